Background: an optimization exercise with open tools, aiming at small area, a short achievable clock period and few clock cycles per item. Do not read the settings as production practice.
Where RTL was checked, it was by simulation tests only, not by an equivalence proof against the original.
Runs are listed by start time; runs that overlapped did not see each other's results, and the first one shown may already differ from the original design.
Some runs may be left out. An edit can pass the tests and still lose a function that they never use.
Function not checked in runs 1 to 3, 10, 11, 13, 14, 19 to 21, 23, 24 and 28: the RTL went through the layout flow alone.
No activity file was given, so power comes from the tool's default toggle rates.

--- design/flow/design.v ---
package asre_pkg;
  localparam int SAMPLE_W    = 16;
  localparam int CFG_INDEX_W = 2;
  localparam int CFG_DATA_W  = 16;
  typedef logic signed [SAMPLE_W-1:0] sample_t;
  typedef logic        [SAMPLE_W-1:0] delta_t;
  typedef enum logic [CFG_INDEX_W-1:0] {
    REG_DELTA_THRESHOLD = 2'd0,
    REG_UPPER_LIMIT     = 2'd1,
    REG_LOWER_LIMIT     = 2'd2
  } cfg_index_t;
  localparam delta_t  DELTA_THRESHOLD_RESET = '0;
  localparam sample_t UPPER_LIMIT_RESET     = 16'sh7FFF;
  localparam sample_t LOWER_LIMIT_RESET     = 16'sh8000;
endpackage
module asre_avg_div_a (
  input  logic [19:0] sum_i,    
  input  logic [2:0]  m5_i,     
  output logic [15:0] t_o
);
  logic        neg;
  logic [3:0]  m;               
  logic signed [4:0] c;         
  logic [15:0] w0;
  always_comb begin
    neg = sum_i[19];
    if (m5_i[0] == sum_i[0]) m = {1'b0, m5_i};
    else                     m = {1'b0, m5_i} + 4'd5;
    case (m)
      4'd0: c = 5'sd1;
      4'd1: c = neg ? -5'sd4 : 5'sd1;
      4'd2: c = neg ? -5'sd3 : 5'sd2;
      4'd3: c = neg ? -5'sd3 : 5'sd2;
      4'd4: c = neg ? -5'sd2 : 5'sd3;
      4'd5: c = neg ? -5'sd2 : 5'sd3;
      4'd6: c = neg ? -5'sd1 : 5'sd4;
      4'd7: c = neg ? -5'sd1 : 5'sd4;
      4'd8: c = neg ?  5'sd0 : 5'sd5;
      4'd9: c = neg ?  5'sd0 : 5'sd5;
      default: c = 5'sd0;
    endcase
    w0  = ~sum_i[16:1];
    t_o = w0 + {w0[14:0], 1'b0} + {{11{c[4]}}, c} + {{10{c[4]}}, c, 1'b0};
  end
endmodule
module asre_avg_div_b (
  input  logic [15:0] t_i,
  output logic [15:0] avg_o
);
  logic [15:0] u;
  always_comb begin
    u     = t_i + {t_i[11:0], 4'b0};
    avg_o = u + {u[7:0], 8'b0};
  end
endmodule
module averaged_sensor_range_event_unit #(
  parameter int AVERAGE_COUNT = 10
) (
  input  logic                                      clk,
  input  logic                                      rst_n,
  input  logic                                      in_valid,
  output logic                                      in_ready,
  input  logic signed [asre_pkg::SAMPLE_W-1:0]      in_sample,
  output logic                                      out_valid,
  input  logic                                      out_ready,
  output logic signed [asre_pkg::SAMPLE_W-1:0]      out_reported_value,
  output logic                                      out_range_event,
  input  logic                                      cfg_we,
  input  logic [asre_pkg::CFG_INDEX_W-1:0]          cfg_index,
  input  logic [asre_pkg::CFG_DATA_W-1:0]           cfg_wdata
);
  localparam int SAMPLE_W = asre_pkg::SAMPLE_W;
  localparam logic [asre_pkg::CFG_INDEX_W-1:0] REG_DELTA_THRESHOLD = asre_pkg::REG_DELTA_THRESHOLD;
  localparam logic [asre_pkg::CFG_INDEX_W-1:0] REG_UPPER_LIMIT     = asre_pkg::REG_UPPER_LIMIT;
  localparam logic [asre_pkg::CFG_INDEX_W-1:0] REG_LOWER_LIMIT     = asre_pkg::REG_LOWER_LIMIT;
  localparam logic        [SAMPLE_W-1:0] DELTA_THRESHOLD_RESET = asre_pkg::DELTA_THRESHOLD_RESET;
  localparam logic signed [SAMPLE_W-1:0] UPPER_LIMIT_RESET     = asre_pkg::UPPER_LIMIT_RESET;
  localparam logic signed [SAMPLE_W-1:0] LOWER_LIMIT_RESET     = asre_pkg::LOWER_LIMIT_RESET;
  logic        [SAMPLE_W-1:0] delta_thr_r;
  logic signed [SAMPLE_W-1:0] upper_r;
  logic signed [SAMPLE_W-1:0] lower_r;
  logic                       adv;
  logic                       k_valid;
  logic signed [SAMPLE_W-1:0] k_sample;
  logic                       a_valid, b_valid, c_valid;
  logic signed [SAMPLE_W-1:0] a_sample, b_sample, c_sample;
  logic                       b_first, c_first, b_end, c_end;
  logic                       seen_a;
  logic                       out_valid_r;
  logic signed [SAMPLE_W-1:0] held_r, held_nxt;
  logic                       event_r, event_nxt;
  logic [3:0]  cnt_r;
  logic [19:0] sum_r;
  logic [2:0]  m5_r;
  logic        a_first, a_end, a_acc;
  logic [6:0]  dsum;
  logic [2:0]  m5_nxt;
  logic [15:0] t_nxt, t_r, avg;
  logic signed [SAMPLE_W+1:0] dp, dn;
  logic                       hit;
  assign adv      = !out_valid_r || out_ready;
  assign in_ready = !k_valid;
  assign out_valid          = out_valid_r;
  assign out_reported_value = held_r;
  assign out_range_event    = event_r;
  assign a_first = !seen_a;
  assign a_acc   = a_valid && !a_first;
  assign a_end   = (cnt_r == 4'd9);
  always_comb begin
    dsum = {3'b0, a_sample[3:0]} + {3'b0, a_sample[7:4]} + {3'b0, a_sample[11:8]}
         + {4'b0, a_sample[14:12]} + {5'b0, a_sample[15], 1'b0}
         + ((cnt_r == 4'd0) ? 7'd0 : {4'b0, m5_r});
    case (dsum)
      7'd0, 7'd5, 7'd10, 7'd15, 7'd20, 7'd25, 7'd30, 7'd35, 7'd40, 7'd45, 7'd50, 7'd55:
        m5_nxt = 3'd0;
      7'd1, 7'd6, 7'd11, 7'd16, 7'd21, 7'd26, 7'd31, 7'd36, 7'd41, 7'd46, 7'd51, 7'd56:
        m5_nxt = 3'd1;
      7'd2, 7'd7, 7'd12, 7'd17, 7'd22, 7'd27, 7'd32, 7'd37, 7'd42, 7'd47, 7'd52, 7'd57:
        m5_nxt = 3'd2;
      7'd3, 7'd8, 7'd13, 7'd18, 7'd23, 7'd28, 7'd33, 7'd38, 7'd43, 7'd48, 7'd53, 7'd58:
        m5_nxt = 3'd3;
      default:
        m5_nxt = 3'd4;
    endcase
  end
  asre_avg_div_a u_div_a (
    .sum_i (sum_r),
    .m5_i  (m5_r),
    .t_o   (t_nxt)
  );
  asre_avg_div_b u_div_b (
    .t_i   (t_r),
    .avg_o (avg)
  );
  always_comb begin
    dp  = {{2{c_sample[SAMPLE_W-1]}}, c_sample} - {{2{held_r[SAMPLE_W-1]}}, held_r}
        - {2'b0, delta_thr_r};
    dn  = {{2{held_r[SAMPLE_W-1]}}, held_r} - {{2{c_sample[SAMPLE_W-1]}}, c_sample}
        - {2'b0, delta_thr_r};
    hit = (!dp[SAMPLE_W+1] || !dn[SAMPLE_W+1]) &&
          ((c_sample >= upper_r) || (c_sample <= lower_r));
    held_nxt  = held_r;
    event_nxt = 1'b0;
    if (c_first || hit) begin
      held_nxt  = c_sample;
      event_nxt = 1'b1;
    end else if (c_end) begin
      held_nxt  = avg;
    end
  end
  always_ff @(posedge clk) begin
    if (!rst_n) begin
      delta_thr_r <= DELTA_THRESHOLD_RESET;
      upper_r     <= UPPER_LIMIT_RESET;
      lower_r     <= LOWER_LIMIT_RESET;
      k_valid     <= 1'b0;
      a_valid     <= 1'b0;
      b_valid     <= 1'b0;
      c_valid     <= 1'b0;
      out_valid_r <= 1'b0;
      seen_a      <= 1'b0;
      cnt_r       <= '0;
    end else begin
      if (cfg_we) begin
        case (cfg_index)
          REG_DELTA_THRESHOLD: delta_thr_r <= cfg_wdata;
          REG_UPPER_LIMIT:     upper_r     <= cfg_wdata;
          REG_LOWER_LIMIT:     lower_r     <= cfg_wdata;
          default: ;
        endcase
      end
      if (adv) begin
        k_valid     <= 1'b0;
        a_valid     <= k_valid || in_valid;
        b_valid     <= a_valid;
        c_valid     <= b_valid;
        out_valid_r <= c_valid;
        if (a_valid) seen_a <= 1'b1;
        if (a_acc) cnt_r <= a_end ? 4'd0 : cnt_r + 4'd1;
      end else if (in_valid && !k_valid) begin
        k_valid <= 1'b1;
      end
    end
  end
  always_ff @(posedge clk) begin
    if (!adv && !k_valid) begin
      k_sample <= in_sample;
    end
    if (adv) begin
      a_sample <= k_valid ? k_sample : in_sample;
      b_sample <= a_sample;
      c_sample <= b_sample;
      b_first  <= a_first;
      c_first  <= b_first;
      b_end    <= a_end;
      c_end    <= b_end;
      t_r      <= t_nxt;
      if (a_acc) begin
        sum_r <= ((cnt_r == 4'd0) ? 20'd0 : sum_r)
               + {{(20-SAMPLE_W){a_sample[SAMPLE_W-1]}}, a_sample};
        m5_r  <= m5_nxt;
      end
      if (c_valid) begin
        held_r  <= held_nxt;
        event_r <= event_nxt;
      end
    end
  end
endmodule
--- design/flow/run.sh ---
#!/bin/bash
# synth_recipe.tcl (not shown) runs the flow's synth.tcl, then flattens the netlist and writes it again
# the make line also repeats each setting of config.mk as NAME=value (left out here)
make -C /OpenROAD-flow-scripts/flow DESIGN_CONFIG=/design/flow/config.mk WORK_HOME=/design/flow/orfs CLKGATE_MAP_FILE= SYNTH_SCRIPT=/design/flow/synth_recipe.tcl finish
--- design/flow/config.mk ---
export PLATFORM = sky130hd
export DESIGN_NAME = averaged_sensor_range_event_unit
export DESIGN_NICKNAME = averaged_sensor_range_event_unit
export VERILOG_FILES = /design/flow/design.v
export SDC_FILE = /design/flow/constraint.sdc
export NUM_CORES = 4
export LEC_CHECK = 0
export CAP_MARGIN = 20
export CORE_MARGIN = 2
export CORE_UTILIZATION = 40
export SLEW_MARGIN = 20
--- design/flow/constraint.sdc ---
create_clock -name core_clock -period 12.0 [get_ports {clk}]
set_input_delay 2.4000 -clock core_clock [delete_from_list [all_inputs] [get_ports {clk}]]
set_output_delay 2.4000 -clock core_clock [all_outputs]
set_load 0.01 [all_outputs]
==> notes.md, run 1 <==
outcome=complete, no violations; clock tree buffer depth=2; CP startpoint kind=flop; Max stage delay on crit path=0.57 ns; initial antenna violation count=1; Crit path required time=12.17 ns; initial core utilization=40.7%; global-route wire length before repair=42.8 mm; critical path type=flop to flop; synth unique cells=67; Worst-path clk slew=0.07 ns; area grow syn2layout=12.7%; number of global-route vias before repair=8275; Rows=64; vias per cell=5.03; commonest non-fill, non-tap cells in the layout=inv_1, ha_1, edfxtp_1; final hold violations=0; min cycle time layout=5.06 ns; Synth Net Count=1417; unrepaired setup endpoints after global routing=no; share of layout cells above drive strength 1=6.10%; IO Port Bufs=57; CTS tree=done; final worst-path cycle share=42.2%; Fin Hold WS=0.416 ns; H-tree depth=4; Die Y=180 µm; ranking of synthesized cells by area=edfxtp_1, ha_1, fa_1; CP Capture Type=flop; sequential share of the synthesized area=39.2%; largest net degree at the start of global routing=80; Worst-Margin Slew=0.939 ns; EDFF count, synth=124; Synth Register Bits=182; clock latency (worst-skew pair)=0.43 ns; HP Class=flop to flop; post-synthesis average cell area=10.6 µm²; Comb pwr share=49.1%; Slew Viols, Final=0; Async SR Flop Fraction=0%; die area=32600 µm²; leakage=5.84 nW; Synth Instances=1174; f_max=198 MHz; area of the mapped netlist=12500 µm²; worst vdd ir=0.000190 V; max-cap violations=0; Worst EP arrival=5.23 ns; cts repair resizes=0; grt total ovfl=0; drt pass-1 iters=5; share of the synthesized area in the top cell type=29.9%; Top Ports=58; Ys Warns=3; Clk pwr share=20.1%; CP max FO=5; sw frac=37.4%; power share of the sequential group=30.8%; ANT nets after route=0; setup TNS=0 ns; Slowest-stage cell, CP=fa_1; cell-internal power=1.66 mW; vias=8267; Num CTS Buffers=17; Sw Pwr=0.994 mW; postcts setup bufs=0; RD Place Congestion=0.883; CP Cell Sequence=ha_1, nand2b_1, xnor2_1, or2_2, o2bb2ai_1, a21oi_1, fa_1, fa_1, inv_1, ha_1, a211oi_1, o21bai_1, o311ai_0, o211ai_1, a31o_2, a21oi_1, xnor2_1; chip width=180 µm; Final Skew=0.0132 ns; Post-Route WL=25.8 mm; power per cell area=189 nW/µm²; Residual DRC=0; Final setup viols=0; WL/cell=15.7 µm; CTS sink count=182; DRT iter0 DRCs=440; top_reg_cell synth=edfxtp_1; gr usage total=16.4%; core box area=30600 µm²; Worst slew margin=37.4%; cell taking the most area after synthesis=edfxtp_1; Detail Placement HPWL=20.1 mm; Final #Nets=1476; CTS Hold Bufs=0; Root Driver=clkbuf_16
-- final timing paths --
check / slack (ns) / to / startpoint / depth (start not counted)
worst max-delay path: 6.94 / t_r[15]$_DFFE_PN_ / m5_r[0]$_SDFFCE_PP0P_ / 17
worst min-delay path: 0.42 / c_sample[1]$_DFFE_PN_ / b_sample[1]$_DFFE_PN_ / 0
worst max register to register: 6.94 / t_r[15]$_DFFE_PN_ / m5_r[0]$_SDFFCE_PP0P_ / 17
worst min register to register: 0.42 / c_sample[1]$_DFFE_PN_ / b_sample[1]$_DFFE_PN_ / 0
-- power by group through the flow --
stage | clock network, mW | logic, mW | registers [mW]
2_1_floorplan | 0 | 1.06 | 0.803
3_3_place_gp | 0 | 1.28 | 0.832
3_5_place_dp | 0 | 1.31 | 0.832
4_1_cts | 0.547 | 1.32 | 0.819
5_1_grt | 0.572 | 1.48 | 0.825
6_report | 0.534 | 1.30 | 0.817
-- logic make-up (layout without fill, tap and decap cells) --
group,Yosys count,in the layout,share of synthesized area (%)
adders and majority gates,204,204,24.1
other,0,1,0
AOI/OAI and AO/OA,243,243,12.9
buffers and inverters,170,242,5.32
DFF,182,182,39.2
muxes,43,43,3.88
and+or+nand+nor,275,275,10.5
xor gates and xnor gates,57,57,4.13
-- metal layers --
layer / global-route usage [%] / wire, µm
met5: 0 / 0
met3: 3.07 / 770
met2: 26.3 / 11800
met1: 23.1 / 12800
met4: 4.03 / 371
-- stage by stage --
stage	std cells	instance area, µm²	setup WS, ns	utilization (%)	total power [mW]
after global routing	1642	14000	6.57	45.9	2.88
after global placement	1610	13500	6.98	44.1	2.12
final	1643	14000	6.94	45.9	2.65
after CTS	1642	14000	6.93	45.9	2.68
after floorplan	1174	12500	6.07	-	1.86
after detailed placement	1610	13500	6.87	44.1	2.14
-- cell usage after synthesis (all sizes together), types with 31 or more instances --
library cell	n
nor2b	31
inv	145
a21oi	60
xnor2	43
dfxtp	58
nand2	118
nor2	48
fa	59
edfxtp	124
o21ai	43
ha	145
a21boi	37
-- worst max-delay path: cells and delay by family, from the launching register on --
kind	cells	cell delay, ns
adder cells (fa/ha/maj)	4	1.60
AND/OR/NAND/NOR	2	0.46
buffers and inverters	1	0.06
AO/OA/AOI/OAI	8	1.96
flip-flops	1	0.45
XOR/XNOR	2	0.27
-- registers in the layout, indices dropped and copies added (netlist names), 3 cells and up --
| signal | count |
|---|---|
| held_r | 16 |
| upper_r | 16 |
| delta_thr_r | 16 |
| c_sample | 16 |
| k_sample | 16 |
| m5_r | 3 |
| cnt_r | 4 |
| t_r | 16 |
| lower_r | 16 |
| sum_r | 20 |
| a_sample | 16 |
| b_sample | 16 |
-- final cells by class --
cell class | instances | area (µm²)
clock buffers | 20 | 437
well taps | 396 | 495
clock inverters | 12 | 116
fillers | 2888 | 16600
flip-flops and latches | 182 | 4880
diodes | 1 | 2.50
inverters | 146 | 548
repair buffers | 64 | 623
multi-input cells | 822 | 6930
==> run 2: changes to the inputs <==
--- a/design/flow/design.v
+++ b/design/flow/design.v
@@ -18,40 +18,42 @@
   input  logic [2:0]  m5_i,     
   output logic [15:0] t_o
 );
-  logic        neg;
-  logic [3:0]  m;               
-  logic signed [4:0] c;         
-  logic [15:0] w0;
-  always_comb begin
-    neg = sum_i[19];
-    if (m5_i[0] == sum_i[0]) m = {1'b0, m5_i};
-    else                     m = {1'b0, m5_i} + 4'd5;
-    case (m)
-      4'd0: c = 5'sd1;
-      4'd1: c = neg ? -5'sd4 : 5'sd1;
-      4'd2: c = neg ? -5'sd3 : 5'sd2;
-      4'd3: c = neg ? -5'sd3 : 5'sd2;
-      4'd4: c = neg ? -5'sd2 : 5'sd3;
-      4'd5: c = neg ? -5'sd2 : 5'sd3;
-      4'd6: c = neg ? -5'sd1 : 5'sd4;
-      4'd7: c = neg ? -5'sd1 : 5'sd4;
-      4'd8: c = neg ?  5'sd0 : 5'sd5;
-      4'd9: c = neg ?  5'sd0 : 5'sd5;
-      default: c = 5'sd0;
-    endcase
-    w0  = ~sum_i[16:1];
-    t_o = w0 + {w0[14:0], 1'b0} + {{11{c[4]}}, c} + {{10{c[4]}}, c, 1'b0};
-  end
+  logic              neg;
+  logic signed [4:0] c3;        
+  logic [15:0]       w0;
+  assign neg = sum_i[19];
+  assign c3 =
+      ({neg, sum_i[0], m5_i} == 5'b0_0_000) ? 5'sd3 :   
+      ({neg, sum_i[0], m5_i} == 5'b0_0_001) ? 5'sd12 :   
+      ({neg, sum_i[0], m5_i} == 5'b0_0_010) ? 5'sd6 :   
+      ({neg, sum_i[0], m5_i} == 5'b0_0_011) ? 5'sd15 :   
+      ({neg, sum_i[0], m5_i} == 5'b0_0_100) ? 5'sd9 :   
+      ({neg, sum_i[0], m5_i} == 5'b0_1_000) ? 5'sd9 :   
+      ({neg, sum_i[0], m5_i} == 5'b0_1_001) ? 5'sd3 :   
+      ({neg, sum_i[0], m5_i} == 5'b0_1_010) ? 5'sd12 :   
+      ({neg, sum_i[0], m5_i} == 5'b0_1_011) ? 5'sd6 :   
+      ({neg, sum_i[0], m5_i} == 5'b0_1_100) ? 5'sd15 :   
+      ({neg, sum_i[0], m5_i} == 5'b1_0_000) ? 5'sd3 :   
+      ({neg, sum_i[0], m5_i} == 5'b1_0_001) ? -5'sd3 :   
+      ({neg, sum_i[0], m5_i} == 5'b1_0_010) ? -5'sd9 :   
+      ({neg, sum_i[0], m5_i} == 5'b1_0_011) ? 5'sd0 :   
+      ({neg, sum_i[0], m5_i} == 5'b1_0_100) ? -5'sd6 :   
+      ({neg, sum_i[0], m5_i} == 5'b1_1_000) ? -5'sd6 :   
+      ({neg, sum_i[0], m5_i} == 5'b1_1_001) ? -5'sd12 :   
+      ({neg, sum_i[0], m5_i} == 5'b1_1_010) ? -5'sd3 :   
+      ({neg, sum_i[0], m5_i} == 5'b1_1_011) ? -5'sd9 :   
+      ({neg, sum_i[0], m5_i} == 5'b1_1_100) ? 5'sd0 :   
+      5'sd0;
+  assign w0  = ~sum_i[16:1];
+  assign t_o = w0 + {w0[14:0], 1'b0} + {{11{c3[4]}}, c3};
 endmodule
 module asre_avg_div_b (
   input  logic [15:0] t_i,
   output logic [15:0] avg_o
 );
   logic [15:0] u;
-  always_comb begin
-    u     = t_i + {t_i[11:0], 4'b0};
-    avg_o = u + {u[7:0], 8'b0};
-  end
+  assign u     = t_i + {t_i[11:0], 4'b0};
+  assign avg_o = u + {u[7:0], 8'b0};
 endmodule
 module averaged_sensor_range_event_unit #(
   parameter int AVERAGE_COUNT = 10
@@ -84,17 +86,16 @@
   logic signed [SAMPLE_W-1:0] k_sample;
   logic                       a_valid, b_valid, c_valid;
   logic signed [SAMPLE_W-1:0] a_sample, b_sample, c_sample;
-  logic                       b_first, c_first, b_end, c_end;
+  logic                       b_first, c_first, b_end, c_end, c_range;
   logic                       seen_a;
   logic                       out_valid_r;
   logic signed [SAMPLE_W-1:0] held_r, held_nxt;
   logic                       event_r, event_nxt;
   logic [3:0]  cnt_r;
-  logic [19:0] sum_r;
-  logic [2:0]  m5_r;
-  logic        a_first, a_end, a_acc;
-  logic [6:0]  dsum;
-  logic [2:0]  m5_nxt;
+  logic        start_r, end_r;
+  logic [19:0] sum_r, sum_nxt;
+  logic [2:0]  m5_r, m5_nxt, a5;
+  logic        a_first, a_acc;
   logic [15:0] t_nxt, t_r, avg;
   logic signed [SAMPLE_W+1:0] dp, dn;
   logic                       hit;
@@ -103,26 +104,29 @@
   assign out_valid          = out_valid_r;
   assign out_reported_value = held_r;
   assign out_range_event    = event_r;
+  function automatic logic [2:0] mod5_4(input logic [3:0] d);
+    mod5_4[0] = ((d == 4'd1) || (d == 4'd3) || (d == 4'd6) || (d == 4'd8) || (d == 4'd11) || (d == 4'd13));
+    mod5_4[1] = ((d == 4'd2) || (d == 4'd3) || (d == 4'd7) || (d == 4'd8) || (d == 4'd12) || (d == 4'd13));
+    mod5_4[2] = ((d == 4'd4) || (d == 4'd9) || (d == 4'd14));
+  endfunction
+  function automatic logic [2:0] mod5_top(input logic [3:0] d);
+    mod5_top[0] = ((d == 4'd1) || (d == 4'd3) || (d == 4'd6) || (d == 4'd9) || (d == 4'd12) || (d == 4'd14));
+    mod5_top[1] = ((d == 4'd2) || (d == 4'd3) || (d == 4'd7) || (d == 4'd8) || (d == 4'd9) || (d == 4'd13) || (d == 4'd14));
+    mod5_top[2] = ((d == 4'd4) || (d == 4'd10) || (d == 4'd15));
+  endfunction
+  function automatic logic [2:0] add5(input logic [2:0] x, input logic [2:0] y);
+    add5[0] = (({x, y} == 6'd1) || ({x, y} == 6'd3) || ({x, y} == 6'd8) || ({x, y} == 6'd10) || ({x, y} == 6'd17) || ({x, y} == 6'd20) || ({x, y} == 6'd24) || ({x, y} == 6'd27) || ({x, y} == 6'd34) || ({x, y} == 6'd36));
+    add5[1] = (({x, y} == 6'd2) || ({x, y} == 6'd3) || ({x, y} == 6'd9) || ({x, y} == 6'd10) || ({x, y} == 6'd16) || ({x, y} == 6'd17) || ({x, y} == 6'd24) || ({x, y} == 6'd28) || ({x, y} == 6'd35) || ({x, y} == 6'd36));
+    add5[2] = (({x, y} == 6'd4) || ({x, y} == 6'd11) || ({x, y} == 6'd18) || ({x, y} == 6'd25) || ({x, y} == 6'd32));
+  endfunction
   assign a_first = !seen_a;
   assign a_acc   = a_valid && !a_first;
-  assign a_end   = (cnt_r == 4'd9);
-  always_comb begin
-    dsum = {3'b0, a_sample[3:0]} + {3'b0, a_sample[7:4]} + {3'b0, a_sample[11:8]}
-         + {4'b0, a_sample[14:12]} + {5'b0, a_sample[15], 1'b0}
-         + ((cnt_r == 4'd0) ? 7'd0 : {4'b0, m5_r});
-    case (dsum)
-      7'd0, 7'd5, 7'd10, 7'd15, 7'd20, 7'd25, 7'd30, 7'd35, 7'd40, 7'd45, 7'd50, 7'd55:
-        m5_nxt = 3'd0;
-      7'd1, 7'd6, 7'd11, 7'd16, 7'd21, 7'd26, 7'd31, 7'd36, 7'd41, 7'd46, 7'd51, 7'd56:
-        m5_nxt = 3'd1;
-      7'd2, 7'd7, 7'd12, 7'd17, 7'd22, 7'd27, 7'd32, 7'd37, 7'd42, 7'd47, 7'd52, 7'd57:
-        m5_nxt = 3'd2;
-      7'd3, 7'd8, 7'd13, 7'd18, 7'd23, 7'd28, 7'd33, 7'd38, 7'd43, 7'd48, 7'd53, 7'd58:
-        m5_nxt = 3'd3;
-      default:
-        m5_nxt = 3'd4;
-    endcase
-  end
+  assign a5 = add5(add5(mod5_4(a_sample[3:0]), mod5_4(a_sample[7:4])),
+                   add5(mod5_4(a_sample[11:8]), mod5_top(a_sample[15:12])));
+  assign m5_nxt  = a_acc ? (start_r ? a5 : add5(m5_r, a5)) : m5_r;
+  assign sum_nxt = a_acc ? (start_r ? 20'd0 : sum_r)
+                           + {{(20-SAMPLE_W){a_sample[SAMPLE_W-1]}}, a_sample}
+                         : sum_r;
   asre_avg_div_a u_div_a (
     .sum_i (sum_r),
     .m5_i  (m5_r),
@@ -137,15 +141,17 @@
         - {2'b0, delta_thr_r};
     dn  = {{2{held_r[SAMPLE_W-1]}}, held_r} - {{2{c_sample[SAMPLE_W-1]}}, c_sample}
         - {2'b0, delta_thr_r};
-    hit = (!dp[SAMPLE_W+1] || !dn[SAMPLE_W+1]) &&
-          ((c_sample >= upper_r) || (c_sample <= lower_r));
+    hit = (!dp[SAMPLE_W+1] || !dn[SAMPLE_W+1]) && c_range;
     held_nxt  = held_r;
-    event_nxt = 1'b0;
-    if (c_first || hit) begin
-      held_nxt  = c_sample;
-      event_nxt = 1'b1;
-    end else if (c_end) begin
-      held_nxt  = avg;
+    event_nxt = event_r;
+    if (c_valid) begin
+      event_nxt = 1'b0;
+      if (c_first || hit) begin
+        held_nxt  = c_sample;
+        event_nxt = 1'b1;
+      end else if (c_end) begin
+        held_nxt  = avg;
+      end
     end
   end
   always_ff @(posedge clk) begin
@@ -160,6 +166,8 @@
       out_valid_r <= 1'b0;
       seen_a      <= 1'b0;
       cnt_r       <= '0;
+      start_r     <= 1'b1;
+      end_r       <= 1'b0;
     end else begin
       if (cfg_we) begin
         case (cfg_index)
@@ -175,15 +183,19 @@
         b_valid     <= a_valid;
         c_valid     <= b_valid;
         out_valid_r <= c_valid;
-        if (a_valid) seen_a <= 1'b1;
-        if (a_acc) cnt_r <= a_end ? 4'd0 : cnt_r + 4'd1;
-      end else if (in_valid && !k_valid) begin
+        seen_a      <= seen_a || a_valid;
+        if (a_acc) begin
+          cnt_r   <= end_r ? 4'd0 : cnt_r + 4'd1;
+          start_r <= end_r;
+          end_r   <= (cnt_r == 4'd8);
+        end
+      end else if (in_valid) begin
         k_valid <= 1'b1;
       end
     end
   end
   always_ff @(posedge clk) begin
-    if (!adv && !k_valid) begin
+    if (!k_valid) begin
       k_sample <= in_sample;
     end
     if (adv) begin
@@ -192,18 +204,14 @@
       c_sample <= b_sample;
       b_first  <= a_first;
       c_first  <= b_first;
-      b_end    <= a_end;
+      b_end    <= end_r;
       c_end    <= b_end;
+      c_range  <= (b_sample >= upper_r) || (b_sample <= lower_r);
       t_r      <= t_nxt;
-      if (a_acc) begin
-        sum_r <= ((cnt_r == 4'd0) ? 20'd0 : sum_r)
-               + {{(20-SAMPLE_W){a_sample[SAMPLE_W-1]}}, a_sample};
-        m5_r  <= m5_nxt;
-      end
-      if (c_valid) begin
-        held_r  <= held_nxt;
-        event_r <= event_nxt;
-      end
+      sum_r    <= sum_nxt;
+      m5_r     <= m5_nxt;
+      held_r   <= held_nxt;
+      event_r  <= event_nxt;
     end
   end
 endmodule
==> run 2 against run 1 <==
Clock skew decreased by 0.0015 ns. Final area increased by 7.0%. Routed wire length increased by 15%. Sequential share of layout area decreased by 2.9 points. Largest power group is now registers. Clock power increased by 3%. Maximum frequency decreased by 0.46%. Critical path depth increased by 2. Total power decreased by 28%. Clock-buffer cell count decreased by 1.
==> notes.md, run 2 <==
CP startpoint kind=flop; clock tree buffer depth=2; ranking of synthesized cells by area=edfxtp_1, ha_1, dfxtp_1; Synth Instances=1392; final worst-path cycle share=42.4%; commonest non-fill, non-tap cell in the layout=inv_1; vias per cell=5.29; min cycle time layout=5.09 ns; commonest non-fill, non-tap cells in the layout=inv_1, nand2_1, ha_1; HP Class=flop to flop; chip width=188 µm; design area=15000 µm²; DP Area=14400 µm²; Final WS setup=6.91 ns; share of the synthesized area in the top cell type=24.3%; worst vdd ir=0.0000855 V; outcome=complete, no violations; postcts setup bufs=0; Root Driver=clkbuf_16; initial antenna violation count=0; top_reg_cell synth=edfxtp_1; max-cap violations=0; flip-flop count of the largest register after layout=20; Worst-path clk slew=0.08 ns; RD Place Congestion=0.859; DRT iter0 DRCs=611; Detail Placement HPWL=22.1 mm; dpl ws=6.65 ns; vias=9945; Final Skew=0.0117 ns; top post-synthesis cells by count=inv_1, nand2_1, ha_1, edfxtp_1, nor2_1; gr usage total=17.1%; Synth Register Bits=185; setup TNS=0 ns; Top Ports=58; Crit path required time=12.18 ns; drt pass-1 iters=5; Residual DRC=0; CP max FO=24; CTS Hold Bufs=0; leakage=6.08 nW; sequential share of the synthesized area=35.6%; Synth Net Count=1601; ANT cells=0; R2R Setup Slk=6.91 ns; CTS sink count=185; power per cell area=127 nW/µm²; CP Capture Type=flop; Placed Cells=1849; number of global-route vias before repair=9554; initial core utilization=40.4%; area grow syn2layout=11.5%; f_max=197 MHz; Rows=67; die area=35200 µm²; cell taking the most area after synthesis=edfxtp_1; synth unique cells=97; post-synthesis average cell area=9.68 µm²; Worst EP arrival=5.26 ns; Die Y=188 µm; IO Port Bufs=57; Non-Filler Instances=1881; Async SR Flop Fraction=0%; cts repair resizes=0; H-tree depth=4; Ys Warns=1; Worst-Margin Slew=1.03 ns; critical path type=flop to flop; Post-Route WL=29.6 mm; final hold violations=0; global-route wire length before repair=48.9 mm; Slew Viols, Final=0; Num CTS Buffers=17; Final setup viols=0; ANT nets after route=0; Final #Nets=1629; area of the mapped netlist=13500 µm²; Worst slew margin=31.3%; unrepaired setup endpoints after global routing=no; Top reg by flops=sum_r; CTS tree=done; cell with the most instances after synthesis=inv_1; WL/cell=15.7 µm; share of layout cells above drive strength 1=7.26%; clock latency (worst-skew pair)=0.43 ns; grt total ovfl=0; fin util=45.0%; core box area=33400 µm²; largest net degree at the start of global routing=78; EDFF count, synth=109
run 2: cell types whose count changed after synthesis, sizes merged, moves of 12 or more:
cell / change
fa: -13
nor2: +36
clkbuf: +21
dfxtp: +18
nand3: +21
nand2: +16
nor3: +12
o21ai: +21
ha: -21
nand2b: +22
a21o: +12
edfxtp: -15
run 2: worst paths after layout:
kind | start | endpoint | cells past startpoint
hold / removal | delta_thr_r[4]$_SDFFE_PN0P_ | delta_thr_r[4]$_SDFFE_PN0P_ | 2
hold reg to reg | delta_thr_r[4]$_SDFFE_PN0P_ | delta_thr_r[4]$_SDFFE_PN0P_ | 2
setup / recovery | m5_r[1]$_DFFE_PP_ | t_r[15]$_DFFE_PN_ | 19
setup reg to reg | m5_r[1]$_DFFE_PP_ | t_r[15]$_DFFE_PN_ | 19
run 2: cells by family after synthesis:
kind of cell / Yosys count / share of synthesized area [%]
adder cells (fa/ha/maj): 171 / 18.4
AO/OA/AOI/OAI: 341 / 18.1
multiplexers: 45 / 3.66
XOR/XNOR: 53 / 3.45
AND/OR/NAND/NOR: 402 / 15.1
buffers and inverters: 195 / 5.65
flip-flops: 185 / 35.6
run 2: layer usage:
metal / track usage [%] / wire length [µm] / part of all wire (%)
met1: 22.6 / 14000 / 47
met5: 0 / 0 / 0
met2: 29.6 / 14200 / 48
met3: 2.15 / 975 / 3.3
met4: 4.27 / 420 / 1.4
run 2: cell type report:
| cell class | count | area (µm²) |
|---|---|---|
| Timing Repair Buffer | 64 | 623 |
| Fill cell | 3204 | 18300 |
| Sequential cell | 185 | 4790 |
| Tap cell | 448 | 561 |
| Clock inverter | 13 | 135 |
| Clock buffer | 19 | 443 |
| Multi-Input combinational cell | 1012 | 7940 |
| Inverter | 140 | 526 |
run 2: per-stage QoR:
step	hold WS [ns]	total power [mW]
floorplan	0.400	1.24
global placement	0.452	1.36
detailed placement	0.459	1.37
CTS	0.469	1.92
global route	0.483	2.03
finish	0.465	1.91
run 2: worst max-delay path, stage by stage (launching register included):
cell and delay, ns:
edfxtp_1 0.67, nand2b_1 0.29, o21ai_0 0.21, a21oi_1 0.11, nor2_2 0.56, fa_1 0.54
ha_1 0.34, o21ai_0 0.14, a21boi_0 0.17, o21ai_0 0.22, a21boi_0 0.14, o21ai_0 0.22
a21boi_0 0.15, o21ai_0 0.23, a21boi_0 0.14, o21ai_0 0.16, nand2b_1 0.10, a21o_1 0.18
a21oi_1 0.17, xnor2_1 0.09
run 2: where the power goes:
group          internal (mW)  switching [mW]
combinational          0.277           0.317
clock                  0.282           0.270
sequential             0.720          0.0442
==> run 3: changes to the inputs <==
==> design/flow/flow/run.sh (new file) <==
#!/bin/bash
set -euo pipefail
bash standard.sh \
  SETUP_SLACK_MARGIN=8.5 \
  "BUFFER_PORTS_ARGS=-buffer_cell sky130_fd_sc_hd__buf_4" \
  finish > standard.log 2>&1
==> design/flow/standard.sh (new file) <==
#!/bin/bash
# synth_recipe.tcl (not shown) runs the flow's synth.tcl, then flattens the netlist and writes it again
# the make line also repeats each setting of config.mk as NAME=value (left out here)
make -C /OpenROAD-flow-scripts/flow DESIGN_CONFIG=/design/flow/config.mk WORK_HOME=/design/flow/orfs CLKGATE_MAP_FILE= SYNTH_SCRIPT=/design/flow/synth_recipe.tcl "${@:-finish}"
removed: design/flow/run.sh
==> run 3 against run 2 <==
Combinational power increased by 26%. Final area increased by 13%. Sequential share of layout area decreased by 3.5 points. Synthesized cell count unchanged. Non-clock buffer count increased by 130. Maximum frequency increased by 22%. Sequential power decreased by 1%. Utilization increased by 5.7 points. Largest cell class unchanged. Worst setup slack improved by 0.93 ns. Critical endpoint unchanged. Clock-buffer cell count increased by 1. Register-to-register slack improved by 0.93 ns.
==> notes.md, run 3 <==
R2R Setup Slk=7.84 ns; critical path type=flop to flop; Top Ports=58; core box area=33400 µm²; max-cap violations=0; share of layout cells above drive strength 1=26.8%; Root Driver=clkbuf_16; chip width=188 µm; reg-to-reg startpoint=sum_r[0]$_DFFE_PP_; Final setup viols=0; cell taking the most area after synthesis=edfxtp_1; Fill cells=3068; commonest non-fill, non-tap cells in the layout=buf_4, inv_1, nand2_1; H-tree depth=4; Rows=67; min cycle time layout=4.16 ns; CP startpoint kind=flop; post-synthesis average cell area=9.68 µm²; Synth Net Count=1601; clock latency (worst-skew pair)=0.44 ns; Ys Warns=1; total power=2.11 mW; clock tree buffer depth=2; synth unique cells=97; ANT nets after route=0; Worst slew margin=48.1%; Die Y=188 µm; vias=10800; Worst EP arrival=4.34 ns; Final #Nets=1767; area of the mapped netlist=13500 µm²; M1 wire length=15.4 mm; routed wl met2=17.8 mm; Post-Route WL=35.2 mm; Synth Instances=1392; Worst-path clk slew=0.08 ns; DRT iter0 DRCs=884; ANT cells=0; Final Skew=0.0151 ns; dpl ws=7.50 ns; highest metal used=met4; power per cell area=125 nW/µm²; worst vdd ir=0.0000958 V; Crit path required time=12.18 ns; Async SR Flop Fraction=0%; Hold Path Cell Cnt=0; largest net degree at the start of global routing=61; Worst-Margin Slew=0.770 ns; Multi-input gate area=8730 µm²; HP Class=flop to flop; ranking of synthesized cells by area=edfxtp_1, ha_1, dfxtp_1; Final WS setup=7.84 ns; sequential share of the synthesized area=35.6%; CP max FO=6; unrepaired setup endpoints after global routing=yes; top_reg_cell synth=edfxtp_1; flip-flop count of the largest register after layout=20; Synth Register Bits=185; share of the synthesized area in the top cell type=24.3%; commonest non-fill, non-tap cell in the layout=buf_4; RD Place Congestion=0.900; CTS tree=done; WL/cell=17.4 µm; Top reg by flops=sum_r; EDFF count, synth=109; met3 wire len=1.24 mm; Hold EP=c_end$_DFFE_PN_; die area=35200 µm²; setup TNS=0 ns; Residual DRC=0; area grow syn2layout=25.5%; CTS sink count=185; grt total ovfl=0; number of global-route vias before repair=10900; global-route wire length before repair=55.6 mm; final hold violations=0; Slew Viols, Final=0; leakage=7.07 nW; cell with the most instances after synthesis=inv_1; Reg area=4800 µm²; crit path from=sum_r[0]$_DFFE_PP_; Min-Delay Startpoint=b_end$_DFFE_PN_; top post-synthesis cells by count=inv_1, nand2_1, ha_1, edfxtp_1, nor2_1; f_max=240 MHz; IO Port Bufs=57; initial core utilization=40.4%; gr usage total=19.6%; r2r worst-path depth=22; vias per cell=5.33; final worst-path cycle share=34.7%; CTS Hold Bufs=0; drt pass-1 iters=5; Worst R2R End=t_r[15]$_DFFE_PN_; Detail Placement HPWL=22.8 mm; Num CTS Buffers=17; outcome=complete, no violations; CP Capture Type=flop; initial antenna violation count=0
## run 3: cell types whose count changed in the layout (fill, tap and decap cells not counted), moves of 8 or more
cell             delta
a21boi_2            +9
a21oi_2            +13
clkdlybuf4s50_1    -57
o21ai_2            +12
o21ai_1            +14
a21oi_1            -13
buf_6              +30
a211oi_1            -8
o21ai_0            -29
a21boi_0            -9
buf_4             +150
## run 3: worst max-delay path by stage
stage | to | slack, ns | cells after the start
finish | t_r[15]$_DFFE_PN_ | 7.84 | 22
global route | t_r[15]$_DFFE_PN_ | 7.62 | 22
CTS | t_r[15]$_DFFE_PN_ | 7.92 | 22
detailed placement | m5_r[0]$_DFFE_PP_ | 7.50 | 13
global placement | held_r[13]$_DFFE_PP_ | 7.55 | 18
floorplan | m5_r[1]$_DFFE_PP_ | 8.08 | 16
## run 3: area by class of cell
cell class | instances | share of cell area [%]
Tap cell | 448 | 3.32
Clock inverter | 12 | 1.02
Inverter | 140 | 3.15
Sequential cell | 185 | 28.4
Multi-Input combinational cell | 1019 | 51.7
Timing Repair Buffer | 194 | 9.65
Timing Repair inverter | 1 | 0.0444
Clock buffer | 20 | 2.77
## run 3: routing by layer
metal | track usage (%) | vias up
li1 | - | 5276
met1 | 24.5 | 5136
met2 | 35.6 | 270
met3 | 2.26 | 71
met4 | 5.72 | 0
met5 | 0 | -
## run 3: cell families (layout without fill, tap and decap cells)
logic type | Yosys count | after routing | share of synthesized area, %
compound gates | 341 | 343 | 18.1
xor+xnor | 53 | 53 | 3.45
fa+ha+maj | 171 | 171 | 18.4
buf+inv | 195 | 367 | 5.65
flops | 185 | 185 | 35.6
mux | 45 | 45 | 3.66
simple gates | 402 | 407 | 15.1
## run 3: what timing repair did
action,CTS,global route
cloned,7,2
resized for setup,118,85
setup buffers,95,36
endpoints found under the setup margin,110,61
pin swaps,41,59
## run 3: through the flow
stage          instance area, µm²  hold WS (ns)  instances  util (%)
2_1_floorplan               13600         0.400       1392         -
3_5_place_dp                14300         0.458       1847      43.0
6_report                    16900         0.454       2019      50.7
3_3_place_gp                14300         0.452       1847      43.0
5_1_grt                     16900         0.474       2019      50.7
4_1_cts                     16200         0.467       1981      48.6
## run 3: critical path, cell delays in order, from the launching register on
cell and delay [ns]:
edfxtp_1 0.43, buf_6 0.15, maj3_2 0.31, o21ai_2 0.13, o22ai_2 0.09, fa_1 0.50
ha_2 0.18, inv_2 0.04, fa_2 0.34, nor2b_2 0.13, o21ai_2 0.07, a21boi_2 0.18
o21ai_2 0.09, a21boi_2 0.23, o21ai_2 0.11, a21boi_2 0.19, o21ai_2 0.08, a21boi_2 0.16
o21ai_1 0.07, nand2b_1 0.10, a21o_1 0.13, a21oi_2 0.06, xnor2_1 0.11
## run 3: where the power goes
group	switching, mW	internal (mW)	total, mW
sequential	0.0345	0.719	0.754
combinational	0.390	0.359	0.749
clock	0.269	0.336	0.605
total	0.693	1.41	2.11
==> run 4: changes to the inputs <==
--- a/design/flow/design.v
+++ b/design/flow/design.v
@@ -14,46 +14,20 @@
   localparam sample_t LOWER_LIMIT_RESET     = 16'sh8000;
 endpackage
 module asre_avg_div_a (
-  input  logic [19:0] sum_i,    
-  input  logic [2:0]  m5_i,     
-  output logic [15:0] t_o
+  input  logic [20:0] acc_i,    
+  output logic [20:0] y1_o
 );
-  logic              neg;
-  logic signed [4:0] c3;        
-  logic [15:0]       w0;
-  assign neg = sum_i[19];
-  assign c3 =
-      ({neg, sum_i[0], m5_i} == 5'b0_0_000) ? 5'sd3 :   
-      ({neg, sum_i[0], m5_i} == 5'b0_0_001) ? 5'sd12 :   
-      ({neg, sum_i[0], m5_i} == 5'b0_0_010) ? 5'sd6 :   
-      ({neg, sum_i[0], m5_i} == 5'b0_0_011) ? 5'sd15 :   
-      ({neg, sum_i[0], m5_i} == 5'b0_0_100) ? 5'sd9 :   
-      ({neg, sum_i[0], m5_i} == 5'b0_1_000) ? 5'sd9 :   
-      ({neg, sum_i[0], m5_i} == 5'b0_1_001) ? 5'sd3 :   
-      ({neg, sum_i[0], m5_i} == 5'b0_1_010) ? 5'sd12 :   
-      ({neg, sum_i[0], m5_i} == 5'b0_1_011) ? 5'sd6 :   
-      ({neg, sum_i[0], m5_i} == 5'b0_1_100) ? 5'sd15 :   
-      ({neg, sum_i[0], m5_i} == 5'b1_0_000) ? 5'sd3 :   
-      ({neg, sum_i[0], m5_i} == 5'b1_0_001) ? -5'sd3 :   
-      ({neg, sum_i[0], m5_i} == 5'b1_0_010) ? -5'sd9 :   
-      ({neg, sum_i[0], m5_i} == 5'b1_0_011) ? 5'sd0 :   
-      ({neg, sum_i[0], m5_i} == 5'b1_0_100) ? -5'sd6 :   
-      ({neg, sum_i[0], m5_i} == 5'b1_1_000) ? -5'sd6 :   
-      ({neg, sum_i[0], m5_i} == 5'b1_1_001) ? -5'sd12 :   
-      ({neg, sum_i[0], m5_i} == 5'b1_1_010) ? -5'sd3 :   
-      ({neg, sum_i[0], m5_i} == 5'b1_1_011) ? -5'sd9 :   
-      ({neg, sum_i[0], m5_i} == 5'b1_1_100) ? 5'sd0 :   
-      5'sd0;
-  assign w0  = ~sum_i[16:1];
-  assign t_o = w0 + {w0[14:0], 1'b0} + {{11{c3[4]}}, c3};
+  logic neg;
+  assign neg  = (acc_i < 21'd983043);            
+  assign y1_o = acc_i + {4'b0, acc_i[20:4]} + {16'b0, neg, neg, neg, 2'b0};
 endmodule
 module asre_avg_div_b (
-  input  logic [15:0] t_i,
+  input  logic [20:0] y1_i,
   output logic [15:0] avg_o
 );
-  logic [15:0] u;
-  assign u     = t_i + {t_i[11:0], 4'b0};
-  assign avg_o = u + {u[7:0], 8'b0};
+  logic [20:0] y3;
+  assign y3    = y1_i + {8'b0, y1_i[20:8]} + {16'b0, y1_i[20:16]};
+  assign avg_o = {~y3[20], y3[19:5]};
 endmodule
 module averaged_sensor_range_event_unit #(
   parameter int AVERAGE_COUNT = 10
@@ -93,10 +67,10 @@
   logic                       event_r, event_nxt;
   logic [3:0]  cnt_r;
   logic        start_r, end_r;
-  logic [19:0] sum_r, sum_nxt;
-  logic [2:0]  m5_r, m5_nxt, a5;
+  logic [20:0] acc_r, acc_nxt, a_add;
   logic        a_first, a_acc;
-  logic [15:0] t_nxt, t_r, avg;
+  logic [20:0] y1_nxt, y1_r;
+  logic [15:0] avg;
   logic signed [SAMPLE_W+1:0] dp, dn;
   logic                       hit;
   assign adv      = !out_valid_r || out_ready;
@@ -104,36 +78,16 @@
   assign out_valid          = out_valid_r;
   assign out_reported_value = held_r;
   assign out_range_event    = event_r;
-  function automatic logic [2:0] mod5_4(input logic [3:0] d);
-    mod5_4[0] = ((d == 4'd1) || (d == 4'd3) || (d == 4'd6) || (d == 4'd8) || (d == 4'd11) || (d == 4'd13));
-    mod5_4[1] = ((d == 4'd2) || (d == 4'd3) || (d == 4'd7) || (d == 4'd8) || (d == 4'd12) || (d == 4'd13));
-    mod5_4[2] = ((d == 4'd4) || (d == 4'd9) || (d == 4'd14));
-  endfunction
-  function automatic logic [2:0] mod5_top(input logic [3:0] d);
-    mod5_top[0] = ((d == 4'd1) || (d == 4'd3) || (d == 4'd6) || (d == 4'd9) || (d == 4'd12) || (d == 4'd14));
-    mod5_top[1] = ((d == 4'd2) || (d == 4'd3) || (d == 4'd7) || (d == 4'd8) || (d == 4'd9) || (d == 4'd13) || (d == 4'd14));
-    mod5_top[2] = ((d == 4'd4) || (d == 4'd10) || (d == 4'd15));
-  endfunction
-  function automatic logic [2:0] add5(input logic [2:0] x, input logic [2:0] y);
-    add5[0] = (({x, y} == 6'd1) || ({x, y} == 6'd3) || ({x, y} == 6'd8) || ({x, y} == 6'd10) || ({x, y} == 6'd17) || ({x, y} == 6'd20) || ({x, y} == 6'd24) || ({x, y} == 6'd27) || ({x, y} == 6'd34) || ({x, y} == 6'd36));
-    add5[1] = (({x, y} == 6'd2) || ({x, y} == 6'd3) || ({x, y} == 6'd9) || ({x, y} == 6'd10) || ({x, y} == 6'd16) || ({x, y} == 6'd17) || ({x, y} == 6'd24) || ({x, y} == 6'd28) || ({x, y} == 6'd35) || ({x, y} == 6'd36));
-    add5[2] = (({x, y} == 6'd4) || ({x, y} == 6'd11) || ({x, y} == 6'd18) || ({x, y} == 6'd25) || ({x, y} == 6'd32));
-  endfunction
   assign a_first = !seen_a;
   assign a_acc   = a_valid && !a_first;
-  assign a5 = add5(add5(mod5_4(a_sample[3:0]), mod5_4(a_sample[7:4])),
-                   add5(mod5_4(a_sample[11:8]), mod5_top(a_sample[15:12])));
-  assign m5_nxt  = a_acc ? (start_r ? a5 : add5(m5_r, a5)) : m5_r;
-  assign sum_nxt = a_acc ? (start_r ? 20'd0 : sum_r)
-                           + {{(20-SAMPLE_W){a_sample[SAMPLE_W-1]}}, a_sample}
-                         : sum_r;
+  assign a_add   = a_acc ? {{(21-SAMPLE_W){a_sample[SAMPLE_W-1]}}, a_sample} : 21'd0;
+  assign acc_nxt = ((a_acc && start_r) ? 21'd983043 : acc_r) + a_add + {a_add[19:0], 1'b0};
   asre_avg_div_a u_div_a (
-    .sum_i (sum_r),
-    .m5_i  (m5_r),
-    .t_o   (t_nxt)
+    .acc_i (acc_r),
+    .y1_o  (y1_nxt)
   );
   asre_avg_div_b u_div_b (
-    .t_i   (t_r),
+    .y1_i  (y1_r),
     .avg_o (avg)
   );
   always_comb begin
@@ -207,9 +161,8 @@
       b_end    <= end_r;
       c_end    <= b_end;
       c_range  <= (b_sample >= upper_r) || (b_sample <= lower_r);
-      t_r      <= t_nxt;
-      sum_r    <= sum_nxt;
-      m5_r     <= m5_nxt;
+      y1_r     <= y1_nxt;
+      acc_r    <= acc_nxt;
       held_r   <= held_nxt;
       event_r  <= event_nxt;
     end
==> design/flow/run.sh (new file) <==
#!/bin/bash
# synth_recipe.tcl (not shown) runs the flow's synth.tcl, then flattens the netlist and writes it again
# the make line also repeats each setting of config.mk as NAME=value (left out here)
make -C /OpenROAD-flow-scripts/flow DESIGN_CONFIG=/design/flow/config.mk WORK_HOME=/design/flow/orfs CLKGATE_MAP_FILE= SYNTH_SCRIPT=/design/flow/synth_recipe.tcl finish
removed: design/flow/flow/run.sh
removed: design/flow/standard.sh
==> run 4 against run 3 <==
Global-route usage shrank 1.9 points. Critical path depth decreased by 18. Register-to-register slack worse by 0.13 ns. Sequential cell count is 3 higher. Total power up 41%. Synthesized cell count fell by 18%. Die area fell by 9.6%. Clock skew shrank 0.0031 ns. Synthesized area is 9.8% lower. Combinational power up 95%. Clock-buffer cell count increased by 1. Clock power fell by 8.4%. Critical path type is now primary input to flop. Critical endpoint is now held_r[1]$_DFFE_PP_. Highest routed layer unchanged.
==> notes.md, run 4 <==
outcome=complete, no violations; final worst-path cycle share=36.5%; H-tree depth=4; Rows=63; r2r worst-path depth=11; drt pass-1 iters=5; CTS Hold Bufs=0; worst vdd ir=0.000116 V; Worst slew margin=30.0%; Synth Net Count=1384; synth unique cells=66; R2R Setup Slk=7.71 ns; XOR/XNOR Fraction of Synth Area=2.59%; post-synthesis mux area share=2.23%; top post-synthesis cells by count=ha_1, inv_1, nand2_1, edfxtp_1, dfxtp_1; initial core utilization=40.8%; vias per cell=5.15; area of the mapped netlist=12200 µm²; vias=8256; CTS tree=done; Ys Warns=1; Worst-Margin Slew=1.05 ns; grt total ovfl=0; post-synthesis average cell area=10.6 µm²; leakage=5.79 nW; clock latency (worst-skew pair)=0.43 ns; power per cell area=217 nW/µm²; gr usage total=17.7%; core box area=29800 µm²; Async SR Flop Fraction=0%; cts repair resizes=0; cell taking the most area after synthesis=edfxtp_1; Root Driver=clkbuf_16; commonest non-fill, non-tap cells in the layout=ha_1, inv_1, nand2_1; CP max FO=66; largest family of logic cells by synthesized area=adder cells; Worst-path clk slew=0.08 ns; RD Place Congestion=0.835; Final #Nets=1436; top_reg_cell synth=edfxtp_1; Post-Route WL=26.6 mm; area grow syn2layout=12.8%; number of global-route vias before repair=8157; Crit path required time=12.06 ns; IO Port Bufs=57; Slew Viols, Final=0; CP startpoint kind=primary input; CTS sink count=188; postcts setup bufs=0; f_max=228 MHz; Num CTS Buffers=17; EDFF count, synth=112; critical path type=primary input to flop; ANT cells=0; Max stage delay on crit path=0.65 ns; ranking of synthesized cells by area=edfxtp_1, ha_1, dfxtp_1; initial antenna violation count=0; cell with the most instances after synthesis=ha_1; fin util=46.0%; min cycle time layout=4.38 ns; HP Class=flop to flop; setup TNS=0 ns; Hold Path Cell Cnt=0; max-cap violations=0; total number of cells along the worst setup path=4; kind of cell adding the most delay to the critical path=simple AND/OR/NAND/NOR gates; Top Ports=58; largest net degree at the start of global routing=67; ANT nets after route=0; Fin Hold WS=0.430 ns; Synth Instances=1148; Residual DRC=0; Die Y=178 µm; simple logic cell fraction of the synthesized area=12.1%; Compound-Gate Fraction of Synth Area=14.7%; chip width=178 µm; biggest regs=acc_r x21, y1_r x21; Slowest-stage cell, CP=nand2b_4; final hold violations=0; Final Skew=0.0120 ns; CP Capture Type=flop; unrepaired setup endpoints after global routing=no; Buf+Inv Stages, Crit Path=1; CP Cell Sequence=clkdlybuf4s50_1, nand2b_4, and2_1, o21a_1; Synth Register Bits=188; DRT iter0 DRCs=437; Worst EP arrival=4.44 ns; Detail Placement HPWL=21.2 mm; global-route wire length before repair=43.4 mm; share of layout cells above drive strength 1=5.03%; WL/cell=16.6 µm; adder-cell share of the synthesized area=23.5%; share of the synthesized area in the top cell type=27.7%; clock tree buffer depth=2; commonest non-fill, non-tap cell in the layout=ha_1; die area=31800 µm²; sequential share of the synthesized area=40.2%; Final setup viols=0
## run 4: changes by cell type in the layout (fill, tap and decap cells not counted), moves of 14 or more
cell	previous run	this run
buf_4	157	1
a21oi_2	14	0
nand2b_1	27	11
nor2_1	75	29
ha_1	121	145
mux2_2	31	17
buf_6	30	0
clkdlybuf4s50_1	0	56
and3_1	4	20
## run 4: through the flow
stage / setup WS [ns] / instance area, µm² / instances / total power, mW
2_1_floorplan: 5.45 / 12200 / 1148 / 2.05
3_3_place_gp: 7.16 / 13100 / 1571 / 2.41
3_5_place_dp: 7.13 / 13100 / 1571 / 2.43
4_1_cts: 7.58 / 13700 / 1603 / 2.99
5_1_grt: 7.35 / 13700 / 1603 / 3.21
6_report: 7.62 / 13700 / 1603 / 2.98
## run 4: final timing paths
path                          to                  from
min reg2reg      c_end$_DFFE_PN_       b_end$_DFFE_PN_
max reg2reg  acc_r[19]$_DFFE_PN_  a_valid$_SDFFE_PN0N_
max          held_r[1]$_DFFE_PP_             out_ready
min              c_end$_DFFE_PN_       b_end$_DFFE_PN_
## run 4: kinds of logic (layout without fill, tap and decap cells)
family / count (synthesis) / after routing
buf+inv: 150 / 215
compound gates: 264 / 264
flops: 188 / 188
fa+ha+maj: 197 / 197
mux: 24 / 24
simple gates: 289 / 289
xor+xnor: 36 / 36
## run 4: area by class of cell
type                            count  area (µm²)
Tap cell                          390         488
Clock buffer                       21         462
Multi-Input combinational cell    810        6710
Sequential cell                   188        4880
Inverter                          125         472
Clock inverter                     11         119
Timing Repair Buffer               58         573
Fill cell                        2822       16100
## run 4: worst register-to-register path: stages (launching register included)
cell	delay, ns
dfxtp_1	0.59
and2_1	0.46
nand2_1	0.40
and2_1	0.30
fa_1	0.44
ha_1	0.34
o21ai_0	0.29
a211oi_1	0.13
o21ai_0	0.19
or3b_1	0.42
o31a_1	0.29
o311ai_1	0.26
## run 4: where the power goes
| part | leakage (nW) | switching, mW | internal (mW) |
|---|---|---|---|
| registers | 1.78 | 0.112 | 0.852 |
| logic | 3.73 | 0.816 | 0.642 |
| clock network | 0.284 | 0.265 | 0.289 |
## run 4: metal layers
layer	up-vias	global-route usage, %	share of wire (%)
met5	-	0	0
met4	0	5.66	1.8
met3	24	1.90	2.6
met2	130	27.8	44
met1	3916	25.5	51
li1	4186	-	-
Testbench counts for the RTL of run 4, summed over its fixed seeds: cycles 16,032, items 16,000.
==> run 5: changes to the inputs <==
==> design/flow/flow/run.sh (new file) <==
#!/bin/bash
set -euo pipefail
bash standard.sh \
  SETUP_SLACK_MARGIN=8.5 \
  "BUFFER_PORTS_ARGS=-buffer_cell sky130_fd_sc_hd__buf_4" \
  finish > standard.log 2>&1
==> design/flow/standard.sh (new file) <==
#!/bin/bash
# synth_recipe.tcl (not shown) runs the flow's synth.tcl, then flattens the netlist and writes it again
# the make line also repeats each setting of config.mk as NAME=value (left out here)
make -C /OpenROAD-flow-scripts/flow DESIGN_CONFIG=/design/flow/config.mk WORK_HOME=/design/flow/orfs CLKGATE_MAP_FILE= SYNTH_SCRIPT=/design/flow/synth_recipe.tcl "${@:-finish}"
removed: design/flow/run.sh
==> run 5 against run 4 <==
Die area stayed put. Clock power increased by 5.1%. Synthesized cell count stayed put. Register-to-register slack improved by 0.73 ns. Cell count is 2.9% higher. Via count is 4.1% higher. Sequential cell count did not move. Still clean.
==> notes.md, run 5 <==
top_reg_cell synth=edfxtp_1; ANT nets after route=0; CP max FO=4; vias=8596; dpl ws=7.27 ns; DP Area=13000 µm²; Synth Register Bits=188; Final WS setup=8.44 ns; Worst slew margin=49.6%; global-route wire length before repair=45.8 mm; number of global-route vias before repair=8548; CP startpoint kind=flop; Multi-input gate area=7020 µm²; commonest non-fill, non-tap cell in the layout=ha_1; IO Port Bufs=57; design area=14400 µm²; drt pass-1 iters=5; biggest regs=acc_r x21, y1_r x21; die area=31800 µm²; Worst-path clk slew=0.08 ns; ranking of synthesized cells by area=edfxtp_1, ha_1, dfxtp_1; commonest non-fill, non-tap cells in the layout=ha_1, inv_1, nand2_1; CTS sink count=188; clock tree buffer depth=2; f_max=281 MHz; vias per cell=5.21; critical path type=flop to flop; Synth Instances=1148; setup TNS=0 ns; Worst-Margin Slew=0.757 ns; post-synthesis average cell area=10.6 µm²; final hold violations=0; max-cap violations=0; Reg area=4900 µm²; H-tree depth=4; Top Ports=58; top post-synthesis cells by count=ha_1, inv_1, nand2_1, edfxtp_1, dfxtp_1; area grow syn2layout=18.2%; CTS tree=done; Ys Warns=1; Worst EP arrival=3.75 ns; Async SR Flop Fraction=0%; clock latency (worst-skew pair)=0.44 ns; Detail Placement HPWL=21.4 mm; Rows=63; Placed Cells=1572; DRT iter0 DRCs=589; Global Route met3 Usage=2.20%; total power=3.25 mW; initial core utilization=40.8%; power per cell area=226 nW/µm²; gr usage total=18.7%; area of the mapped netlist=12200 µm²; Slew Viols, Final=0; Fill cells=2721; ANT cells=0; HP Class=flop to flop; largest net degree at the start of global routing=61; Residual DRC=0; Final Skew=0.0124 ns; initial antenna violation count=0; worst vdd ir=0.000141 V; Non-Filler Instances=1650; cell taking the most area after synthesis=edfxtp_1; Root Driver=clkbuf_16; Final #Nets=1483; Synth Net Count=1384; outcome=complete, no violations; chip width=178 µm; leakage=6.18 nW; Num CTS Buffers=17; RD Place Congestion=0.829; synth unique cells=66; core box area=29800 µm²; Die Y=178 µm; M2 GR Usage=29.6%; WL/cell=17.3 µm; min cycle time layout=3.56 ns; cell with the most instances after synthesis=ha_1; Crit path required time=12.18 ns; final worst-path cycle share=29.7%; Final setup viols=0; share of layout cells above drive strength 1=17.5%; EDFF count, synth=112; Fin Hold WS=0.447 ns; unrepaired setup endpoints after global routing=yes; sequential share of the synthesized area=40.2%; M1 GR Usage=26.7%; CP Capture Type=flop; busiest grt layer=met2; fin util=48.2%; grt total ovfl=0; share of the synthesized area in the top cell type=27.7%; Post-Route WL=28.5 mm
-- run 5: cell counts after synthesis --
No cell type changed its count.
-- run 5: critical path, cell delays in order (launching register included) --
cell and delay [ns]:
edfxtp_1 0.46, nor4_2 0.29, nand4_1 0.15, a41o_1 0.28
fa_1 0.48, buf_4 0.16, fa_2 0.36, nor2b_4 0.12
o31a_1 0.18, o21ai_2 0.08, a31oi_4 0.18, a21boi_4 0.09
o211a_1 0.21, a311o_1 0.28
-- run 5: area by class of cell --
| type | instances | share of cell area, % |
|---|---|---|
| repair buffers | 102 | 6.02 |
| inverters | 125 | 3.30 |
| clock inverters | 12 | 0.932 |
| clock buffers | 20 | 3.34 |
| flip-flops and latches | 188 | 34.1 |
| multi-input cells | 813 | 48.9 |
| well taps | 390 | 3.40 |
-- run 5: cell families after synthesis --
group	after synthesis	share of synthesized area, %
buffers and inverters	150	4.75
multiplexers	24	2.23
adder cells (fa/ha/maj)	197	23.5
AND/OR/NAND/NOR	289	12.1
XOR/XNOR	36	2.59
flip-flops	188	40.2
AO/OA/AOI/OAI	264	14.7
-- run 5: per-layer routing --
layer / vias to the layer above / share of wire (%) / routed length (µm)
met2: 179 / 45 / 12900
met1: 4084 / 49 / 13900
met4: 0 / 2.3 / 654
li1: 4290 / - / -
met5: - / 0 / 0
met3: 43 / 3.7 / 1050
-- run 5: power by group --
group          switching (mW)  internal (mW)
combinational           0.922          0.794
sequential              0.103          0.851
clock                   0.278          0.304
total                    1.30           1.95
-- run 5: path summary, 6_finish.rpt --
kind,start,to,slack [ns],depth (start not counted)
max,acc_r[5]$_DFFE_PN_,y1_r[19]$_DFFE_PN_,8.44,13
min,a_sample[14]$_DFFE_PN_,b_sample[14]$_DFFE_PN_,0.45,0
max reg2reg,acc_r[5]$_DFFE_PN_,y1_r[19]$_DFFE_PN_,8.44,13
min reg2reg,a_sample[14]$_DFFE_PN_,b_sample[14]$_DFFE_PN_,0.45,0
-- run 5: timing repair --
| action | in CTS | in global routing |
|---|---|---|
| pin swaps | 21 | 23 |
| gates cloned | 2 | 2 |
| hold buffers | 0 | 0 |
| setup endpoints to repair | 119 | 55 |
| resized for setup | 42 | 46 |
| setup buffers | 25 | 17 |
==> run 6: changes to the inputs <==
==> design/flow/flow/run.sh (replaced) <==
#!/bin/bash
set -euo pipefail
bash standard.sh \
  SETUP_SLACK_MARGIN=9.2 \
  "BUFFER_PORTS_ARGS=-buffer_cell sky130_fd_sc_hd__buf_4" \
  finish > standard.log 2>&1
--- a/design/flow/config.mk
+++ b/design/flow/config.mk
@@ -5,6 +5,7 @@
 export SDC_FILE = /design/flow/constraint.sdc
 export NUM_CORES = 4
 export LEC_CHECK = 0
+export ABC_AREA = 1
 export CAP_MARGIN = 20
 export CORE_MARGIN = 2
 export CORE_UTILIZATION = 40
==> run 6 against run 5 <==
Combinational power rose by about 50%. Clock skew rose by 0.0054 ns. Register-to-register slack improved by 0.25 ns. Sequential cell count did not move.
==> notes.md, run 6 <==
setup TNS=0 ns; grt total ovfl=0; critical path type=flop to output port; top post-synthesis cells by count=nand2_1, inv_1, ha_1, edfxtp_1, a21oi_1; final hold violations=0; power per cell area=240 nW/µm²; DRT iter0 DRCs=781; global-route wire length before repair=55.1 mm; dpl ws=7.83 ns; largest net degree at the start of global routing=54; EDFF count, synth=112; clock tree buffer depth=2; Final Skew=0.0179 ns; Slowest-stage cell, CP=edfxtp_1; core box area=31300 µm²; Fin Hold WS=0.436 ns; ANT nets after route=0; Async SR Flop Fraction=0%; Ys Warns=1; Worst R2R End=y1_r[12]$_DFFE_PN_; outcome=complete, no violations; Final #Nets=1877; kind of cell adding the most delay to the critical path=flip-flops; commonest non-fill, non-tap cell in the layout=nand2_1; die area=33000 µm²; Crit path required time=9.60 ns; initial antenna violation count=0; initial core utilization=40.3%; ANT cells=0; IO Port Bufs=57; CP startpoint kind=flop; CTS tree=done; Num CTS Buffers=17; post-synthesis average cell area=8.71 µm²; R2R Setup Slk=8.69 ns; area of the mapped netlist=12600 µm²; Buf+Inv Stages, Crit Path=1; Worst slew margin=22.9%; min cycle time layout=3.45 ns; Fill cells=2630; sequential share of the synthesized area=38.7%; ranking of synthesized cells by area=edfxtp_1, ha_1, dfxtp_1; reg-to-reg startpoint=acc_r[15]$_DFFE_PN_; Worst EP arrival=1.05 ns; Hold Path Cell Cnt=0; Die Y=182 µm; Max stage delay on crit path=0.46 ns; unrepaired setup endpoints after global routing=yes; biggest regs=acc_r x21, y1_r x21; Synth Register Bits=188; r2r worst-path depth=18; clock latency (worst-skew pair)=0.44 ns; Slew Viols, Final=0; drt pass-1 iters=5; gr usage total=21.2%; Final WS setup=8.55 ns; share of layout cells above drive strength 1=27.3%; number of global-route vias before repair=10500; Post-Route WL=35.4 mm; CTS sink count=188; CP Cell Sequence=buf_6; worst vdd ir=0.000181 V; fin util=55.3%; Synth Instances=1450; cell with the most instances after synthesis=nand2_1; f_max=290 MHz; CP Capture Type=output port; share of the synthesized area in the top cell type=26.6%; vias=10600; HP Class=flop to flop; H-tree depth=4; WL/cell=17.2 µm; chip width=182 µm; Worst-Margin Slew=1.15 ns; Root Driver=clkbuf_16; Top Ports=58; Worst-path clk slew=0.08 ns; vias per cell=5.15; Min-Delay Startpoint=b_end$_DFFE_PN_; commonest non-fill, non-tap cells in the layout=nand2_1, inv_1, ha_1; Residual DRC=0; cell taking the most area after synthesis=edfxtp_1; Final setup viols=0; Synth Net Count=1686; leakage=7.94 nW; Rows=65; RD Place Congestion=0.863; synth unique cells=45; Detail Placement HPWL=23.5 mm; top_reg_cell synth=edfxtp_1; final worst-path cycle share=28.8%; total power=4.17 mW; CP max FO=3; area grow syn2layout=37.1%; max-cap violations=0; CTS Hold Bufs=0; Hold EP=c_end$_DFFE_PN_
==> run 6: where the power goes <==
group / internal, mW / switching, mW / total [mW]
combinational: 1.12 / 1.46 / 2.58
sequential: 0.873 / 0.135 / 1.01
clock: 0.286 / 0.293 / 0.580
==> run 6: how the worst max path moves through the flow <==
| stage | cells past startpoint | from | endpoint | slack [ns] |
|---|---|---|---|---|
| 2_1_floorplan | 4 | out_ready | a_valid$_SDFFE_PN0N_ | 7.60 |
| 3_3_place_gp | 4 | out_ready | y1_r[16]$_DFFE_PN_ | 7.87 |
| 3_5_place_dp | 4 | out_ready | y1_r[16]$_DFFE_PN_ | 7.83 |
| 4_1_cts | 1 | held_r[6]$_DFFE_PP_ | out_reported_value[6] | 8.51 |
| 5_1_grt | 1 | held_r[6]$_DFFE_PP_ | out_reported_value[6] | 8.52 |
| 6_report | 1 | held_r[6]$_DFFE_PP_ | out_reported_value[6] | 8.55 |
==> run 6: routing by layer <==
metal  wire, µm  global-route usage, %
met2      17600                   36.6
met3       1360                   2.27
met1      15600                   28.3
met4        827                   5.85
met5          0                      0
==> run 6: what timing repair did <==
action,CTS,global route
hold endpoints to repair,0,0
gates cloned,28,3
pin swaps,67,82
gates resized for setup,250,145
setup endpoints to repair,244,234
setup buffers,70,36
==> run 6: logic make-up (layout without fill, tap and decap cells) <==
family                   Yosys count  after routing  share of synthesized area [%]
buffers and inverters            255            453                           7.70
AO/OA/AOI/OAI                    230            230                           10.3
XOR/XNOR                          47             47                           3.26
AND/OR/NAND/NOR                  533            539                           17.5
adder cells (fa/ha/maj)          197            197                           22.6
flip-flops                       188            188                           38.7
==> run 6: stage by stage <==
step | instance area (µm²) | std cells
floorplan | 12900 | 1450
global placement | 13600 | 1887
detailed placement | 13600 | 1887
CTS | 16400 | 2017
global route | 17300 | 2056
finish | 17300 | 2056
==> run 6: layout make-up <==
type / count / area (µm²) / share of cell area (%)
sequential: 188 / 4900 / 28.3
multi-input combinational: 1013 / 8090 / 46.7
tap: 402 / 503 / 2.90
inverter: 232 / 940 / 5.43
clock inverter: 15 / 190 / 1.10
timing repair buffer: 184 / 2220 / 12.8
clock buffer: 17 / 425 / 2.46
timing repair inverter: 5 / 56.3 / 0.325
==> run 7: changes to the inputs <==
==> design/flow/flow/run.sh (replaced) <==
#!/bin/bash
set -euo pipefail
bash standard.sh \
  SETUP_SLACK_MARGIN=8.5 \
  "BUFFER_PORTS_ARGS=-buffer_cell sky130_fd_sc_hd__buf_4" \
  finish > standard.log 2>&1
--- a/design/flow/config.mk
+++ b/design/flow/config.mk
@@ -8,5 +8,5 @@
 export ABC_AREA = 1
 export CAP_MARGIN = 20
 export CORE_MARGIN = 2
-export CORE_UTILIZATION = 40
+export CORE_UTILIZATION = 72
 export SLEW_MARGIN = 20
==> run 7 against run 6 <==
Still clean. Non-clock buffer count decreased by 103. Via count is 4.9% lower. Final area down 18%. Clock-buffer cell count stayed put. Critical endpoint is now out_reported_value[10]. Clock power grew 4.5%.
==> notes.md, run 7 <==
ANT cells=0; Final #Nets=1763; CP startpoint kind=flop; drt pass-1 iters=5; CP Cell Sequence=buf_6; CP max FO=3; Num CTS Buffers=17; global-route wire length before repair=47.0 mm; Synth Net Count=1686; dpl ws=7.88 ns; max-cap violations=0; Worst slew margin=55.9%; cell taking the most area after synthesis=edfxtp_1; post-synthesis average cell area=8.71 µm²; biggest regs=acc_r x21, y1_r x21; sequential share of the synthesized area=38.7%; Crit path required time=9.60 ns; top_reg_cell synth=edfxtp_1; commonest non-fill, non-tap cell in the layout=nand2_1; setup TNS=0 ns; EDFF count, synth=112; fin util=82.7%; Synth Register Bits=188; min cycle time layout=3.48 ns; leakage=6.96 nW; top post-synthesis cells by count=nand2_1, inv_1, ha_1, edfxtp_1, a21oi_1; core box area=17200 µm²; outcome=complete, no violations; commonest non-fill, non-tap cells in the layout=nand2_1, inv_1, ha_1; ANT nets after route=0; initial antenna violation count=0; Rows=48; Root Driver=clkbuf_16; Final Skew=0.0158 ns; largest net degree at the start of global routing=92; gr usage total=33.1%; RD Place Congestion=1.00; IO Port Bufs=57; critical path type=flop to output port; number of global-route vias before repair=9637; Buf+Inv Stages, Crit Path=1; Fill cells=1044; R2R Setup Slk=8.60 ns; worst vdd ir=0.000211 V; Async SR Flop Fraction=0%; Top Ports=58; unrepaired setup endpoints after global routing=yes; share of layout cells above drive strength 1=9.74%; share of the synthesized area in the top cell type=26.6%; die area=18600 µm²; CTS tree=done; power per cell area=255 nW/µm²; Detail Placement HPWL=22.4 mm; grt total ovfl=0; synth unique cells=45; final worst-path cycle share=29.0%; chip width=136 µm; DRT iter0 DRCs=704; Post-Route WL=30.0 mm; CTS sink count=188; Worst EP arrival=1.08 ns; Ys Warns=1; WL/cell=17.0 µm; area grow syn2layout=12.8%; initial core utilization=73.3%; vias=10100; ranking of synthesized cells by area=edfxtp_1, ha_1, dfxtp_1; vias per cell=5.70; f_max=288 MHz; H-tree depth=4; Worst-Margin Slew=0.662 ns; clock tree buffer depth=2; area of the mapped netlist=12600 µm²; Slew Viols, Final=0; Max stage delay on crit path=0.47 ns; Slowest-stage cell, CP=edfxtp_1; Multi-input gate area=6890 µm²; Reg area=4890 µm²; CTS Hold Bufs=0; Final WS setup=8.52 ns; CP Capture Type=output port; clock latency (worst-skew pair)=0.45 ns; HP Class=flop to flop; Synth Instances=1450; cell with the most instances after synthesis=nand2_1; Die Y=136 µm; final hold violations=0; Residual DRC=0; Final setup viols=0; kind of cell adding the most delay to the critical path=flip-flops; Worst-path clk slew=0.08 ns
## run 7: cell count changes in the layout (fill, tap and decap cells not counted), sizes merged, moves of 3 or more
| cell | previous run | this run |
|---|---|---|
| clkbuf | 20 | 17 |
| inv | 232 | 235 |
| buf | 181 | 81 |
| nand2 | 331 | 328 |
| clkinv | 15 | 9 |
| clkinvlp | 5 | 2 |
## run 7: repair_timing
item                       4_1_cts  5_1_grt
gates cloned                     0        0
pin swaps                        0        8
setup buffers                    6       16
resized for setup               15       26
setup endpoints to repair      128       42
## run 7: logic make-up (layout without fill, tap and decap cells)
kind of cell	Yosys count	in the layout	share of synthesized area, %
AND/OR/NAND/NOR	533	533	17.5
buffers and inverters	255	345	7.70
AO/OA/AOI/OAI	230	230	10.3
adder cells (fa/ha/maj)	197	197	22.6
flip-flops	188	188	38.7
XOR/XNOR	47	47	3.26
## run 7: where the power goes
group | leakage [nW] | internal, mW | switching (mW)
logic | 4.86 | 0.770 | 1.26
clock network | 0.314 | 0.311 | 0.295
registers | 1.78 | 0.874 | 0.122
## run 7: path summary, 6_finish.rpt
kind                        startpoint                      to  cells past startpoint
setup / recovery  held_r[10]$_DFFE_PP_  out_reported_value[10]                      1
hold / removal         b_end$_DFFE_PN_         c_end$_DFFE_PN_                      0
setup reg to reg    acc_r[2]$_DFFE_PN_      y1_r[16]$_DFFE_PN_                     17
hold reg to reg        b_end$_DFFE_PN_         c_end$_DFFE_PN_                      0
## run 7: stage by stage
step | instances | total power, mW | cell area, µm² | hold slack (ns)
floorplan | 1450 | 2.38 | 12600 | 0.400
global placement | 1711 | 2.79 | 13300 | 0.406
detailed placement | 1711 | 2.87 | 13300 | 0.405
CTS | 1749 | 3.50 | 14000 | 0.423
global route | 1765 | 3.92 | 14200 | 0.429
finish | 1765 | 3.63 | 14200 | 0.424
## run 7: final cells by class
cell class                      count  share of cell area (%)
Multi-Input combinational cell   1007                    48.4
Sequential cell                   188                    34.3
Inverter                          232                    6.26
Timing Repair Buffer               81                    4.49
Clock buffer                       17                    2.99
Tap cell                          225                    1.98
Clock inverter                     15                    1.62
## run 7: per-layer routing
| layer | wire [µm] | global-route usage, % |
|---|---|---|
| met1 | 12500 | 43.1 |
| met4 | 906 | 12.0 |
| met5 | 0 | 0 |
| met2 | 14700 | 56.0 |
| met3 | 1880 | 5.37 |
==> run 8: changes to the inputs <==
--- a/design/flow/config.mk
+++ b/design/flow/config.mk
@@ -8,5 +8,5 @@
 export ABC_AREA = 1
 export CAP_MARGIN = 20
 export CORE_MARGIN = 2
-export CORE_UTILIZATION = 72
+export CORE_UTILIZATION = 60
 export SLEW_MARGIN = 20
==> run 8 against run 7 <==
Critical endpoint is now out_reported_value[11]. Final area is 0.11% higher. Clock-buffer cell count stayed put. Still clean on timing, DRC and antenna. Highest routed layer unchanged. Synthesized area did not move.
==> notes.md, run 8 <==
Post-Route WL=28.3 mm; CTS Hold Bufs=0; Fin Hold WS=0.436 ns; commonest non-fill, non-tap cell in the layout=nand2_1; Non-Filler Instances=1815; HP Class=flop to flop; final worst-path cycle share=29.1%; grt total ovfl=0; clock tree buffer depth=2; H-tree depth=4; Final WS setup=8.51 ns; outcome=complete, no violations; cell with the most instances after synthesis=nand2_1; CP startpoint kind=flop; Slowest-stage cell, CP=edfxtp_1; area of the mapped netlist=12600 µm²; die area=22200 µm²; IO Port Bufs=57; synth unique cells=45; Worst-path clk slew=0.09 ns; top post-synthesis cells by count=nand2_1, inv_1, ha_1, edfxtp_1, a21oi_1; biggest regs=acc_r x21, y1_r x21; ANT nets after route=0; Top Ports=58; Worst-Margin Slew=0.675 ns; sequential share of the synthesized area=38.7%; EDFF count, synth=112; Reg area=4890 µm²; kind of cell adding the most delay to the critical path=flip-flops; area grow syn2layout=12.9%; setup TNS=0 ns; core box area=20800 µm²; initial antenna violation count=0; cell taking the most area after synthesis=edfxtp_1; dpl ws=7.90 ns; Final Skew=0.0230 ns; clock latency (worst-skew pair)=0.45 ns; Ys Warns=1; gr usage total=26.1%; share of layout cells above drive strength 1=9.48%; number of global-route vias before repair=9124; Num CTS Buffers=17; final hold violations=0; global-route wire length before repair=45.5 mm; DRT iter0 DRCs=439; CTS tree=done; M2 GR Usage=42.2%; largest net degree at the start of global routing=77; Slew Viols, Final=0; Synth Instances=1450; max-cap violations=0; initial core utilization=60.7%; unrepaired setup endpoints after global routing=yes; drt pass-1 iters=5; Detail Placement HPWL=22.3 mm; M1 GR Usage=37.0%; min cycle time layout=3.49 ns; Crit path required time=9.60 ns; ranking of synthesized cells by area=edfxtp_1, ha_1, dfxtp_1; Final setup viols=0; power per cell area=251 nW/µm²; busiest grt layer=met2; CP Cell Sequence=buf_6; Multi-input gate area=6870 µm²; Placed Cells=1761; CTS sink count=188; Worst EP arrival=1.09 ns; commonest non-fill, non-tap cells in the layout=nand2_1, inv_1, ha_1; Max stage delay on crit path=0.48 ns; vias per cell=5.27; critical path type=flop to output port; design area=14300 µm²; Synth Register Bits=188; Async SR Flop Fraction=0%; vias=9567; DP Area=13300 µm²; WL/cell=15.6 µm; Fill cells=1725; chip width=149 µm; Die Y=149 µm; share of the synthesized area in the top cell type=26.6%; ANT cells=0; fin util=68.5%; Root Driver=clkbuf_16; total power=3.57 mW; CP Capture Type=output port; f_max=286 MHz; worst vdd ir=0.000150 V; leakage=6.95 nW; Residual DRC=0; Buf+Inv Stages, Crit Path=1; Final #Nets=1763; RD Place Congestion=0.921; post-synthesis average cell area=8.71 µm²; Worst slew margin=55.0%; CP max FO=3; Global Route met3 Usage=3.06%; top_reg_cell synth=edfxtp_1; Synth Net Count=1686; Rows=53
## run 8: cell type report
cell class | instances | share of cell area (%)
multi-input combinational | 1007 | 48.1
sequential | 188 | 34.3
inverter | 232 | 6.23
timing repair buffer | 80 | 4.38
clock buffer | 17 | 2.98
tap | 275 | 2.41
clock inverter | 15 | 1.55
timing repair inverter | 1 | 0.0351
## run 8: cells by family (layout without fill, tap and decap cells)
| logic type | Yosys count | in the layout | share of synthesized area (%) |
|---|---|---|---|
| adders and majority gates | 197 | 197 | 22.6 |
| and+or+nand+nor | 533 | 533 | 17.5 |
| DFF | 188 | 188 | 38.7 |
| AOI/OAI and AO/OA | 230 | 230 | 10.3 |
| xor gates and xnor gates | 47 | 47 | 3.26 |
| buffers and inverters | 255 | 345 | 7.70 |
## run 8: repair_timing
item,in CTS,in global routing
setup endpoints to repair,117,114
pin swaps,1,2
setup buffers,7,14
gates cloned,0,1
gates resized for setup,19,14
## run 8: power breakdown
group          switching, mW  internal [mW]  total, mW  leakage (nW)
logic                   1.22          0.751       1.97          4.85
clock network          0.308          0.297      0.605         0.312
registers              0.122          0.874      0.996          1.78
total                   1.65           1.92       3.57          6.95
## run 8: worst paths after layout
path                          start                      to  slack (ns)  depth (start not counted)
max            held_r[11]$_DFFE_PP_  out_reported_value[11]        8.51                          1
min          a_sample[14]$_DFFE_PN_  b_sample[14]$_DFFE_PN_        0.44                          0
max reg2reg      acc_r[6]$_DFFE_PN_      y1_r[16]$_DFFE_PN_        8.58                         17
min reg2reg  a_sample[14]$_DFFE_PN_  b_sample[14]$_DFFE_PN_        0.44                          0
## run 8: routing by layer
layer  part of all wire (%)  wire length (µm)
met1                     46             13200
met2                     47             13400
met3                    3.7              1060
met4                    2.5               721
met5                      0                 0
==> run 9: changes to the inputs <==
--- a/design/flow/config.mk
+++ b/design/flow/config.mk
@@ -8,5 +8,5 @@
 export ABC_AREA = 1
 export CAP_MARGIN = 20
 export CORE_MARGIN = 2
-export CORE_UTILIZATION = 60
+export CORE_UTILIZATION = 40
 export SLEW_MARGIN = 20
==> run 9 against run 8 <==
Still clean on timing, DRC and antenna. Die area increased by 49%. Utilization down 22 points. First-iteration DRC count grew 24%. Worst hold slack worse by 0.0036 ns. Register-to-register slack barely moved. Via count increased by 0.76%. Critical endpoint is now out_reported_value[3]. Highest routed layer unchanged.
==> notes.md, run 9 <==
Final setup viols=0; outcome=complete, no violations; CP max FO=3; min cycle time layout=3.45 ns; ANT cells=0; ANT nets after route=0; initial core utilization=40.3%; Worst slew margin=61.7%; power share of the sequential group=27.7%; max-cap violations=0; Async SR Flop Fraction=0%; synth unique cells=45; drt pass-1 iters=5; Detail Placement HPWL=23.4 mm; commonest non-fill, non-tap cells in the layout=nand2_1, inv_1, ha_1; share of layout cells above drive strength 1=10.4%; Num CTS Buffers=17; number of global-route vias before repair=9324; DP Area=13500 µm²; setup TNS=0 ns; Rows=65; share of the synthesized area in the top cell type=26.6%; die area=33000 µm²; DRT iter0 DRCs=544; grt total ovfl=0; EDFF count, synth=112; Crit path required time=9.60 ns; cell taking the most area after synthesis=edfxtp_1; CTS tree=done; Worst-Margin Slew=0.574 ns; dpl ws=7.88 ns; power per cell area=249 nW/µm²; Max stage delay on crit path=0.44 ns; post-synthesis average cell area=8.71 µm²; clock latency (worst-skew pair)=0.44 ns; Ys Warns=1; Synth Net Count=1686; cell with the most instances after synthesis=nand2_1; Root Driver=clkbuf_16; Residual DRC=0; WL/cell=15.0 µm; clock tree buffer depth=2; sw frac=45.6%; Slowest-stage cell, CP=edfxtp_1; biggest regs=acc_r x21, y1_r x21; CTS sink count=188; Comb pwr share=56.6%; initial antenna violation count=0; worst vdd ir=0.000137 V; top post-synthesis cells by count=nand2_1, inv_1, ha_1, edfxtp_1, a21oi_1; Clk pwr share=15.7%; critical path type=flop to output port; vias=9640; total power=3.61 mW; Final #Nets=1767; HP Class=flop to flop; core box area=31300 µm²; area grow syn2layout=14.5%; Slew Viols, Final=0; commonest non-fill, non-tap cell in the layout=nand2_1; Buf+Inv Stages, Crit Path=1; CP startpoint kind=flop; largest net degree at the start of global routing=79; area of the mapped netlist=12600 µm²; sequential share of the synthesized area=38.7%; global-route wire length before repair=47.3 mm; IO Port Bufs=57; Synth Instances=1450; vias per cell=4.95; design area=14500 µm²; CP Capture Type=output port; CP Cell Sequence=buf_4; chip width=182 µm; final hold violations=0; Die Y=182 µm; leakage=6.94 nW; top_reg_cell synth=edfxtp_1; final worst-path cycle share=28.8%; kind of cell adding the most delay to the critical path=flip-flops; Worst EP arrival=1.05 ns; Final WS setup=8.55 ns; f_max=290 MHz; unrepaired setup endpoints after global routing=yes; gr usage total=18.1%; Top Ports=58; cell-internal power=1.96 mW; H-tree depth=4; Synth Register Bits=188; RD Place Congestion=0.862; Post-Route WL=29.3 mm; Sw Pwr=1.65 mW; Final Skew=0.0145 ns; Worst-path clk slew=0.08 ns; ranking of synthesized cells by area=edfxtp_1, ha_1, dfxtp_1
## run 9: layer usage
layer	wire length [µm]	global-route usage, %
met2	13800	30.1
met3	869	1.85
met5	0	0
met4	444	5.20
met1	14200	25.2
## run 9: worst reg2reg max path: stages, from the launching register on
cell,delay [ns]
edfxtp_1,0.42
nor2_2,0.16
nand3_2,0.10
a2111oi_4,0.31
nand3_1,0.13
a21oi_2,0.19
inv_2,0.08
fa_1,0.47
inv_1,0.06
ha_4,0.24
a21oi_4,0.16
nand2_2,0.11
a21oi_4,0.17
o21ai_2,0.10
a21oi_2,0.19
nor2_1,0.08
o21bai_1,0.14
nand2_1,0.06
## run 9: area by class of cell
type                    instances  area [µm²]
flip-flops and latches        188        4890
multi-input cells            1007        6940
clock buffers                  18         429
inverters                     232         887
repair buffers                 84         654
well taps                     402         503
fillers                      3022       16800
repair inverters                1        5.00
clock inverters                14         164
## run 9: what timing repair did
item / CTS / global route
endpoints found under the setup margin: 119 / 121
gates cloned: 0 / 1
gates resized for setup: 17 / 31
pin swaps: 0 / 20
hold buffers: 0 / 0
setup buffers: 6 / 19
## run 9: power groups by stage
stage / Combinational, mW / Clock, mW / Sequential, mW
floorplan: 1.42 / 0 / 0.958
global placement: 1.82 / 0 / 1.01
detailed placement: 1.84 / 0 / 1.02
CTS: 1.87 / 0.577 / 1.00
global route: 2.31 / 0.605 / 1.01
finish: 2.04 / 0.565 / 1.00
## run 9: path summary, 6_finish.rpt
check / to / start / cells after the start / slack (ns)
hold reg to reg: c_first$_DFFE_PN_ / b_first$_DFFE_PN_ / 0 / 0.43
setup / recovery: out_reported_value[3] / held_r[3]$_DFFE_PP_ / 1 / 8.55
setup reg to reg: y1_r[16]$_DFFE_PN_ / acc_r[13]$_DFFE_PN_ / 17 / 8.58
hold / removal: c_first$_DFFE_PN_ / b_first$_DFFE_PN_ / 0 / 0.43
## run 9: cell families (layout without fill, tap and decap cells)
| family | count (synthesis) | in the layout | synth area share [%] |
|---|---|---|---|
| adder cells (fa/ha/maj) | 197 | 197 | 22.6 |
| AO/OA/AOI/OAI | 230 | 230 | 10.3 |
| flip-flops | 188 | 188 | 38.7 |
| AND/OR/NAND/NOR | 533 | 533 | 17.5 |
| buffers and inverters | 255 | 349 | 7.70 |
| XOR/XNOR | 47 | 47 | 3.26 |
## run 9: through the flow
step	instances	utilization [%]	hold slack [ns]
after floorplan	1450	-	0.400
after global placement	1888	43.1	0.403
after detailed placement	1888	43.1	0.418
after CTS	1926	45.3	0.437
after global routing	1946	46.2	0.441
final	1946	46.2	0.433
==> run 10: changes to the inputs <==
--- a/design/flow/design.v
+++ b/design/flow/design.v
@@ -60,13 +60,13 @@
   logic signed [SAMPLE_W-1:0] k_sample;
   logic                       a_valid, b_valid, c_valid;
   logic signed [SAMPLE_W-1:0] a_sample, b_sample, c_sample;
-  logic                       b_first, c_first, b_end, c_end, c_range;
-  logic                       seen_a;
+  logic                       b_end, c_end, c_first, c_range;
+  logic                       seen_a, seen_c;
   logic                       out_valid_r;
   logic signed [SAMPLE_W-1:0] held_r, held_nxt;
   logic                       event_r, event_nxt;
   logic [3:0]  cnt_r;
-  logic        start_r, end_r;
+  logic        start_r, a_end;
   logic [20:0] acc_r, acc_nxt, a_add;
   logic        a_first, a_acc;
   logic [20:0] y1_nxt, y1_r;
@@ -74,12 +74,14 @@
   logic signed [SAMPLE_W+1:0] dp, dn;
   logic                       hit;
   assign adv      = !out_valid_r || out_ready;
+  assign c_first  = !seen_c;
   assign in_ready = !k_valid;
   assign out_valid          = out_valid_r;
   assign out_reported_value = held_r;
   assign out_range_event    = event_r;
   assign a_first = !seen_a;
   assign a_acc   = a_valid && !a_first;
+  assign a_end   = (cnt_r == 4'd9);
   assign a_add   = a_acc ? {{(21-SAMPLE_W){a_sample[SAMPLE_W-1]}}, a_sample} : 21'd0;
   assign acc_nxt = ((a_acc && start_r) ? 21'd983043 : acc_r) + a_add + {a_add[19:0], 1'b0};
   asre_avg_div_a u_div_a (
@@ -91,11 +93,12 @@
     .avg_o (avg)
   );
   always_comb begin
-    dp  = {{2{c_sample[SAMPLE_W-1]}}, c_sample} - {{2{held_r[SAMPLE_W-1]}}, held_r}
-        - {2'b0, delta_thr_r};
-    dn  = {{2{held_r[SAMPLE_W-1]}}, held_r} - {{2{c_sample[SAMPLE_W-1]}}, c_sample}
-        - {2'b0, delta_thr_r};
-    hit = (!dp[SAMPLE_W+1] || !dn[SAMPLE_W+1]) && c_range;
+    dp  = {{2{c_sample[SAMPLE_W-1]}}, c_sample} + {{2{~held_r[SAMPLE_W-1]}}, ~held_r}
+        + {2'b11, ~delta_thr_r} + 18'd2;
+    dn  = {{2{c_sample[SAMPLE_W-1]}}, c_sample} + {{2{~held_r[SAMPLE_W-1]}}, ~held_r}
+        + {2'b00, delta_thr_r};
+    c_range = (c_sample >= upper_r) || (c_sample <= lower_r);
+    hit = (!dp[SAMPLE_W+1] || dn[SAMPLE_W+1]) && c_range;
     held_nxt  = held_r;
     event_nxt = event_r;
     if (c_valid) begin
@@ -119,9 +122,9 @@
       c_valid     <= 1'b0;
       out_valid_r <= 1'b0;
       seen_a      <= 1'b0;
+      seen_c      <= 1'b0;
       cnt_r       <= '0;
       start_r     <= 1'b1;
-      end_r       <= 1'b0;
     end else begin
       if (cfg_we) begin
         case (cfg_index)
@@ -138,10 +141,10 @@
         c_valid     <= b_valid;
         out_valid_r <= c_valid;
         seen_a      <= seen_a || a_valid;
+        seen_c      <= seen_c || c_valid;
         if (a_acc) begin
-          cnt_r   <= end_r ? 4'd0 : cnt_r + 4'd1;
-          start_r <= end_r;
-          end_r   <= (cnt_r == 4'd8);
+          cnt_r   <= a_end ? 4'd0 : cnt_r + 4'd1;
+          start_r <= a_end;
         end
       end else if (in_valid) begin
         k_valid <= 1'b1;
@@ -156,11 +159,8 @@
       a_sample <= k_valid ? k_sample : in_sample;
       b_sample <= a_sample;
       c_sample <= b_sample;
-      b_first  <= a_first;
-      c_first  <= b_first;
-      b_end    <= end_r;
+      b_end    <= a_end;
       c_end    <= b_end;
-      c_range  <= (b_sample >= upper_r) || (b_sample <= lower_r);
       y1_r     <= y1_nxt;
       acc_r    <= acc_nxt;
       held_r   <= held_nxt;
==> run 10 against run 9 <==
Total power rose by 0.78%. Via count fell by 1.1%. Synthesized cell count is 5.5% lower. Clock skew grew 0.0012 ns. First-iteration DRC count rose by 38%. Non-clock buffer count increased by 42. Clock-buffer cell count unchanged. Clock power hardly changed. Register-to-register slack worse by 0.65 ns. Critical path type is now flop to flop.
==> notes.md, run 10 <==
routed wl met2=13.6 mm; die area=31700 µm²; commonest non-fill, non-tap cell in the layout=nand2_1; area of the mapped netlist=12100 µm²; area grow syn2layout=21.0%; CTS tree=done; share of the synthesized area in the top cell type=27.0%; Worst EP arrival=4.27 ns; cell with the most instances after synthesis=nand2_1; CP Capture Type=flop; Hold Path Cell Cnt=0; Num CTS Buffers=17; Detail Placement HPWL=21.5 mm; Synth Instances=1370; Residual DRC=0; M1 wire length=14.3 mm; Worst-path clk slew=0.07 ns; Sw Pwr=1.57 mW; sequential share of the synthesized area=39.6%; final hold violations=0; WL/cell=15.5 µm; Post-Route WL=29.3 mm; Ys Warns=1; Buf+Inv Stages, Crit Path=6; IO Port Bufs=57; ANT nets after route=0; largest net degree at the start of global routing=61; Min-Delay Startpoint=b_sample[3]$_DFFE_PN_; Fill cells=2737; Synth Register Bits=185; final worst-path cycle share=33.9%; top_reg_cell synth=edfxtp_1; sw frac=43.2%; top post-synthesis cells by count=nand2_1, inv_1, ha_1, a21oi_1, edfxtp_1; drt pass-1 iters=7; synth unique cells=46; HP Class=flop to flop; clock latency (worst-skew pair)=0.45 ns; global-route wire length before repair=46.0 mm; power share of the sequential group=27.1%; CP max FO=13; chip width=178 µm; Slowest-stage cell, CP=edfxtp_1; Final #Nets=1729; Synth Net Count=1607; share of layout cells above drive strength 1=18.1%; cell taking the most area after synthesis=edfxtp_1; vias per cell=5.03; ANT cells=0; Fin Hold WS=0.418 ns; leakage=6.94 nW; setup TNS=0 ns; grt total ovfl=0; Max stage delay on crit path=0.39 ns; Top Ports=58; cell-internal power=2.07 mW; f_max=246 MHz; initial core utilization=40.8%; reg-to-reg startpoint=held_r[0]$_DFFE_PP_; post-synthesis average cell area=8.84 µm²; CTS sink count=185; CTS Hold Bufs=0; Comb pwr share=57.4%; power per cell area=248 nW/µm²; Slew Viols, Final=0; number of global-route vias before repair=9073; outcome=complete, no violations; Worst slew margin=37.2%; Hold EP=c_sample[3]$_DFFE_PN_; max-cap violations=0; commonest non-fill, non-tap cells in the layout=nand2_1, inv_1, ha_1; gr usage total=18.7%; Crit path required time=12.20 ns; clock tree buffer depth=2; Clk pwr share=15.5%; RD Place Congestion=0.830; Worst-Margin Slew=0.940 ns; r2r worst-path depth=26; R2R Setup Slk=7.93 ns; vias=9535; DRT iter0 DRCs=750; CP startpoint kind=flop; Final setup viols=0; Die Y=178 µm; EDFF count, synth=109; initial antenna violation count=0; Final Skew=0.0156 ns; Worst R2R End=held_r[14]$_DFFE_PP_; Async SR Flop Fraction=0%; critical path type=flop to flop; kind of cell adding the most delay to the critical path=adder cells; min cycle time layout=4.07 ns; biggest regs=acc_r x21, y1_r x21; ranking of synthesized cells by area=edfxtp_1, ha_1, dfxtp_1; unrepaired setup endpoints after global routing=yes; highest metal used=met4; worst vdd ir=0.000197 V; H-tree depth=4; met3 wire len=1.08 mm; core box area=29700 µm²; Root Driver=clkbuf_16; Rows=63
run 10: cell count changes after synthesis, sizes merged, moves of 4 or more:
cell	delta
a31oi	+4
ha	+28
a21oi	+12
xor2	+15
nand3	-14
inv	-39
fa	-27
a21o	-8
nor2	-16
o21bai	-6
nand2	-31
run 10: stage by stage:
step | power, mW | std cells | utilization (%) | area [µm²] | setup slack [ns]
after floorplan | 2.25 | 1370 | - | 12200 | 7.66
after global placement | 2.62 | 1794 | 43.9 | 13100 | 7.65
after detailed placement | 2.64 | 1794 | 43.9 | 13100 | 7.56
after CTS | 3.43 | 1868 | 47.6 | 14100 | 7.97
after global routing | 3.92 | 1895 | 49.3 | 14700 | 7.71
final | 3.64 | 1895 | 49.3 | 14700 | 7.93
run 10: worst max path at each step:
| stage | startpoint | endpoint | slack (ns) | depth (start not counted) |
|---|---|---|---|---|
| detailed placement | held_r[0]$_DFFE_PP_ | held_r[14]$_DFFE_PP_ | 7.56 | 25 |
| global placement | out_ready | y1_r[18]$_DFFE_PN_ | 7.65 | 4 |
| finish | held_r[0]$_DFFE_PP_ | held_r[14]$_DFFE_PP_ | 7.93 | 26 |
| CTS | held_r[0]$_DFFE_PP_ | held_r[14]$_DFFE_PP_ | 7.97 | 26 |
| global route | held_r[0]$_DFFE_PP_ | held_r[14]$_DFFE_PP_ | 7.71 | 26 |
| floorplan | out_ready | a_sample[0]$_DFFE_PN_ | 7.66 | 2 |
run 10: cells by family after synthesis:
group,Yosys count,synth area share [%]
and+or+nand+nor,466,15.8
AOI/OAI and AO/OA,242,11.2
buffers and inverters,216,6.80
adders and majority gates,198,22.0
DFF,185,39.6
xor gates and xnor gates,63,4.56
run 10: per-layer routing:
layer	GRT usage, %	up-vias
met5	0	-
met4	4.47	0
met3	2.54	27
met2	30.5	182
met1	26.2	4492
li1	-	4834
run 10: area by class of cell:
class / instances / area (µm²) / share of cell area (%)
Inverter: 191 / 734 / 5.01
Clock buffer: 18 / 429 / 2.93
Timing Repair Buffer: 126 / 1010 / 6.87
Tap cell: 390 / 488 / 3.33
Clock inverter: 14 / 154 / 1.05
Multi-Input combinational cell: 971 / 7040 / 48.0
Sequential cell: 185 / 4800 / 32.8
run 10: repair_timing:
| item | 4_1_cts | 5_1_grt |
|---|---|---|
| resized for setup | 36 | 79 |
| gates cloned | 2 | 0 |
| setup buffers | 40 | 27 |
| endpoints found under the hold margin | 0 | 0 |
| pin swaps | 27 | 34 |
| endpoints found under the setup margin | 145 | 153 |
run 10: power by group through the flow:
stage / sequential [mW] / clock, mW / combinational (mW)
CTS: 0.984 / 0.570 / 1.88
detailed placement: 0.999 / 0 / 1.64
floorplan: 0.940 / 0 / 1.31
global route: 1.00 / 0.593 / 2.32
global placement: 0.999 / 0 / 1.62
finish: 0.986 / 0.562 / 2.09
==> run 11: changes to the inputs <==
--- a/design/flow/design.v
+++ b/design/flow/design.v
@@ -93,12 +93,12 @@
     .avg_o (avg)
   );
   always_comb begin
-    dp  = {{2{c_sample[SAMPLE_W-1]}}, c_sample} + {{2{~held_r[SAMPLE_W-1]}}, ~held_r}
-        + {2'b11, ~delta_thr_r} + 18'd2;
-    dn  = {{2{c_sample[SAMPLE_W-1]}}, c_sample} + {{2{~held_r[SAMPLE_W-1]}}, ~held_r}
-        + {2'b00, delta_thr_r};
+    dp  = {{2{c_sample[SAMPLE_W-1]}}, c_sample} - {{2{held_r[SAMPLE_W-1]}}, held_r}
+        - {2'b0, delta_thr_r};
+    dn  = {{2{held_r[SAMPLE_W-1]}}, held_r} - {{2{c_sample[SAMPLE_W-1]}}, c_sample}
+        - {2'b0, delta_thr_r};
     c_range = (c_sample >= upper_r) || (c_sample <= lower_r);
-    hit = (!dp[SAMPLE_W+1] || dn[SAMPLE_W+1]) && c_range;
+    hit = (!dp[SAMPLE_W+1] || !dn[SAMPLE_W+1]) && c_range;
     held_nxt  = held_r;
     event_nxt = event_r;
     if (c_valid) begin
==> run 11 against run 10 <==
Worst setup slack improved by 0.60 ns. Sequential share of layout area increased by 1.1 points. Clock-buffer cell count decreased by 1. Largest power group unchanged. Sequential cell count unchanged. Worst hold slack improved by 0.0045 ns. Still clean. Die area increased by 1.5%. Clock power increased by 5.2%.
==> notes.md, run 11 <==
Fill cells=2982; busiest grt layer=met2; Post-Route WL=28.8 mm; final hold violations=0; CP Cell Sequence=buf_4; Sw Pwr=1.55 mW; Placed Cells=1835; RD Place Congestion=0.886; top post-synthesis cells by count=nand2_1, inv_1, ha_1, edfxtp_1, a21oi_1; CP max FO=3; Root Driver=clkbuf_16; Fin Hold WS=0.423 ns; worst vdd ir=0.000149 V; gr usage total=18.5%; number of global-route vias before repair=9183; commonest non-fill, non-tap cells in the layout=nand2_1, inv_1, ha_1; area of the mapped netlist=12300 µm²; Slowest-stage cell, CP=edfxtp_1; biggest regs=acc_r x21, y1_r x21; crit path from=held_r[1]$_DFFE_PP_; synth unique cells=40; grt total ovfl=0; R2R Setup Slk=8.66 ns; Final WS setup=8.53 ns; fin util=46.5%; initial core utilization=40.4%; H-tree depth=4; Residual DRC=0; Final setup viols=0; largest family of logic cells by synthesized area=adder cells; area grow syn2layout=15.1%; ranking of synthesized cells by area=edfxtp_1, ha_1, dfxtp_1; Die Y=179 µm; ANT nets after route=0; Top Ports=58; HP Class=flop to flop; Max stage delay on crit path=0.46 ns; unrepaired setup endpoints after global routing=yes; Synth Register Bits=185; kind of cell adding the most delay to the critical path=flip-flops; sequential share of the synthesized area=39.0%; EDFF count, synth=109; min cycle time layout=3.47 ns; DP Area=13200 µm²; CP Capture Type=output port; share of layout cells above drive strength 1=11.0%; CTS sink count=185; DRT iter0 DRCs=592; sw frac=45.2%; Detail Placement HPWL=22.4 mm; Slew Viols, Final=0; cell taking the most area after synthesis=edfxtp_1; critical path type=flop to output port; final worst-path cycle share=28.9%; r2r worst-path depth=15; clock tree buffer depth=2; Crit path required time=9.60 ns; WL/cell=15.2 µm; Async SR Flop Fraction=0%; Worst R2R End=y1_r[17]$_DFFE_PN_; f_max=288 MHz; design area=14200 µm²; Clk pwr share=17.3%; initial antenna violation count=0; Worst-path clk slew=0.08 ns; simple logic cell fraction of the synthesized area=17.3%; Final #Nets=1717; dpl ws=7.93 ns; Synth Instances=1404; largest net degree at the start of global routing=84; outcome=complete, no violations; total number of cells along the worst setup path=1; Rows=64; ANT cells=0; Reg area=4800 µm²; global-route wire length before repair=46.3 mm; setup TNS=0 ns; Global Route met3 Usage=2.97%; power share of the sequential group=28.7%; vias per cell=4.96; Comb pwr share=54.0%; adder-cell share of the synthesized area=22.9%; XOR/XNOR Fraction of Synth Area=3.35%; cell-internal power=1.88 mW; Synth Net Count=1637; total power=3.42 mW; clock latency (worst-skew pair)=0.44 ns; reg-to-reg startpoint=acc_r[11]$_DFFE_PN_; CP startpoint kind=flop; Worst-Margin Slew=0.753 ns; M1 GR Usage=25.4%; Final Skew=0.0259 ns; Num CTS Buffers=17; commonest non-fill, non-tap cell in the layout=nand2_1; Multi-input gate area=6760 µm²; chip width=179 µm; power per cell area=242 nW/µm²; top_reg_cell synth=edfxtp_1; leakage=6.83 nW; Buf+Inv Stages, Crit Path=1; drt pass-1 iters=4; die area=32200 µm²; cell with the most instances after synthesis=nand2_1; Worst EP arrival=1.07 ns; Ys Warns=1; post-synthesis mux area share=0%; Worst slew margin=49.8%; share of the synthesized area in the top cell type=26.6%; CTS tree=done; IO Port Bufs=57; Compound-Gate Fraction of Synth Area=10.2%; post-synthesis average cell area=8.76 µm²; vias=9391; M2 GR Usage=29.6%; crit path to=out_reported_value[1]; max-cap violations=0; Non-Filler Instances=1893; core box area=30400 µm²
run 11: changes by cell type in the layout (fill, tap and decap cells not counted), sizes merged, moves of 13 or more:
cell / delta
nor2: +14
buf: -41
ha: -31
nand2: +33
inv: +22
xor2: -15
fa: +27
nand3: +13
run 11: final cells by class:
type	instances	share of cell area (%)
Clock buffer	17	3.00
Clock inverter	15	1.43
Inverter	213	5.77
Multi-Input combinational cell	982	47.8
Sequential cell	185	33.9
Tap cell	396	3.50
Timing Repair Buffer	85	4.65
run 11: timing repair:
action                                  in CTS  in global routing
endpoints found under the setup margin     154                 39
resized for setup                           17                 30
cloned                                       0                  0
hold buffers                                 0                  0
pin swaps                                    0                 10
setup buffers                               12                 14
run 11: logic make-up after synthesis:
logic type	Yosys count
AOI/OAI and AO/OA	223
xor gates and xnor gates	47
adders and majority gates	194
buffers and inverters	237
DFF	185
and+or+nand+nor	518
run 11: power by group through the flow:
| stage | Sequential, mW | Combinational, mW | Clock (mW) |
|---|---|---|---|
| finish | 0.983 | 1.85 | 0.591 |
| CTS | 0.982 | 1.73 | 0.604 |
| global placement | 1.00 | 1.67 | 0 |
| detailed placement | 1.00 | 1.68 | 0 |
| floorplan | 0.942 | 1.31 | 0 |
| global route | 0.996 | 2.11 | 0.625 |
run 11: how the worst min path moves through the flow:
stage | depth (start not counted) | slack (ns) | end | from
final | 0 | 0.42 | c_sample[9]$_DFFE_PN_ | b_sample[9]$_DFFE_PN_
after global routing | 0 | 0.44 | c_sample[3]$_DFFE_PN_ | b_sample[3]$_DFFE_PN_
after CTS | 0 | 0.42 | c_sample[4]$_DFFE_PN_ | b_sample[4]$_DFFE_PN_
after detailed placement | 0 | 0.40 | c_sample[4]$_DFFE_PN_ | b_sample[4]$_DFFE_PN_
after global placement | 0 | 0.40 | c_sample[3]$_DFFE_PN_ | b_sample[3]$_DFFE_PN_
after floorplan | 0 | 0.40 | c_end$_DFFE_PN_ | b_end$_DFFE_PN_
run 11: per-layer routing:
metal / share of wire (%) / vias up
met5: 0 / -
met4: 2.6 / 0
met3: 3.9 / 44
met2: 46 / 189
met1: 47 / 4377
li1: - / 4781
==> run 12: changes to the inputs <==
==> design/flow/design.v: back to that of run 4 <==
--- a/design/flow/config.mk
+++ b/design/flow/config.mk
@@ -9,4 +9,6 @@
 export CAP_MARGIN = 20
 export CORE_MARGIN = 2
 export CORE_UTILIZATION = 40
+export CTS_CLUSTER_DIAMETER = 120
+export CTS_CLUSTER_SIZE = 40
 export SLEW_MARGIN = 20
==> run 12 against run 11 <==
Sequential share of layout area decreased by 0.095 points. Die area increased by 2.6%. Combinational power increased by about 10%. Global-route usage is 0.36 points lower. Critical path depth is the same. Sequential power hardly changed. Via count rose by 2.7%. Sequential cell count up 3. Clock power decreased by 4.4%. First-iteration DRC count decreased by 8.1%. Critical endpoint is now out_reported_value[3]. Largest power group unchanged. Highest routed layer unchanged.
==> notes.md, run 12 <==
vias=9640; H-tree depth=4; unrepaired setup endpoints after global routing=yes; IO Port Bufs=57; power per cell area=249 nW/µm²; commonest non-fill, non-tap cells in the layout=nand2_1, inv_1, ha_1; clock tree buffer depth=2; CP startpoint kind=flop; ANT nets after route=0; Final #Nets=1767; power share of the sequential group=27.7%; Rows=65; sw frac=45.6%; M1 GR Usage=25.2%; total number of cells along the worst setup path=1; Ys Warns=1; Final WS setup=8.55 ns; ranking of synthesized cells by area=edfxtp_1, ha_1, dfxtp_1; dpl ws=7.88 ns; Worst-path clk slew=0.08 ns; Detail Placement HPWL=23.4 mm; grt total ovfl=0; share of layout cells above drive strength 1=10.4%; drt pass-1 iters=5; final hold violations=0; cell-internal power=1.96 mW; post-synthesis average cell area=8.71 µm²; synth unique cells=45; Worst R2R End=y1_r[16]$_DFFE_PN_; Post-Route WL=29.3 mm; fin util=46.2%; Buf+Inv Stages, Crit Path=1; clock latency (worst-skew pair)=0.44 ns; CTS tree=done; max-cap violations=0; initial core utilization=40.3%; share of the synthesized area in the top cell type=26.6%; commonest non-fill, non-tap cell in the layout=nand2_1; CP Capture Type=output port; Async SR Flop Fraction=0%; Top Ports=58; Fill cells=3022; outcome=complete, no violations; M2 GR Usage=30.1%; Global Route met3 Usage=1.85%; global-route wire length before repair=47.3 mm; core box area=31300 µm²; die area=33000 µm²; Final Skew=0.0145 ns; Sw Pwr=1.65 mW; initial antenna violation count=0; number of global-route vias before repair=9324; top post-synthesis cells by count=nand2_1, inv_1, ha_1, edfxtp_1, a21oi_1; R2R Setup Slk=8.58 ns; EDFF count, synth=112; CTS sink count=188; sequential share of the synthesized area=38.7%; Synth Instances=1450; Residual DRC=0; Slew Viols, Final=0; r2r worst-path depth=17; ANT cells=0; WL/cell=15.0 µm; Num CTS Buffers=17; largest net degree at the start of global routing=79; critical path type=flop to output port; Synth Register Bits=188; CP max FO=3; final worst-path cycle share=28.8%; DRT iter0 DRCs=544; setup TNS=0 ns; Slowest-stage cell, CP=edfxtp_1; CP Cell Sequence=buf_4; cell taking the most area after synthesis=edfxtp_1; reg-to-reg startpoint=acc_r[13]$_DFFE_PN_; kind of cell adding the most delay to the critical path=flip-flops; cell with the most instances after synthesis=nand2_1; Synth Net Count=1686; Die Y=182 µm; Clk pwr share=15.7%; Worst-Margin Slew=0.574 ns; worst vdd ir=0.000137 V; gr usage total=18.1%; Crit path required time=9.60 ns; chip width=182 µm; vias per cell=4.95; area grow syn2layout=14.5%; HP Class=flop to flop; Worst slew margin=61.7%; Root Driver=clkbuf_16; crit path to=out_reported_value[3]; Final setup viols=0; Worst EP arrival=1.05 ns; Comb pwr share=56.6%; total power=3.61 mW; f_max=290 MHz; busiest grt layer=met2; CTS Hold Bufs=0; crit path from=held_r[3]$_DFFE_PP_; RD Place Congestion=0.862; biggest regs=acc_r x21, y1_r x21; min cycle time layout=3.45 ns; Max stage delay on crit path=0.44 ns; area of the mapped netlist=12600 µm²; leakage=6.94 nW; top_reg_cell synth=edfxtp_1
==> run 12: changes by cell type after synthesis, moves of 4 or more <==
cell     previous run  this run
inv_1             211       229
a21o_1              8        13
nand4_1            10        16
o21a_1              5         1
==> run 12: final cells by class <==
cell class                 instances  area, µm²  area share, %
clock buffer                      18        429           2.97
clock inverter                    14        164           1.13
inverter                         232        887           6.13
multi-input combinational       1007       6940           47.9
sequential                       188       4890           33.8
tap                              402        503           3.48
timing repair buffer              84        654           4.52
timing repair inverter             1       5.00         0.0346
==> run 12: logic make-up (layout without fill, tap and decap cells) <==
| family | count (synthesis) | after routing | synth area share [%] |
|---|---|---|---|
| compound gates | 230 | 230 | 10.3 |
| xor+xnor | 47 | 47 | 3.26 |
| fa+ha+maj | 197 | 197 | 22.6 |
| buf+inv | 255 | 349 | 7.70 |
| simple gates | 533 | 533 | 17.5 |
| flops | 188 | 188 | 38.7 |
==> run 12: repair_timing <==
item                                   in CTS  in global routing
pin swaps                                   0                 20
setup endpoints to repair                 119                121
resized for setup                          17                 31
endpoints found under the hold margin       0                  0
setup buffers                               6                 19
gates cloned                                0                  1
==> run 12: metal layers <==
| metal | vias to the layer above | share of wire, % |
|---|---|---|
| met5 | - | 0 |
| met4 | 0 | 1.5 |
| met3 | 26 | 3.0 |
| met2 | 169 | 47 |
| met1 | 4497 | 48 |
| li1 | 4948 | - |
==> run 12: how the worst min path moves through the flow <==
stage	startpoint	end	slack, ns	cells after the start
CTS	b_first$_DFFE_PN_	c_first$_DFFE_PN_	0.44	0
global placement	b_first$_DFFE_PN_	c_first$_DFFE_PN_	0.40	0
global route	b_first$_DFFE_PN_	c_first$_DFFE_PN_	0.44	0
finish	b_first$_DFFE_PN_	c_first$_DFFE_PN_	0.43	0
floorplan	b_end$_DFFE_PN_	c_end$_DFFE_PN_	0.40	0
detailed placement	b_first$_DFFE_PN_	c_first$_DFFE_PN_	0.42	0
==> run 12: power by group through the flow <==
stage	Clock, mW	Sequential, mW	Combinational, mW
final	0.565	1.00	2.04
after global routing	0.605	1.01	2.31
after CTS	0.577	1.00	1.87
after detailed placement	0	1.02	1.84
after global placement	0	1.01	1.82
after floorplan	0	0.958	1.42
==> run 12: per-stage QoR <==
stage	std cells	hold WS, ns	area, µm²
floorplan	1450	0.400	12600
global placement	1888	0.403	13500
detailed placement	1888	0.418	13500
CTS	1926	0.437	14200
global route	1946	0.441	14500
finish	1946	0.433	14500
==> run 12: worst register-to-register path: stages (launching register included) <==
cell,delay (ns)
edfxtp_1,0.42
nor2_2,0.16
nand3_2,0.10
a2111oi_4,0.31
nand3_1,0.13
a21oi_2,0.19
inv_2,0.08
fa_1,0.47
inv_1,0.06
ha_4,0.24
a21oi_4,0.16
nand2_2,0.11
a21oi_4,0.17
o21ai_2,0.10
a21oi_2,0.19
nor2_1,0.08
o21bai_1,0.14
nand2_1,0.06
Testbench counts for the RTL of run 12, summed over its fixed seeds: cycles 16,032, items 16,000.
==> run 13: changes to the inputs <==
--- a/design/flow/design.v
+++ b/design/flow/design.v
@@ -56,17 +56,17 @@
   logic signed [SAMPLE_W-1:0] upper_r;
   logic signed [SAMPLE_W-1:0] lower_r;
   logic                       adv;
-  logic                       k_valid;
+  logic                       k_free;      
   logic signed [SAMPLE_W-1:0] k_sample;
   logic                       a_valid, b_valid, c_valid;
   logic signed [SAMPLE_W-1:0] a_sample, b_sample, c_sample;
-  logic                       b_first, c_first, b_end, c_end, c_range;
-  logic                       seen_a;
+  logic                       b_end, c_end, c_first, c_range;
+  logic                       seen_a, seen_c;
   logic                       out_valid_r;
   logic signed [SAMPLE_W-1:0] held_r, held_nxt;
   logic                       event_r, event_nxt;
   logic [3:0]  cnt_r;
-  logic        start_r, end_r;
+  logic        start_r, a_end;
   logic [20:0] acc_r, acc_nxt, a_add;
   logic        a_first, a_acc;
   logic [20:0] y1_nxt, y1_r;
@@ -74,12 +74,14 @@
   logic signed [SAMPLE_W+1:0] dp, dn;
   logic                       hit;
   assign adv      = !out_valid_r || out_ready;
-  assign in_ready = !k_valid;
+  assign c_first  = !seen_c;
+  assign in_ready = k_free;
   assign out_valid          = out_valid_r;
   assign out_reported_value = held_r;
   assign out_range_event    = event_r;
   assign a_first = !seen_a;
   assign a_acc   = a_valid && !a_first;
+  assign a_end   = (cnt_r == 4'd9);
   assign a_add   = a_acc ? {{(21-SAMPLE_W){a_sample[SAMPLE_W-1]}}, a_sample} : 21'd0;
   assign acc_nxt = ((a_acc && start_r) ? 21'd983043 : acc_r) + a_add + {a_add[19:0], 1'b0};
   asre_avg_div_a u_div_a (
@@ -95,6 +97,7 @@
         - {2'b0, delta_thr_r};
     dn  = {{2{held_r[SAMPLE_W-1]}}, held_r} - {{2{c_sample[SAMPLE_W-1]}}, c_sample}
         - {2'b0, delta_thr_r};
+    c_range = (c_sample >= upper_r) || (c_sample <= lower_r);
     hit = (!dp[SAMPLE_W+1] || !dn[SAMPLE_W+1]) && c_range;
     held_nxt  = held_r;
     event_nxt = event_r;
@@ -113,15 +116,15 @@
       delta_thr_r <= DELTA_THRESHOLD_RESET;
       upper_r     <= UPPER_LIMIT_RESET;
       lower_r     <= LOWER_LIMIT_RESET;
-      k_valid     <= 1'b0;
+      k_free      <= 1'b1;
       a_valid     <= 1'b0;
       b_valid     <= 1'b0;
       c_valid     <= 1'b0;
       out_valid_r <= 1'b0;
       seen_a      <= 1'b0;
+      seen_c      <= 1'b0;
       cnt_r       <= '0;
       start_r     <= 1'b1;
-      end_r       <= 1'b0;
     end else begin
       if (cfg_we) begin
         case (cfg_index)
@@ -132,35 +135,32 @@
         endcase
       end
       if (adv) begin
-        k_valid     <= 1'b0;
-        a_valid     <= k_valid || in_valid;
+        k_free      <= 1'b1;
+        a_valid     <= !k_free || in_valid;
         b_valid     <= a_valid;
         c_valid     <= b_valid;
         out_valid_r <= c_valid;
         seen_a      <= seen_a || a_valid;
+        seen_c      <= seen_c || c_valid;
         if (a_acc) begin
-          cnt_r   <= end_r ? 4'd0 : cnt_r + 4'd1;
-          start_r <= end_r;
-          end_r   <= (cnt_r == 4'd8);
+          cnt_r   <= a_end ? 4'd0 : cnt_r + 4'd1;
+          start_r <= a_end;
         end
       end else if (in_valid) begin
-        k_valid <= 1'b1;
+        k_free  <= 1'b0;
       end
     end
   end
   always_ff @(posedge clk) begin
-    if (!k_valid) begin
+    if (k_free) begin
       k_sample <= in_sample;
     end
     if (adv) begin
-      a_sample <= k_valid ? k_sample : in_sample;
+      a_sample <= k_free ? in_sample : k_sample;
       b_sample <= a_sample;
       c_sample <= b_sample;
-      b_first  <= a_first;
-      c_first  <= b_first;
-      b_end    <= end_r;
+      b_end    <= a_end;
       c_end    <= b_end;
-      c_range  <= (b_sample >= upper_r) || (b_sample <= lower_r);
       y1_r     <= y1_nxt;
       acc_r    <= acc_nxt;
       held_r   <= held_nxt;
==> design/flow/flow/run.sh (replaced) <==
#!/bin/bash
set -euo pipefail
bash standard.sh \
  SETUP_SLACK_MARGIN=8.65 \
  "BUFFER_PORTS_ARGS=-buffer_cell sky130_fd_sc_hd__buf_4" \
  finish > standard.log 2>&1
--- a/design/flow/config.mk
+++ b/design/flow/config.mk
@@ -9,6 +9,4 @@
 export CAP_MARGIN = 20
 export CORE_MARGIN = 2
 export CORE_UTILIZATION = 40
-export CTS_CLUSTER_DIAMETER = 120
-export CTS_CLUSTER_SIZE = 40
 export SLEW_MARGIN = 20
==> run 13 against run 12 <==
Sequential cell count decreased by 3. Sequential share of layout area decreased by 0.94 points. Via count decreased by 3.1%. Register-to-register slack improved by 0.14 ns. Sequential power about the same. Still clean on timing, DRC and antenna. Maximum frequency decreased by 0.25%. Critical endpoint is now out_reported_value[0].
==> notes.md, run 13 <==
Worst-Margin Slew=0.689 ns; initial core utilization=40.5%; Top Ports=58; Worst slew margin=54.0%; power share of the sequential group=26.2%; final hold violations=0; Synth Register Bits=185; Slowest-stage cell, CP=edfxtp_1; initial antenna violation count=0; clock tree buffer depth=2; Die Y=180 µm; CTS tree=done; reg-to-reg startpoint=acc_r[15]$_DFFE_PN_; Synth Net Count=1613; Num CTS Buffers=17; CTS sink count=185; cell taking the most area after synthesis=edfxtp_1; WL/cell=15.4 µm; EDFF count, synth=109; Hold Path Cell Cnt=0; cell with the most instances after synthesis=nand2_1; Reg area=4800 µm²; drt pass-1 iters=5; share of layout cells above drive strength 1=14.2%; kind of cell adding the most delay to the critical path=flip-flops; commonest non-fill, non-tap cell in the layout=nand2_1; ranking of synthesized cells by area=edfxtp_1, ha_1, dfxtp_1; Async SR Flop Fraction=0%; Fill cells=2864; DRT iter0 DRCs=507; min cycle time layout=3.46 ns; power per cell area=255 nW/µm²; share of the synthesized area in the top cell type=26.5%; Slew Viols, Final=0; setup TNS=0 ns; Root Driver=clkbuf_16; grt total ovfl=0; max-cap violations=0; unrepaired setup endpoints after global routing=yes; leakage=6.92 nW; f_max=289 MHz; largest net degree at the start of global routing=63; synth unique cells=41; Detail Placement HPWL=22.6 mm; Final #Nets=1719; Ys Warns=1; top post-synthesis cells by count=nand2_1, inv_1, ha_1, edfxtp_1, a21oi_1; CP startpoint kind=flop; r2r worst-path depth=16; CTS Hold Bufs=0; vias=9343; Synth Instances=1380; Fin Hold WS=0.427 ns; worst vdd ir=0.000179 V; Comb pwr share=57.5%; Post-Route WL=29.3 mm; CP max FO=2; Sw Pwr=1.67 mW; core box area=30500 µm²; biggest regs=acc_r x21, y1_r x21; outcome=complete, no violations; die area=32300 µm²; Max stage delay on crit path=0.46 ns; Worst R2R End=y1_r[17]$_DFFE_PN_; RD Place Congestion=0.899; HP Class=flop to flop; Final Skew=0.0231 ns; Worst EP arrival=1.06 ns; ANT cells=0; vias per cell=4.93; top_reg_cell synth=edfxtp_1; sequential share of the synthesized area=38.8%; Worst-path clk slew=0.09 ns; IO Port Bufs=57; chip width=180 µm; area of the mapped netlist=12400 µm²; critical path type=flop to output port; Min-Delay Startpoint=b_sample[14]$_DFFE_PN_; Clk pwr share=16.3%; area grow syn2layout=18.2%; number of global-route vias before repair=9449; Residual DRC=0; H-tree depth=4; gr usage total=18.8%; sw frac=44.9%; ANT nets after route=0; Final setup viols=0; CP Cell Sequence=buf_6; Crit path required time=9.60 ns; Rows=64; DP Area=13200 µm²; Hold EP=c_sample[14]$_DFFE_PN_; commonest non-fill, non-tap cells in the layout=nand2_1, inv_1, ha_1; final worst-path cycle share=28.9%; global-route wire length before repair=48.5 mm; clock latency (worst-skew pair)=0.44 ns; Multi-input gate area=6920 µm²; Buf+Inv Stages, Crit Path=1; R2R Setup Slk=8.72 ns; CP Capture Type=output port; post-synthesis average cell area=8.96 µm²; design area=14600 µm²; cell-internal power=2.05 mW
## run 13: cell count changes after synthesis, sizes merged, moves of 4 or more
cell   change
nand3      -6
inv       -12
nand2     -57
nor3       +4
mux2      +16
o21a       +4
## run 13: kinds of logic (layout without fill, tap and decap cells)
family / count (synthesis) / count (layout) / synth area share, %
muxes: 16 / 16 / 1.46
and+or+nand+nor: 462 / 462 / 15.4
AOI/OAI and AO/OA: 235 / 235 / 10.8
DFF: 185 / 185 / 38.8
xor gates and xnor gates: 47 / 47 / 3.33
adders and majority gates: 194 / 194 / 22.8
buffers and inverters: 241 / 360 / 7.41
## run 13: power by group through the flow
stage	logic [mW]	clock network, mW	registers [mW]
after floorplan	1.35	0	0.940
after global placement	1.73	0	0.996
after detailed placement	1.75	0	0.998
after CTS	1.93	0.620	0.973
after global routing	2.42	0.646	0.990
final	2.14	0.606	0.974
## run 13: what timing repair did
action,4_1_cts,5_1_grt
pin swaps,10,21
cloned,1,0
setup buffers,35,15
gates resized for setup,42,44
setup endpoints to repair,145,62
## run 13: area by class of cell
class | instances | area share, %
Multi-Input combinational cell | 954 | 47.3
Sequential cell | 185 | 32.9
Timing Repair Buffer | 109 | 6.22
Inverter | 218 | 5.70
Tap cell | 396 | 3.39
Clock buffer | 17 | 2.91
Clock inverter | 15 | 1.55
Timing Repair inverter | 1 | 0.0514
## run 13: routing by layer
metal  wire [µm]  GRT usage (%)  part of all wire [%]  up-vias
met3         794           2.41                   2.7       23
met2       13700           30.7                    47      151
met1       14400           26.4                    49     4372
met4         386           4.59                   1.3        0
li1            -              -                     -     4797
met5           0              0                     0        -
## run 13: worst max path at each step
stage,start,end,slack [ns],cells past startpoint
after detailed placement,out_ready,y1_r[4]$_DFFE_PN_,7.69,4
after global placement,out_ready,y1_r[0]$_DFFE_PN_,7.73,4
after global routing,held_r[0]$_DFFE_PP_,out_reported_value[0],8.51,1
final,held_r[0]$_DFFE_PP_,out_reported_value[0],8.54,1
after CTS,held_r[0]$_DFFE_PP_,out_reported_value[0],8.53,1
after floorplan,out_ready,a_valid$_SDFFE_PN0N_,7.64,4
## run 13: through the flow
stage / utilization (%) / power, mW / setup WS (ns) / std cells
6_report: 47.9 / 3.72 / 8.54 / 1895
5_1_grt: 47.9 / 4.06 / 8.51 / 1895
4_1_cts: 46.9 / 3.52 / 8.53 / 1880
3_5_place_dp: 43.4 / 2.75 / 7.69 / 1812
3_3_place_gp: 43.4 / 2.72 / 7.73 / 1812
2_1_floorplan: - / 2.29 / 7.64 / 1380
==> run 14: changes to the inputs <==
==> design/flow/flow/run.sh (replaced) <==
#!/bin/bash
set -euo pipefail
bash standard.sh \
  SETUP_SLACK_MARGIN=8.5 \
  "BUFFER_PORTS_ARGS=-buffer_cell sky130_fd_sc_hd__buf_4" \
  finish > standard.log 2>&1
==> run 14 against run 13 <==
Sequential power increased by 0.4%. Synthesized cell count unchanged. Final area decreased by 1.5%. Critical path depth unchanged. Maximum frequency decreased by 0.38%. Routed wire length increased by 0.50%. Combinational power decreased by 11%. Highest routed layer unchanged.
==> notes.md, run 14 <==
DP Area=13200 µm²; worst vdd ir=0.000117 V; cell with the most instances after synthesis=nand2_1; CTS Hold Bufs=0; ANT cells=0; chip width=180 µm; dpl ws=7.92 ns; Placed Cells=1812; Max stage delay on crit path=0.47 ns; Crit path required time=9.60 ns; clock latency (worst-skew pair)=0.45 ns; drt pass-1 iters=8; Synth Net Count=1613; critical path type=flop to output port; design area=14400 µm²; fin util=47.2%; clock tree buffer depth=2; initial antenna violation count=0; top_reg_cell synth=edfxtp_1; min cycle time layout=3.48 ns; Worst EP arrival=1.08 ns; die area=32300 µm²; gr usage total=18.4%; Top Ports=58; CP startpoint kind=flop; max-cap violations=0; grt total ovfl=0; RD Place Congestion=0.879; sequential share of the synthesized area=38.8%; Worst-path clk slew=0.08 ns; EDFF count, synth=109; final hold violations=0; CTS tree=done; CTS sink count=185; area of the mapped netlist=12400 µm²; Fin Hold WS=0.421 ns; kind of cell adding the most delay to the critical path=flip-flops; Ys Warns=1; CP max FO=3; ANT nets after route=0; area grow syn2layout=16.5%; biggest regs=acc_r x21, y1_r x21; final worst-path cycle share=29.0%; Final #Nets=1719; commonest non-fill, non-tap cell in the layout=nand2_1; ranking of synthesized cells by area=edfxtp_1, ha_1, dfxtp_1; Slew Viols, Final=0; f_max=288 MHz; IO Port Bufs=57; cell taking the most area after synthesis=edfxtp_1; CP Capture Type=output port; commonest non-fill, non-tap cells in the layout=nand2_1, inv_1, ha_1; Worst slew margin=44.4%; Worst-Margin Slew=0.834 ns; core box area=30500 µm²; HP Class=flop to flop; leakage=6.85 nW; DRT iter0 DRCs=628; initial core utilization=40.5%; synth unique cells=41; unrepaired setup endpoints after global routing=yes; vias per cell=4.98; Detail Placement HPWL=22.6 mm; Slowest-stage cell, CP=edfxtp_1; Die Y=180 µm; vias=9442; number of global-route vias before repair=9136; Final Skew=0.0182 ns; total power=3.48 mW; Synth Register Bits=185; Non-Filler Instances=1895; largest net degree at the start of global routing=97; Final setup viols=0; Final WS setup=8.52 ns; post-synthesis average cell area=8.96 µm²; Synth Instances=1380; top post-synthesis cells by count=nand2_1, inv_1, ha_1, edfxtp_1, a21oi_1; setup TNS=0 ns; Root Driver=clkbuf_16; power per cell area=242 nW/µm²; CP Cell Sequence=buf_6; outcome=complete, no violations; Async SR Flop Fraction=0%; Post-Route WL=29.4 mm; global-route wire length before repair=47.4 mm; H-tree depth=4; Rows=64; Residual DRC=0; share of layout cells above drive strength 1=12.8%; Buf+Inv Stages, Crit Path=1; WL/cell=15.5 µm; share of the synthesized area in the top cell type=26.5%; Num CTS Buffers=17
## run 14: changes by cell type in the layout (fill, tap and decap cells not counted), moves of 3 or more
cell / change
o21ai_0: +3
o21ai_1: -3
nor2_2: -5
nor3_1: +3
buf_4: +18
nor2_1: +6
buf_6: -18
## run 14: report_power, final
part | total [mW] | switching, mW | internal [mW]
Clock | 0.598 | 0.303 | 0.295
Combinational | 1.90 | 1.13 | 0.768
Sequential | 0.978 | 0.122 | 0.856
## run 14: kinds of logic after synthesis
family | Yosys count | synth area share, %
AND/OR/NAND/NOR | 462 | 15.4
XOR/XNOR | 47 | 3.33
multiplexers | 16 | 1.46
buffers and inverters | 241 | 7.41
adder cells (fa/ha/maj) | 194 | 22.8
flip-flops | 185 | 38.8
AO/OA/AOI/OAI | 235 | 10.8
## run 14: path summary, 6_finish.rpt
path | from | end | slack (ns) | cells after the start
hold / removal | b_sample[2]$_DFFE_PN_ | c_sample[2]$_DFFE_PN_ | 0.42 | 0
setup / recovery | held_r[12]$_DFFE_PP_ | out_reported_value[12] | 8.52 | 1
hold reg to reg | b_sample[2]$_DFFE_PN_ | c_sample[2]$_DFFE_PN_ | 0.42 | 0
setup reg to reg | acc_r[12]$_DFFE_PN_ | y1_r[16]$_DFFE_PN_ | 8.60 | 16
## run 14: layout make-up
type / instances / area [µm²]
fill: 2865 / 16100
multi-input combinational: 955 / 6790
sequential: 185 / 4800
timing repair buffer: 109 / 842
inverter: 218 / 831
tap: 396 / 495
clock buffer: 17 / 425
clock inverter: 15 / 220
## run 14: metal layers
metal	vias to the layer above	global-route usage, %	share of wire (%)
li1	4809	-	-
met2	184	29.6	47
met4	0	5.89	2.0
met1	4406	25.9	48
met3	43	2.03	3.3
met5	-	0	0
## run 14: timing repair
action,CTS,global route
endpoints found under the setup margin,64,58
setup buffers,19,31
pin swaps,0,11
resized for setup,18,19
gates cloned,0,1
==> run 15: changes to the inputs <==
--- a/design/flow/design.v
+++ b/design/flow/design.v
@@ -52,9 +52,11 @@
   localparam logic        [SAMPLE_W-1:0] DELTA_THRESHOLD_RESET = asre_pkg::DELTA_THRESHOLD_RESET;
   localparam logic signed [SAMPLE_W-1:0] UPPER_LIMIT_RESET     = asre_pkg::UPPER_LIMIT_RESET;
   localparam logic signed [SAMPLE_W-1:0] LOWER_LIMIT_RESET     = asre_pkg::LOWER_LIMIT_RESET;
-  logic        [SAMPLE_W-1:0] delta_thr_r;
-  logic signed [SAMPLE_W-1:0] upper_r;
-  logic signed [SAMPLE_W-1:0] lower_r;
+  logic        [SAMPLE_W-1:0] nthr_r;
+  logic        [SAMPLE_W-1:0] nupper_r;
+  logic        [SAMPLE_W-1:0] nlower_r;
+  logic        [SAMPLE_W:0]   ge_u, gt_l;
+  logic        [SAMPLE_W-1:0] c_off;
   logic                       adv;
   logic                       k_free;      
   logic signed [SAMPLE_W-1:0] k_sample;
@@ -93,11 +95,14 @@
     .avg_o (avg)
   );
   always_comb begin
-    dp  = {{2{c_sample[SAMPLE_W-1]}}, c_sample} - {{2{held_r[SAMPLE_W-1]}}, held_r}
-        - {2'b0, delta_thr_r};
-    dn  = {{2{held_r[SAMPLE_W-1]}}, held_r} - {{2{c_sample[SAMPLE_W-1]}}, c_sample}
-        - {2'b0, delta_thr_r};
-    c_range = (c_sample >= upper_r) || (c_sample <= lower_r);
+    dp  = {{2{c_sample[SAMPLE_W-1]}}, c_sample} + {{2{~held_r[SAMPLE_W-1]}}, ~held_r}
+        + {2'b11, nthr_r} + 18'd2;
+    dn  = {{2{held_r[SAMPLE_W-1]}}, held_r} + {{2{~c_sample[SAMPLE_W-1]}}, ~c_sample}
+        + {2'b11, nthr_r} + 18'd2;
+    c_off   = c_sample ^ 16'h8000;
+    ge_u    = {1'b0, c_off} + {1'b0, nupper_r ^ 16'h8000} + 17'd1;
+    gt_l    = {1'b0, c_off} + {1'b0, nlower_r ^ 16'h8000};
+    c_range = ge_u[SAMPLE_W] || !gt_l[SAMPLE_W];
     hit = (!dp[SAMPLE_W+1] || !dn[SAMPLE_W+1]) && c_range;
     held_nxt  = held_r;
     event_nxt = event_r;
@@ -113,9 +118,9 @@
   end
   always_ff @(posedge clk) begin
     if (!rst_n) begin
-      delta_thr_r <= DELTA_THRESHOLD_RESET;
-      upper_r     <= UPPER_LIMIT_RESET;
-      lower_r     <= LOWER_LIMIT_RESET;
+      nthr_r      <= ~DELTA_THRESHOLD_RESET;
+      nupper_r    <= ~UPPER_LIMIT_RESET;
+      nlower_r    <= ~LOWER_LIMIT_RESET;
       k_free      <= 1'b1;
       a_valid     <= 1'b0;
       b_valid     <= 1'b0;
@@ -128,9 +133,9 @@
     end else begin
       if (cfg_we) begin
         case (cfg_index)
-          REG_DELTA_THRESHOLD: delta_thr_r <= cfg_wdata;
-          REG_UPPER_LIMIT:     upper_r     <= cfg_wdata;
-          REG_LOWER_LIMIT:     lower_r     <= cfg_wdata;
+          REG_DELTA_THRESHOLD: nthr_r   <= ~cfg_wdata;
+          REG_UPPER_LIMIT:     nupper_r <= ~cfg_wdata;
+          REG_LOWER_LIMIT:     nlower_r <= ~cfg_wdata;
           default: ;
         endcase
       end
--- a/design/flow/config.mk
+++ b/design/flow/config.mk
@@ -5,7 +5,6 @@
 export SDC_FILE = /design/flow/constraint.sdc
 export NUM_CORES = 4
 export LEC_CHECK = 0
-export ABC_AREA = 1
 export CAP_MARGIN = 20
 export CORE_MARGIN = 2
 export CORE_UTILIZATION = 40
==> run 15 against run 14 <==
Register-to-register slack worse by 0.14 ns. Still clean. Maximum frequency down 3.5%. Final area down 2.2%. Critical path type unchanged. Sequential cell count unchanged. Routed wire length down 14%. Clock skew down 0.0035 ns. Largest cell class unchanged. Critical path depth up 2. Utilization up 3.1 points.
==> notes.md, run 15 <==
unrepaired setup endpoints after global routing=yes; CP Capture Type=output port; grt total ovfl=0; Synth Instances=1000; CTS tree=done; post-synthesis average cell area=11.5 µm²; r2r worst-path depth=14; clock latency (worst-skew pair)=0.44 ns; cell with the most instances after synthesis=ha_1; Detail Placement HPWL=18.4 mm; Final Skew=0.0147 ns; HP Class=flop to flop; fin util=50.3%; Async SR Flop Fraction=0%; Rows=61; drt pass-1 iters=5; Worst-Margin Slew=0.666 ns; EDFF count, synth=109; synth unique cells=59; reg-to-reg startpoint=c_sample[4]$_DFFE_PN_; number of global-route vias before repair=7554; Final #Nets=1367; Residual DRC=0; initial core utilization=41.0%; Worst R2R End=held_r[7]$_DFFE_PP_; top_reg_cell synth=edfxtp_1; Top Ports=58; final hold violations=0; global-route wire length before repair=40.7 mm; power per cell area=223 nW/µm²; min cycle time layout=3.60 ns; core box area=28000 µm²; cell taking the most area after synthesis=edfxtp_1; gr usage total=17.1%; Slew Viols, Final=0; DRT iter0 DRCs=346; ANT cells=0; f_max=278 MHz; crit path from=held_r[10]$_DFFE_PP_; share of layout cells above drive strength 1=24.7%; Root Driver=clkbuf_16; Ys Warns=1; vias per cell=5.06; Post-Route WL=25.3 mm; area of the mapped netlist=11500 µm²; CP max FO=2; top post-synthesis cells by count=ha_1, edfxtp_1, dfxtp_1, nand2_1, inv_1; dpl ws=7.55 ns; design area=14100 µm²; clock tree buffer depth=2; vias=7705; ranking of synthesized cells by area=edfxtp_1, ha_1, dfxtp_1; Final WS setup=8.40 ns; IO Port Bufs=57; biggest regs=acc_r x21, y1_r x21; Num CTS Buffers=17; DP Area=12300 µm²; worst vdd ir=0.000127 V; RD Place Congestion=0.848; Synth Register Bits=185; WL/cell=16.6 µm; Worst slew margin=55.5%; commonest non-fill, non-tap cells in the layout=ha_1, buf_4, edfxtp_1; CTS Hold Bufs=0; Synth Net Count=1235; Final setup viols=0; ANT nets after route=0; commonest non-fill, non-tap cell in the layout=ha_1; crit path to=out_reported_value[10]; setup TNS=0 ns; largest net degree at the start of global routing=99; R2R Setup Slk=8.46 ns; die area=30100 µm²; outcome=complete, no violations; Min-Delay Startpoint=b_sample[12]$_DFFE_PN_; CTS sink count=185; Fill cells=2474; Crit path required time=9.60 ns; Fin Hold WS=0.423 ns; area grow syn2layout=22.7%; H-tree depth=4; initial antenna violation count=0; max-cap violations=0; critical path type=flop to output port; leakage=6.30 nW; share of the synthesized area in the top cell type=28.5%; CP startpoint kind=flop; Die Y=173 µm; Worst-path clk slew=0.08 ns; Worst EP arrival=1.20 ns; sequential share of the synthesized area=41.8%; final worst-path cycle share=30.0%; chip width=173 µm
## run 15: cell count changes in the layout (fill, tap and decap cells not counted), moves of 22 or more
cell     change
a21oi_1     -68
inv_1      -157
nand2_1    -193
nand3_1     -44
nor2_1      -66
o21ai_0     -44
xnor2_1     +22
## run 15: worst max-delay path, stage by stage, from the launching register on
cell	delay (ns)
edfxtp_1	0.42
buf_6	0.14
buf_6	0.10
buf_6	0.12
## run 15: power by group
part | internal, mW | total [mW] | switching [mW] | leakage [nW]
clock | 0.296 | 0.581 | 0.285 | 0.303
combinational | 0.792 | 1.61 | 0.820 | 4.24
sequential | 0.843 | 0.949 | 0.106 | 1.76
total | 1.93 | 3.14 | 1.21 | 6.30
## run 15: repair_timing
item,4_1_cts,5_1_grt
gates resized for setup,50,70
setup buffers,53,28
setup endpoints to repair,71,58
gates cloned,1,1
pin swaps,31,41
## run 15: through the flow
stage / power [mW] / cells
after floorplan: 1.97 / 1000
final: 3.14 / 1523
after CTS: 3.04 / 1494
after global placement: 2.27 / 1407
after global routing: 3.39 / 1523
after detailed placement: 2.29 / 1408
## run 15: layout make-up
type / count / area, µm² / share of cell area, %
inverter: 68 / 275 / 1.96
sequential: 185 / 4810 / 34.2
clock buffer: 18 / 450 / 3.20
timing repair buffer: 141 / 1180 / 8.40
multi-input combinational: 719 / 6720 / 47.7
tap: 378 / 473 / 3.36
clock inverter: 14 / 168 / 1.19
## run 15: worst min path at each step
stage / cells after the start / to / slack, ns
after floorplan: 0 / c_end$_DFFE_PN_ / 0.40
after global placement: 0 / c_sample[15]$_DFFE_PN_ / 0.40
after detailed placement: 0 / c_sample[12]$_DFFE_PN_ / 0.40
after CTS: 0 / c_sample[15]$_DFFE_PN_ / 0.42
after global routing: 0 / c_sample[11]$_DFFE_PN_ / 0.43
final: 0 / c_sample[12]$_DFFE_PN_ / 0.42
## run 15: kinds of logic after synthesis
kind of cell	count (synthesis)	share of synthesized area (%)
AND/OR/NAND/NOR	224	9.84
multiplexers	34	3.23
AO/OA/AOI/OAI	211	12.8
buffers and inverters	97	3.38
flip-flops	185	41.8
adder cells (fa/ha/maj)	196	24.9
XOR/XNOR	53	4.05
## run 15: per-layer routing
layer	GRT usage (%)	part of all wire, %	vias up
li1	-	-	3890
met1	23.5	48	3685
met2	27.8	48	108
met3	2.98	3.2	22
met4	5.08	1.6	0
met5	0	0	-
Testbench counts for the RTL of run 15, summed over its fixed seeds: cycles 16,032, items 16,000.
==> run 16: changes to the inputs <==
--- a/design/flow/config.mk
+++ b/design/flow/config.mk
@@ -5,6 +5,7 @@
 export SDC_FILE = /design/flow/constraint.sdc
 export NUM_CORES = 4
 export LEC_CHECK = 0
+export ABC_AREA = 1
 export CAP_MARGIN = 20
 export CORE_MARGIN = 2
 export CORE_UTILIZATION = 40
==> run 16 against run 15 <==
Still clean on timing, DRC and antenna. Global-route usage up 1.0 points. Critical path depth decreased by 2. Clock power about the same. Synthesized area increased by 6.9%. Worst hold slack worse by 0.00078 ns. Via count up 17%. Final area grew 0.23%. Clock-buffer cell count fell by 1. Die area up 6.7%. Worst setup slack improved by 0.16 ns. Critical endpoint unchanged.
==> notes.md, run 16 <==
dpl ws=7.96 ns; biggest regs=acc_r x21, y1_r x21; power share of the sequential group=28.8%; CP Cell Sequence=buf_4; vias=9045; Fill cells=2859; initial core utilization=40.4%; top post-synthesis cells by count=nand2_1, inv_1, ha_1, a21oi_1, edfxtp_1; highest metal used=met4; Worst slew margin=45.1%; critical path type=flop to output port; Num CTS Buffers=17; met3 wire len=721 µm; clock tree buffer depth=2; drt pass-1 iters=5; crit path from=held_r[10]$_DFFE_PP_; Reg area=4800 µm²; R2R Setup Slk=8.69 ns; WL/cell=15.4 µm; H-tree depth=4; f_max=291 MHz; CTS Hold Bufs=0; grt total ovfl=0; Worst-Margin Slew=0.823 ns; ranking of synthesized cells by area=edfxtp_1, ha_1, dfxtp_1; largest net degree at the start of global routing=93; Post-Route WL=27.9 mm; Slew Viols, Final=0; Final WS setup=8.56 ns; Top Ports=58; Synth Instances=1314; setup TNS=0 ns; post-synthesis average cell area=9.33 µm²; cell taking the most area after synthesis=edfxtp_1; total power=3.44 mW; vias per cell=4.99; die area=32100 µm²; Residual DRC=0; r2r worst-path depth=13; RD Place Congestion=0.903; min cycle time layout=3.44 ns; gr usage total=18.2%; EDFF count, synth=109; routed wl met2=13.0 mm; global-route wire length before repair=45.1 mm; Async SR Flop Fraction=0%; M1 wire length=13.7 mm; final worst-path cycle share=28.7%; top_reg_cell synth=edfxtp_1; power per cell area=244 nW/µm²; Synth Register Bits=185; unrepaired setup endpoints after global routing=yes; CTS tree=done; commonest non-fill, non-tap cell in the layout=nand2_1; share of the synthesized area in the top cell type=26.7%; reg-to-reg startpoint=acc_r[7]$_DFFE_PN_; kind of cell adding the most delay to the critical path=flip-flops; area of the mapped netlist=12300 µm²; commonest non-fill, non-tap cells in the layout=nand2_1, inv_1, ha_1; leakage=6.53 nW; sequential share of the synthesized area=39.1%; Non-Filler Instances=1811; Crit path required time=9.60 ns; ANT nets after route=0; DRT iter0 DRCs=490; IO Port Bufs=57; max-cap violations=0; crit path to=out_reported_value[10]; core box area=30300 µm²; CP startpoint kind=flop; Rows=64; ANT cells=0; worst vdd ir=0.000122 V; cell with the most instances after synthesis=nand2_1; HP Class=flop to flop; Multi-input gate area=6840 µm²; fin util=46.5%; Root Driver=clkbuf_16; outcome=complete, no violations; Worst EP arrival=1.04 ns; Worst-path clk slew=0.09 ns; final hold violations=0; sw frac=45.4%; Sw Pwr=1.56 mW; clock latency (worst-skew pair)=0.45 ns; Buf+Inv Stages, Crit Path=1; initial antenna violation count=0; share of layout cells above drive strength 1=14.3%; synth unique cells=47; Placed Cells=1745; total number of cells along the worst setup path=1; number of global-route vias before repair=8798; CP max FO=2; Final setup viols=0; cell-internal power=1.88 mW; CP Capture Type=output port; Die Y=179 µm; Ys Warns=1; chip width=179 µm; Final #Nets=1637; Synth Net Count=1549; Detail Placement HPWL=22.2 mm; Worst R2R End=y1_r[17]$_DFFE_PN_; CTS sink count=185; Max stage delay on crit path=0.43 ns; Slowest-stage cell, CP=edfxtp_1; Final Skew=0.0195 ns; Comb pwr share=54.2%; area grow syn2layout=15.1%; Clk pwr share=16.9%
## run 16: cell types whose count changed after synthesis, moves of 20 or more
cell	change
xnor2_1	-22
and2_1	-20
nor2_1	+54
a21oi_1	+78
nand3_1	+44
nand2_1	+151
inv_1	+93
nand2_2	+22
o211ai_1	-30
o21ai_0	+45
## run 16: final cells by class
| cell class | instances | share of cell area (%) |
|---|---|---|
| inverter | 162 | 4.38 |
| clock inverter | 15 | 1.46 |
| sequential | 185 | 34.0 |
| tap | 396 | 3.51 |
| multi-input combinational | 942 | 48.5 |
| clock buffer | 17 | 3.01 |
| timing repair buffer | 94 | 5.12 |
## run 16: timing repair
action                                  in CTS  in global routing
pin swaps                                    1                  9
endpoints found under the setup margin      69                 55
setup buffers                               10                 24
hold endpoints to repair                     0                  0
gates resized for setup                      9                 22
## run 16: metal layers
layer | global-route usage [%] | up-vias
met5 | 0 | -
met4 | 4.23 | 0
met3 | 2.46 | 26
met2 | 29.9 | 127
met1 | 25.4 | 4252
li1 | - | 4640
## run 16: metrics by stage
stage | area (µm²) | hold WS, ns
finish | 14100 | 0.422
global route | 14100 | 0.424
CTS | 13800 | 0.424
detailed placement | 13100 | 0.405
global placement | 13100 | 0.402
floorplan | 12300 | 0.400
## run 16: power by group through the flow
stage	registers (mW)	clock network, mW	logic [mW]
CTS	0.993	0.595	1.78
detailed placement	1.01	0	1.76
global placement	1.00	0	1.75
finish	0.991	0.583	1.86
global route	1.01	0.618	2.14
floorplan	0.942	0	1.37
## run 16: worst min-delay path by stage
stage                     slack (ns)  cells after the start                    from                     end
after floorplan                 0.40                      0         b_end$_DFFE_PN_         c_end$_DFFE_PN_
after global placement          0.40                      0  b_sample[13]$_DFFE_PN_  c_sample[13]$_DFFE_PN_
after detailed placement        0.40                      0  b_sample[13]$_DFFE_PN_  c_sample[13]$_DFFE_PN_
after CTS                       0.42                      0   b_sample[5]$_DFFE_PN_   c_sample[5]$_DFFE_PN_
after global routing            0.42                      0   b_sample[5]$_DFFE_PN_   c_sample[5]$_DFFE_PN_
final                           0.42                      0   b_sample[1]$_DFFE_PN_   c_sample[1]$_DFFE_PN_
## run 16: logic make-up (layout without fill, tap and decap cells)
| kind of cell | after synthesis | count (layout) | share of synthesized area, % |
|---|---|---|---|
| buf+inv | 187 | 288 | 6.05 |
| fa+ha+maj | 196 | 196 | 23.3 |
| simple gates | 432 | 432 | 15.4 |
| mux | 16 | 16 | 1.47 |
| compound gates | 251 | 251 | 11.3 |
| flops | 185 | 185 | 39.1 |
| xor+xnor | 47 | 47 | 3.36 |
==> run 17: changes to the inputs <==
==> design/flow/flow/run.sh (replaced) <==
#!/bin/bash
set -euo pipefail
here=$(pwd)
bash standard.sh \
  SETUP_SLACK_MARGIN=8.5 \
  "BUFFER_PORTS_ARGS=-buffer_cell sky130_fd_sc_hd__buf_4" \
  "POST_GLOBAL_PLACE_TCL=$here/flow/small_input_buffers.tcl" \
  finish > standard.log 2>&1
==> design/flow/flow/small_input_buffers.tcl (new file) <==
# After global placement: the port buffers of inputs that feed only a few
# registers' data pins get the smallest buffer; the later repair steps
# resize any that end up on a path that needs it.
foreach port [all_inputs] {
  set pname [get_full_name $port]
  if {$pname eq "clk" || $pname eq "out_ready"} { continue }
  set net [get_nets -quiet -of_objects $port]
  if {$net eq ""} { continue }
  foreach pin [get_pins -quiet -of_objects $net] {
    set inst [get_cells -of_objects $pin]
    set master [get_property $inst ref_name]
    if {[string match "sky130_fd_sc_hd__buf_*" $master]} {
      replace_cell $inst sky130_fd_sc_hd__buf_1
    }
  }
}
==> run 17 against run 16 <==
The run now fails in global placement. Synthesized cell count unchanged. Synthesized area unchanged.
==> notes.md, run 17 <==
post-synthesis average cell area=9.33 µm²; cell with the most instances after synthesis=nand2_1; initial core utilization=40.4%; outcome=aborted with a tool error; Synth Net Count=1549; IO Port Bufs=57; Top Ports=58; area of the mapped netlist=12300 µm²; Error=[ERROR STA-0100] unsupported object type Port.; Synth Instances=1314; Die Y=179 µm; sequential share of the synthesized area=39.1%; Synth Register Bits=185; top_reg_cell synth=edfxtp_1; cell taking the most area after synthesis=edfxtp_1; chip width=179 µm; Fail Step=global placement; Ys Warns=1; Async SR Flop Fraction=0%; share of the synthesized area in the top cell type=26.7%; EDFF count, synth=109; synth unique cells=47; top post-synthesis cells by count=nand2_1, inv_1, ha_1, a21oi_1, edfxtp_1; ranking of synthesized cells by area=edfxtp_1, ha_1, dfxtp_1; Rows=64
run 17: cell counts after synthesis:
Identical to the previous run, type by type.
run 17: logic make-up after synthesis:
| kind of cell | after synthesis | synth area share [%] |
|---|---|---|
| AO/OA/AOI/OAI | 251 | 11.3 |
| adder cells (fa/ha/maj) | 196 | 23.3 |
| buffers and inverters | 187 | 6.05 |
| XOR/XNOR | 47 | 3.36 |
| AND/OR/NAND/NOR | 432 | 15.4 |
| multiplexers | 16 | 1.47 |
| flip-flops | 185 | 39.1 |
==> run 18: changes to the inputs <==
==> design/flow/flow/small_input_buffers.tcl (replaced) <==
# After global placement: the port buffers of the inputs other than clk and
# out_ready get the smallest buffer; the later repair steps resize any that
# end up on a path that needs it.
foreach port [all_inputs] {
  set pname [get_full_name $port]
  if {$pname eq "clk" || $pname eq "out_ready"} { continue }
  set net [get_nets -quiet $pname]
  if {[llength $net] == 0} { continue }
  foreach pin [get_pins -quiet -of_objects $net] {
    set inst [get_cells -of_objects $pin]
    set master [get_property $inst ref_name]
    if {[string match "sky130_fd_sc_hd__buf_*" $master]} {
      replace_cell $inst sky130_fd_sc_hd__buf_1
    }
  }
}
==> run 18 against run 17 <==
Now clean on timing, DRC and antenna. Synthesized area stayed put. Synthesized cell count stayed put.
==> notes.md, run 18 <==
sw frac=45.5%; ANT cells=0; Synth Instances=1314; Final setup viols=0; Max stage delay on crit path=0.48 ns; Min-Delay Startpoint=b_sample[3]$_DFFE_PN_; design area=14000 µm²; cell taking the most area after synthesis=edfxtp_1; cell-internal power=1.85 mW; clock tree buffer depth=2; final worst-path cycle share=28.9%; grt total ovfl=0; core box area=30300 µm²; fin util=46.0%; unrepaired setup endpoints after global routing=yes; die area=32100 µm²; Sw Pwr=1.54 mW; synth unique cells=47; vias per cell=5.02; Worst EP arrival=1.07 ns; top_reg_cell synth=edfxtp_1; Ys Warns=1; largest net degree at the start of global routing=93; final hold violations=0; f_max=288 MHz; HP Class=flop to flop; IO Port Bufs=57; DP Area=12900 µm²; crit path from=held_r[6]$_DFFE_PP_; Synth Register Bits=185; Die Y=179 µm; initial core utilization=40.4%; Worst-path clk slew=0.08 ns; DRT iter0 DRCs=587; total power=3.39 mW; outcome=complete, no violations; number of global-route vias before repair=8676; cell with the most instances after synthesis=nand2_1; commonest non-fill, non-tap cell in the layout=nand2_1; gr usage total=18.0%; kind of cell adding the most delay to the critical path=flip-flops; Residual DRC=0; WL/cell=15.5 µm; power per cell area=243 nW/µm²; drt pass-1 iters=5; vias=9118; ranking of synthesized cells by area=edfxtp_1, ha_1, dfxtp_1; Root Driver=clkbuf_16; biggest regs=acc_r x21, y1_r x21; area of the mapped netlist=12300 µm²; Worst slew margin=45.6%; critical path type=flop to output port; min cycle time layout=3.47 ns; global-route wire length before repair=44.5 mm; max-cap violations=0; Async SR Flop Fraction=0%; leakage=6.39 nW; Placed Cells=1745; Post-Route WL=28.1 mm; area grow syn2layout=13.8%; worst vdd ir=0.000105 V; CTS tree=done; setup TNS=0 ns; Clk pwr share=17.0%; Synth Net Count=1549; initial antenna violation count=0; reg-to-reg startpoint=acc_r[13]$_DFFE_PN_; top post-synthesis cells by count=nand2_1, inv_1, ha_1, a21oi_1, edfxtp_1; Final Skew=0.0321 ns; Non-Filler Instances=1815; post-synthesis average cell area=9.33 µm²; Detail Placement HPWL=22.2 mm; CTS Hold Bufs=0; CTS sink count=185; Num CTS Buffers=17; dpl ws=7.95 ns; Slowest-stage cell, CP=edfxtp_1; ANT nets after route=0; CP startpoint kind=flop; EDFF count, synth=109; clock latency (worst-skew pair)=0.45 ns; Comb pwr share=53.8%; CP Cell Sequence=buf_6; Buf+Inv Stages, Crit Path=1; share of layout cells above drive strength 1=11.8%; share of the synthesized area in the top cell type=26.7%; Top Ports=58; power share of the sequential group=29.2%; Crit path required time=9.60 ns; CP max FO=3; chip width=179 µm; Fin Hold WS=0.421 ns; Worst-Margin Slew=0.815 ns; H-tree depth=4; CP Capture Type=output port; commonest non-fill, non-tap cells in the layout=nand2_1, inv_1, ha_1; Final WS setup=8.53 ns; Slew Viols, Final=0; sequential share of the synthesized area=39.1%; Final #Nets=1641; Fill cells=2900; Rows=64
## run 18: cell counts after synthesis
No cell type changed its count.
## run 18: area by class of cell
class	count	area, µm²	share of cell area (%)
Multi-Input combinational cell	944	6820	48.9
Sequential cell	185	4800	34.4
Inverter	162	619	4.44
Timing Repair Buffer	96	604	4.33
Tap cell	396	495	3.55
Clock buffer	17	425	3.05
Clock inverter	15	189	1.35
## run 18: power groups by stage
stage	logic (mW)	registers, mW	clock network, mW
floorplan	1.37	0.942	0
global placement	1.75	1.00	0
detailed placement	1.75	1.01	0
CTS	1.77	0.994	0.587
global route	2.09	1.00	0.613
finish	1.82	0.990	0.578
## run 18: per-layer routing
layer,global-route usage [%],share of wire (%),vias up
met5,0,0,-
met4,4.57,1.4,0
met3,2.42,2.7,25
met2,29.2,47,141
met1,25.2,49,4303
li1,-,-,4649
## run 18: what timing repair did
action / in CTS / in global routing
endpoints found under the setup margin: 76 / 55
setup buffers: 6 / 30
resized for setup: 12 / 17
pin swaps: 0 / 5
cloned: 0 / 2
## run 18: worst paths after layout
kind                           end  slack [ns]  depth (start not counted)
min          c_sample[3]$_DFFE_PN_        0.42                          0
min reg2reg  c_sample[3]$_DFFE_PN_        0.42                          0
max          out_reported_value[6]        8.53                          1
max reg2reg     y1_r[13]$_DFFE_PN_        8.66                         12
## run 18: cells by family after synthesis
| logic type | share of synthesized area [%] |
|---|---|
| AND/OR/NAND/NOR | 15.4 |
| AO/OA/AOI/OAI | 11.3 |
| adder cells (fa/ha/maj) | 23.3 |
| buffers and inverters | 6.05 |
| flip-flops | 39.1 |
| XOR/XNOR | 3.36 |
| multiplexers | 1.47 |
==> run 19: changes to the inputs <==
--- a/design/flow/design.v
+++ b/design/flow/design.v
@@ -84,8 +84,8 @@
   assign a_first = !seen_a;
   assign a_acc   = a_valid && !a_first;
   assign a_end   = (cnt_r == 4'd9);
-  assign a_add   = a_acc ? {{(21-SAMPLE_W){a_sample[SAMPLE_W-1]}}, a_sample} : 21'd0;
-  assign acc_nxt = ((a_acc && start_r) ? 21'd983043 : acc_r) + a_add + {a_add[19:0], 1'b0};
+  assign a_add   = {{(21-SAMPLE_W){a_sample[SAMPLE_W-1]}}, a_sample};
+  assign acc_nxt = (start_r ? 21'd983043 : acc_r) + a_add + {a_add[19:0], 1'b0};
   asre_avg_div_a u_div_a (
     .acc_i (acc_r),
     .y1_o  (y1_nxt)
@@ -161,7 +161,7 @@
       k_sample <= in_sample;
     end
     if (adv) begin
-      a_sample <= k_free ? in_sample : k_sample;
+      a_sample <= k_free ? (in_valid ? in_sample : '0) : k_sample;
       b_sample <= a_sample;
       c_sample <= b_sample;
       b_end    <= a_end;
==> design/flow/flow/run.sh (replaced) <==
#!/bin/bash
set -euo pipefail
bash standard.sh \
  SETUP_SLACK_MARGIN=8.5 \
  "BUFFER_PORTS_ARGS=-buffer_cell sky130_fd_sc_hd__buf_4" \
  finish > standard.log 2>&1
removed: design/flow/flow/small_input_buffers.tcl
==> run 19 against run 18 <==
Total power is 14% lower. Synthesized cell count unchanged. Synthesized area fell by 0.59%. Clock-buffer cell count grew 3. Critical path type unchanged. Register-to-register slack better by 0.03 ns. Clock skew decreased by 0.016 ns. Critical endpoint is now out_reported_value[13]. Still clean on timing, DRC and antenna. Cell count is 0.99% lower. Largest cell class unchanged.
==> notes.md, run 19 <==
top_reg_cell synth=edfxtp_1; worst vdd ir=0.0000991 V; Final setup viols=0; EDFF count, synth=125; Ys Warns=1; chip width=179 µm; global-route wire length before repair=45.6 mm; share of layout cells above drive strength 1=10.4%; biggest regs=acc_r x21, y1_r x21; commonest non-fill, non-tap cells in the layout=nand2_1, ha_1, inv_1; CP startpoint kind=flop; Worst-path clk slew=0.08 ns; initial core utilization=40.9%; area grow syn2layout=14.7%; Crit path required time=9.60 ns; Final WS setup=8.54 ns; largest net degree at the start of global routing=90; Worst EP arrival=1.06 ns; Buf+Inv Stages, Crit Path=1; Final #Nets=1629; Fill cells=2848; clock latency (worst-skew pair)=0.44 ns; CP Cell Sequence=buf_6; IO Port Bufs=57; die area=31900 µm²; power per cell area=208 nW/µm²; CP max FO=3; CTS sink count=185; max-cap violations=0; kind of cell adding the most delay to the critical path=flip-flops; Slowest-stage cell, CP=edfxtp_1; Die Y=179 µm; Detail Placement HPWL=22.2 mm; Top Ports=58; Residual DRC=0; gr usage total=18.4%; post-synthesis average cell area=9.27 µm²; final hold violations=0; initial antenna violation count=0; Final Skew=0.0166 ns; setup TNS=0 ns; ranking of synthesized cells by area=edfxtp_1, ha_1, dfxtp_1; Num CTS Buffers=17; HP Class=flop to flop; cell taking the most area after synthesis=edfxtp_1; grt total ovfl=0; vias=9153; RD Place Congestion=0.890; ANT cells=0; Root Driver=clkbuf_16; fin util=46.9%; drt pass-1 iters=5; total power=2.90 mW; sequential share of the synthesized area=40.7%; share of the synthesized area in the top cell type=30.8%; Worst slew margin=46.0%; ANT nets after route=0; final worst-path cycle share=28.9%; clock tree buffer depth=2; commonest non-fill, non-tap cell in the layout=nand2_1; Slew Viols, Final=0; Rows=63; dpl ws=8.02 ns; Placed Cells=1740; Max stage delay on crit path=0.47 ns; min cycle time layout=3.46 ns; Synth Instances=1314; Async SR Flop Fraction=0%; f_max=289 MHz; area of the mapped netlist=12200 µm²; synth unique cells=39; H-tree depth=4; cell with the most instances after synthesis=nand2_1; Post-Route WL=28.3 mm; Non-Filler Instances=1797; vias per cell=5.09; unrepaired setup endpoints after global routing=yes; CP Capture Type=output port; top post-synthesis cells by count=nand2_1, ha_1, inv_1, a21oi_1, edfxtp_1; leakage=6.37 nW; Synth Register Bits=185; Worst-Margin Slew=0.809 ns; CTS tree=done; critical path type=flop to output port; core box area=29800 µm²; WL/cell=15.8 µm; number of global-route vias before repair=8979; DRT iter0 DRCs=582; outcome=complete, no violations; Synth Net Count=1549
## run 19: cell types whose count changed after synthesis, moves of 3 or more
| cell | change |
|---|---|
| nand3_1 | +16 |
| nor2_1 | +4 |
| dfxtp_1 | -16 |
| mux2_2 | -16 |
| o21ai_0 | +9 |
| nand2_1 | +34 |
| a21oi_2 | -3 |
| edfxtp_1 | +16 |
| nand2_2 | -19 |
| clkbuf_1 | +4 |
| o21ai_1 | -5 |
| inv_1 | -19 |
## run 19: stage by stage
step | hold WS, ns | cell area [µm²]
finish | 0.421 | 14000
CTS | 0.418 | 13800
detailed placement | 0.405 | 13000
floorplan | 0.400 | 12200
global placement | 0.400 | 13000
global route | 0.430 | 14000
## run 19: cell families (layout without fill, tap and decap cells)
group	after synthesis	in the layout	synth area share, %
AND/OR/NAND/NOR	467	467	16.1
buffers and inverters	168	261	5.28
adder cells (fa/ha/maj)	196	196	23.4
flip-flops	185	185	40.7
AO/OA/AOI/OAI	252	252	11.2
XOR/XNOR	46	46	3.31
## run 19: power by group
| group | internal [mW] | switching (mW) | total (mW) |
|---|---|---|---|
| Sequential | 0.821 | 0.109 | 0.929 |
| Clock | 0.298 | 0.274 | 0.572 |
| Combinational | 0.542 | 0.859 | 1.40 |
| Total | 1.66 | 1.24 | 2.90 |
## run 19: timing repair
item / 4_1_cts / 5_1_grt
gates cloned: 1 / 0
endpoints found under the setup margin: 88 / 52
gates resized for setup: 9 / 15
pin swaps: 0 / 2
hold buffers: 0 / 0
setup buffers: 8 / 16
## run 19: worst paths after layout
path,start,end,slack (ns),cells after the start
max,held_r[13]$_DFFE_PP_,out_reported_value[13],8.54,1
min reg2reg,b_sample[5]$_DFFE_PN_,c_sample[5]$_DFFE_PN_,0.42,0
max reg2reg,acc_r[6]$_DFFE_PN_,y1_r[17]$_DFFE_PN_,8.69,14
min,b_sample[5]$_DFFE_PN_,c_sample[5]$_DFFE_PN_,0.42,0
## run 19: cell type report
class | count | area [µm²] | share of cell area (%)
multi-input combinational | 961 | 6670 | 47.7
sequential | 185 | 4960 | 35.5
timing repair buffer | 87 | 714 | 5.11
inverter | 142 | 541 | 3.87
tap | 390 | 488 | 3.49
clock buffer | 20 | 468 | 3.35
clock inverter | 12 | 143 | 1.02
## run 19: layer usage
layer  global-route usage, %  part of all wire [%]  vias up
met5                       0                     0        -
met2                    30.5                    48      165
li1                        -                     -     4650
met1                    25.9                    47     4313
met4                    4.00                   1.1        0
met3                    2.20                   4.0       25
==> run 20: changes to the inputs <==
==> design/flow/flow/run.sh (replaced) <==
#!/bin/bash
set -euo pipefail
here=$(pwd)
bash standard.sh \
  SETUP_SLACK_MARGIN=8.5 \
  "BUFFER_PORTS_ARGS=-buffer_cell sky130_fd_sc_hd__buf_4" \
  "POST_GLOBAL_PLACE_TCL=$here/flow/small_input_buffers.tcl" \
  finish > standard.log 2>&1
==> design/flow/flow/small_input_buffers.tcl (new file) <==
# After global placement: the port buffers of the inputs other than clk and
# out_ready get the smallest buffer; the later repair steps resize any that
# end up on a path that needs it.
foreach port [all_inputs] {
  set pname [get_full_name $port]
  if {$pname eq "clk" || $pname eq "out_ready"} { continue }
  set net [get_nets -quiet $pname]
  if {[llength $net] == 0} { continue }
  foreach pin [get_pins -quiet -of_objects $net] {
    set inst [get_cells -of_objects $pin]
    set master [get_property $inst ref_name]
    if {[string match "sky130_fd_sc_hd__buf_*" $master]} {
      replace_cell $inst sky130_fd_sc_hd__buf_1
    }
  }
}
--- a/design/flow/config.mk
+++ b/design/flow/config.mk
@@ -9,4 +9,5 @@
 export CAP_MARGIN = 20
 export CORE_MARGIN = 2
 export CORE_UTILIZATION = 40
+export CTS_BUF_LIST = sky130_fd_sc_hd__clkbuf_8 sky130_fd_sc_hd__clkbuf_16
 export SLEW_MARGIN = 20
==> run 20 against run 19 <==
Still clean. First-iteration DRC count increased by 1.0%. Clock power decreased by 3.5%. Clock-buffer cell count decreased by 1. Total power decreased by 1.3%. Synthesized area unchanged. Worst setup slack got worse by 0.017 ns. Critical path depth unchanged. Worst hold slack improved by 0.0017 ns. Final area decreased by 1.1%. Sequential share of layout area increased by 0.41 points. Cell count about the same. Highest routed layer unchanged.
==> notes.md, run 20 <==
outcome=complete, no violations; Max stage delay on crit path=0.46 ns; share of the synthesized area in the top cell type=30.8%; dpl ws=8.02 ns; area of the mapped netlist=12200 µm²; EDFF count, synth=125; initial core utilization=40.9%; HP Class=flop to flop; ranking of synthesized cells by area=edfxtp_1, ha_1, dfxtp_1; Num CTS Buffers=17; Ys Warns=1; top post-synthesis cells by count=nand2_1, ha_1, inv_1, a21oi_1, edfxtp_1; Synth Register Bits=185; Top Ports=58; final worst-path cycle share=29.0%; commonest non-fill, non-tap cells in the layout=nand2_1, ha_1, inv_1; post-synthesis average cell area=9.27 µm²; vias=9146; CTS Hold Bufs=0; Async SR Flop Fraction=0%; IO Port Bufs=57; commonest non-fill, non-tap cell in the layout=nand2_1; CTS sink count=185; Final WS setup=8.52 ns; Synth Net Count=1549; f_max=287 MHz; Crit path required time=9.60 ns; Synth Instances=1314; Reg area=4960 µm²; min cycle time layout=3.48 ns; drt pass-1 iters=5; vias per cell=5.09; CTS tree=done; Final setup viols=0; CP Capture Type=output port; Post-Route WL=28.3 mm; design area=13800 µm²; worst vdd ir=0.000103 V; clock latency (worst-skew pair)=0.44 ns; area grow syn2layout=13.4%; Multi-input gate area=6660 µm²; cell with the most instances after synthesis=nand2_1; clock tree buffer depth=2; CP startpoint kind=flop; number of global-route vias before repair=8931; leakage=6.24 nW; Residual DRC=0; biggest regs=acc_r x21, y1_r x21; Placed Cells=1740; Non-Filler Instances=1798; R2R Setup Slk=8.69 ns; DRT iter0 DRCs=588; Root Driver=clkbuf_16; Slew Viols, Final=0; share of layout cells above drive strength 1=7.67%; Buf+Inv Stages, Crit Path=1; WL/cell=15.7 µm; power per cell area=207 nW/µm²; Worst-Margin Slew=0.818 ns; H-tree depth=4; critical path type=flop to output port; largest net degree at the start of global routing=90; Worst slew margin=45.5%; CP max FO=3; die area=31900 µm²; Detail Placement HPWL=22.1 mm; initial antenna violation count=0; setup TNS=0 ns; Worst-path clk slew=0.07 ns; grt total ovfl=0; Worst EP arrival=1.08 ns; cell taking the most area after synthesis=edfxtp_1; unrepaired setup endpoints after global routing=yes; ANT cells=0; synth unique cells=39; chip width=179 µm; DP Area=12900 µm²; core box area=29800 µm²; Rows=63; sequential share of the synthesized area=40.7%; CP Cell Sequence=buf_4; top_reg_cell synth=edfxtp_1; final hold violations=0; gr usage total=18.5%; Final #Nets=1630; global-route wire length before repair=45.7 mm; Fill cells=2812; Die Y=179 µm; max-cap violations=0; ANT nets after route=0; kind of cell adding the most delay to the critical path=flip-flops; Final Skew=0.0228 ns; Slowest-stage cell, CP=edfxtp_1
-- run 20: cell types whose count changed in the layout (fill, tap and decap cells not counted), moves of 2 or more --
cell	before	now
clkinv_4	0	3
buf_1	0	36
clkinv_8	4	2
buf_4	81	44
inv_1	137	139
-- run 20: power breakdown --
part	internal, mW	total [mW]	switching (mW)	leakage, nW
Sequential	0.821	0.930	0.109	1.83
Combinational	0.531	1.38	0.852	4.12
Clock	0.287	0.552	0.265	0.293
Total	1.64	2.86	1.23	6.24
-- run 20: path summary, 6_finish.rpt --
path	start	end	cells past startpoint
hold / removal	b_sample[1]$_DFFE_PN_	c_sample[1]$_DFFE_PN_	0
hold reg to reg	b_sample[1]$_DFFE_PN_	c_sample[1]$_DFFE_PN_	0
setup reg to reg	acc_r[6]$_DFFE_PN_	y1_r[14]$_DFFE_PN_	14
setup / recovery	held_r[4]$_DFFE_PP_	out_reported_value[4]	1
-- run 20: worst reg2reg max path: stages (launching register included) --
cell and delay, ns:
edfxtp_1 0.41, inv_1 0.15, nand4_1 0.13, a2111oi_2 0.24
nand3_1 0.13, a21oi_2 0.23, inv_1 0.08, fa_1 0.54
inv_1 0.06, ha_1 0.29, nand4_1 0.11, nor3_1 0.29
a21oi_2 0.12, o21bai_1 0.17, xor2_1 0.10
-- run 20: cell families (layout without fill, tap and decap cells) --
family	Yosys count	in the layout	share of synthesized area (%)
buffers and inverters	168	262	5.28
xor gates and xnor gates	46	46	3.31
and+or+nand+nor	467	467	16.1
AOI/OAI and AO/OA	252	252	11.2
adders and majority gates	196	196	23.4
DFF	185	185	40.7
-- run 20: layout make-up --
type / count / area share, %
clock buffers: 19 / 3.28
clock inverters: 13 / 0.942
inverters: 142 / 3.91
multi-input cells: 961 / 48.2
flip-flops and latches: 185 / 35.9
well taps: 390 / 3.53
repair buffers: 88 / 4.26
-- run 20: routing by layer --
layer | GRT usage [%] | wire [µm]
met1 | 26.3 | 13600
met2 | 29.8 | 13200
met3 | 2.09 | 1000
met4 | 5.05 | 502
met5 | 0 | 0
-- run 20: stage by stage --
| stage | hold slack, ns | utilization (%) | power [mW] |
|---|---|---|---|
| 2_1_floorplan | 0.400 | - | 1.93 |
| 3_3_place_gp | 0.400 | 43.8 | 2.27 |
| 3_5_place_dp | 0.405 | 43.3 | 2.28 |
| 4_1_cts | 0.424 | 45.7 | 2.84 |
| 5_1_grt | 0.434 | 46.4 | 3.13 |
| 6_report | 0.422 | 46.4 | 2.86 |
-- run 20: what timing repair did --
item,4_1_cts,5_1_grt
resized for setup,9,15
setup buffers,6,19
pin swaps,0,2
endpoints found under the hold margin,0,0
cloned,1,0
endpoints found under the setup margin,97,70
==> run 21: changes to the inputs <==
--- a/design/flow/config.mk
+++ b/design/flow/config.mk
@@ -9,5 +9,4 @@
 export CAP_MARGIN = 20
 export CORE_MARGIN = 2
 export CORE_UTILIZATION = 40
-export CTS_BUF_LIST = sky130_fd_sc_hd__clkbuf_8 sky130_fd_sc_hd__clkbuf_16
 export SLEW_MARGIN = 20
==> run 21 against run 20 <==
Still clean on timing, DRC and antenna. Global-route usage is the same. Routed wire length is essentially flat. Final area is the same. Critical endpoint unchanged.
==> notes.md, run 21 <==
Ys Warns=1; cell with the most instances after synthesis=nand2_1; Worst EP arrival=1.08 ns; Post-Route WL=28.3 mm; final hold violations=0; leakage=6.24 nW; area grow syn2layout=13.4%; Slew Viols, Final=0; power share of the sequential group=32.5%; Sw Pwr=1.23 mW; final worst-path cycle share=29.0%; share of layout cells above drive strength 1=7.67%; Comb pwr share=48.3%; max-cap violations=0; chip width=179 µm; vias=9153; Async SR Flop Fraction=0%; clock latency (worst-skew pair)=0.44 ns; area of the mapped netlist=12200 µm²; Slowest-stage cell, CP=edfxtp_1; Buf+Inv Stages, Crit Path=1; Worst-path clk slew=0.07 ns; WL/cell=15.8 µm; CTS sink count=185; gr usage total=18.5%; CP Capture Type=output port; initial core utilization=40.9%; Crit path required time=9.60 ns; drt pass-1 iters=5; unrepaired setup endpoints after global routing=yes; sw frac=42.8%; Min-Delay Startpoint=b_sample[13]$_DFFE_PN_; clock tree buffer depth=2; number of global-route vias before repair=8935; commonest non-fill, non-tap cell in the layout=nand2_1; Final Skew=0.0231 ns; post-synthesis average cell area=9.27 µm²; Worst-Margin Slew=0.805 ns; H-tree depth=4; Top Ports=58; Root Driver=clkbuf_16; Residual DRC=0; Final setup viols=0; reg-to-reg startpoint=acc_r[6]$_DFFE_PN_; top_reg_cell synth=edfxtp_1; cell taking the most area after synthesis=edfxtp_1; critical path type=flop to output port; Num CTS Buffers=17; largest net degree at the start of global routing=90; grt total ovfl=0; outcome=complete, no violations; ANT nets after route=0; Clk pwr share=19.3%; synth unique cells=39; IO Port Bufs=57; DP Area=12900 µm²; ANT cells=0; sequential share of the synthesized area=40.7%; commonest non-fill, non-tap cells in the layout=nand2_1, ha_1, inv_1; CP max FO=3; Fill cells=2812; design area=13800 µm²; Synth Instances=1314; Multi-input gate area=6660 µm²; Rows=63; cell-internal power=1.64 mW; min cycle time layout=3.48 ns; Max stage delay on crit path=0.46 ns; setup TNS=0 ns; top post-synthesis cells by count=nand2_1, ha_1, inv_1, a21oi_1, edfxtp_1; CTS tree=done; share of the synthesized area in the top cell type=30.8%; initial antenna violation count=0; kind of cell adding the most delay to the critical path=flip-flops; CP startpoint kind=flop; DRT iter0 DRCs=597; crit path from=held_r[4]$_DFFE_PP_; f_max=288 MHz; core box area=29800 µm²; EDFF count, synth=125; power per cell area=207 nW/µm²; CTS Hold Bufs=0; Synth Register Bits=185; Final #Nets=1630; global-route wire length before repair=45.7 mm; biggest regs=acc_r x21, y1_r x21; CP Cell Sequence=buf_4; Die Y=179 µm; vias per cell=5.09; Detail Placement HPWL=22.1 mm; Synth Net Count=1549; ranking of synthesized cells by area=edfxtp_1, ha_1, dfxtp_1; HP Class=flop to flop; die area=31900 µm²; worst vdd ir=0.000103 V; Worst slew margin=46.3%; Reg area=4960 µm²
## run 21: changes by cell type in the layout (fill, tap and decap cells not counted), sizes merged
cell and change:
inv -1, clkbuf +1
## run 21: cells by family after synthesis
family	synth area share, %
compound gates	11.2
fa+ha+maj	23.4
simple gates	16.1
buf+inv	5.28
flops	40.7
xor+xnor	3.31
## run 21: worst register-to-register path: stages (launching register included)
cell and delay (ns):
edfxtp_1 0.41, inv_1 0.15, nand4_1 0.13, a2111oi_2 0.24, nand3_1 0.13, a21oi_2 0.23, inv_1 0.08, fa_1 0.54
inv_1 0.06, ha_1 0.29, nand4_1 0.11, nor3_1 0.29, a21oi_2 0.12, o21bai_1 0.17, xor2_1 0.10
## run 21: worst paths after layout
check | to | slack [ns] | cells after the start
setup reg to reg | y1_r[14]$_DFFE_PN_ | 8.69 | 14
hold reg to reg | c_sample[13]$_DFFE_PN_ | 0.42 | 0
setup / recovery | out_reported_value[4] | 8.52 | 1
hold / removal | c_sample[13]$_DFFE_PN_ | 0.42 | 0
## run 21: per-layer routing
metal	routed length, µm	GRT usage (%)
met5	0	0
met4	490	5.05
met3	919	2.09
met2	13200	29.8
met1	13700	26.3
## run 21: final cells by class
cell class | count | area share [%]
Clock buffer | 20 | 3.30
Sequential cell | 185 | 35.9
Inverter | 142 | 3.91
Clock inverter | 12 | 0.914
Tap cell | 390 | 3.53
Multi-Input combinational cell | 961 | 48.2
Timing Repair Buffer | 88 | 4.26
## run 21: repair_timing
action,CTS,global route
setup endpoints to repair,97,70
gates cloned,1,0
setup buffers,6,19
resized for setup,9,15
pin swaps,0,2
## run 21: metrics by stage
stage / std cells / setup slack (ns) / hold slack [ns] / power [mW] / util [%]
2_1_floorplan: 1314 / 7.37 / 0.400 / 1.93 / -
3_3_place_gp: 1740 / 8.06 / 0.400 / 2.27 / 43.8
3_5_place_dp: 1740 / 8.02 / 0.405 / 2.28 / 43.3
4_1_cts: 1779 / 8.48 / 0.424 / 2.85 / 45.7
5_1_grt: 1798 / 8.48 / 0.434 / 3.13 / 46.4
6_report: 1798 / 8.52 / 0.422 / 2.86 / 46.4
## run 21: power groups by stage
stage	combinational, mW	clock (mW)	sequential (mW)
floorplan	1.03	0	0.898
global placement	1.33	0	0.945
detailed placement	1.33	0	0.949
CTS	1.35	0.561	0.934
global route	1.60	0.592	0.944
finish	1.38	0.552	0.930
==> run 22: changes to the inputs <==
--- a/design/flow/design.v
+++ b/design/flow/design.v
@@ -29,6 +29,35 @@
   assign y3    = y1_i + {8'b0, y1_i[20:8]} + {16'b0, y1_i[20:16]};
   assign avg_o = {~y3[20], y3[19:5]};
 endmodule
+module asre_carry #(
+  parameter int W = 16
+) (
+  input  logic [W-1:0] a,
+  input  logic [W-1:0] b,
+  input  logic         ci,
+  output logic         co
+);
+  localparam int N = 1 << $clog2(W);
+  logic [2*N-2:0] g, p;
+  always_comb begin
+    g = '0;
+    p = '0;
+    for (int i = 0; i < N; i++) begin
+      if (i < W) begin
+        g[N-1+i] = a[i] & b[i];
+        p[N-1+i] = a[i] | b[i];
+      end else begin
+        p[N-1+i] = 1'b1;
+      end
+    end
+    g[N-1] = g[N-1] | (p[N-1] & ci);
+    for (int k = N-2; k >= 0; k--) begin
+      g[k] = g[2*k+2] | (p[2*k+2] & g[2*k+1]);
+      p[k] = p[2*k+2] & p[2*k+1];
+    end
+    co = g[0];
+  end
+endmodule
 module averaged_sensor_range_event_unit #(
   parameter int AVERAGE_COUNT = 10
 ) (
@@ -55,14 +84,14 @@
   logic        [SAMPLE_W-1:0] nthr_r;
   logic        [SAMPLE_W-1:0] nupper_r;
   logic        [SAMPLE_W-1:0] nlower_r;
-  logic        [SAMPLE_W:0]   ge_u, gt_l;
+  logic                       ge_u, gt_l;
   logic        [SAMPLE_W-1:0] c_off;
   logic                       adv;
   logic                       k_free;      
   logic signed [SAMPLE_W-1:0] k_sample;
   logic                       a_valid, b_valid, c_valid;
   logic signed [SAMPLE_W-1:0] a_sample, b_sample, c_sample;
-  logic                       b_end, c_end, c_first, c_range;
+  logic                       b_end, c_end, c_first;
   logic                       seen_a, seen_c;
   logic                       out_valid_r;
   logic signed [SAMPLE_W-1:0] held_r, held_nxt;
@@ -73,7 +102,8 @@
   logic        a_first, a_acc;
   logic [20:0] y1_nxt, y1_r;
   logic [15:0] avg;
-  logic signed [SAMPLE_W+1:0] dp, dn;
+  logic        [SAMPLE_W+1:0] c_ext, h_ext, t_ext, dp_s, dp_c, dn_s, dn_c;
+  logic                       dp_c17, dn_c17, dp_neg, dn_neg;
   logic                       hit;
   assign adv      = !out_valid_r || out_ready;
   assign c_first  = !seen_c;
@@ -94,16 +124,22 @@
     .y1_i  (y1_r),
     .avg_o (avg)
   );
+  assign c_ext   = {{2{c_sample[SAMPLE_W-1]}}, c_sample};
+  assign h_ext   = {{2{held_r[SAMPLE_W-1]}}, held_r};
+  assign t_ext   = {2'b11, nthr_r};
+  assign dp_s    = c_ext ^ ~h_ext ^ t_ext;
+  assign dp_c    = (c_ext & ~h_ext) | (c_ext & t_ext) | (~h_ext & t_ext);
+  assign dn_s    = h_ext ^ ~c_ext ^ t_ext;
+  assign dn_c    = (h_ext & ~c_ext) | (h_ext & t_ext) | (~c_ext & t_ext);
+  asre_carry #(.W(17)) u_dp (.a(dp_s[16:0]), .b({dp_c[15:0], 1'b1}), .ci(1'b1), .co(dp_c17));
+  asre_carry #(.W(17)) u_dn (.a(dn_s[16:0]), .b({dn_c[15:0], 1'b1}), .ci(1'b1), .co(dn_c17));
+  assign dp_neg  = dp_s[17] ^ dp_c[16] ^ dp_c17;
+  assign dn_neg  = dn_s[17] ^ dn_c[16] ^ dn_c17;
+  assign c_off   = c_sample ^ 16'h8000;
+  asre_carry #(.W(16)) u_ge (.a(c_off), .b(nupper_r ^ 16'h8000), .ci(1'b1), .co(ge_u));
+  asre_carry #(.W(16)) u_gt (.a(c_off), .b(nlower_r ^ 16'h8000), .ci(1'b0), .co(gt_l));
   always_comb begin
-    dp  = {{2{c_sample[SAMPLE_W-1]}}, c_sample} + {{2{~held_r[SAMPLE_W-1]}}, ~held_r}
-        + {2'b11, nthr_r} + 18'd2;
-    dn  = {{2{held_r[SAMPLE_W-1]}}, held_r} + {{2{~c_sample[SAMPLE_W-1]}}, ~c_sample}
-        + {2'b11, nthr_r} + 18'd2;
-    c_off   = c_sample ^ 16'h8000;
-    ge_u    = {1'b0, c_off} + {1'b0, nupper_r ^ 16'h8000} + 17'd1;
-    gt_l    = {1'b0, c_off} + {1'b0, nlower_r ^ 16'h8000};
-    c_range = ge_u[SAMPLE_W] || !gt_l[SAMPLE_W];
-    hit = (!dp[SAMPLE_W+1] || !dn[SAMPLE_W+1]) && c_range;
+    hit = (!dp_neg || !dn_neg) && (ge_u || !gt_l);
     held_nxt  = held_r;
     event_nxt = event_r;
     if (c_valid) begin
--- a/design/flow/config.mk
+++ b/design/flow/config.mk
@@ -5,7 +5,6 @@
 export SDC_FILE = /design/flow/constraint.sdc
 export NUM_CORES = 4
 export LEC_CHECK = 0
-export ABC_AREA = 1
 export CAP_MARGIN = 20
 export CORE_MARGIN = 2
 export CORE_UTILIZATION = 40
==> run 22 against run 21 <==
Die area fell by 9.8%. Sequential cell count did not move. Sequential power fell by 3.1%. Utilization rose by 3.5 points. Sequential share of layout area rose by 1.0 points. Clock skew fell by 0.011 ns. Worst setup slack got worse by 0.22 ns. Clock-buffer cell count fell by 2. Synthesized cell count fell by 25%. Routed wire length fell by 11%. First-iteration DRC count fell by 11%. Worst hold slack got worse by 0.0080 ns. Largest cell class unchanged.
==> notes.md, run 22 <==
final hold violations=0; Worst-Margin Slew=0.739 ns; Comb pwr share=44.2%; ranking of synthesized cells by area=edfxtp_1, dfxtp_1, fa_1; area grow syn2layout=22.6%; Synth Net Count=1158; commonest non-fill, non-tap cell in the layout=edfxtp_1; drt pass-1 iters=5; die area=28800 µm²; biggest regs=acc_r x21, y1_r x21; power per cell area=194 nW/µm²; Synth Instances=989; largest net degree at the start of global routing=100; HP Class=flop to flop; ANT cells=0; Worst EP arrival=3.89 ns; area of the mapped netlist=11000 µm²; vias=7691; share of layout cells above drive strength 1=20.5%; Top Ports=58; worst vdd ir=0.000130 V; Placed Cells=1368; Async SR Flop Fraction=0%; max-cap violations=0; CP max FO=2; setup TNS=0 ns; CTS sink count=185; WL/cell=17.0 µm; synth unique cells=60; Slew Viols, Final=0; DP Area=11700 µm²; Rows=60; cell with the most instances after synthesis=edfxtp_1; fin util=49.9%; outcome=complete, no violations; CTS tree=done; unrepaired setup endpoints after global routing=yes; initial core utilization=40.7%; power share of the sequential group=34.6%; critical path type=flop to flop; Fill cells=2392; f_max=271 MHz; sw frac=36.3%; Detail Placement HPWL=17.3 mm; Root Driver=clkbuf_16; global-route wire length before repair=40.0 mm; Ys Warns=3; Sw Pwr=0.945 mW; top post-synthesis cells by count=edfxtp_1, nand2_1, inv_1, ha_1, dfxtp_1; initial antenna violation count=0; Crit path required time=12.20 ns; Non-Filler Instances=1492; chip width=170 µm; share of the synthesized area in the top cell type=34.2%; IO Port Bufs=57; DRT iter0 DRCs=529; leakage=5.92 nW; clock latency (worst-skew pair)=0.45 ns; CTS Hold Bufs=0; Worst-path clk slew=0.08 ns; ANT nets after route=0; Residual DRC=0; commonest non-fill, non-tap cells in the layout=edfxtp_1, nand2_1, buf_4; Final Skew=0.0123 ns; cell-internal power=1.66 mW; top_reg_cell synth=edfxtp_1; post-synthesis average cell area=11.1 µm²; Final #Nets=1307; Die Y=170 µm; min cycle time layout=3.69 ns; core box area=27000 µm²; vias per cell=5.15; grt total ovfl=0; cell taking the most area after synthesis=edfxtp_1; final worst-path cycle share=30.8%; Final setup viols=0; Clk pwr share=21.3%; Num CTS Buffers=17; design area=13400 µm²; clock tree buffer depth=2; H-tree depth=4; Synth Register Bits=185; CP Capture Type=flop; EDFF count, synth=125; number of global-route vias before repair=7478; Worst slew margin=50.8%; CP startpoint kind=flop; gr usage total=17.8%; Post-Route WL=25.3 mm; Fin Hold WS=0.414 ns; sequential share of the synthesized area=45.2%
==> run 22: repair_timing <==
action	in CTS	in global routing
pin swaps	32	29
resized for setup	53	63
gates cloned	3	1
setup endpoints to repair	55	63
setup buffers	57	31
==> run 22: per-layer routing <==
metal | vias up | routed length (µm) | track usage, %
met4 | 0 | 322 | 4.20
met3 | 28 | 859 | 3.29
met2 | 141 | 12000 | 28.8
met5 | - | 0 | 0
li1 | 3851 | - | -
met1 | 3671 | 12200 | 25.0
==> run 22: stage by stage <==
step,power [mW],setup WS [ns]
after CTS,2.55,8.29
after floorplan,1.63,8.38
after detailed placement,1.85,7.75
after global placement,1.85,7.80
after global routing,2.80,8.03
final,2.61,8.31
==> run 22: layout make-up <==
class                      count  area [µm²]  share of cell area, %
clock buffer                  18         429                   3.19
clock inverter                14         131                  0.977
inverter                      81         330                   2.46
multi-input combinational    700        5970                   44.4
sequential                   185        4960                   36.9
tap                          341         427                   3.17
timing repair buffer         152        1190                   8.83
timing repair inverter         1        11.3                 0.0838
==> run 22: path summary, 6_finish.rpt <==
path | start | end | slack, ns | cells after the start
max reg2reg | acc_r[14]$_DFFE_PN_ | y1_r[19]$_DFFE_PN_ | 8.31 | 16
min | b_sample[12]$_DFFE_PN_ | c_sample[12]$_DFFE_PN_ | 0.41 | 0
min reg2reg | b_sample[12]$_DFFE_PN_ | c_sample[12]$_DFFE_PN_ | 0.41 | 0
max | acc_r[14]$_DFFE_PN_ | y1_r[19]$_DFFE_PN_ | 8.31 | 16
==> run 22: cells by family (layout without fill, tap and decap cells) <==
| group | count (synthesis) | count (layout) | synth area share [%] |
|---|---|---|---|
| flops | 185 | 185 | 45.2 |
| compound gates | 238 | 239 | 14.7 |
| mux | 18 | 18 | 1.70 |
| xor+xnor | 49 | 49 | 3.91 |
| buf+inv | 105 | 266 | 3.70 |
| simple gates | 250 | 250 | 11.0 |
| fa+ha+maj | 144 | 144 | 19.9 |
==> run 22: worst max-delay path, cell delays in order (launching register included) <==
cell      delay (ns)
edfxtp_1        0.42
nor4_2          0.29
nand4_1         0.11
a41o_1          0.22
fa_1            0.50
inv_2           0.05
fa_2            0.34
a21o_1          0.19
a21oi_2         0.16
o21bai_2        0.09
a211oi_2        0.26
nor2_1          0.08
a211o_1         0.28
a31oi_2         0.15
nor2b_1         0.07
o21ai_1         0.15
xnor2_1         0.07
==> run 22: power groups by stage <==
stage	sequential, mW	combinational, mW	clock (mW)
4_1_cts	0.903	1.08	0.564
2_1_floorplan	0.882	0.752	0
3_3_place_gp	0.923	0.928	0
3_5_place_dp	0.924	0.930	0
6_report	0.901	1.15	0.554
5_1_grt	0.914	1.30	0.592
Testbench counts for the RTL of run 22, summed over its fixed seeds: cycles 16,032, items 16,000.
==> run 23: changes to the inputs <==
--- a/design/flow/design.v
+++ b/design/flow/design.v
@@ -129,7 +129,7 @@
   assign t_ext   = {2'b11, nthr_r};
   assign dp_s    = c_ext ^ ~h_ext ^ t_ext;
   assign dp_c    = (c_ext & ~h_ext) | (c_ext & t_ext) | (~h_ext & t_ext);
-  assign dn_s    = h_ext ^ ~c_ext ^ t_ext;
+  assign dn_s    = dp_s;   
   assign dn_c    = (h_ext & ~c_ext) | (h_ext & t_ext) | (~c_ext & t_ext);
   asre_carry #(.W(17)) u_dp (.a(dp_s[16:0]), .b({dp_c[15:0], 1'b1}), .ci(1'b1), .co(dp_c17));
   asre_carry #(.W(17)) u_dn (.a(dn_s[16:0]), .b({dn_c[15:0], 1'b1}), .ci(1'b1), .co(dn_c17));
--- a/design/flow/config.mk
+++ b/design/flow/config.mk
@@ -5,6 +5,7 @@
 export SDC_FILE = /design/flow/constraint.sdc
 export NUM_CORES = 4
 export LEC_CHECK = 0
+export ABC_AREA = 1
 export CAP_MARGIN = 20
 export CORE_MARGIN = 2
 export CORE_UTILIZATION = 40
==> run 23 against run 22 <==
Still clean on timing, DRC and antenna. Cell count is 18% higher. Worst hold slack better by 0.0049 ns. Synthesized cell count is 29% higher. Routed wire length up 3.8%. Global-route usage decreased by 0.099 points. Die area is 5.4% higher. Worst setup slack better by 0.23 ns. Sequential cell count unchanged. Via count rose by 13%.
==> notes.md, run 23 <==
outcome=complete, no violations; final hold violations=0; Hold EP=c_sample[13]$_DFFE_PN_; Synth Instances=1275; ANT cells=0; CTS tree=done; Final Skew=0.0132 ns; sequential share of the synthesized area=42.8%; cell taking the most area after synthesis=edfxtp_1; EDFF count, synth=125; Fill cells=2731; Rows=62; power per cell area=209 nW/µm²; number of global-route vias before repair=8463; biggest regs=acc_r x21, y1_r x21; clock tree buffer depth=2; CP Capture Type=output port; share of layout cells above drive strength 1=11.8%; Post-Route WL=26.3 mm; f_max=289 MHz; commonest non-fill, non-tap cells in the layout=nand2_1, inv_1, edfxtp_1; Die Y=174 µm; unrepaired setup endpoints after global routing=yes; clock latency (worst-skew pair)=0.44 ns; Clk pwr share=19.8%; CP startpoint kind=flop; cell-internal power=1.64 mW; CP max FO=13; Root Driver=clkbuf_16; post-synthesis average cell area=9.08 µm²; CP Cell Sequence=buf_12, buf_4; total number of cells along the worst setup path=2; setup TNS=0 ns; H-tree depth=4; max-cap violations=0; critical path type=flop to output port; DRT iter0 DRCs=488; Buf+Inv Stages, Crit Path=2; Worst-path clk slew=0.07 ns; Slew Viols, Final=0; HP Class=flop to flop; die area=30300 µm²; initial antenna violation count=0; IO Port Bufs=57; Worst slew margin=43.2%; Max stage delay on crit path=0.35 ns; Sw Pwr=1.13 mW; Residual DRC=0; ranking of synthesized cells by area=edfxtp_1, dfxtp_1, fa_1; Final #Nets=1531; Final WS setup=8.53 ns; share of the synthesized area in the top cell type=32.4%; Min-Delay Startpoint=b_sample[13]$_DFFE_PN_; area of the mapped netlist=11600 µm²; reg-to-reg startpoint=acc_r[15]$_DFFE_PN_; Synth Register Bits=185; largest net degree at the start of global routing=61; core box area=28600 µm²; top post-synthesis cells by count=nand2_1, inv_1, edfxtp_1, a21oi_1, nor2_1; final worst-path cycle share=28.9%; drt pass-1 iters=5; Comb pwr share=46.9%; kind of cell adding the most delay to the critical path=flip-flops; dpl ws=7.55 ns; Worst R2R End=y1_r[13]$_DFFE_PN_; area grow syn2layout=14.7%; Ys Warns=3; chip width=174 µm; R2R Setup Slk=8.57 ns; Global Route met3 Usage=2.36%; worst vdd ir=0.0000921 V; min cycle time layout=3.47 ns; Top Ports=58; Synth Net Count=1444; Hold Path Cell Cnt=0; crit path from=k_free$_SDFFE_PP1P_; power share of the sequential group=33.3%; Async SR Flop Fraction=0%; Crit path required time=9.60 ns; ANT nets after route=0; Detail Placement HPWL=19.8 mm; grt total ovfl=0; cell with the most instances after synthesis=nand2_1; M1 GR Usage=23.9%; r2r worst-path depth=16; CTS sink count=185; vias per cell=4.95; top_reg_cell synth=edfxtp_1; Slowest-stage cell, CP=dfxtp_4; initial core utilization=40.4%; Worst EP arrival=1.07 ns; Worst-Margin Slew=0.851 ns; busiest grt layer=met2; M2 GR Usage=30.2%; commonest non-fill, non-tap cell in the layout=nand2_1; sw frac=40.9%; Final setup viols=0; WL/cell=14.9 µm; vias=8709; global-route wire length before repair=42.6 mm; Num CTS Buffers=17; CTS Hold Bufs=0; leakage=5.89 nW; synth unique cells=45; gr usage total=17.7%
run 23: per-stage QoR:
stage	hold WS, ns	total power [mW]	cells	instance area, µm²	util [%]
finish	0.419	2.78	1759	13300	46.4
global route	0.426	3.01	1759	13300	46.4
CTS	0.420	2.69	1738	13000	45.5
detailed placement	0.405	2.13	1694	12300	42.9
global placement	0.401	2.12	1694	12400	43.4
floorplan	0.400	1.82	1275	11600	-
run 23: worst register-to-register path, delay by kind of cell (launching register included):
family | cells | cell delay (ns)
and+or+nand+nor | 7 | 0.76
AOI/OAI and AO/OA | 4 | 0.75
xor gates and xnor gates | 1 | 0.15
DFF | 1 | 0.43
adders and majority gates | 2 | 0.94
buffers and inverters | 2 | 0.16
run 23: worst max-delay path by stage:
stage and endpoint:
2_1_floorplan cnt_r[3]$_SDFFE_PN0P_, 3_3_place_gp a_valid$_SDFFE_PN0N_, 3_5_place_dp a_valid$_SDFFE_PN0N_, 4_1_cts y1_r[11]$_DFFE_PN_, 5_1_grt y1_r[19]$_DFFE_PN_, 6_report in_ready
run 23: timing repair:
| item | CTS | global route |
|---|---|---|
| gates cloned | 3 | 0 |
| pin swaps | 0 | 13 |
| resized for setup | 11 | 33 |
| hold endpoints to repair | 0 | 0 |
| setup buffers | 9 | 21 |
| endpoints found under the setup margin | 105 | 91 |
run 23: routing by layer:
| layer | part of all wire (%) | up-vias |
|---|---|---|
| met2 | 48 | 151 |
| met1 | 48 | 4070 |
| li1 | - | 4467 |
| met3 | 2.9 | 21 |
| met5 | 0 | - |
| met4 | 1.2 | 0 |
run 23: area by class of cell:
class	instances	area [µm²]	share of cell area (%)
Clock buffer	19	433	3.26
Clock inverter	13	134	1.01
Inverter	159	607	4.57
Multi-Input combinational cell	905	6030	45.4
Sequential cell	185	4960	37.3
Tap cell	384	480	3.62
Timing Repair Buffer	93	631	4.75
Timing Repair inverter	1	7.51	0.0565
run 23: kinds of logic after synthesis:
| group | synth area share (%) |
|---|---|
| and+or+nand+nor | 16.9 |
| AOI/OAI and AO/OA | 12.7 |
| buffers and inverters | 6.19 |
| DFF | 42.8 |
| adders and majority gates | 17.5 |
| xor gates and xnor gates | 3.86 |
run 23: power groups by stage:
stage	registers [mW]	clock network, mW	logic (mW)
after detailed placement	0.942	0	1.19
final	0.924	0.550	1.30
after global routing	0.937	0.584	1.49
after CTS	0.926	0.560	1.21
after global placement	0.939	0	1.18
after floorplan	0.895	0	0.928
==> run 24: changes to the inputs <==
==> design/flow/flow/run.sh (replaced) <==
#!/bin/bash
set -euo pipefail
here=$(pwd)
bash standard.sh \
  SETUP_SLACK_MARGIN=8.6 \
  "BUFFER_PORTS_ARGS=-buffer_cell sky130_fd_sc_hd__buf_4" \
  "POST_GLOBAL_PLACE_TCL=$here/flow/small_input_buffers.tcl" \
  finish > standard.log 2>&1
==> run 24 against run 23 <==
Still clean on timing, DRC and antenna. Total power is 2.7% higher. Worst setup slack better by 0.015 ns. Cell count is 1.1% higher. Non-clock buffer count is 20 higher. Clock-buffer cell count stayed put. First-iteration DRC count is 6.4% higher.
==> notes.md, run 24 <==
outcome=complete, no violations; top post-synthesis cells by count=nand2_1, inv_1, edfxtp_1, a21oi_1, nor2_1; core box area=28600 µm²; vias per cell=4.95; CP startpoint kind=flop; top_reg_cell synth=edfxtp_1; leakage=6.03 nW; largest net degree at the start of global routing=61; number of global-route vias before repair=8573; unrepaired setup endpoints after global routing=yes; CP max FO=3; CP Capture Type=output port; Detail Placement HPWL=19.8 mm; Top Ports=58; commonest non-fill, non-tap cell in the layout=nand2_1; CTS sink count=185; Worst EP arrival=1.05 ns; ranking of synthesized cells by area=edfxtp_1, dfxtp_1, fa_1; min cycle time layout=3.45 ns; area of the mapped netlist=11600 µm²; Crit path required time=9.60 ns; kind of cell adding the most delay to the critical path=flip-flops; Synth Register Bits=185; initial antenna violation count=0; cell with the most instances after synthesis=nand2_1; max-cap violations=0; Worst slew margin=42.7%; area grow syn2layout=17.3%; commonest non-fill, non-tap cells in the layout=nand2_1, inv_1, edfxtp_1; simple logic cell fraction of the synthesized area=16.9%; Die Y=174 µm; power per cell area=210 nW/µm²; ANT cells=0; Buf+Inv Stages, Crit Path=1; Final setup viols=0; Fill cells=2697; critical path type=flop to output port; sequential share of the synthesized area=42.8%; Slew Viols, Final=0; global-route wire length before repair=43.2 mm; H-tree depth=4; EDFF count, synth=125; Fin Hold WS=0.418 ns; final hold violations=0; HP Class=flop to flop; Compound-Gate Fraction of Synth Area=12.7%; setup TNS=0 ns; Worst-Margin Slew=0.858 ns; grt total ovfl=0; XOR/XNOR Fraction of Synth Area=3.86%; clock tree buffer depth=2; Final #Nets=1551; post-synthesis average cell area=9.08 µm²; share of the synthesized area in the top cell type=32.4%; vias=8807; CTS tree=done; cell taking the most area after synthesis=edfxtp_1; WL/cell=15.0 µm; synth unique cells=45; gr usage total=18.0%; share of layout cells above drive strength 1=14.0%; post-synthesis mux area share=0%; Async SR Flop Fraction=0%; worst vdd ir=0.000104 V; Synth Net Count=1444; biggest regs=acc_r x21, y1_r x21; ANT nets after route=0; IO Port Bufs=57; final worst-path cycle share=28.8%; adder-cell share of the synthesized area=17.5%; clock latency (worst-skew pair)=0.44 ns; Root Driver=clkbuf_16; DRT iter0 DRCs=519; Rows=62; Ys Warns=3; Post-Route WL=26.8 mm; Synth Instances=1275; total power=2.85 mW; largest family of logic cells by synthesized area=adder cells; Worst-path clk slew=0.07 ns; Residual DRC=0; Slowest-stage cell, CP=edfxtp_1; Final Skew=0.0113 ns; CP Cell Sequence=buf_6; chip width=174 µm; Num CTS Buffers=17; CTS Hold Bufs=0; initial core utilization=40.4%; f_max=290 MHz; Max stage delay on crit path=0.46 ns; die area=30300 µm²; drt pass-1 iters=5
==> run 24: cell counts after synthesis <==
Identical to the previous run, type by type.
==> run 24: metrics by stage <==
stage | util, % | area [µm²] | std cells | worst slack, ns
floorplan | - | 11600 | 1275 | 7.25
global placement | 43.4 | 12400 | 1694 | 7.62
detailed placement | 42.9 | 12300 | 1694 | 7.55
CTS | 46.2 | 13200 | 1753 | 8.53
global route | 47.5 | 13600 | 1779 | 8.37
finish | 47.5 | 13600 | 1779 | 8.55
==> run 24: report_power, final <==
| part | switching [mW] | leakage [nW] | internal, mW |
|---|---|---|---|
| combinational | 0.807 | 3.92 | 0.570 |
| clock | 0.257 | 0.280 | 0.292 |
| sequential | 0.105 | 1.83 | 0.819 |
| total | 1.17 | 6.03 | 1.68 |
==> run 24: cells by family after synthesis <==
| family | Yosys count |
|---|---|
| compound gates | 277 |
| xor+xnor | 51 |
| fa+ha+maj | 130 |
| buf+inv | 185 |
| flops | 185 |
| simple gates | 447 |
==> run 24: final timing paths <==
kind	start	endpoint	slack (ns)	depth (start not counted)
worst max-delay path	held_r[4]$_DFFE_PP_	out_reported_value[4]	8.55	1
worst min-delay path	b_sample[13]$_DFFE_PN_	c_sample[13]$_DFFE_PN_	0.42	0
worst max register to register	acc_r[15]$_DFFE_PN_	y1_r[12]$_DFFE_PN_	8.57	18
worst min register to register	b_sample[13]$_DFFE_PN_	c_sample[13]$_DFFE_PN_	0.42	0
==> run 24: final cells by class <==
cell class | instances | area [µm²] | share of cell area [%]
repair buffers | 113 | 871 | 6.41
clock buffers | 19 | 433 | 3.19
inverters | 159 | 607 | 4.47
well taps | 384 | 480 | 3.54
clock inverters | 13 | 134 | 0.986
flip-flops and latches | 185 | 4960 | 36.5
multi-input cells | 905 | 6090 | 44.9
repair inverters | 1 | 7.51 | 0.0553
==> run 24: metal layers <==
metal / part of all wire (%) / GRT usage [%] / up-vias
met5: 0 / 0 / -
met4: 1.9 / 5.15 / 0
met3: 3.0 / 2.36 / 28
met2: 48 / 30.8 / 167
met1: 47 / 23.9 / 4097
li1: - / - / 4515
==> run 24: what timing repair did <==
action,4_1_cts,5_1_grt
gates cloned,3,0
gates resized for setup,34,44
pin swaps,2,22
endpoints found under the setup margin,140,66
setup buffers,24,26
==> run 25: changes to the inputs <==
--- a/design/flow/design.v
+++ b/design/flow/design.v
@@ -129,7 +129,7 @@
   assign t_ext   = {2'b11, nthr_r};
   assign dp_s    = c_ext ^ ~h_ext ^ t_ext;
   assign dp_c    = (c_ext & ~h_ext) | (c_ext & t_ext) | (~h_ext & t_ext);
-  assign dn_s    = dp_s;   
+  assign dn_s    = h_ext ^ ~c_ext ^ t_ext;
   assign dn_c    = (h_ext & ~c_ext) | (h_ext & t_ext) | (~c_ext & t_ext);
   asre_carry #(.W(17)) u_dp (.a(dp_s[16:0]), .b({dp_c[15:0], 1'b1}), .ci(1'b1), .co(dp_c17));
   asre_carry #(.W(17)) u_dn (.a(dn_s[16:0]), .b({dn_c[15:0], 1'b1}), .ci(1'b1), .co(dn_c17));
==> design/flow/flow/run.sh (replaced) <==
#!/bin/bash
set -euo pipefail
here=$(pwd)
bash standard.sh \
  SETUP_SLACK_MARGIN=8.5 \
  "BUFFER_PORTS_ARGS=-buffer_cell sky130_fd_sc_hd__buf_4" \
  "POST_GLOBAL_PLACE_TCL=$here/flow/small_input_buffers.tcl" \
  finish > standard.log 2>&1
==> run 25 against run 24 <==
Cell count down 2.1%. Largest power group unchanged. Sequential power about the same. Synthesized cell count down 1.4%. Total power down 4.6%. Critical path depth unchanged. Die area down 0.58%. First-iteration DRC count down 9.8%. Global-route usage down 0.40 points. Worst hold slack worse by 0.0017 ns. Clock skew about the same. Highest routed layer unchanged. Critical endpoint is now out_reported_value[3]. Clock power up 2%.
==> notes.md, run 25 <==
outcome=complete, no violations; EDFF count, synth=125; Final Skew=0.0111 ns; CTS tree=done; synth unique cells=46; share of the synthesized area in the top cell type=32.6%; core box area=28500 µm²; number of global-route vias before repair=8397; final hold violations=0; Synth Instances=1257; area of the mapped netlist=11500 µm²; leakage=5.88 nW; clock latency (worst-skew pair)=0.43 ns; final worst-path cycle share=28.7%; sw frac=40.5%; post-synthesis average cell area=9.16 µm²; Worst EP arrival=1.05 ns; Async SR Flop Fraction=0%; Slew Viols, Final=0; cell-internal power=1.62 mW; Rows=62; clock tree buffer depth=2; global-route wire length before repair=42.3 mm; Buf+Inv Stages, Crit Path=1; Detail Placement HPWL=19.5 mm; ANT cells=0; Slowest-stage cell, CP=edfxtp_1; kind of cell adding the most delay to the critical path=flip-flops; min cycle time layout=3.45 ns; grt total ovfl=0; share of layout cells above drive strength 1=10.3%; total power=2.72 mW; CP max FO=3; Clk pwr share=20.7%; power per cell area=207 nW/µm²; f_max=290 MHz; Root Driver=clkbuf_16; commonest non-fill, non-tap cell in the layout=nand2_1; Synth Net Count=1426; ANT nets after route=0; drt pass-1 iters=5; initial antenna violation count=0; H-tree depth=4; Worst-Margin Slew=0.881 ns; Sw Pwr=1.10 mW; Fill cells=2798; critical path type=flop to output port; Final WS setup=8.55 ns; WL/cell=14.8 µm; Final #Nets=1513; largest net degree at the start of global routing=61; IO Port Bufs=57; cell with the most instances after synthesis=nand2_1; vias=8642; dpl ws=7.58 ns; commonest non-fill, non-tap cells in the layout=nand2_1, inv_1, edfxtp_1; top post-synthesis cells by count=nand2_1, inv_1, edfxtp_1, a21oi_1, o21ai_0; worst vdd ir=0.0000973 V; sequential share of the synthesized area=43.0%; Top Ports=58; cell taking the most area after synthesis=edfxtp_1; Num CTS Buffers=17; Post-Route WL=25.8 mm; Ys Warns=3; vias per cell=4.96; Worst-path clk slew=0.07 ns; biggest regs=acc_r x21, y1_r x21; CP Cell Sequence=buf_4; ranking of synthesized cells by area=edfxtp_1, dfxtp_1, fa_1; unrepaired setup endpoints after global routing=no; Residual DRC=0; top_reg_cell synth=edfxtp_1; CP startpoint kind=flop; DRT iter0 DRCs=468; Comb pwr share=45.4%; initial core utilization=40.3%; chip width=174 µm; CP Capture Type=output port; Final setup viols=0; HP Class=flop to flop; Synth Register Bits=185; CTS sink count=185; max-cap violations=0; area grow syn2layout=14.3%; Worst slew margin=41.2%; CTS Hold Bufs=0; setup TNS=0 ns; gr usage total=17.6%; power share of the sequential group=34.0%; die area=30100 µm²; Max stage delay on crit path=0.44 ns; Crit path required time=9.60 ns; Die Y=174 µm
[run 25: changes by cell type in the layout (fill, tap and decap cells not counted), moves of 8 or more]
cell | previous run | this run
nand2_2 | 26 | 18
inv_1 | 141 | 150
o21ai_0 | 100 | 109
buf_6 | 21 | 2
o21ai_1 | 13 | 3
[run 25: logic make-up (layout without fill, tap and decap cells)]
logic type / count (synthesis) / in the layout / synth area share [%]
AO/OA/AOI/OAI: 272 / 272 / 12.7
AND/OR/NAND/NOR: 437 / 437 / 16.4
flip-flops: 185 / 185 / 43.0
adder cells (fa/ha/maj): 130 / 130 / 17.7
XOR/XNOR: 51 / 51 / 3.88
buffers and inverters: 182 / 282 / 6.32
[run 25: area by class of cell]
type / count / area, µm² / area share [%]
inverter: 156 / 593 / 4.51
timing repair inverter: 1 / 7.51 / 0.0571
clock inverter: 10 / 76.3 / 0.580
tap: 384 / 480 / 3.65
timing repair buffer: 93 / 643 / 4.89
multi-input combinational: 890 / 5880 / 44.7
sequential: 185 / 4960 / 37.7
clock buffer: 22 / 518 / 3.94
[run 25: power groups by stage]
stage                     clock (mW)  combinational (mW)  sequential [mW]
after floorplan                    0               0.916            0.896
after global placement             0                1.17            0.941
after detailed placement           0                1.18            0.943
after CTS                      0.576                1.21            0.925
after global routing           0.598                1.41            0.937
final                          0.562                1.23            0.923
[run 25: metal layers]
| metal | GRT usage, % | wire, µm | share of wire (%) | vias to the layer above |
|---|---|---|---|---|
| met5 | 0 | 0 | 0 | - |
| met4 | 5.11 | 502 | 1.9 | 0 |
| met3 | 2.89 | 783 | 3.0 | 29 |
| met2 | 29.4 | 12200 | 47 | 133 |
| met1 | 23.7 | 12300 | 48 | 4073 |
| li1 | - | - | - | 4407 |
[run 25: per-stage QoR]
stage / utilization (%) / area [µm²] / instances / hold slack, ns
after floorplan: - / 11500 / 1257 / 0.400
after global placement: 43.2 / 12300 / 1677 / 0.401
after detailed placement: 42.7 / 12200 / 1677 / 0.406
after CTS: 45.5 / 13000 / 1727 / 0.419
after global routing: 46.1 / 13200 / 1741 / 0.426
final: 46.1 / 13200 / 1741 / 0.417
[run 25: path summary, 6_finish.rpt]
check / startpoint / end / slack [ns] / depth (start not counted)
min: b_end$_DFFE_PN_ / c_end$_DFFE_PN_ / 0.42 / 0
max: held_r[3]$_DFFE_PP_ / out_reported_value[3] / 8.55 / 1
max reg2reg: acc_r[15]$_DFFE_PN_ / y1_r[19]$_DFFE_PN_ / 8.72 / 18
min reg2reg: b_end$_DFFE_PN_ / c_end$_DFFE_PN_ / 0.42 / 0
[run 25: what timing repair did]
item,in CTS,in global routing
pin swaps,2,2
hold endpoints to repair,0,0
gates resized for setup,10,16
setup buffers,15,14
cloned,3,0
endpoints found under the setup margin,74,84
Testbench counts for the RTL of run 25, summed over its fixed seeds: cycles 16,032, items 16,000.
==> run 26: changes to the inputs <==
==> design/flow/flow/run.sh (replaced) <==
#!/bin/bash
set -euo pipefail
here=$(pwd)
bash standard.sh \
  SETUP_SLACK_MARGIN=8.4 \
  "BUFFER_PORTS_ARGS=-buffer_cell sky130_fd_sc_hd__buf_4" \
  "POST_GLOBAL_PLACE_TCL=$here/flow/small_input_buffers.tcl" \
  finish > standard.log 2>&1
==> run 26 against run 25 <==
Synthesized area stayed put. Die area stayed put. Final area is 1.5% lower. Maximum frequency is 2.6% lower. Worst setup slack worse by 0.093 ns. Total power is 0.36% lower. Register-to-register slack worse by 0.16 ns. Critical endpoint is now in_ready. Via count is 1.1% lower. Still clean.
==> notes.md, run 26 <==
clock latency (worst-skew pair)=0.44 ns; post-synthesis average cell area=9.16 µm²; commonest non-fill, non-tap cell in the layout=nand2_1; Final Skew=0.0118 ns; vias per cell=4.96; sequential share of the synthesized area=43.0%; min cycle time layout=3.54 ns; area of the mapped netlist=11500 µm²; CTS sink count=185; Final setup viols=0; global-route wire length before repair=42.0 mm; Die Y=174 µm; DRT iter0 DRCs=494; ANT nets after route=0; CP startpoint kind=flop; gr usage total=17.5%; Residual DRC=0; Non-Filler Instances=1721; Worst slew margin=41.8%; Post-Route WL=25.5 mm; CTS tree=done; area grow syn2layout=12.6%; initial core utilization=40.3%; Root Driver=clkbuf_16; clock tree buffer depth=2; core box area=28500 µm²; Synth Register Bits=185; worst vdd ir=0.0000980 V; total power=2.71 mW; share of the synthesized area in the top cell type=32.6%; die area=30100 µm²; share of layout cells above drive strength 1=8.60%; commonest non-fill, non-tap cells in the layout=nand2_1, inv_1, edfxtp_1; f_max=282 MHz; Clk pwr share=20.8%; Final WS setup=8.46 ns; Rows=62; setup TNS=0 ns; ANT cells=0; Synth Net Count=1426; Worst-Margin Slew=0.871 ns; WL/cell=14.8 µm; dpl ws=7.58 ns; Num CTS Buffers=17; Comb pwr share=45.1%; grt total ovfl=0; CTS Hold Bufs=0; critical path type=flop to output port; number of global-route vias before repair=8348; top post-synthesis cells by count=nand2_1, inv_1, edfxtp_1, a21oi_1, o21ai_0; Top Ports=58; power share of the sequential group=34.1%; sw frac=40.4%; final worst-path cycle share=29.5%; Crit path required time=9.60 ns; synth unique cells=46; final hold violations=0; biggest regs=acc_r x21, y1_r x21; Slew Viols, Final=0; drt pass-1 iters=5; EDFF count, synth=125; max-cap violations=0; unrepaired setup endpoints after global routing=yes; Worst EP arrival=1.14 ns; cell-internal power=1.61 mW; initial antenna violation count=0; Worst-path clk slew=0.07 ns; vias=8544; IO Port Bufs=57; largest net degree at the start of global routing=61; cell with the most instances after synthesis=nand2_1; H-tree depth=4; CP max FO=26; Placed Cells=1677; Async SR Flop Fraction=0%; CP Capture Type=output port; chip width=174 µm; cell taking the most area after synthesis=edfxtp_1; Fin Hold WS=0.417 ns; power per cell area=209 nW/µm²; Sw Pwr=1.10 mW; Detail Placement HPWL=19.5 mm; ranking of synthesized cells by area=edfxtp_1, dfxtp_1, fa_1; leakage=5.76 nW; Final #Nets=1493; Ys Warns=3; HP Class=flop to flop; top_reg_cell synth=edfxtp_1; outcome=complete, no violations; Synth Instances=1257
-- run 26: routing by layer --
metal,part of all wire [%],GRT usage [%],vias up
met5,0,0,-
met4,1.8,4.94,0
met3,3.1,2.83,29
met2,47,29.1,125
met1,48,23.7,4025
li1,-,-,4365
-- run 26: final cells by class --
cell class,instances,area [µm²]
fill,2801,15600
timing repair inverter,1,7.51
inverter,156,593
clock inverter,10,76.3
sequential,185,4960
clock buffer,22,518
timing repair buffer,73,464
multi-input combinational,890,5870
tap,384,480
-- run 26: cells by family (layout without fill, tap and decap cells) --
kind of cell | Yosys count | in the layout | share of synthesized area (%)
buffers and inverters | 182 | 262 | 6.32
xor gates and xnor gates | 51 | 51 | 3.88
AOI/OAI and AO/OA | 272 | 272 | 12.7
adders and majority gates | 130 | 130 | 17.7
and+or+nand+nor | 437 | 437 | 16.4
DFF | 185 | 185 | 43.0
-- run 26: final timing paths --
path	depth (start not counted)	slack, ns	end	from
setup / recovery	2	8.46	in_ready	k_free$_SDFFE_PP1P_
hold / removal	0	0.42	c_end$_DFFE_PN_	b_end$_DFFE_PN_
setup reg to reg	16	8.56	y1_r[13]$_DFFE_PN_	acc_r[15]$_DFFE_PN_
hold reg to reg	0	0.42	c_end$_DFFE_PN_	b_end$_DFFE_PN_
-- run 26: power by group through the flow --
stage / Combinational (mW) / Clock (mW) / Sequential [mW]
2_1_floorplan: 0.916 / 0 / 0.896
3_3_place_gp: 1.17 / 0 / 0.941
3_5_place_dp: 1.18 / 0 / 0.943
4_1_cts: 1.20 / 0.576 / 0.926
5_1_grt: 1.40 / 0.598 / 0.937
6_report: 1.22 / 0.563 / 0.922
-- run 26: repair_timing --
item                                    in CTS  in global routing
endpoints found under the setup margin      66                 61
gates resized for setup                      8                 10
cloned                                       2                  0
setup buffers                                6                  4
pin swaps                                    2                  2
-- run 26: worst max-delay path, cell delays in order, from the launching register on --
cell and delay [ns]:
dfxtp_2 0.39, buf_12 0.17, buf_4 0.13
-- run 26: through the flow --
stage	util, %	instance area [µm²]
global route	45.4	13000
finish	45.4	13000
floorplan	-	11500
detailed placement	42.7	12200
CTS	45.1	12900
global placement	43.2	12300
==> run 27: changes to the inputs <==
--- a/design/flow/design.v
+++ b/design/flow/design.v
@@ -197,13 +197,13 @@
       k_sample <= in_sample;
     end
     if (adv) begin
-      a_sample <= k_free ? (in_valid ? in_sample : '0) : k_sample;
+      a_sample <= k_free ? in_sample : k_sample;
       b_sample <= a_sample;
       c_sample <= b_sample;
       b_end    <= a_end;
       c_end    <= b_end;
       y1_r     <= y1_nxt;
-      acc_r    <= acc_nxt;
+      if (a_valid) acc_r <= acc_nxt;
       held_r   <= held_nxt;
       event_r  <= event_nxt;
     end
==> design/flow/flow/run.sh (replaced) <==
#!/bin/bash
set -euo pipefail
here=$(pwd)
bash standard.sh \
  SETUP_SLACK_MARGIN=8.5 \
  "BUFFER_PORTS_ARGS=-buffer_cell sky130_fd_sc_hd__buf_4" \
  "POST_GLOBAL_PLACE_TCL=$here/flow/small_input_buffers.tcl" \
  finish > standard.log 2>&1
==> run 27 against run 26 <==
Die area is 1.9% lower. Sequential share of layout area is 1.0 points lower. Combinational power is 23% lower. Clock-buffer cell count is 4 lower. Worst hold slack better by 0.0026 ns. Maximum frequency is 2.1% higher. Non-clock buffer count is 13 higher. Clock power is 0.9% higher. Cell count is 1.7% lower. Synthesized area is 1.9% lower. Critical path type unchanged.
==> notes.md, run 27 <==
outcome=complete, no violations; ANT nets after route=0; Detail Placement HPWL=19.0 mm; CTS sink count=185; share of layout cells above drive strength 1=12.8%; CTS Hold Bufs=0; unrepaired setup endpoints after global routing=yes; CP Capture Type=output port; post-synthesis average cell area=9.26 µm²; EDFF count, synth=109; Crit path required time=9.60 ns; power per cell area=183 nW/µm²; CTS tree=done; Final Skew=0.0107 ns; commonest non-fill, non-tap cell in the layout=nand2_1; kind of cell adding the most delay to the critical path=flip-flops; ranking of synthesized cells by area=edfxtp_1, dfxtp_1, fa_1; CP max FO=3; cell with the most instances after synthesis=nand2_1; Ys Warns=3; Die Y=172 µm; CP startpoint kind=flop; synth unique cells=48; design area=12900 µm²; Residual DRC=0; Worst EP arrival=1.07 ns; area grow syn2layout=14.2%; Top Ports=58; commonest non-fill, non-tap cells in the layout=nand2_1, inv_1, a21oi_1; f_max=288 MHz; Non-Filler Instances=1692; Synth Instances=1219; Async SR Flop Fraction=0%; Worst-path clk slew=0.07 ns; R2R Setup Slk=8.67 ns; clock latency (worst-skew pair)=0.44 ns; core box area=27800 µm²; ANT cells=0; Placed Cells=1635; critical path type=flop to output port; top post-synthesis cells by count=nand2_1, inv_1, a21oi_1, edfxtp_1, nor2_1; biggest regs=acc_r x21, y1_r x21; largest net degree at the start of global routing=75; cell taking the most area after synthesis=edfxtp_1; IO Port Bufs=57; Fill cells=2748; initial antenna violation count=0; setup TNS=0 ns; global-route wire length before repair=40.2 mm; Worst slew margin=38.8%; area of the mapped netlist=11300 µm²; DP Area=12000 µm²; CP Cell Sequence=buf_6; DRT iter0 DRCs=450; Final #Nets=1470; leakage=5.62 nW; chip width=172 µm; die area=29600 µm²; number of global-route vias before repair=8164; HP Class=flop to flop; Rows=61; Final setup viols=0; Num CTS Buffers=17; final hold violations=0; Synth Net Count=1388; Worst-Margin Slew=0.917 ns; grt total ovfl=0; gr usage total=17.2%; Max stage delay on crit path=0.47 ns; initial core utilization=40.6%; share of the synthesized area in the top cell type=29.0%; vias=8389; max-cap violations=0; Root Driver=clkbuf_16; Post-Route WL=24.4 mm; sequential share of the synthesized area=42.5%; drt pass-1 iters=5; worst vdd ir=0.0000994 V; top_reg_cell synth=edfxtp_1; H-tree depth=4; Slowest-stage cell, CP=edfxtp_1; Buf+Inv Stages, Crit Path=1; WL/cell=14.4 µm; min cycle time layout=3.47 ns; clock tree buffer depth=2; final worst-path cycle share=28.9%; Slew Viols, Final=0; vias per cell=4.96; Synth Register Bits=185
run 27: kinds of logic after synthesis:
family / after synthesis / synth area share, %
buffers and inverters: 162 / 5.66
muxes: 16 / 1.60
xor gates and xnor gates: 50 / 3.88
and+or+nand+nor: 419 / 16.1
DFF: 185 / 42.5
adders and majority gates: 130 / 18.0
AOI/OAI and AO/OA: 257 / 12.3
run 27: report_power, final:
group          switching [mW]  leakage (nW)  internal [mW]
Sequential             0.0811          1.73          0.774
Combinational           0.554          3.59          0.387
Clock                   0.261         0.294          0.307
run 27: area by class of cell:
cell class                      count  area (µm²)  share of cell area (%)
Tap cell                          378         473                    3.67
Inverter                          139         533                    4.13
Timing Repair Buffer               86         536                    4.15
Multi-Input combinational cell    872        5950                    46.2
Sequential cell                   185        4800                    37.2
Clock buffer                       18         450                    3.49
Clock inverter                     14         151                    1.17
run 27: through the flow:
stage | hold slack (ns) | setup slack, ns | power [mW] | util (%)
floorplan | 0.400 | 7.46 | 1.56 | -
global placement | 0.401 | 8.13 | 1.77 | 43.7
detailed placement | 0.405 | 8.07 | 1.77 | 43.2
CTS | 0.421 | 8.45 | 2.36 | 45.8
global route | 0.428 | 8.43 | 2.55 | 46.4
finish | 0.420 | 8.53 | 2.37 | 46.4
run 27: final timing paths:
| check | from | to | depth (start not counted) |
|---|---|---|---|
| worst max-delay path | held_r[1]$_DFFE_PP_ | out_reported_value[1] | 1 |
| worst min-delay path | b_end$_DFFE_PN_ | c_end$_DFFE_PN_ | 0 |
| worst max register to register | acc_r[15]$_DFFE_PP_ | y1_r[19]$_DFFE_PN_ | 18 |
| worst min register to register | b_end$_DFFE_PN_ | c_end$_DFFE_PN_ | 0 |
run 27: repair_timing:
item,in CTS,in global routing
pin swaps,2,8
gates resized for setup,8,25
setup endpoints to repair,17,68
setup buffers,14,11
run 27: layer usage:
metal  wire length, µm  vias up  track usage (%)
li1                  -     4264                -
met3               887       19             2.77
met5                 0        -                0
met4               242        0             3.47
met1             11500     3949             23.3
met2             11800      157             29.4
Testbench counts for the RTL of run 27, summed over its fixed seeds: cycles 16,032, items 16,000.
==> run 28: changes to the inputs <==
--- a/design/flow/design.v
+++ b/design/flow/design.v
@@ -18,7 +18,7 @@
   output logic [20:0] y1_o
 );
   logic neg;
-  assign neg  = (acc_i < 21'd983043);            
+  assign neg  = !acc_i[20] && (!(&acc_i[19:16]) || (!(|acc_i[15:2]) && !(acc_i[1] && acc_i[0])));
   assign y1_o = acc_i + {4'b0, acc_i[20:4]} + {16'b0, neg, neg, neg, 2'b0};
 endmodule
 module asre_avg_div_b (
==> run 28 against run 27 <==
Still clean. Critical path depth is 15 higher. Via count is 1.8% lower. Sequential share of layout area is 0.076 points higher. Final area is 0.20% lower. Maximum frequency is 1.9% lower. Die area is 1.1% lower. Register-to-register slack worse by 0.21 ns. Worst hold slack better by 0.00052 ns. First-iteration DRC count is 8.7% lower. Worst setup slack worse by 0.067 ns. Critical path type is now flop to flop. Critical endpoint is now y1_r[16]$_DFFE_PN_.
==> notes.md, run 28 <==
Global Route met3 Usage=2.82%; grt total ovfl=0; Fill cells=2684; commonest non-fill, non-tap cells in the layout=nand2_1, inv_1, a21oi_1; Top Ports=58; Root Driver=clkbuf_16; sequential share of the synthesized area=43.0%; adder-cell share of the synthesized area=18.2%; Multi-input gate area=5910 µm²; Detail Placement HPWL=18.9 mm; Ys Warns=3; H-tree depth=4; crit path from=acc_r[9]$_DFFE_PP_; Worst EP arrival=3.71 ns; Final setup viols=0; post-synthesis average cell area=9.28 µm²; ANT cells=0; CTS sink count=185; Synth Register Bits=185; chip width=171 µm; die area=29300 µm²; critical path type=flop to flop; design area=12900 µm²; Synth Net Count=1372; initial core utilization=40.4%; unrepaired setup endpoints after global routing=yes; Max stage delay on crit path=0.44 ns; clock tree buffer depth=2; largest family of logic cells by synthesized area=adder cells; Num CTS Buffers=17; WL/cell=14.4 µm; cell taking the most area after synthesis=edfxtp_1; Residual DRC=0; CP Cell Sequence=inv_2, nand4_1, a2111oi_4, nand3_1, a41oi_2, buf_4, fa_1, ha_4, a21oi_2, nor2_1, o21ai_1, o211ai_1, nor2_2, o21bai_2, a21oi_2, xor2_1; number of global-route vias before repair=7859; reg-to-reg startpoint=acc_r[9]$_DFFE_PP_; CP dominant cell by count=a21oi_2; initial antenna violation count=0; M1 GR Usage=23.2%; CP max FO=5; Crit path required time=12.17 ns; EDFF count, synth=109; Async SR Flop Fraction=0%; DP Area=11900 µm²; CP Capture Type=flop; Compound-Gate Fraction of Synth Area=12.4%; ANT nets after route=0; area of the mapped netlist=11200 µm²; simple logic cell fraction of the synthesized area=15.2%; CTS Hold Bufs=0; Die Y=171 µm; total power=2.35 mW; M2 GR Usage=27.9%; Final Skew=0.0117 ns; power per cell area=182 nW/µm²; top_reg_cell synth=edfxtp_1; Slew Viols, Final=0; share of the synthesized area in the top cell type=29.3%; Final WS setup=8.46 ns; dpl ws=7.65 ns; commonest non-fill, non-tap cell in the layout=nand2_1; DRT iter0 DRCs=411; vias per cell=4.89; CP startpoint kind=flop; busiest grt layer=met2; Post-Route WL=24.2 mm; share of layout cells above drive strength 1=12.3%; Synth Instances=1203; global-route wire length before repair=38.9 mm; Rows=61; final hold violations=0; largest net degree at the start of global routing=75; outcome=complete, no violations; drt pass-1 iters=8; cell with the most instances after synthesis=nand2_1; max-cap violations=0; Reg area=4800 µm²; Final #Nets=1462; Fin Hold WS=0.421 ns; XOR/XNOR Fraction of Synth Area=3.92%; post-synthesis mux area share=1.61%; IO Port Bufs=57; synth unique cells=51; worst vdd ir=0.0000978 V; area grow syn2layout=15.3%; Min-Delay Startpoint=b_sample[6]$_DFFE_PN_; clock latency (worst-skew pair)=0.43 ns; core box area=27600 µm²; gr usage total=16.9%; f_max=283 MHz; biggest regs=acc_r x21, y1_r x21; vias=8238; HP Class=flop to flop; leakage=5.62 nW; Worst slew margin=39.2%; final worst-path cycle share=29.5%; Worst-Margin Slew=0.911 ns; setup TNS=0 ns; min cycle time layout=3.54 ns; Worst-path clk slew=0.06 ns; ranking of synthesized cells by area=edfxtp_1, dfxtp_1, fa_1; top post-synthesis cells by count=nand2_1, inv_1, a21oi_1, edfxtp_1; Slowest-stage cell, CP=fa_1; CTS tree=done
run 28: changes by cell type in the layout (fill, tap and decap cells not counted), moves of 5 or more:
cell     previous run  this run
nand2_2            25         4
o21ai_0            91        84
inv_1             127       134
nand2_1           198       213
nor2_1             99        85
buf_4              44        55
a21oi_1           118       112
inv_2               9         4
run 28: path summary, 6_finish.rpt:
kind | endpoint | slack (ns) | cells after the start
worst max-delay path | y1_r[16]$_DFFE_PN_ | 8.46 | 16
worst min-delay path | c_sample[6]$_DFFE_PN_ | 0.42 | 0
worst max register to register | y1_r[16]$_DFFE_PN_ | 8.46 | 16
worst min register to register | c_sample[6]$_DFFE_PN_ | 0.42 | 0
run 28: area by class of cell:
| type | instances | share of cell area (%) |
|---|---|---|
| Multi-Input combinational cell | 853 | 46.0 |
| Sequential cell | 185 | 37.3 |
| Timing Repair Buffer | 94 | 4.54 |
| Inverter | 142 | 4.26 |
| Tap cell | 378 | 3.68 |
| Clock buffer | 21 | 3.50 |
| Clock inverter | 11 | 0.749 |
run 28: logic make-up (layout without fill, tap and decap cells):
logic type               Yosys count  after routing
AO/OA/AOI/OAI                    252            252
adder cells (fa/ha/maj)          130            130
XOR/XNOR                          50             50
buffers and inverters            165            268
AND/OR/NAND/NOR                  405            405
multiplexers                      16             16
flip-flops                       185            185
run 28: per-layer routing:
layer  routed length, µm  vias up
li1                    -     4230
met1               11700     3864
met2               11500      120
met3                 741       24
met4                 331        0
met5                   0        -
run 28: per-stage QoR:
stage	cells	utilization [%]
detailed placement	1619	43.0
global route	1684	46.6
floorplan	1203	-
CTS	1658	45.3
finish	1684	46.6
global placement	1619	43.5
run 28: timing repair:
item	CTS	global route
setup endpoints to repair	47	56
resized for setup	14	34
endpoints found under the hold margin	0	0
pin swaps	4	24
setup buffers	7	26
run 28: report_power, final:
group          internal [mW]  switching, mW  leakage (nW)
registers              0.775         0.0800          1.73
logic                  0.400          0.562          3.62
clock network          0.292          0.237         0.270
total                   1.47          0.879          5.62
run 28: critical path: cells and delay by family (launching register included):
kind	cells	cell delay [ns]
AOI/OAI and AO/OA	7	1.25
xor gates and xnor gates	1	0.08
adders and majority gates	2	0.73
buffers and inverters	2	0.23
DFF	1	0.42
and+or+nand+nor	4	0.57
==> run 29: changes to the inputs <==
--- a/design/flow/design.v
+++ b/design/flow/design.v
@@ -18,7 +18,7 @@
   output logic [20:0] y1_o
 );
   logic neg;
-  assign neg  = !acc_i[20] && (!(&acc_i[19:16]) || (!(|acc_i[15:2]) && !(acc_i[1] && acc_i[0])));
+  assign neg  = (acc_i < 21'd983043);            
   assign y1_o = acc_i + {4'b0, acc_i[20:4]} + {16'b0, neg, neg, neg, 2'b0};
 endmodule
 module asre_avg_div_b (
--- a/design/flow/config.mk
+++ b/design/flow/config.mk
@@ -9,4 +9,5 @@
 export CAP_MARGIN = 20
 export CORE_MARGIN = 2
 export CORE_UTILIZATION = 40
+export GPL_TIMING_DRIVEN = 1
 export SLEW_MARGIN = 20
==> run 29 against run 28 <==
Sequential share of layout area down 0.076 points. Maximum frequency is 1.9% higher. Synthesized area rose by 1.2%. Non-clock buffer count decreased by 8. Largest cell class unchanged.
==> notes.md, run 29 <==
Multi-input gate area=5950 µm²; CP max FO=3; commonest non-fill, non-tap cell in the layout=nand2_1; design area=12900 µm²; H-tree depth=4; leakage=5.62 nW; CTS sink count=185; area of the mapped netlist=11300 µm²; number of global-route vias before repair=8164; share of the synthesized area in the top cell type=29.0%; Clk pwr share=24.0%; IO Port Bufs=57; DP Area=12000 µm²; vias=8389; initial core utilization=40.6%; post-synthesis average cell area=9.26 µm²; Crit path required time=9.60 ns; dpl ws=8.07 ns; commonest non-fill, non-tap cells in the layout=nand2_1, inv_1, a21oi_1; Final Skew=0.0107 ns; Final setup viols=0; Max stage delay on crit path=0.47 ns; worst vdd ir=0.0000994 V; Residual DRC=0; Ys Warns=3; Final #Nets=1470; core box area=27800 µm²; synth unique cells=48; share of layout cells above drive strength 1=12.8%; area grow syn2layout=14.2%; Root Driver=clkbuf_16; Rows=61; Worst slew margin=38.8%; CTS tree=done; drt pass-1 iters=5; die area=29600 µm²; ranking of synthesized cells by area=edfxtp_1, dfxtp_1, fa_1; Synth Instances=1219; Top Ports=58; Fill cells=2748; DRT iter0 DRCs=450; clock tree buffer depth=2; CTS Hold Bufs=0; kind of cell adding the most delay to the critical path=flip-flops; gr usage total=17.2%; vias per cell=4.96; chip width=172 µm; biggest regs=acc_r x21, y1_r x21; CP Cell Sequence=buf_6; EDFF count, synth=109; Async SR Flop Fraction=0%; Synth Register Bits=185; initial antenna violation count=0; Fin Hold WS=0.420 ns; Comb pwr share=39.8%; Reg area=4800 µm²; max-cap violations=0; sw frac=37.9%; cell with the most instances after synthesis=nand2_1; Detail Placement HPWL=19.0 mm; final worst-path cycle share=28.9%; clock latency (worst-skew pair)=0.44 ns; sequential share of the synthesized area=42.5%; Worst-Margin Slew=0.917 ns; HP Class=flop to flop; Worst-path clk slew=0.07 ns; unrepaired setup endpoints after global routing=yes; CP startpoint kind=flop; Post-Route WL=24.4 mm; outcome=complete, no violations; power per cell area=183 nW/µm²; global-route wire length before repair=40.2 mm; f_max=288 MHz; critical path type=flop to output port; Final WS setup=8.53 ns; Slew Viols, Final=0; cell taking the most area after synthesis=edfxtp_1; top post-synthesis cells by count=nand2_1, inv_1, a21oi_1, edfxtp_1, nor2_1; Buf+Inv Stages, Crit Path=1; ANT cells=0; Synth Net Count=1388; min cycle time layout=3.47 ns; WL/cell=14.4 µm; CP Capture Type=output port; cell-internal power=1.47 mW; Die Y=172 µm; grt total ovfl=0; top_reg_cell synth=edfxtp_1; final hold violations=0; Worst EP arrival=1.07 ns; Slowest-stage cell, CP=edfxtp_1; ANT nets after route=0; power share of the sequential group=36.2%; Sw Pwr=0.896 mW; largest net degree at the start of global routing=75; setup TNS=0 ns; Num CTS Buffers=17
## run 29: cell types whose count changed after synthesis, sizes merged, moves of 4 or more
cell / previous run / this run
nor2: 89 / 103
o21ai: 94 / 100
nand2: 221 / 226
a31oi: 6 / 10
o211ai: 4 / 0
or2: 14 / 10
## run 29: cell type report
class	count	area share, %
clock buffers	18	3.49
repair buffers	86	4.15
inverters	139	4.13
well taps	378	3.67
flip-flops and latches	185	37.2
clock inverters	14	1.17
multi-input cells	872	46.2
## run 29: worst paths after layout
check | cells past startpoint | end | slack, ns | startpoint
setup / recovery | 1 | out_reported_value[1] | 8.53 | held_r[1]$_DFFE_PP_
hold / removal | 0 | c_end$_DFFE_PN_ | 0.42 | b_end$_DFFE_PN_
setup reg to reg | 18 | y1_r[19]$_DFFE_PN_ | 8.67 | acc_r[15]$_DFFE_PP_
hold reg to reg | 0 | c_end$_DFFE_PN_ | 0.42 | b_end$_DFFE_PN_
## run 29: what timing repair did
| action | 4_1_cts | 5_1_grt |
|---|---|---|
| setup buffers | 14 | 11 |
| setup endpoints to repair | 17 | 68 |
| gates resized for setup | 8 | 25 |
| gates cloned | 0 | 0 |
| pin swaps | 2 | 8 |
## run 29: routing by layer
metal  vias to the layer above  part of all wire (%)  GRT usage, %
met5                         -                     0             0
met2                       157                    48          29.4
met4                         0                  0.99          3.47
met1                      3949                    47          23.3
met3                        19                   3.6          2.77
li1                       4264                     -             -
## run 29: kinds of logic after synthesis
kind of cell / Yosys count / share of synthesized area [%]
adder cells (fa/ha/maj): 130 / 18.0
XOR/XNOR: 50 / 3.88
multiplexers: 16 / 1.60
AND/OR/NAND/NOR: 419 / 16.1
AO/OA/AOI/OAI: 257 / 12.3
flip-flops: 185 / 42.5
buffers and inverters: 162 / 5.66
## run 29: metrics by stage
stage / power [mW] / utilization (%) / cells
detailed placement: 1.77 / 43.2 / 1635
finish: 2.37 / 46.4 / 1692
CTS: 2.36 / 45.8 / 1681
floorplan: 1.56 / - / 1219
global placement: 1.77 / 43.7 / 1635
global route: 2.55 / 46.4 / 1692
## run 29: power groups by stage
stage | registers [mW] | logic, mW | clock network (mW)
2_1_floorplan | 0.837 | 0.718 | 0
3_3_place_gp | 0.872 | 0.894 | 0
3_5_place_dp | 0.873 | 0.900 | 0
4_1_cts | 0.858 | 0.921 | 0.580
5_1_grt | 0.867 | 1.08 | 0.604
6_report | 0.855 | 0.942 | 0.568
Testbench counts for the RTL of run 29, summed over its fixed seeds: cycles 16,032, items 16,000.
==> run 30: changes to the inputs <==
--- a/design/flow/config.mk
+++ b/design/flow/config.mk
@@ -8,6 +8,6 @@
 export ABC_AREA = 1
 export CAP_MARGIN = 20
 export CORE_MARGIN = 2
-export CORE_UTILIZATION = 40
-export GPL_TIMING_DRIVEN = 1
+export CORE_UTILIZATION = 55
+export PLACE_DENSITY = 0.75
 export SLEW_MARGIN = 20
==> run 30 against run 29 <==
Final area is 1.8% lower. Total power is 0.75% higher. Critical path depth stayed put. Worst setup slack better by 0.0066 ns. Sequential share of layout area is 0.69 points higher. First-iteration DRC count is 23% higher. Via count is 1.3% higher. Cell count is 6.9% lower. Utilization is 16 points higher. Clock-buffer cell count is 1 lower. Synthesized area stayed put. Clock power hardly changed. Still clean on timing, DRC and antenna.
==> notes.md, run 30 <==
kind of cell adding the most delay to the critical path=flip-flops; power share of the sequential group=35.9%; core box area=20200 µm²; Worst-path clk slew=0.07 ns; top post-synthesis cells by count=nand2_1, inv_1, a21oi_1, edfxtp_1, nor2_1; f_max=289 MHz; Synth Net Count=1388; Post-Route WL=23.8 mm; Worst-Margin Slew=0.910 ns; final hold violations=0; Final setup viols=0; top_reg_cell synth=edfxtp_1; sw frac=38.1%; ANT nets after route=0; min cycle time layout=3.46 ns; global-route wire length before repair=40.1 mm; Sw Pwr=0.907 mW; total power=2.38 mW; HP Class=flop to flop; sequential share of the synthesized area=42.5%; cell-internal power=1.48 mW; unrepaired setup endpoints after global routing=yes; H-tree depth=4; Num CTS Buffers=17; Top Ports=58; Max stage delay on crit path=0.45 ns; synth unique cells=48; outcome=complete, no violations; CP Capture Type=output port; fin util=62.7%; area grow syn2layout=12.1%; Comb pwr share=40.2%; largest net degree at the start of global routing=75; clock latency (worst-skew pair)=0.45 ns; die area=21700 µm²; number of global-route vias before repair=8408; CP Cell Sequence=buf_4; vias per cell=5.39; Synth Register Bits=185; Root Driver=clkbuf_16; ranking of synthesized cells by area=edfxtp_1, dfxtp_1, fa_1; Slew Viols, Final=0; Final #Nets=1462; Ys Warns=3; Rows=52; drt pass-1 iters=5; Synth Instances=1219; Reg area=4800 µm²; Fin Hold WS=0.417 ns; share of the synthesized area in the top cell type=29.0%; EDFF count, synth=109; Residual DRC=0; Multi-input gate area=5930 µm²; max-cap violations=0; Slowest-stage cell, CP=edfxtp_1; cell taking the most area after synthesis=edfxtp_1; leakage=5.57 nW; biggest regs=acc_r x21, y1_r x21; CTS tree=done; final worst-path cycle share=28.8%; DRT iter0 DRCs=555; ANT cells=0; Async SR Flop Fraction=0%; commonest non-fill, non-tap cell in the layout=nand2_1; initial core utilization=56.0%; area of the mapped netlist=11300 µm²; setup TNS=0 ns; WL/cell=15.1 µm; grt total ovfl=0; CP max FO=3; critical path type=flop to output port; Clk pwr share=24.0%; CTS sink count=185; IO Port Bufs=57; initial antenna violation count=0; CP startpoint kind=flop; gr usage total=23.1%; Die Y=147 µm; post-synthesis average cell area=9.26 µm²; power per cell area=188 nW/µm²; Crit path required time=9.60 ns; share of layout cells above drive strength 1=11.5%; Fill cells=1683; Worst slew margin=39.3%; Final Skew=0.0160 ns; vias=8497; Buf+Inv Stages, Crit Path=1; commonest non-fill, non-tap cells in the layout=nand2_1, inv_1, a21oi_1; chip width=147 µm; clock tree buffer depth=2; cell with the most instances after synthesis=nand2_1; worst vdd ir=0.000127 V; Detail Placement HPWL=18.4 mm; Worst EP arrival=1.06 ns
==> run 30: cell types whose count changed in the layout (fill, tap and decap cells not counted), moves of 2 or more <==
cell	delta
clkinv_4	+2
nand2_2	-2
o21ai_2	-2
inv_2	-4
o21ai_1	+2
nand2_1	+2
inv_1	+4
inv_6	-4
buf_4	-3
buf_6	-4
inv_8	+2
==> run 30: stage by stage <==
stage	instance area, µm²	setup WS, ns	std cells
5_1_grt	12700	8.44	1576
2_1_floorplan	11300	7.46	1219
4_1_cts	12500	8.47	1564
3_5_place_dp	11900	7.93	1526
3_3_place_gp	12000	8.12	1526
6_report	12700	8.54	1576
==> run 30: final cells by class <==
| class | count | area share (%) |
|---|---|---|
| clock inverter | 15 | 1.47 |
| timing repair buffer | 78 | 3.54 |
| inverter | 139 | 4.21 |
| clock buffer | 17 | 3.36 |
| tap | 270 | 2.67 |
| sequential | 185 | 37.9 |
| multi-input combinational | 872 | 46.8 |
==> run 30: repair_timing <==
action / 4_1_cts / 5_1_grt
gates resized for setup: 5 / 12
setup endpoints to repair: 39 / 50
setup buffers: 6 / 12
pin swaps: 2 / 2
hold buffers: 0 / 0
==> run 30: cell families after synthesis <==
group                      count (synthesis)  share of synthesized area, %
DFF                                      185                          42.5
AOI/OAI and AO/OA                        257                          12.3
muxes                                     16                          1.60
adders and majority gates                130                          18.0
buffers and inverters                    162                          5.66
and+or+nand+nor                          419                          16.1
xor gates and xnor gates                  50                          3.88
==> run 30: final timing paths <==
| kind | end | start | slack, ns | depth (start not counted) |
|---|---|---|---|---|
| max | out_reported_value[6] | held_r[6]$_DFFE_PP_ | 8.54 | 1 |
| min | c_sample[2]$_DFFE_PN_ | b_sample[2]$_DFFE_PN_ | 0.42 | 0 |
| max reg2reg | y1_r[19]$_DFFE_PN_ | acc_r[15]$_DFFE_PP_ | 8.66 | 18 |
| min reg2reg | c_sample[2]$_DFFE_PN_ | b_sample[2]$_DFFE_PN_ | 0.42 | 0 |
==> run 30: power by group through the flow <==
stage          Sequential (mW)  Combinational, mW  Clock (mW)
4_1_cts                  0.857              0.938       0.577
3_3_place_gp             0.867              0.891           0
2_1_floorplan            0.837              0.718           0
5_1_grt                  0.866               1.09       0.599
3_5_place_dp             0.871              0.915           0
6_report                 0.855              0.957       0.571
==> run 30: per-layer routing <==
metal	share of wire, %	vias to the layer above	global-route usage, %
met2	50	187	40.2
li1	-	4253	-
met3	4.4	28	3.17
met5	0	-	0
met1	45	4029	30.6
met4	1.5	0	6.15
==> run 31: changes to the inputs <==
--- a/design/flow/config.mk
+++ b/design/flow/config.mk
@@ -8,6 +8,6 @@
 export ABC_AREA = 1
 export CAP_MARGIN = 20
 export CORE_MARGIN = 2
-export CORE_UTILIZATION = 55
-export PLACE_DENSITY = 0.75
+export CORE_UTILIZATION = 65
+export PLACE_DENSITY = 0.85
 export SLEW_MARGIN = 20
==> run 31 against run 30 <==
Clock skew down 0.0079 ns. Routed wire length grew 12%. Final area increased by 1.3%. Global-route usage grew 5.8 points. Maximum frequency fell by 3.2%. Via count grew 6.2%. Non-clock buffer count increased by 12. Still clean on timing, DRC and antenna. Clock power is 2% lower. Sequential power about the same. Register-to-register slack worse by 0.18 ns. Cell count fell by 2.0%.
==> notes.md, run 31 <==
chip width=136 µm; sequential share of the synthesized area=42.5%; leakage=5.68 nW; CTS tree=done; sw frac=38.4%; Non-Filler Instances=1544; Worst-path clk slew=0.07 ns; Ys Warns=3; Final #Nets=1475; Global Route met3 Usage=4.19%; HP Class=flop to flop; Post-Route WL=26.7 mm; synth unique cells=48; Comb pwr share=41.6%; commonest non-fill, non-tap cells in the layout=nand2_1, inv_1, a21oi_1; post-synthesis average cell area=9.26 µm²; area of the mapped netlist=11300 µm²; cell-internal power=1.49 mW; busiest grt layer=met2; clock tree buffer depth=2; Clk pwr share=23.1%; M2 GR Usage=49.8%; Die Y=136 µm; critical path type=primary input to flop; core box area=17100 µm²; power per cell area=189 nW/µm²; Slew Viols, Final=0; worst vdd ir=0.000125 V; f_max=280 MHz; ANT nets after route=0; Max stage delay on crit path=0.24 ns; min cycle time layout=3.58 ns; Fill cells=1157; Synth Register Bits=185; fin util=74.9%; DRT iter0 DRCs=770; IO Port Bufs=57; Worst-Margin Slew=0.828 ns; vias per cell=5.85; Rows=48; CTS sink count=185; share of layout cells above drive strength 1=13.9%; commonest non-fill, non-tap cell in the layout=nand2_1; adder-cell share of the synthesized area=18.0%; cell taking the most area after synthesis=edfxtp_1; global-route wire length before repair=41.2 mm; DP Area=11800 µm²; CTS Hold Bufs=0; Final Skew=0.00811 ns; grt total ovfl=0; design area=12800 µm²; H-tree depth=4; M1 GR Usage=35.4%; clock latency (worst-skew pair)=0.43 ns; gr usage total=29.0%; Synth Net Count=1388; CP Cell Sequence=buf_4, nor2_4, clkinvlp_4, buf_16, nand2_4, nor2_4, inv_1, nor2_2, inv_1, nor3_2, buf_4, nor3b_1; total power=2.42 mW; Residual DRC=0; power share of the sequential group=35.4%; share of the synthesized area in the top cell type=29.0%; Async SR Flop Fraction=0%; CP max FO=5; Slowest-stage cell, CP=nor3b_1; drt pass-1 iters=6; Worst EP arrival=3.91 ns; final worst-path cycle share=29.8%; XOR/XNOR Fraction of Synth Area=3.88%; outcome=complete, no violations; ANT cells=0; setup TNS=0 ns; CP startpoint kind=primary input; top_reg_cell synth=edfxtp_1; Synth Instances=1219; Compound-Gate Fraction of Synth Area=12.3%; top post-synthesis cells by count=nand2_1, inv_1, a21oi_1, edfxtp_1, nor2_1; Reg area=4800 µm²; CP Capture Type=flop; simple logic cell fraction of the synthesized area=16.1%; Sw Pwr=0.931 mW; number of global-route vias before repair=8674; Crit path required time=12.33 ns; biggest regs=acc_r x21, y1_r x21; initial core utilization=66.0%; Final WS setup=8.42 ns; Detail Placement HPWL=18.9 mm; Placed Cells=1480; Top Ports=58; Root Driver=clkbuf_16; Final setup viols=0; die area=18400 µm²; Fin Hold WS=0.420 ns; Num CTS Buffers=17; Multi-input gate area=6010 µm²; largest family of logic cells by synthesized area=adder cells; post-synthesis mux area share=1.60%; EDFF count, synth=109; unrepaired setup endpoints after global routing=yes; vias=9027; final hold violations=0; ranking of synthesized cells by area=edfxtp_1, dfxtp_1, fa_1; max-cap violations=0; largest net degree at the start of global routing=40; WL/cell=17.3 µm; area grow syn2layout=13.6%; dpl ws=7.37 ns; Worst slew margin=44.7%; cell with the most instances after synthesis=nand2_1; initial antenna violation count=0
==> run 31: cell counts after synthesis <==
No cell type changed its count.
==> run 31: final timing paths <==
path / startpoint / endpoint / slack, ns / cells after the start
max: out_ready / cnt_r[2]$_SDFFE_PN0P_ / 8.42 / 12
max reg2reg: acc_r[15]$_DFFE_PP_ / y1_r[19]$_DFFE_PN_ / 8.48 / 18
min: b_sample[10]$_DFFE_PN_ / c_sample[10]$_DFFE_PN_ / 0.42 / 0
min reg2reg: b_sample[10]$_DFFE_PN_ / c_sample[10]$_DFFE_PN_ / 0.42 / 0
==> run 31: layout make-up <==
cell class | count | area share (%)
tap | 225 | 2.20
timing repair buffer | 90 | 4.74
clock inverter | 13 | 1.10
inverter | 139 | 4.16
sequential | 185 | 37.4
timing repair inverter | 1 | 0.0585
clock buffer | 19 | 3.45
multi-input combinational | 872 | 46.8
==> run 31: timing repair <==
| action | CTS | global route |
|---|---|---|
| setup buffers | 6 | 23 |
| gates resized for setup | 18 | 32 |
| setup endpoints to repair | 71 | 69 |
| pin swaps | 2 | 16 |
| cloned | 3 | 0 |
==> run 31: critical path: cells and delay by family <==
kind          cells  cell delay (ns)
simple gates      6             0.72
buf+inv           6             0.78
==> run 31: kinds of logic after synthesis <==
| logic type | Yosys count |
|---|---|
| and+or+nand+nor | 419 |
| AOI/OAI and AO/OA | 257 |
| DFF | 185 |
| buffers and inverters | 162 |
| adders and majority gates | 130 |
| xor gates and xnor gates | 50 |
| muxes | 16 |
==> run 31: routing by layer <==
layer / part of all wire, % / up-vias
met2: 50 / 359
met1: 40 / 4291
met3: 5.6 / 88
li1: - / 4289
met4: 4.6 / 0
met5: 0 / -
==> run 31: power groups by stage <==
stage | Sequential, mW | Clock [mW] | Combinational (mW)
5_1_grt | 0.864 | 0.584 | 1.12
4_1_cts | 0.856 | 0.558 | 0.947
2_1_floorplan | 0.837 | 0 | 0.718
3_3_place_gp | 0.866 | 0 | 0.884
6_report | 0.857 | 0.559 | 1.01
3_5_place_dp | 0.870 | 0 | 0.915

port drivers added, routing unchanged:
No port has a modelled driver above. Below, the same layouts with a new extraction and two added sets of constraints. Step 1 (the two cells are an assumption about what drives the block):
set clk [get_ports {clk}]
set_driving_cell -lib_cell sky130_fd_sc_hd__clkbuf_16 $clk
set_driving_cell -lib_cell sky130_fd_sc_hd__buf_2 [delete_from_list [all_inputs] $clk]
Step 2, shift: input delay + t, output delay - t, t = (earliest + latest rising clock arrival at the registers) / 2. This alone moves slack from input paths to output paths. a / b / c = no drivers / after step 1 / after step 2; a / b = the first two.
run	t, ns	slack for setup (ns)	clock arrival spread, ns
run 1	0.467	6.937 / 6.937 / 6.916	0.013 / 0.013
run 2	0.471	6.913 / 6.913 / 6.913	0.012 / 0.012
run 3	0.477	7.841 / 7.841 / 7.841	0.015 / 0.016
run 4	0.481	7.620 / 7.651 / 7.170	0.012 / 0.012
run 5	0.484	8.436 / 8.406 / 8.214	0.015 / 0.015
run 6	0.476	8.549 / 8.501 / 8.273	0.017 / 0.018
run 7	0.491	8.523 / 8.473 / 8.156	0.015 / 0.016
run 8	0.487	8.508 / 8.461 / 8.180	0.024 / 0.024
run 9	0.477	8.547 / 8.500 / 8.219	0.019 / 0.020
run 10	0.484	7.929 / 7.929 / 7.659	0.019 / 0.019
run 11	0.478	8.529 / 8.480 / 8.178	0.030 / 0.030
run 12	0.477	8.547 / 8.500 / 8.219	0.019 / 0.020
run 13	0.482	8.538 / 8.487 / 8.367	0.023 / 0.023
run 14	0.492	8.525 / 8.476 / 8.203	0.020 / 0.020
run 15	0.486	8.397 / 8.344 / 8.118	0.015 / 0.015
run 16	0.484	8.559 / 8.510 / 8.263	0.023 / 0.023
run 18	0.482	8.528 / 8.477 / 8.263	0.032 / 0.032
run 19	0.471	8.537 / 8.494 / 8.239	0.017 / 0.017
run 20	0.472	8.520 / 8.477 / 8.249	0.023 / 0.023
run 21	0.471	8.524 / 8.481 / 8.248	0.023 / 0.023
run 22	0.490	8.307 / 8.307 / 8.253	0.014 / 0.014
run 23	0.481	8.535 / 8.490 / 8.216	0.013 / 0.014
run 24	0.475	8.549 / 8.506 / 8.276	0.012 / 0.011
run 25	0.475	8.550 / 8.506 / 8.235	0.013 / 0.013
run 26	0.476	8.458 / 8.414 / 8.206	0.013 / 0.012
run 27	0.471	8.532 / 8.490 / 8.221	0.012 / 0.012
run 28	0.469	8.465 / 8.465 / 8.223	0.014 / 0.013
run 29	0.471	8.532 / 8.490 / 8.221	0.012 / 0.012
run 30	0.477	8.538 / 8.498 / 8.225	0.016 / 0.017
run 31	0.474	8.423 / 8.444 / 7.970	0.009 / 0.008
After both steps every run listed still meets setup and hold. For run 31, which loses most, drivers alone change the setup slack by +0.021 ns; drivers and shift together by -0.453 ns.
